From an optimization exercise on the open Yosys and OpenROAD flow, aimed at small area, a short achievable clock period and few clock cycles; shortcuts taken in it are not production practice.
In this exercise RTL edits were held to simulation tests only and were not proved equivalent to the original.
Order is by start time. A run may have started before the one above it ended, and the first run may already hold edits.
Some runs may be left out. An edit can pass the tests and still lose a function that they never use.

==> flow/config.mk <==
export PLATFORM = sky130hd
export DESIGN_NAME = e_mdu_multicycle
export DESIGN_NICKNAME = e_mdu_multicycle
export VERILOG_FILES = /design/flow/design.v
export SDC_FILE = /design/flow/constraint.sdc
export NUM_CORES = 4
export LEC_CHECK = 0
export CAP_MARGIN = 20
export CORE_MARGIN = 2
export CORE_UTILIZATION = 30
export SLEW_MARGIN = 20
==> flow/run.sh <==
#!/bin/bash
# synth_recipe.tcl (not shown) runs the flow's synth.tcl, then flattens the netlist and writes it again
# the make line also repeats each setting of config.mk as NAME=value (left out here)
make -C /OpenROAD-flow-scripts/flow DESIGN_CONFIG=/design/flow/config.mk WORK_HOME=/design/flow/orfs CLKGATE_MAP_FILE= SYNTH_SCRIPT=/design/flow/synth_recipe.tcl finish
==> flow/design.v <==
package e_mdu_multicycle_pkg;
  typedef enum logic [4:0] {
    MDU_NONE  = 5'd0,
    MDU_MULT  = 5'd1,
    MDU_MULTU = 5'd2,
    MDU_DIV   = 5'd3,
    MDU_DIVU  = 5'd4,
    MDU_MADD  = 5'd5,
    MDU_MADDU = 5'd6,
    MDU_MSUB  = 5'd7,
    MDU_MSUBU = 5'd8,
    MDU_MFHI  = 5'd9,
    MDU_MFLO  = 5'd10,
    MDU_MTHI  = 5'd11,
    MDU_MTLO  = 5'd12
  } mdu_op_e;
  typedef enum logic [1:0] {
    IDLE = 2'd0,
    MUL  = 2'd1,
    DIV  = 2'd2
  } mdu_state_e;
endpackage
module mdu_divide #(
  parameter int K = 4
) (
  input  logic [31:0] rem_i,    
  input  logic [31:0] quo_i,    
  input  logic [31:0] dsr,      
  output logic [31:0] rem_o,
  output logic [31:0] quo_o
);
  logic [31:0] r, q;
  logic [32:0] t;
  always_comb begin
    r = rem_i;
    q = quo_i;
    for (int i = 0; i < K; i++) begin
      t = {r, q[31]} - {1'b0, dsr};
      if (t[32]) r = {r[30:0], q[31]};
      else       r = t[31:0];
      q = {q[30:0], ~t[32]};
    end
    rem_o = r;
    quo_o = q;
  end
endmodule
module mdu_bitlen (
  input  logic [31:0] x,
  output logic [5:0]  len
);
  always_comb begin
    len = 6'd0;
    for (int i = 0; i < 32; i++)
      if (x[i]) len = 6'(i + 1);
  end
endmodule
module mdu_mul (
  input  logic [31:0] a,
  input  logic [31:0] b,
  input  logic        a_x,
  input  logic        b_x,
  input  logic        sub,
  input  logic [63:0] acc,
  output logic [63:0] y
);
  logic one0, two0, neg0;
  logic [33:0] pp0;
  logic one1, two1, neg1;
  logic [33:0] pp1;
  logic one2, two2, neg2;
  logic [33:0] pp2;
  logic one3, two3, neg3;
  logic [33:0] pp3;
  logic one4, two4, neg4;
  logic [33:0] pp4;
  logic one5, two5, neg5;
  logic [33:0] pp5;
  logic one6, two6, neg6;
  logic [33:0] pp6;
  logic one7, two7, neg7;
  logic [33:0] pp7;
  logic one8, two8, neg8;
  logic [33:0] pp8;
  logic one9, two9, neg9;
  logic [33:0] pp9;
  logic one10, two10, neg10;
  logic [33:0] pp10;
  logic one11, two11, neg11;
  logic [33:0] pp11;
  logic one12, two12, neg12;
  logic [33:0] pp12;
  logic one13, two13, neg13;
  logic [33:0] pp13;
  logic one14, two14, neg14;
  logic [33:0] pp14;
  logic one15, two15, neg15;
  logic [33:0] pp15;
  logic one16, two16, neg16;
  logic [33:0] pp16;
  logic s1, c2;
  logic s3, c4;
  logic s5, c6;
  logic s7, c8;
  logic s9, c10;
  logic s11, c12;
  logic s13, c14;
  logic s15, c16;
  logic s17, c18;
  logic s19, c20;
  logic s21, c22;
  logic s23, c24;
  logic s25, c26;
  logic s27, c28;
  logic s29, c30;
  logic s31, c32;
  logic s33, c34;
  logic s35, c36;
  logic s37, c38;
  logic s39, c40;
  logic s41, c42;
  logic s43, c44;
  logic s45, c46;
  logic s47, c48;
  logic s49, c50;
  logic s51, c52;
  logic s53, c54;
  logic s55, c56;
  logic s57, c58;
  logic s59, c60;
  logic s61, c62;
  logic s63, c64;
  logic s65, c66;
  logic s67, c68;
  logic s69, c70;
  logic s71, c72;
  logic s73, c74;
  logic s75, c76;
  logic s77, c78;
  logic s79, c80;
  logic s81, c82;
  logic s83, c84;
  logic s85, c86;
  logic s87, c88;
  logic s89, c90;
  logic s91, c92;
  logic s93, c94;
  logic s95, c96;
  logic s97, c98;
  logic s99, c100;
  logic s101, c102;
  logic s103, c104;
  logic s105, c106;
  logic s107, c108;
  logic s109, c110;
  logic s111, c112;
  logic s113, c114;
  logic s115, c116;
  logic s117, c118;
  logic s119, c120;
  logic s121, c122;
  logic s123, c124;
  logic s125, c126;
  logic s127, c128;
  logic s129, c130;
  logic s131, c132;
  logic s133, c134;
  logic s135, c136;
  logic s137, c138;
  logic s139, c140;
  logic s141, c142;
  logic s143, c144;
  logic s145, c146;
  logic s147, c148;
  logic s149, c150;
  logic s151, c152;
  logic s153, c154;
  logic s155, c156;
  logic s157, c158;
  logic s159, c160;
  logic s161, c162;
  logic s163, c164;
  logic s165, c166;
  logic s167, c168;
  logic s169, c170;
  logic s171, c172;
  logic s173, c174;
  logic s175, c176;
  logic s177, c178;
  logic s179, c180;
  logic s181, c182;
  logic s183, c184;
  logic s185, c186;
  logic s187, c188;
  logic s189, c190;
  logic s191, c192;
  logic s193, c194;
  logic s195, c196;
  logic s197, c198;
  logic s199, c200;
  logic s201, c202;
  logic s203, c204;
  logic s205, c206;
  logic s207, c208;
  logic s209, c210;
  logic s211, c212;
  logic s213, c214;
  logic s215, c216;
  logic s217, c218;
  logic s219, c220;
  logic s221, c222;
  logic s223, c224;
  logic s225, c226;
  logic s227, c228;
  logic s229, c230;
  logic s231, c232;
  logic s233, c234;
  logic s235, c236;
  logic s237, c238;
  logic s239, c240;
  logic s241, c242;
  logic s243, c244;
  logic s245, c246;
  logic s247, c248;
  logic s249, c250;
  logic s251, c252;
  logic s253, c254;
  logic s255, c256;
  logic s257, c258;
  logic s259, c260;
  logic s261, c262;
  logic s263, c264;
  logic s265, c266;
  logic s267, c268;
  logic s269, c270;
  logic s271, c272;
  logic s273, c274;
  logic s275, c276;
  logic s277, c278;
  logic s279, c280;
  logic s281, c282;
  logic s283, c284;
  logic s285, c286;
  logic s287, c288;
  logic s289, c290;
  logic s291, c292;
  logic s293, c294;
  logic s295, c296;
  logic s297, c298;
  logic s299, c300;
  logic s301, c302;
  logic s303, c304;
  logic s305, c306;
  logic s307, c308;
  logic s309, c310;
  logic s311, c312;
  logic s313, c314;
  logic s315, c316;
  logic s317, c318;
  logic s319, c320;
  logic s321, c322;
  logic s323, c324;
  logic s325, c326;
  logic s327, c328;
  logic s329, c330;
  logic s331, c332;
  logic s333, c334;
  logic s335, c336;
  logic s337, c338;
  logic s339, c340;
  logic s341, c342;
  logic s343, c344;
  logic s345, c346;
  logic s347, c348;
  logic s349, c350;
  logic s351, c352;
  logic s353, c354;
  logic s355, c356;
  logic s357, c358;
  logic s359, c360;
  logic s361, c362;
  logic s363, c364;
  logic s365, c366;
  logic s367, c368;
  logic s369, c370;
  logic s371, c372;
  logic s373, c374;
  logic s375, c376;
  logic s377, c378;
  logic s379, c380;
  logic s381, c382;
  logic s383, c384;
  logic s385, c386;
  logic s387, c388;
  logic s389, c390;
  logic s391, c392;
  logic s393, c394;
  logic s395, c396;
  logic s397, c398;
  logic s399, c400;
  logic s401, c402;
  logic s403, c404;
  logic s405, c406;
  logic s407, c408;
  logic s409, c410;
  logic s411, c412;
  logic s413, c414;
  logic s415, c416;
  logic s417, c418;
  logic s419, c420;
  logic s421, c422;
  logic s423, c424;
  logic s425, c426;
  logic s427, c428;
  logic s429, c430;
  logic s431, c432;
  logic s433, c434;
  logic s435, c436;
  logic s437, c438;
  logic s439, c440;
  logic s441, c442;
  logic s443, c444;
  logic s445, c446;
  logic s447, c448;
  logic s449, c450;
  logic s451, c452;
  logic s453, c454;
  logic s455, c456;
  logic s457, c458;
  logic s459, c460;
  logic s461, c462;
  logic s463, c464;
  logic s465, c466;
  logic s467, c468;
  logic s469, c470;
  logic s471, c472;
  logic s473, c474;
  logic s475, c476;
  logic s477, c478;
  logic s479, c480;
  logic s481, c482;
  logic s483, c484;
  logic s485, c486;
  logic s487, c488;
  logic s489, c490;
  logic s491, c492;
  logic s493, c494;
  logic s495, c496;
  logic s497, c498;
  logic s499, c500;
  logic s501, c502;
  logic s503, c504;
  logic s505, c506;
  logic s507, c508;
  logic s509, c510;
  logic s511, c512;
  logic s513, c514;
  logic s515, c516;
  logic s517, c518;
  logic s519, c520;
  logic s521, c522;
  logic s523, c524;
  logic s525, c526;
  logic s527, c528;
  logic s529, c530;
  logic s531, c532;
  logic s533, c534;
  logic s535, c536;
  logic s537, c538;
  logic s539, c540;
  logic s541, c542;
  logic s543, c544;
  logic s545, c546;
  logic s547, c548;
  logic s549, c550;
  logic s551, c552;
  logic s553, c554;
  logic s555, c556;
  logic s557, c558;
  logic s559, c560;
  logic s561, c562;
  logic s563, c564;
  logic s565, c566;
  logic s567, c568;
  logic s569, c570;
  logic s571, c572;
  logic s573, c574;
  logic s575, c576;
  logic s577, c578;
  logic s579, c580;
  logic s581, c582;
  logic s583, c584;
  logic s585, c586;
  logic s587, c588;
  logic s589, c590;
  logic s591, c592;
  logic s593, c594;
  logic s595, c596;
  logic s597, c598;
  logic s599, c600;
  logic s601, c602;
  logic s603, c604;
  logic s605, c606;
  logic s607, c608;
  logic s609, c610;
  logic s611, c612;
  logic s613, c614;
  logic s615, c616;
  logic s617, c618;
  logic s619, c620;
  logic s621, c622;
  logic s623, c624;
  logic s625, c626;
  logic s627, c628;
  logic s629, c630;
  logic s631, c632;
  logic s633, c634;
  logic s635, c636;
  logic s637, c638;
  logic s639, c640;
  logic s641, c642;
  logic s643, c644;
  logic s645, c646;
  logic s647, c648;
  logic s649, c650;
  logic s651, c652;
  logic s653, c654;
  logic s655, c656;
  logic s657, c658;
  logic s659, c660;
  logic s661, c662;
  logic s663, c664;
  logic s665, c666;
  logic s667, c668;
  logic s669, c670;
  logic s671, c672;
  logic s673, c674;
  logic s675, c676;
  logic s677, c678;
  logic s679, c680;
  logic s681, c682;
  logic s683, c684;
  logic s685, c686;
  logic s687, c688;
  logic s689, c690;
  logic s691, c692;
  logic s693, c694;
  logic s695, c696;
  logic s697, c698;
  logic s699, c700;
  logic s701, c702;
  logic s703, c704;
  logic s705, c706;
  logic s707, c708;
  logic s709, c710;
  logic s711, c712;
  logic s713, c714;
  logic s715, c716;
  logic s717, c718;
  logic s719, c720;
  logic s721, c722;
  logic s723, c724;
  logic s725, c726;
  logic s727, c728;
  logic s729, c730;
  logic s731, c732;
  logic s733, c734;
  logic s735, c736;
  logic s737, c738;
  logic s739, c740;
  logic s741, c742;
  logic s743, c744;
  logic s745, c746;
  logic s747, c748;
  logic s749, c750;
  logic s751, c752;
  logic s753, c754;
  logic s755, c756;
  logic s757, c758;
  logic s759, c760;
  logic s761, c762;
  logic s763, c764;
  logic s765, c766;
  logic s767, c768;
  logic s769, c770;
  logic s771, c772;
  logic s773, c774;
  logic s775, c776;
  logic s777, c778;
  logic s779, c780;
  logic s781, c782;
  logic s783, c784;
  logic s785, c786;
  logic s787, c788;
  logic s789, c790;
  logic s791, c792;
  logic s793, c794;
  logic s795, c796;
  logic s797, c798;
  logic s799, c800;
  logic s801, c802;
  logic s803, c804;
  logic s805, c806;
  logic s807, c808;
  logic s809, c810;
  logic s811, c812;
  logic s813, c814;
  logic s815, c816;
  logic s817, c818;
  logic s819, c820;
  logic s821, c822;
  logic s823, c824;
  logic s825, c826;
  logic s827, c828;
  logic s829, c830;
  logic s831, c832;
  logic s833, c834;
  logic s835, c836;
  logic s837, c838;
  logic s839, c840;
  logic s841, c842;
  logic s843, c844;
  logic s845, c846;
  logic s847, c848;
  logic s849, c850;
  logic s851, c852;
  logic s853, c854;
  logic s855, c856;
  logic s857, c858;
  logic s859, c860;
  logic s861, c862;
  logic s863, c864;
  logic s865, c866;
  logic s867, c868;
  logic s869, c870;
  logic s871, c872;
  logic s873, c874;
  logic s875, c876;
  logic s877, c878;
  logic s879, c880;
  logic s881, c882;
  logic s883, c884;
  logic s885, c886;
  logic s887, c888;
  logic s889, c890;
  logic s891, c892;
  logic s893, c894;
  logic s895, c896;
  logic s897, c898;
  logic s899, c900;
  logic s901, c902;
  logic s903, c904;
  logic s905, c906;
  logic s907, c908;
  logic s909, c910;
  logic s911, c912;
  logic s913, c914;
  logic s915, c916;
  logic s917, c918;
  logic s919, c920;
  logic s921, c922;
  logic s923, c924;
  logic s925, c926;
  logic s927, c928;
  logic s929, c930;
  logic s931, c932;
  logic s933, c934;
  logic s935, c936;
  logic s937, c938;
  logic s939, c940;
  logic s941, c942;
  logic s943, c944;
  logic s945, c946;
  logic s947, c948;
  logic s949, c950;
  logic s951, c952;
  logic s953, c954;
  logic s955, c956;
  logic s957, c958;
  logic s959, c960;
  logic s961, c962;
  logic s963, c964;
  logic s965, c966;
  logic s967, c968;
  logic s969, c970;
  logic s971, c972;
  logic s973, c974;
  logic s975, c976;
  logic s977, c978;
  logic s979, c980;
  logic s981, c982;
  logic s983, c984;
  logic s985, c986;
  logic s987, c988;
  logic s989, c990;
  logic s991, c992;
  logic s993, c994;
  logic s995, c996;
  logic s997, c998;
  logic s999, c1000;
  logic s1001, c1002;
  logic s1003, c1004;
  logic s1005, c1006;
  logic s1007, c1008;
  logic s1009, c1010;
  logic s1011, c1012;
  logic s1013, c1014;
  logic s1015, c1016;
  logic s1017, c1018;
  logic s1019, c1020;
  logic s1021, c1022;
  logic s1023, c1024;
  logic s1025, c1026;
  logic s1027, c1028;
  logic s1029, c1030;
  logic s1031, c1032;
  logic s1033, c1034;
  logic s1035, c1036;
  logic s1037, c1038;
  logic s1039, c1040;
  logic s1041, c1042;
  logic s1043, c1044;
  logic s1045, c1046;
  logic s1047, c1048;
  logic s1049, c1050;
  logic s1051, c1052;
  logic s1053, c1054;
  logic s1055, c1056;
  logic s1057, c1058;
  logic s1059, c1060;
  logic s1061, c1062;
  logic s1063, c1064;
  logic s1065, c1066;
  logic s1067, c1068;
  logic s1069, c1070;
  logic s1071, c1072;
  logic s1073, c1074;
  logic s1075, c1076;
  logic s1077, c1078;
  logic s1079, c1080;
  logic s1081, c1082;
  logic s1083, c1084;
  logic s1085, c1086;
  logic s1087, c1088;
  logic s1089, c1090;
  logic s1091, c1092;
  logic s1093, c1094;
  logic s1095, c1096;
  logic s1097, c1098;
  logic s1099, c1100;
  logic s1101, c1102;
  logic s1103, c1104;
  logic s1105, c1106;
  logic s1107, c1108;
  logic s1109, c1110;
  logic s1111, c1112;
  logic s1113, c1114;
  logic s1115, c1116;
  logic s1117, c1118;
  logic s1119, c1120;
  logic s1121, c1122;
  logic s1123, c1124;
  logic s1125, c1126;
  logic s1127, c1128;
  logic s1129, c1130;
  logic s1131, c1132;
  logic s1133, c1134;
  logic s1135, c1136;
  logic s1137, c1138;
  logic s1139, c1140;
  logic s1141, c1142;
  logic s1143, c1144;
  logic s1145, c1146;
  logic s1147, c1148;
  logic s1149, c1150;
  logic s1151, c1152;
  logic s1153, c1154;
  logic s1155, c1156;
  logic s1157, c1158;
  logic s1159, c1160;
  logic s1161, c1162;
  logic s1163, c1164;
  logic s1165, c1166;
  logic s1167, c1168;
  logic s1169, c1170;
  logic s1171, c1172;
  logic s1173, c1174;
  logic s1175, c1176;
  logic s1177, c1178;
  logic s1179, c1180;
  logic s1181, c1182;
  logic [63:0] r0, r1;
  assign one0 = b[0] ^ 1'b0;
  assign two0 = (b[1] & ~b[0] & ~1'b0) | (~b[1] & b[0] & 1'b0);
  assign neg0 = b[1] ^ sub;
  assign pp0[0] = ((one0 & a[0]) | (two0 & 1'b0)) ^ neg0;
  assign pp0[1] = ((one0 & a[1]) | (two0 & a[0])) ^ neg0;
  assign pp0[2] = ((one0 & a[2]) | (two0 & a[1])) ^ neg0;
  assign pp0[3] = ((one0 & a[3]) | (two0 & a[2])) ^ neg0;
  assign pp0[4] = ((one0 & a[4]) | (two0 & a[3])) ^ neg0;
  assign pp0[5] = ((one0 & a[5]) | (two0 & a[4])) ^ neg0;
  assign pp0[6] = ((one0 & a[6]) | (two0 & a[5])) ^ neg0;
  assign pp0[7] = ((one0 & a[7]) | (two0 & a[6])) ^ neg0;
  assign pp0[8] = ((one0 & a[8]) | (two0 & a[7])) ^ neg0;
  assign pp0[9] = ((one0 & a[9]) | (two0 & a[8])) ^ neg0;
  assign pp0[10] = ((one0 & a[10]) | (two0 & a[9])) ^ neg0;
  assign pp0[11] = ((one0 & a[11]) | (two0 & a[10])) ^ neg0;
  assign pp0[12] = ((one0 & a[12]) | (two0 & a[11])) ^ neg0;
  assign pp0[13] = ((one0 & a[13]) | (two0 & a[12])) ^ neg0;
  assign pp0[14] = ((one0 & a[14]) | (two0 & a[13])) ^ neg0;
  assign pp0[15] = ((one0 & a[15]) | (two0 & a[14])) ^ neg0;
  assign pp0[16] = ((one0 & a[16]) | (two0 & a[15])) ^ neg0;
  assign pp0[17] = ((one0 & a[17]) | (two0 & a[16])) ^ neg0;
  assign pp0[18] = ((one0 & a[18]) | (two0 & a[17])) ^ neg0;
  assign pp0[19] = ((one0 & a[19]) | (two0 & a[18])) ^ neg0;
  assign pp0[20] = ((one0 & a[20]) | (two0 & a[19])) ^ neg0;
  assign pp0[21] = ((one0 & a[21]) | (two0 & a[20])) ^ neg0;
  assign pp0[22] = ((one0 & a[22]) | (two0 & a[21])) ^ neg0;
  assign pp0[23] = ((one0 & a[23]) | (two0 & a[22])) ^ neg0;
  assign pp0[24] = ((one0 & a[24]) | (two0 & a[23])) ^ neg0;
  assign pp0[25] = ((one0 & a[25]) | (two0 & a[24])) ^ neg0;
  assign pp0[26] = ((one0 & a[26]) | (two0 & a[25])) ^ neg0;
  assign pp0[27] = ((one0 & a[27]) | (two0 & a[26])) ^ neg0;
  assign pp0[28] = ((one0 & a[28]) | (two0 & a[27])) ^ neg0;
  assign pp0[29] = ((one0 & a[29]) | (two0 & a[28])) ^ neg0;
  assign pp0[30] = ((one0 & a[30]) | (two0 & a[29])) ^ neg0;
  assign pp0[31] = ((one0 & a[31]) | (two0 & a[30])) ^ neg0;
  assign pp0[32] = ((one0 & a_x) | (two0 & a[31])) ^ neg0;
  assign pp0[33] = ((one0 & a_x) | (two0 & a_x)) ^ neg0;
  assign one1 = b[2] ^ b[1];
  assign two1 = (b[3] & ~b[2] & ~b[1]) | (~b[3] & b[2] & b[1]);
  assign neg1 = b[3] ^ sub;
  assign pp1[0] = ((one1 & a[0]) | (two1 & 1'b0)) ^ neg1;
  assign pp1[1] = ((one1 & a[1]) | (two1 & a[0])) ^ neg1;
  assign pp1[2] = ((one1 & a[2]) | (two1 & a[1])) ^ neg1;
  assign pp1[3] = ((one1 & a[3]) | (two1 & a[2])) ^ neg1;
  assign pp1[4] = ((one1 & a[4]) | (two1 & a[3])) ^ neg1;
  assign pp1[5] = ((one1 & a[5]) | (two1 & a[4])) ^ neg1;
  assign pp1[6] = ((one1 & a[6]) | (two1 & a[5])) ^ neg1;
  assign pp1[7] = ((one1 & a[7]) | (two1 & a[6])) ^ neg1;
  assign pp1[8] = ((one1 & a[8]) | (two1 & a[7])) ^ neg1;
  assign pp1[9] = ((one1 & a[9]) | (two1 & a[8])) ^ neg1;
  assign pp1[10] = ((one1 & a[10]) | (two1 & a[9])) ^ neg1;
  assign pp1[11] = ((one1 & a[11]) | (two1 & a[10])) ^ neg1;
  assign pp1[12] = ((one1 & a[12]) | (two1 & a[11])) ^ neg1;
  assign pp1[13] = ((one1 & a[13]) | (two1 & a[12])) ^ neg1;
  assign pp1[14] = ((one1 & a[14]) | (two1 & a[13])) ^ neg1;
  assign pp1[15] = ((one1 & a[15]) | (two1 & a[14])) ^ neg1;
  assign pp1[16] = ((one1 & a[16]) | (two1 & a[15])) ^ neg1;
  assign pp1[17] = ((one1 & a[17]) | (two1 & a[16])) ^ neg1;
  assign pp1[18] = ((one1 & a[18]) | (two1 & a[17])) ^ neg1;
  assign pp1[19] = ((one1 & a[19]) | (two1 & a[18])) ^ neg1;
  assign pp1[20] = ((one1 & a[20]) | (two1 & a[19])) ^ neg1;
  assign pp1[21] = ((one1 & a[21]) | (two1 & a[20])) ^ neg1;
  assign pp1[22] = ((one1 & a[22]) | (two1 & a[21])) ^ neg1;
  assign pp1[23] = ((one1 & a[23]) | (two1 & a[22])) ^ neg1;
  assign pp1[24] = ((one1 & a[24]) | (two1 & a[23])) ^ neg1;
  assign pp1[25] = ((one1 & a[25]) | (two1 & a[24])) ^ neg1;
  assign pp1[26] = ((one1 & a[26]) | (two1 & a[25])) ^ neg1;
  assign pp1[27] = ((one1 & a[27]) | (two1 & a[26])) ^ neg1;
  assign pp1[28] = ((one1 & a[28]) | (two1 & a[27])) ^ neg1;
  assign pp1[29] = ((one1 & a[29]) | (two1 & a[28])) ^ neg1;
  assign pp1[30] = ((one1 & a[30]) | (two1 & a[29])) ^ neg1;
  assign pp1[31] = ((one1 & a[31]) | (two1 & a[30])) ^ neg1;
  assign pp1[32] = ((one1 & a_x) | (two1 & a[31])) ^ neg1;
  assign pp1[33] = ((one1 & a_x) | (two1 & a_x)) ^ neg1;
  assign one2 = b[4] ^ b[3];
  assign two2 = (b[5] & ~b[4] & ~b[3]) | (~b[5] & b[4] & b[3]);
  assign neg2 = b[5] ^ sub;
  assign pp2[0] = ((one2 & a[0]) | (two2 & 1'b0)) ^ neg2;
  assign pp2[1] = ((one2 & a[1]) | (two2 & a[0])) ^ neg2;
  assign pp2[2] = ((one2 & a[2]) | (two2 & a[1])) ^ neg2;
  assign pp2[3] = ((one2 & a[3]) | (two2 & a[2])) ^ neg2;
  assign pp2[4] = ((one2 & a[4]) | (two2 & a[3])) ^ neg2;
  assign pp2[5] = ((one2 & a[5]) | (two2 & a[4])) ^ neg2;
  assign pp2[6] = ((one2 & a[6]) | (two2 & a[5])) ^ neg2;
  assign pp2[7] = ((one2 & a[7]) | (two2 & a[6])) ^ neg2;
  assign pp2[8] = ((one2 & a[8]) | (two2 & a[7])) ^ neg2;
  assign pp2[9] = ((one2 & a[9]) | (two2 & a[8])) ^ neg2;
  assign pp2[10] = ((one2 & a[10]) | (two2 & a[9])) ^ neg2;
  assign pp2[11] = ((one2 & a[11]) | (two2 & a[10])) ^ neg2;
  assign pp2[12] = ((one2 & a[12]) | (two2 & a[11])) ^ neg2;
  assign pp2[13] = ((one2 & a[13]) | (two2 & a[12])) ^ neg2;
  assign pp2[14] = ((one2 & a[14]) | (two2 & a[13])) ^ neg2;
  assign pp2[15] = ((one2 & a[15]) | (two2 & a[14])) ^ neg2;
  assign pp2[16] = ((one2 & a[16]) | (two2 & a[15])) ^ neg2;
  assign pp2[17] = ((one2 & a[17]) | (two2 & a[16])) ^ neg2;
  assign pp2[18] = ((one2 & a[18]) | (two2 & a[17])) ^ neg2;
  assign pp2[19] = ((one2 & a[19]) | (two2 & a[18])) ^ neg2;
  assign pp2[20] = ((one2 & a[20]) | (two2 & a[19])) ^ neg2;
  assign pp2[21] = ((one2 & a[21]) | (two2 & a[20])) ^ neg2;
  assign pp2[22] = ((one2 & a[22]) | (two2 & a[21])) ^ neg2;
  assign pp2[23] = ((one2 & a[23]) | (two2 & a[22])) ^ neg2;
  assign pp2[24] = ((one2 & a[24]) | (two2 & a[23])) ^ neg2;
  assign pp2[25] = ((one2 & a[25]) | (two2 & a[24])) ^ neg2;
  assign pp2[26] = ((one2 & a[26]) | (two2 & a[25])) ^ neg2;
  assign pp2[27] = ((one2 & a[27]) | (two2 & a[26])) ^ neg2;
  assign pp2[28] = ((one2 & a[28]) | (two2 & a[27])) ^ neg2;
  assign pp2[29] = ((one2 & a[29]) | (two2 & a[28])) ^ neg2;
  assign pp2[30] = ((one2 & a[30]) | (two2 & a[29])) ^ neg2;
  assign pp2[31] = ((one2 & a[31]) | (two2 & a[30])) ^ neg2;
  assign pp2[32] = ((one2 & a_x) | (two2 & a[31])) ^ neg2;
  assign pp2[33] = ((one2 & a_x) | (two2 & a_x)) ^ neg2;
  assign one3 = b[6] ^ b[5];
  assign two3 = (b[7] & ~b[6] & ~b[5]) | (~b[7] & b[6] & b[5]);
  assign neg3 = b[7] ^ sub;
  assign pp3[0] = ((one3 & a[0]) | (two3 & 1'b0)) ^ neg3;
  assign pp3[1] = ((one3 & a[1]) | (two3 & a[0])) ^ neg3;
  assign pp3[2] = ((one3 & a[2]) | (two3 & a[1])) ^ neg3;
  assign pp3[3] = ((one3 & a[3]) | (two3 & a[2])) ^ neg3;
  assign pp3[4] = ((one3 & a[4]) | (two3 & a[3])) ^ neg3;
  assign pp3[5] = ((one3 & a[5]) | (two3 & a[4])) ^ neg3;
  assign pp3[6] = ((one3 & a[6]) | (two3 & a[5])) ^ neg3;
  assign pp3[7] = ((one3 & a[7]) | (two3 & a[6])) ^ neg3;
  assign pp3[8] = ((one3 & a[8]) | (two3 & a[7])) ^ neg3;
  assign pp3[9] = ((one3 & a[9]) | (two3 & a[8])) ^ neg3;
  assign pp3[10] = ((one3 & a[10]) | (two3 & a[9])) ^ neg3;
  assign pp3[11] = ((one3 & a[11]) | (two3 & a[10])) ^ neg3;
  assign pp3[12] = ((one3 & a[12]) | (two3 & a[11])) ^ neg3;
  assign pp3[13] = ((one3 & a[13]) | (two3 & a[12])) ^ neg3;
  assign pp3[14] = ((one3 & a[14]) | (two3 & a[13])) ^ neg3;
  assign pp3[15] = ((one3 & a[15]) | (two3 & a[14])) ^ neg3;
  assign pp3[16] = ((one3 & a[16]) | (two3 & a[15])) ^ neg3;
  assign pp3[17] = ((one3 & a[17]) | (two3 & a[16])) ^ neg3;
  assign pp3[18] = ((one3 & a[18]) | (two3 & a[17])) ^ neg3;
  assign pp3[19] = ((one3 & a[19]) | (two3 & a[18])) ^ neg3;
  assign pp3[20] = ((one3 & a[20]) | (two3 & a[19])) ^ neg3;
  assign pp3[21] = ((one3 & a[21]) | (two3 & a[20])) ^ neg3;
  assign pp3[22] = ((one3 & a[22]) | (two3 & a[21])) ^ neg3;
  assign pp3[23] = ((one3 & a[23]) | (two3 & a[22])) ^ neg3;
  assign pp3[24] = ((one3 & a[24]) | (two3 & a[23])) ^ neg3;
  assign pp3[25] = ((one3 & a[25]) | (two3 & a[24])) ^ neg3;
  assign pp3[26] = ((one3 & a[26]) | (two3 & a[25])) ^ neg3;
  assign pp3[27] = ((one3 & a[27]) | (two3 & a[26])) ^ neg3;
  assign pp3[28] = ((one3 & a[28]) | (two3 & a[27])) ^ neg3;
  assign pp3[29] = ((one3 & a[29]) | (two3 & a[28])) ^ neg3;
  assign pp3[30] = ((one3 & a[30]) | (two3 & a[29])) ^ neg3;
  assign pp3[31] = ((one3 & a[31]) | (two3 & a[30])) ^ neg3;
  assign pp3[32] = ((one3 & a_x) | (two3 & a[31])) ^ neg3;
  assign pp3[33] = ((one3 & a_x) | (two3 & a_x)) ^ neg3;
  assign one4 = b[8] ^ b[7];
  assign two4 = (b[9] & ~b[8] & ~b[7]) | (~b[9] & b[8] & b[7]);
  assign neg4 = b[9] ^ sub;
  assign pp4[0] = ((one4 & a[0]) | (two4 & 1'b0)) ^ neg4;
  assign pp4[1] = ((one4 & a[1]) | (two4 & a[0])) ^ neg4;
  assign pp4[2] = ((one4 & a[2]) | (two4 & a[1])) ^ neg4;
  assign pp4[3] = ((one4 & a[3]) | (two4 & a[2])) ^ neg4;
  assign pp4[4] = ((one4 & a[4]) | (two4 & a[3])) ^ neg4;
  assign pp4[5] = ((one4 & a[5]) | (two4 & a[4])) ^ neg4;
  assign pp4[6] = ((one4 & a[6]) | (two4 & a[5])) ^ neg4;
  assign pp4[7] = ((one4 & a[7]) | (two4 & a[6])) ^ neg4;
  assign pp4[8] = ((one4 & a[8]) | (two4 & a[7])) ^ neg4;
  assign pp4[9] = ((one4 & a[9]) | (two4 & a[8])) ^ neg4;
  assign pp4[10] = ((one4 & a[10]) | (two4 & a[9])) ^ neg4;
  assign pp4[11] = ((one4 & a[11]) | (two4 & a[10])) ^ neg4;
  assign pp4[12] = ((one4 & a[12]) | (two4 & a[11])) ^ neg4;
  assign pp4[13] = ((one4 & a[13]) | (two4 & a[12])) ^ neg4;
  assign pp4[14] = ((one4 & a[14]) | (two4 & a[13])) ^ neg4;
  assign pp4[15] = ((one4 & a[15]) | (two4 & a[14])) ^ neg4;
  assign pp4[16] = ((one4 & a[16]) | (two4 & a[15])) ^ neg4;
  assign pp4[17] = ((one4 & a[17]) | (two4 & a[16])) ^ neg4;
  assign pp4[18] = ((one4 & a[18]) | (two4 & a[17])) ^ neg4;
  assign pp4[19] = ((one4 & a[19]) | (two4 & a[18])) ^ neg4;
  assign pp4[20] = ((one4 & a[20]) | (two4 & a[19])) ^ neg4;
  assign pp4[21] = ((one4 & a[21]) | (two4 & a[20])) ^ neg4;
  assign pp4[22] = ((one4 & a[22]) | (two4 & a[21])) ^ neg4;
  assign pp4[23] = ((one4 & a[23]) | (two4 & a[22])) ^ neg4;
  assign pp4[24] = ((one4 & a[24]) | (two4 & a[23])) ^ neg4;
  assign pp4[25] = ((one4 & a[25]) | (two4 & a[24])) ^ neg4;
  assign pp4[26] = ((one4 & a[26]) | (two4 & a[25])) ^ neg4;
  assign pp4[27] = ((one4 & a[27]) | (two4 & a[26])) ^ neg4;
  assign pp4[28] = ((one4 & a[28]) | (two4 & a[27])) ^ neg4;
  assign pp4[29] = ((one4 & a[29]) | (two4 & a[28])) ^ neg4;
  assign pp4[30] = ((one4 & a[30]) | (two4 & a[29])) ^ neg4;
  assign pp4[31] = ((one4 & a[31]) | (two4 & a[30])) ^ neg4;
  assign pp4[32] = ((one4 & a_x) | (two4 & a[31])) ^ neg4;
  assign pp4[33] = ((one4 & a_x) | (two4 & a_x)) ^ neg4;
  assign one5 = b[10] ^ b[9];
  assign two5 = (b[11] & ~b[10] & ~b[9]) | (~b[11] & b[10] & b[9]);
  assign neg5 = b[11] ^ sub;
  assign pp5[0] = ((one5 & a[0]) | (two5 & 1'b0)) ^ neg5;
  assign pp5[1] = ((one5 & a[1]) | (two5 & a[0])) ^ neg5;
  assign pp5[2] = ((one5 & a[2]) | (two5 & a[1])) ^ neg5;
  assign pp5[3] = ((one5 & a[3]) | (two5 & a[2])) ^ neg5;
  assign pp5[4] = ((one5 & a[4]) | (two5 & a[3])) ^ neg5;
  assign pp5[5] = ((one5 & a[5]) | (two5 & a[4])) ^ neg5;
  assign pp5[6] = ((one5 & a[6]) | (two5 & a[5])) ^ neg5;
  assign pp5[7] = ((one5 & a[7]) | (two5 & a[6])) ^ neg5;
  assign pp5[8] = ((one5 & a[8]) | (two5 & a[7])) ^ neg5;
  assign pp5[9] = ((one5 & a[9]) | (two5 & a[8])) ^ neg5;
  assign pp5[10] = ((one5 & a[10]) | (two5 & a[9])) ^ neg5;
  assign pp5[11] = ((one5 & a[11]) | (two5 & a[10])) ^ neg5;
  assign pp5[12] = ((one5 & a[12]) | (two5 & a[11])) ^ neg5;
  assign pp5[13] = ((one5 & a[13]) | (two5 & a[12])) ^ neg5;
  assign pp5[14] = ((one5 & a[14]) | (two5 & a[13])) ^ neg5;
  assign pp5[15] = ((one5 & a[15]) | (two5 & a[14])) ^ neg5;
  assign pp5[16] = ((one5 & a[16]) | (two5 & a[15])) ^ neg5;
  assign pp5[17] = ((one5 & a[17]) | (two5 & a[16])) ^ neg5;
  assign pp5[18] = ((one5 & a[18]) | (two5 & a[17])) ^ neg5;
  assign pp5[19] = ((one5 & a[19]) | (two5 & a[18])) ^ neg5;
  assign pp5[20] = ((one5 & a[20]) | (two5 & a[19])) ^ neg5;
  assign pp5[21] = ((one5 & a[21]) | (two5 & a[20])) ^ neg5;
  assign pp5[22] = ((one5 & a[22]) | (two5 & a[21])) ^ neg5;
  assign pp5[23] = ((one5 & a[23]) | (two5 & a[22])) ^ neg5;
  assign pp5[24] = ((one5 & a[24]) | (two5 & a[23])) ^ neg5;
  assign pp5[25] = ((one5 & a[25]) | (two5 & a[24])) ^ neg5;
  assign pp5[26] = ((one5 & a[26]) | (two5 & a[25])) ^ neg5;
  assign pp5[27] = ((one5 & a[27]) | (two5 & a[26])) ^ neg5;
  assign pp5[28] = ((one5 & a[28]) | (two5 & a[27])) ^ neg5;
  assign pp5[29] = ((one5 & a[29]) | (two5 & a[28])) ^ neg5;
  assign pp5[30] = ((one5 & a[30]) | (two5 & a[29])) ^ neg5;
  assign pp5[31] = ((one5 & a[31]) | (two5 & a[30])) ^ neg5;
  assign pp5[32] = ((one5 & a_x) | (two5 & a[31])) ^ neg5;
  assign pp5[33] = ((one5 & a_x) | (two5 & a_x)) ^ neg5;
  assign one6 = b[12] ^ b[11];
  assign two6 = (b[13] & ~b[12] & ~b[11]) | (~b[13] & b[12] & b[11]);
  assign neg6 = b[13] ^ sub;
  assign pp6[0] = ((one6 & a[0]) | (two6 & 1'b0)) ^ neg6;
  assign pp6[1] = ((one6 & a[1]) | (two6 & a[0])) ^ neg6;
  assign pp6[2] = ((one6 & a[2]) | (two6 & a[1])) ^ neg6;
  assign pp6[3] = ((one6 & a[3]) | (two6 & a[2])) ^ neg6;
  assign pp6[4] = ((one6 & a[4]) | (two6 & a[3])) ^ neg6;
  assign pp6[5] = ((one6 & a[5]) | (two6 & a[4])) ^ neg6;
  assign pp6[6] = ((one6 & a[6]) | (two6 & a[5])) ^ neg6;
  assign pp6[7] = ((one6 & a[7]) | (two6 & a[6])) ^ neg6;
  assign pp6[8] = ((one6 & a[8]) | (two6 & a[7])) ^ neg6;
  assign pp6[9] = ((one6 & a[9]) | (two6 & a[8])) ^ neg6;
  assign pp6[10] = ((one6 & a[10]) | (two6 & a[9])) ^ neg6;
  assign pp6[11] = ((one6 & a[11]) | (two6 & a[10])) ^ neg6;
  assign pp6[12] = ((one6 & a[12]) | (two6 & a[11])) ^ neg6;
  assign pp6[13] = ((one6 & a[13]) | (two6 & a[12])) ^ neg6;
  assign pp6[14] = ((one6 & a[14]) | (two6 & a[13])) ^ neg6;
  assign pp6[15] = ((one6 & a[15]) | (two6 & a[14])) ^ neg6;
  assign pp6[16] = ((one6 & a[16]) | (two6 & a[15])) ^ neg6;
  assign pp6[17] = ((one6 & a[17]) | (two6 & a[16])) ^ neg6;
  assign pp6[18] = ((one6 & a[18]) | (two6 & a[17])) ^ neg6;
  assign pp6[19] = ((one6 & a[19]) | (two6 & a[18])) ^ neg6;
  assign pp6[20] = ((one6 & a[20]) | (two6 & a[19])) ^ neg6;
  assign pp6[21] = ((one6 & a[21]) | (two6 & a[20])) ^ neg6;
  assign pp6[22] = ((one6 & a[22]) | (two6 & a[21])) ^ neg6;
  assign pp6[23] = ((one6 & a[23]) | (two6 & a[22])) ^ neg6;
  assign pp6[24] = ((one6 & a[24]) | (two6 & a[23])) ^ neg6;
  assign pp6[25] = ((one6 & a[25]) | (two6 & a[24])) ^ neg6;
  assign pp6[26] = ((one6 & a[26]) | (two6 & a[25])) ^ neg6;
  assign pp6[27] = ((one6 & a[27]) | (two6 & a[26])) ^ neg6;
  assign pp6[28] = ((one6 & a[28]) | (two6 & a[27])) ^ neg6;
  assign pp6[29] = ((one6 & a[29]) | (two6 & a[28])) ^ neg6;
  assign pp6[30] = ((one6 & a[30]) | (two6 & a[29])) ^ neg6;
  assign pp6[31] = ((one6 & a[31]) | (two6 & a[30])) ^ neg6;
  assign pp6[32] = ((one6 & a_x) | (two6 & a[31])) ^ neg6;
  assign pp6[33] = ((one6 & a_x) | (two6 & a_x)) ^ neg6;
  assign one7 = b[14] ^ b[13];
  assign two7 = (b[15] & ~b[14] & ~b[13]) | (~b[15] & b[14] & b[13]);
  assign neg7 = b[15] ^ sub;
  assign pp7[0] = ((one7 & a[0]) | (two7 & 1'b0)) ^ neg7;
  assign pp7[1] = ((one7 & a[1]) | (two7 & a[0])) ^ neg7;
  assign pp7[2] = ((one7 & a[2]) | (two7 & a[1])) ^ neg7;
  assign pp7[3] = ((one7 & a[3]) | (two7 & a[2])) ^ neg7;
  assign pp7[4] = ((one7 & a[4]) | (two7 & a[3])) ^ neg7;
  assign pp7[5] = ((one7 & a[5]) | (two7 & a[4])) ^ neg7;
  assign pp7[6] = ((one7 & a[6]) | (two7 & a[5])) ^ neg7;
  assign pp7[7] = ((one7 & a[7]) | (two7 & a[6])) ^ neg7;
  assign pp7[8] = ((one7 & a[8]) | (two7 & a[7])) ^ neg7;
  assign pp7[9] = ((one7 & a[9]) | (two7 & a[8])) ^ neg7;
  assign pp7[10] = ((one7 & a[10]) | (two7 & a[9])) ^ neg7;
  assign pp7[11] = ((one7 & a[11]) | (two7 & a[10])) ^ neg7;
  assign pp7[12] = ((one7 & a[12]) | (two7 & a[11])) ^ neg7;
  assign pp7[13] = ((one7 & a[13]) | (two7 & a[12])) ^ neg7;
  assign pp7[14] = ((one7 & a[14]) | (two7 & a[13])) ^ neg7;
  assign pp7[15] = ((one7 & a[15]) | (two7 & a[14])) ^ neg7;
  assign pp7[16] = ((one7 & a[16]) | (two7 & a[15])) ^ neg7;
  assign pp7[17] = ((one7 & a[17]) | (two7 & a[16])) ^ neg7;
  assign pp7[18] = ((one7 & a[18]) | (two7 & a[17])) ^ neg7;
  assign pp7[19] = ((one7 & a[19]) | (two7 & a[18])) ^ neg7;
  assign pp7[20] = ((one7 & a[20]) | (two7 & a[19])) ^ neg7;
  assign pp7[21] = ((one7 & a[21]) | (two7 & a[20])) ^ neg7;
  assign pp7[22] = ((one7 & a[22]) | (two7 & a[21])) ^ neg7;
  assign pp7[23] = ((one7 & a[23]) | (two7 & a[22])) ^ neg7;
  assign pp7[24] = ((one7 & a[24]) | (two7 & a[23])) ^ neg7;
  assign pp7[25] = ((one7 & a[25]) | (two7 & a[24])) ^ neg7;
  assign pp7[26] = ((one7 & a[26]) | (two7 & a[25])) ^ neg7;
  assign pp7[27] = ((one7 & a[27]) | (two7 & a[26])) ^ neg7;
  assign pp7[28] = ((one7 & a[28]) | (two7 & a[27])) ^ neg7;
  assign pp7[29] = ((one7 & a[29]) | (two7 & a[28])) ^ neg7;
  assign pp7[30] = ((one7 & a[30]) | (two7 & a[29])) ^ neg7;
  assign pp7[31] = ((one7 & a[31]) | (two7 & a[30])) ^ neg7;
  assign pp7[32] = ((one7 & a_x) | (two7 & a[31])) ^ neg7;
  assign pp7[33] = ((one7 & a_x) | (two7 & a_x)) ^ neg7;
  assign one8 = b[16] ^ b[15];
  assign two8 = (b[17] & ~b[16] & ~b[15]) | (~b[17] & b[16] & b[15]);
  assign neg8 = b[17] ^ sub;
  assign pp8[0] = ((one8 & a[0]) | (two8 & 1'b0)) ^ neg8;
  assign pp8[1] = ((one8 & a[1]) | (two8 & a[0])) ^ neg8;
  assign pp8[2] = ((one8 & a[2]) | (two8 & a[1])) ^ neg8;
  assign pp8[3] = ((one8 & a[3]) | (two8 & a[2])) ^ neg8;
  assign pp8[4] = ((one8 & a[4]) | (two8 & a[3])) ^ neg8;
  assign pp8[5] = ((one8 & a[5]) | (two8 & a[4])) ^ neg8;
  assign pp8[6] = ((one8 & a[6]) | (two8 & a[5])) ^ neg8;
  assign pp8[7] = ((one8 & a[7]) | (two8 & a[6])) ^ neg8;
  assign pp8[8] = ((one8 & a[8]) | (two8 & a[7])) ^ neg8;
  assign pp8[9] = ((one8 & a[9]) | (two8 & a[8])) ^ neg8;
  assign pp8[10] = ((one8 & a[10]) | (two8 & a[9])) ^ neg8;
  assign pp8[11] = ((one8 & a[11]) | (two8 & a[10])) ^ neg8;
  assign pp8[12] = ((one8 & a[12]) | (two8 & a[11])) ^ neg8;
  assign pp8[13] = ((one8 & a[13]) | (two8 & a[12])) ^ neg8;
  assign pp8[14] = ((one8 & a[14]) | (two8 & a[13])) ^ neg8;
  assign pp8[15] = ((one8 & a[15]) | (two8 & a[14])) ^ neg8;
  assign pp8[16] = ((one8 & a[16]) | (two8 & a[15])) ^ neg8;
  assign pp8[17] = ((one8 & a[17]) | (two8 & a[16])) ^ neg8;
  assign pp8[18] = ((one8 & a[18]) | (two8 & a[17])) ^ neg8;
  assign pp8[19] = ((one8 & a[19]) | (two8 & a[18])) ^ neg8;
  assign pp8[20] = ((one8 & a[20]) | (two8 & a[19])) ^ neg8;
  assign pp8[21] = ((one8 & a[21]) | (two8 & a[20])) ^ neg8;
  assign pp8[22] = ((one8 & a[22]) | (two8 & a[21])) ^ neg8;
  assign pp8[23] = ((one8 & a[23]) | (two8 & a[22])) ^ neg8;
  assign pp8[24] = ((one8 & a[24]) | (two8 & a[23])) ^ neg8;
  assign pp8[25] = ((one8 & a[25]) | (two8 & a[24])) ^ neg8;
  assign pp8[26] = ((one8 & a[26]) | (two8 & a[25])) ^ neg8;
  assign pp8[27] = ((one8 & a[27]) | (two8 & a[26])) ^ neg8;
  assign pp8[28] = ((one8 & a[28]) | (two8 & a[27])) ^ neg8;
  assign pp8[29] = ((one8 & a[29]) | (two8 & a[28])) ^ neg8;
  assign pp8[30] = ((one8 & a[30]) | (two8 & a[29])) ^ neg8;
  assign pp8[31] = ((one8 & a[31]) | (two8 & a[30])) ^ neg8;
  assign pp8[32] = ((one8 & a_x) | (two8 & a[31])) ^ neg8;
  assign pp8[33] = ((one8 & a_x) | (two8 & a_x)) ^ neg8;
  assign one9 = b[18] ^ b[17];
  assign two9 = (b[19] & ~b[18] & ~b[17]) | (~b[19] & b[18] & b[17]);
  assign neg9 = b[19] ^ sub;
  assign pp9[0] = ((one9 & a[0]) | (two9 & 1'b0)) ^ neg9;
  assign pp9[1] = ((one9 & a[1]) | (two9 & a[0])) ^ neg9;
  assign pp9[2] = ((one9 & a[2]) | (two9 & a[1])) ^ neg9;
  assign pp9[3] = ((one9 & a[3]) | (two9 & a[2])) ^ neg9;
  assign pp9[4] = ((one9 & a[4]) | (two9 & a[3])) ^ neg9;
  assign pp9[5] = ((one9 & a[5]) | (two9 & a[4])) ^ neg9;
  assign pp9[6] = ((one9 & a[6]) | (two9 & a[5])) ^ neg9;
  assign pp9[7] = ((one9 & a[7]) | (two9 & a[6])) ^ neg9;
  assign pp9[8] = ((one9 & a[8]) | (two9 & a[7])) ^ neg9;
  assign pp9[9] = ((one9 & a[9]) | (two9 & a[8])) ^ neg9;
  assign pp9[10] = ((one9 & a[10]) | (two9 & a[9])) ^ neg9;
  assign pp9[11] = ((one9 & a[11]) | (two9 & a[10])) ^ neg9;
  assign pp9[12] = ((one9 & a[12]) | (two9 & a[11])) ^ neg9;
  assign pp9[13] = ((one9 & a[13]) | (two9 & a[12])) ^ neg9;
  assign pp9[14] = ((one9 & a[14]) | (two9 & a[13])) ^ neg9;
  assign pp9[15] = ((one9 & a[15]) | (two9 & a[14])) ^ neg9;
  assign pp9[16] = ((one9 & a[16]) | (two9 & a[15])) ^ neg9;
  assign pp9[17] = ((one9 & a[17]) | (two9 & a[16])) ^ neg9;
  assign pp9[18] = ((one9 & a[18]) | (two9 & a[17])) ^ neg9;
  assign pp9[19] = ((one9 & a[19]) | (two9 & a[18])) ^ neg9;
  assign pp9[20] = ((one9 & a[20]) | (two9 & a[19])) ^ neg9;
  assign pp9[21] = ((one9 & a[21]) | (two9 & a[20])) ^ neg9;
  assign pp9[22] = ((one9 & a[22]) | (two9 & a[21])) ^ neg9;
  assign pp9[23] = ((one9 & a[23]) | (two9 & a[22])) ^ neg9;
  assign pp9[24] = ((one9 & a[24]) | (two9 & a[23])) ^ neg9;
  assign pp9[25] = ((one9 & a[25]) | (two9 & a[24])) ^ neg9;
  assign pp9[26] = ((one9 & a[26]) | (two9 & a[25])) ^ neg9;
  assign pp9[27] = ((one9 & a[27]) | (two9 & a[26])) ^ neg9;
  assign pp9[28] = ((one9 & a[28]) | (two9 & a[27])) ^ neg9;
  assign pp9[29] = ((one9 & a[29]) | (two9 & a[28])) ^ neg9;
  assign pp9[30] = ((one9 & a[30]) | (two9 & a[29])) ^ neg9;
  assign pp9[31] = ((one9 & a[31]) | (two9 & a[30])) ^ neg9;
  assign pp9[32] = ((one9 & a_x) | (two9 & a[31])) ^ neg9;
  assign pp9[33] = ((one9 & a_x) | (two9 & a_x)) ^ neg9;
  assign one10 = b[20] ^ b[19];
  assign two10 = (b[21] & ~b[20] & ~b[19]) | (~b[21] & b[20] & b[19]);
  assign neg10 = b[21] ^ sub;
  assign pp10[0] = ((one10 & a[0]) | (two10 & 1'b0)) ^ neg10;
  assign pp10[1] = ((one10 & a[1]) | (two10 & a[0])) ^ neg10;
  assign pp10[2] = ((one10 & a[2]) | (two10 & a[1])) ^ neg10;
  assign pp10[3] = ((one10 & a[3]) | (two10 & a[2])) ^ neg10;
  assign pp10[4] = ((one10 & a[4]) | (two10 & a[3])) ^ neg10;
  assign pp10[5] = ((one10 & a[5]) | (two10 & a[4])) ^ neg10;
  assign pp10[6] = ((one10 & a[6]) | (two10 & a[5])) ^ neg10;
  assign pp10[7] = ((one10 & a[7]) | (two10 & a[6])) ^ neg10;
  assign pp10[8] = ((one10 & a[8]) | (two10 & a[7])) ^ neg10;
  assign pp10[9] = ((one10 & a[9]) | (two10 & a[8])) ^ neg10;
  assign pp10[10] = ((one10 & a[10]) | (two10 & a[9])) ^ neg10;
  assign pp10[11] = ((one10 & a[11]) | (two10 & a[10])) ^ neg10;
  assign pp10[12] = ((one10 & a[12]) | (two10 & a[11])) ^ neg10;
  assign pp10[13] = ((one10 & a[13]) | (two10 & a[12])) ^ neg10;
  assign pp10[14] = ((one10 & a[14]) | (two10 & a[13])) ^ neg10;
  assign pp10[15] = ((one10 & a[15]) | (two10 & a[14])) ^ neg10;
  assign pp10[16] = ((one10 & a[16]) | (two10 & a[15])) ^ neg10;
  assign pp10[17] = ((one10 & a[17]) | (two10 & a[16])) ^ neg10;
  assign pp10[18] = ((one10 & a[18]) | (two10 & a[17])) ^ neg10;
  assign pp10[19] = ((one10 & a[19]) | (two10 & a[18])) ^ neg10;
  assign pp10[20] = ((one10 & a[20]) | (two10 & a[19])) ^ neg10;
  assign pp10[21] = ((one10 & a[21]) | (two10 & a[20])) ^ neg10;
  assign pp10[22] = ((one10 & a[22]) | (two10 & a[21])) ^ neg10;
  assign pp10[23] = ((one10 & a[23]) | (two10 & a[22])) ^ neg10;
  assign pp10[24] = ((one10 & a[24]) | (two10 & a[23])) ^ neg10;
  assign pp10[25] = ((one10 & a[25]) | (two10 & a[24])) ^ neg10;
  assign pp10[26] = ((one10 & a[26]) | (two10 & a[25])) ^ neg10;
  assign pp10[27] = ((one10 & a[27]) | (two10 & a[26])) ^ neg10;
  assign pp10[28] = ((one10 & a[28]) | (two10 & a[27])) ^ neg10;
  assign pp10[29] = ((one10 & a[29]) | (two10 & a[28])) ^ neg10;
  assign pp10[30] = ((one10 & a[30]) | (two10 & a[29])) ^ neg10;
  assign pp10[31] = ((one10 & a[31]) | (two10 & a[30])) ^ neg10;
  assign pp10[32] = ((one10 & a_x) | (two10 & a[31])) ^ neg10;
  assign pp10[33] = ((one10 & a_x) | (two10 & a_x)) ^ neg10;
  assign one11 = b[22] ^ b[21];
  assign two11 = (b[23] & ~b[22] & ~b[21]) | (~b[23] & b[22] & b[21]);
  assign neg11 = b[23] ^ sub;
  assign pp11[0] = ((one11 & a[0]) | (two11 & 1'b0)) ^ neg11;
  assign pp11[1] = ((one11 & a[1]) | (two11 & a[0])) ^ neg11;
  assign pp11[2] = ((one11 & a[2]) | (two11 & a[1])) ^ neg11;
  assign pp11[3] = ((one11 & a[3]) | (two11 & a[2])) ^ neg11;
  assign pp11[4] = ((one11 & a[4]) | (two11 & a[3])) ^ neg11;
  assign pp11[5] = ((one11 & a[5]) | (two11 & a[4])) ^ neg11;
  assign pp11[6] = ((one11 & a[6]) | (two11 & a[5])) ^ neg11;
  assign pp11[7] = ((one11 & a[7]) | (two11 & a[6])) ^ neg11;
  assign pp11[8] = ((one11 & a[8]) | (two11 & a[7])) ^ neg11;
  assign pp11[9] = ((one11 & a[9]) | (two11 & a[8])) ^ neg11;
  assign pp11[10] = ((one11 & a[10]) | (two11 & a[9])) ^ neg11;
  assign pp11[11] = ((one11 & a[11]) | (two11 & a[10])) ^ neg11;
  assign pp11[12] = ((one11 & a[12]) | (two11 & a[11])) ^ neg11;
  assign pp11[13] = ((one11 & a[13]) | (two11 & a[12])) ^ neg11;
  assign pp11[14] = ((one11 & a[14]) | (two11 & a[13])) ^ neg11;
  assign pp11[15] = ((one11 & a[15]) | (two11 & a[14])) ^ neg11;
  assign pp11[16] = ((one11 & a[16]) | (two11 & a[15])) ^ neg11;
  assign pp11[17] = ((one11 & a[17]) | (two11 & a[16])) ^ neg11;
  assign pp11[18] = ((one11 & a[18]) | (two11 & a[17])) ^ neg11;
  assign pp11[19] = ((one11 & a[19]) | (two11 & a[18])) ^ neg11;
  assign pp11[20] = ((one11 & a[20]) | (two11 & a[19])) ^ neg11;
  assign pp11[21] = ((one11 & a[21]) | (two11 & a[20])) ^ neg11;
  assign pp11[22] = ((one11 & a[22]) | (two11 & a[21])) ^ neg11;
  assign pp11[23] = ((one11 & a[23]) | (two11 & a[22])) ^ neg11;
  assign pp11[24] = ((one11 & a[24]) | (two11 & a[23])) ^ neg11;
  assign pp11[25] = ((one11 & a[25]) | (two11 & a[24])) ^ neg11;
  assign pp11[26] = ((one11 & a[26]) | (two11 & a[25])) ^ neg11;
  assign pp11[27] = ((one11 & a[27]) | (two11 & a[26])) ^ neg11;
  assign pp11[28] = ((one11 & a[28]) | (two11 & a[27])) ^ neg11;
  assign pp11[29] = ((one11 & a[29]) | (two11 & a[28])) ^ neg11;
  assign pp11[30] = ((one11 & a[30]) | (two11 & a[29])) ^ neg11;
  assign pp11[31] = ((one11 & a[31]) | (two11 & a[30])) ^ neg11;
  assign pp11[32] = ((one11 & a_x) | (two11 & a[31])) ^ neg11;
  assign pp11[33] = ((one11 & a_x) | (two11 & a_x)) ^ neg11;
  assign one12 = b[24] ^ b[23];
  assign two12 = (b[25] & ~b[24] & ~b[23]) | (~b[25] & b[24] & b[23]);
  assign neg12 = b[25] ^ sub;
  assign pp12[0] = ((one12 & a[0]) | (two12 & 1'b0)) ^ neg12;
  assign pp12[1] = ((one12 & a[1]) | (two12 & a[0])) ^ neg12;
  assign pp12[2] = ((one12 & a[2]) | (two12 & a[1])) ^ neg12;
  assign pp12[3] = ((one12 & a[3]) | (two12 & a[2])) ^ neg12;
  assign pp12[4] = ((one12 & a[4]) | (two12 & a[3])) ^ neg12;
  assign pp12[5] = ((one12 & a[5]) | (two12 & a[4])) ^ neg12;
  assign pp12[6] = ((one12 & a[6]) | (two12 & a[5])) ^ neg12;
  assign pp12[7] = ((one12 & a[7]) | (two12 & a[6])) ^ neg12;
  assign pp12[8] = ((one12 & a[8]) | (two12 & a[7])) ^ neg12;
  assign pp12[9] = ((one12 & a[9]) | (two12 & a[8])) ^ neg12;
  assign pp12[10] = ((one12 & a[10]) | (two12 & a[9])) ^ neg12;
  assign pp12[11] = ((one12 & a[11]) | (two12 & a[10])) ^ neg12;
  assign pp12[12] = ((one12 & a[12]) | (two12 & a[11])) ^ neg12;
  assign pp12[13] = ((one12 & a[13]) | (two12 & a[12])) ^ neg12;
  assign pp12[14] = ((one12 & a[14]) | (two12 & a[13])) ^ neg12;
  assign pp12[15] = ((one12 & a[15]) | (two12 & a[14])) ^ neg12;
  assign pp12[16] = ((one12 & a[16]) | (two12 & a[15])) ^ neg12;
  assign pp12[17] = ((one12 & a[17]) | (two12 & a[16])) ^ neg12;
  assign pp12[18] = ((one12 & a[18]) | (two12 & a[17])) ^ neg12;
  assign pp12[19] = ((one12 & a[19]) | (two12 & a[18])) ^ neg12;
  assign pp12[20] = ((one12 & a[20]) | (two12 & a[19])) ^ neg12;
  assign pp12[21] = ((one12 & a[21]) | (two12 & a[20])) ^ neg12;
  assign pp12[22] = ((one12 & a[22]) | (two12 & a[21])) ^ neg12;
  assign pp12[23] = ((one12 & a[23]) | (two12 & a[22])) ^ neg12;
  assign pp12[24] = ((one12 & a[24]) | (two12 & a[23])) ^ neg12;
  assign pp12[25] = ((one12 & a[25]) | (two12 & a[24])) ^ neg12;
  assign pp12[26] = ((one12 & a[26]) | (two12 & a[25])) ^ neg12;
  assign pp12[27] = ((one12 & a[27]) | (two12 & a[26])) ^ neg12;
  assign pp12[28] = ((one12 & a[28]) | (two12 & a[27])) ^ neg12;
  assign pp12[29] = ((one12 & a[29]) | (two12 & a[28])) ^ neg12;
  assign pp12[30] = ((one12 & a[30]) | (two12 & a[29])) ^ neg12;
  assign pp12[31] = ((one12 & a[31]) | (two12 & a[30])) ^ neg12;
  assign pp12[32] = ((one12 & a_x) | (two12 & a[31])) ^ neg12;
  assign pp12[33] = ((one12 & a_x) | (two12 & a_x)) ^ neg12;
  assign one13 = b[26] ^ b[25];
  assign two13 = (b[27] & ~b[26] & ~b[25]) | (~b[27] & b[26] & b[25]);
  assign neg13 = b[27] ^ sub;
  assign pp13[0] = ((one13 & a[0]) | (two13 & 1'b0)) ^ neg13;
  assign pp13[1] = ((one13 & a[1]) | (two13 & a[0])) ^ neg13;
  assign pp13[2] = ((one13 & a[2]) | (two13 & a[1])) ^ neg13;
  assign pp13[3] = ((one13 & a[3]) | (two13 & a[2])) ^ neg13;
  assign pp13[4] = ((one13 & a[4]) | (two13 & a[3])) ^ neg13;
  assign pp13[5] = ((one13 & a[5]) | (two13 & a[4])) ^ neg13;
  assign pp13[6] = ((one13 & a[6]) | (two13 & a[5])) ^ neg13;
  assign pp13[7] = ((one13 & a[7]) | (two13 & a[6])) ^ neg13;
  assign pp13[8] = ((one13 & a[8]) | (two13 & a[7])) ^ neg13;
  assign pp13[9] = ((one13 & a[9]) | (two13 & a[8])) ^ neg13;
  assign pp13[10] = ((one13 & a[10]) | (two13 & a[9])) ^ neg13;
  assign pp13[11] = ((one13 & a[11]) | (two13 & a[10])) ^ neg13;
  assign pp13[12] = ((one13 & a[12]) | (two13 & a[11])) ^ neg13;
  assign pp13[13] = ((one13 & a[13]) | (two13 & a[12])) ^ neg13;
  assign pp13[14] = ((one13 & a[14]) | (two13 & a[13])) ^ neg13;
  assign pp13[15] = ((one13 & a[15]) | (two13 & a[14])) ^ neg13;
  assign pp13[16] = ((one13 & a[16]) | (two13 & a[15])) ^ neg13;
  assign pp13[17] = ((one13 & a[17]) | (two13 & a[16])) ^ neg13;
  assign pp13[18] = ((one13 & a[18]) | (two13 & a[17])) ^ neg13;
  assign pp13[19] = ((one13 & a[19]) | (two13 & a[18])) ^ neg13;
  assign pp13[20] = ((one13 & a[20]) | (two13 & a[19])) ^ neg13;
  assign pp13[21] = ((one13 & a[21]) | (two13 & a[20])) ^ neg13;
  assign pp13[22] = ((one13 & a[22]) | (two13 & a[21])) ^ neg13;
  assign pp13[23] = ((one13 & a[23]) | (two13 & a[22])) ^ neg13;
  assign pp13[24] = ((one13 & a[24]) | (two13 & a[23])) ^ neg13;
  assign pp13[25] = ((one13 & a[25]) | (two13 & a[24])) ^ neg13;
  assign pp13[26] = ((one13 & a[26]) | (two13 & a[25])) ^ neg13;
  assign pp13[27] = ((one13 & a[27]) | (two13 & a[26])) ^ neg13;
  assign pp13[28] = ((one13 & a[28]) | (two13 & a[27])) ^ neg13;
  assign pp13[29] = ((one13 & a[29]) | (two13 & a[28])) ^ neg13;
  assign pp13[30] = ((one13 & a[30]) | (two13 & a[29])) ^ neg13;
  assign pp13[31] = ((one13 & a[31]) | (two13 & a[30])) ^ neg13;
  assign pp13[32] = ((one13 & a_x) | (two13 & a[31])) ^ neg13;
  assign pp13[33] = ((one13 & a_x) | (two13 & a_x)) ^ neg13;
  assign one14 = b[28] ^ b[27];
  assign two14 = (b[29] & ~b[28] & ~b[27]) | (~b[29] & b[28] & b[27]);
  assign neg14 = b[29] ^ sub;
  assign pp14[0] = ((one14 & a[0]) | (two14 & 1'b0)) ^ neg14;
  assign pp14[1] = ((one14 & a[1]) | (two14 & a[0])) ^ neg14;
  assign pp14[2] = ((one14 & a[2]) | (two14 & a[1])) ^ neg14;
  assign pp14[3] = ((one14 & a[3]) | (two14 & a[2])) ^ neg14;
  assign pp14[4] = ((one14 & a[4]) | (two14 & a[3])) ^ neg14;
  assign pp14[5] = ((one14 & a[5]) | (two14 & a[4])) ^ neg14;
  assign pp14[6] = ((one14 & a[6]) | (two14 & a[5])) ^ neg14;
  assign pp14[7] = ((one14 & a[7]) | (two14 & a[6])) ^ neg14;
  assign pp14[8] = ((one14 & a[8]) | (two14 & a[7])) ^ neg14;
  assign pp14[9] = ((one14 & a[9]) | (two14 & a[8])) ^ neg14;
  assign pp14[10] = ((one14 & a[10]) | (two14 & a[9])) ^ neg14;
  assign pp14[11] = ((one14 & a[11]) | (two14 & a[10])) ^ neg14;
  assign pp14[12] = ((one14 & a[12]) | (two14 & a[11])) ^ neg14;
  assign pp14[13] = ((one14 & a[13]) | (two14 & a[12])) ^ neg14;
  assign pp14[14] = ((one14 & a[14]) | (two14 & a[13])) ^ neg14;
  assign pp14[15] = ((one14 & a[15]) | (two14 & a[14])) ^ neg14;
  assign pp14[16] = ((one14 & a[16]) | (two14 & a[15])) ^ neg14;
  assign pp14[17] = ((one14 & a[17]) | (two14 & a[16])) ^ neg14;
  assign pp14[18] = ((one14 & a[18]) | (two14 & a[17])) ^ neg14;
  assign pp14[19] = ((one14 & a[19]) | (two14 & a[18])) ^ neg14;
  assign pp14[20] = ((one14 & a[20]) | (two14 & a[19])) ^ neg14;
  assign pp14[21] = ((one14 & a[21]) | (two14 & a[20])) ^ neg14;
  assign pp14[22] = ((one14 & a[22]) | (two14 & a[21])) ^ neg14;
  assign pp14[23] = ((one14 & a[23]) | (two14 & a[22])) ^ neg14;
  assign pp14[24] = ((one14 & a[24]) | (two14 & a[23])) ^ neg14;
  assign pp14[25] = ((one14 & a[25]) | (two14 & a[24])) ^ neg14;
  assign pp14[26] = ((one14 & a[26]) | (two14 & a[25])) ^ neg14;
  assign pp14[27] = ((one14 & a[27]) | (two14 & a[26])) ^ neg14;
  assign pp14[28] = ((one14 & a[28]) | (two14 & a[27])) ^ neg14;
  assign pp14[29] = ((one14 & a[29]) | (two14 & a[28])) ^ neg14;
  assign pp14[30] = ((one14 & a[30]) | (two14 & a[29])) ^ neg14;
  assign pp14[31] = ((one14 & a[31]) | (two14 & a[30])) ^ neg14;
  assign pp14[32] = ((one14 & a_x) | (two14 & a[31])) ^ neg14;
  assign pp14[33] = ((one14 & a_x) | (two14 & a_x)) ^ neg14;
  assign one15 = b[30] ^ b[29];
  assign two15 = (b[31] & ~b[30] & ~b[29]) | (~b[31] & b[30] & b[29]);
  assign neg15 = b[31] ^ sub;
  assign pp15[0] = ((one15 & a[0]) | (two15 & 1'b0)) ^ neg15;
  assign pp15[1] = ((one15 & a[1]) | (two15 & a[0])) ^ neg15;
  assign pp15[2] = ((one15 & a[2]) | (two15 & a[1])) ^ neg15;
  assign pp15[3] = ((one15 & a[3]) | (two15 & a[2])) ^ neg15;
  assign pp15[4] = ((one15 & a[4]) | (two15 & a[3])) ^ neg15;
  assign pp15[5] = ((one15 & a[5]) | (two15 & a[4])) ^ neg15;
  assign pp15[6] = ((one15 & a[6]) | (two15 & a[5])) ^ neg15;
  assign pp15[7] = ((one15 & a[7]) | (two15 & a[6])) ^ neg15;
  assign pp15[8] = ((one15 & a[8]) | (two15 & a[7])) ^ neg15;
  assign pp15[9] = ((one15 & a[9]) | (two15 & a[8])) ^ neg15;
  assign pp15[10] = ((one15 & a[10]) | (two15 & a[9])) ^ neg15;
  assign pp15[11] = ((one15 & a[11]) | (two15 & a[10])) ^ neg15;
  assign pp15[12] = ((one15 & a[12]) | (two15 & a[11])) ^ neg15;
  assign pp15[13] = ((one15 & a[13]) | (two15 & a[12])) ^ neg15;
  assign pp15[14] = ((one15 & a[14]) | (two15 & a[13])) ^ neg15;
  assign pp15[15] = ((one15 & a[15]) | (two15 & a[14])) ^ neg15;
  assign pp15[16] = ((one15 & a[16]) | (two15 & a[15])) ^ neg15;
  assign pp15[17] = ((one15 & a[17]) | (two15 & a[16])) ^ neg15;
  assign pp15[18] = ((one15 & a[18]) | (two15 & a[17])) ^ neg15;
  assign pp15[19] = ((one15 & a[19]) | (two15 & a[18])) ^ neg15;
  assign pp15[20] = ((one15 & a[20]) | (two15 & a[19])) ^ neg15;
  assign pp15[21] = ((one15 & a[21]) | (two15 & a[20])) ^ neg15;
  assign pp15[22] = ((one15 & a[22]) | (two15 & a[21])) ^ neg15;
  assign pp15[23] = ((one15 & a[23]) | (two15 & a[22])) ^ neg15;
  assign pp15[24] = ((one15 & a[24]) | (two15 & a[23])) ^ neg15;
  assign pp15[25] = ((one15 & a[25]) | (two15 & a[24])) ^ neg15;
  assign pp15[26] = ((one15 & a[26]) | (two15 & a[25])) ^ neg15;
  assign pp15[27] = ((one15 & a[27]) | (two15 & a[26])) ^ neg15;
  assign pp15[28] = ((one15 & a[28]) | (two15 & a[27])) ^ neg15;
  assign pp15[29] = ((one15 & a[29]) | (two15 & a[28])) ^ neg15;
  assign pp15[30] = ((one15 & a[30]) | (two15 & a[29])) ^ neg15;
  assign pp15[31] = ((one15 & a[31]) | (two15 & a[30])) ^ neg15;
  assign pp15[32] = ((one15 & a_x) | (two15 & a[31])) ^ neg15;
  assign pp15[33] = ((one15 & a_x) | (two15 & a_x)) ^ neg15;
  assign one16 = b_x ^ b[31];
  assign two16 = (b_x & ~b_x & ~b[31]) | (~b_x & b_x & b[31]);
  assign neg16 = b_x ^ sub;
  assign pp16[0] = ((one16 & a[0]) | (two16 & 1'b0)) ^ neg16;
  assign pp16[1] = ((one16 & a[1]) | (two16 & a[0])) ^ neg16;
  assign pp16[2] = ((one16 & a[2]) | (two16 & a[1])) ^ neg16;
  assign pp16[3] = ((one16 & a[3]) | (two16 & a[2])) ^ neg16;
  assign pp16[4] = ((one16 & a[4]) | (two16 & a[3])) ^ neg16;
  assign pp16[5] = ((one16 & a[5]) | (two16 & a[4])) ^ neg16;
  assign pp16[6] = ((one16 & a[6]) | (two16 & a[5])) ^ neg16;
  assign pp16[7] = ((one16 & a[7]) | (two16 & a[6])) ^ neg16;
  assign pp16[8] = ((one16 & a[8]) | (two16 & a[7])) ^ neg16;
  assign pp16[9] = ((one16 & a[9]) | (two16 & a[8])) ^ neg16;
  assign pp16[10] = ((one16 & a[10]) | (two16 & a[9])) ^ neg16;
  assign pp16[11] = ((one16 & a[11]) | (two16 & a[10])) ^ neg16;
  assign pp16[12] = ((one16 & a[12]) | (two16 & a[11])) ^ neg16;
  assign pp16[13] = ((one16 & a[13]) | (two16 & a[12])) ^ neg16;
  assign pp16[14] = ((one16 & a[14]) | (two16 & a[13])) ^ neg16;
  assign pp16[15] = ((one16 & a[15]) | (two16 & a[14])) ^ neg16;
  assign pp16[16] = ((one16 & a[16]) | (two16 & a[15])) ^ neg16;
  assign pp16[17] = ((one16 & a[17]) | (two16 & a[16])) ^ neg16;
  assign pp16[18] = ((one16 & a[18]) | (two16 & a[17])) ^ neg16;
  assign pp16[19] = ((one16 & a[19]) | (two16 & a[18])) ^ neg16;
  assign pp16[20] = ((one16 & a[20]) | (two16 & a[19])) ^ neg16;
  assign pp16[21] = ((one16 & a[21]) | (two16 & a[20])) ^ neg16;
  assign pp16[22] = ((one16 & a[22]) | (two16 & a[21])) ^ neg16;
  assign pp16[23] = ((one16 & a[23]) | (two16 & a[22])) ^ neg16;
  assign pp16[24] = ((one16 & a[24]) | (two16 & a[23])) ^ neg16;
  assign pp16[25] = ((one16 & a[25]) | (two16 & a[24])) ^ neg16;
  assign pp16[26] = ((one16 & a[26]) | (two16 & a[25])) ^ neg16;
  assign pp16[27] = ((one16 & a[27]) | (two16 & a[26])) ^ neg16;
  assign pp16[28] = ((one16 & a[28]) | (two16 & a[27])) ^ neg16;
  assign pp16[29] = ((one16 & a[29]) | (two16 & a[28])) ^ neg16;
  assign pp16[30] = ((one16 & a[30]) | (two16 & a[29])) ^ neg16;
  assign pp16[31] = ((one16 & a[31]) | (two16 & a[30])) ^ neg16;
  assign pp16[32] = ((one16 & a_x) | (two16 & a[31])) ^ neg16;
  assign pp16[33] = ((one16 & a_x) | (two16 & a_x)) ^ neg16;
  assign s1 = pp0[22] ^ pp1[20];
  assign c2 = pp0[22] & pp1[20];
  assign s3 = pp0[23] ^ pp1[21];
  assign c4 = pp0[23] & pp1[21];
  assign s5 = pp0[24] ^ pp1[22] ^ pp2[20];
  assign c6 = (pp0[24] ^ pp1[22]) ? pp2[20] : pp0[24];
  assign s7 = pp3[18] ^ pp4[16];
  assign c8 = pp3[18] & pp4[16];
  assign s9 = pp0[25] ^ pp1[23] ^ pp2[21];
  assign c10 = (pp0[25] ^ pp1[23]) ? pp2[21] : pp0[25];
  assign s11 = pp3[19] ^ pp4[17];
  assign c12 = pp3[19] & pp4[17];
  assign s13 = pp0[26] ^ pp1[24] ^ pp2[22];
  assign c14 = (pp0[26] ^ pp1[24]) ? pp2[22] : pp0[26];
  assign s15 = pp3[20] ^ pp4[18] ^ pp5[16];
  assign c16 = (pp3[20] ^ pp4[18]) ? pp5[16] : pp3[20];
  assign s17 = pp6[14] ^ pp7[12];
  assign c18 = pp6[14] & pp7[12];
  assign s19 = pp0[27] ^ pp1[25] ^ pp2[23];
  assign c20 = (pp0[27] ^ pp1[25]) ? pp2[23] : pp0[27];
  assign s21 = pp3[21] ^ pp4[19] ^ pp5[17];
  assign c22 = (pp3[21] ^ pp4[19]) ? pp5[17] : pp3[21];
  assign s23 = pp6[15] ^ pp7[13];
  assign c24 = pp6[15] & pp7[13];
  assign s25 = pp0[28] ^ pp1[26] ^ pp2[24];
  assign c26 = (pp0[28] ^ pp1[26]) ? pp2[24] : pp0[28];
  assign s27 = pp3[22] ^ pp4[20] ^ pp5[18];
  assign c28 = (pp3[22] ^ pp4[20]) ? pp5[18] : pp3[22];
  assign s29 = pp6[16] ^ pp7[14] ^ pp8[12];
  assign c30 = (pp6[16] ^ pp7[14]) ? pp8[12] : pp6[16];
  assign s31 = pp9[10] ^ pp10[8];
  assign c32 = pp9[10] & pp10[8];
  assign s33 = pp0[29] ^ pp1[27] ^ pp2[25];
  assign c34 = (pp0[29] ^ pp1[27]) ? pp2[25] : pp0[29];
  assign s35 = pp3[23] ^ pp4[21] ^ pp5[19];
  assign c36 = (pp3[23] ^ pp4[21]) ? pp5[19] : pp3[23];
  assign s37 = pp6[17] ^ pp7[15] ^ pp8[13];
  assign c38 = (pp6[17] ^ pp7[15]) ? pp8[13] : pp6[17];
  assign s39 = pp9[11] ^ pp10[9];
  assign c40 = pp9[11] & pp10[9];
  assign s41 = pp0[30] ^ pp1[28] ^ pp2[26];
  assign c42 = (pp0[30] ^ pp1[28]) ? pp2[26] : pp0[30];
  assign s43 = pp3[24] ^ pp4[22] ^ pp5[20];
  assign c44 = (pp3[24] ^ pp4[22]) ? pp5[20] : pp3[24];
  assign s45 = pp6[18] ^ pp7[16] ^ pp8[14];
  assign c46 = (pp6[18] ^ pp7[16]) ? pp8[14] : pp6[18];
  assign s47 = pp9[12] ^ pp10[10] ^ pp11[8];
  assign c48 = (pp9[12] ^ pp10[10]) ? pp11[8] : pp9[12];
  assign s49 = pp12[6] ^ pp13[4];
  assign c50 = pp12[6] & pp13[4];
  assign s51 = pp0[31] ^ pp1[29] ^ pp2[27];
  assign c52 = (pp0[31] ^ pp1[29]) ? pp2[27] : pp0[31];
  assign s53 = pp3[25] ^ pp4[23] ^ pp5[21];
  assign c54 = (pp3[25] ^ pp4[23]) ? pp5[21] : pp3[25];
  assign s55 = pp6[19] ^ pp7[17] ^ pp8[15];
  assign c56 = (pp6[19] ^ pp7[17]) ? pp8[15] : pp6[19];
  assign s57 = pp9[13] ^ pp10[11] ^ pp11[9];
  assign c58 = (pp9[13] ^ pp10[11]) ? pp11[9] : pp9[13];
  assign s59 = pp12[7] ^ pp13[5];
  assign c60 = pp12[7] & pp13[5];
  assign s61 = pp0[32] ^ pp1[30] ^ pp2[28];
  assign c62 = (pp0[32] ^ pp1[30]) ? pp2[28] : pp0[32];
  assign s63 = pp3[26] ^ pp4[24] ^ pp5[22];
  assign c64 = (pp3[26] ^ pp4[24]) ? pp5[22] : pp3[26];
  assign s65 = pp6[20] ^ pp7[18] ^ pp8[16];
  assign c66 = (pp6[20] ^ pp7[18]) ? pp8[16] : pp6[20];
  assign s67 = pp9[14] ^ pp10[12] ^ pp11[10];
  assign c68 = (pp9[14] ^ pp10[12]) ? pp11[10] : pp9[14];
  assign s69 = pp12[8] ^ pp13[6] ^ pp14[4];
  assign c70 = (pp12[8] ^ pp13[6]) ? pp14[4] : pp12[8];
  assign s71 = pp15[2] ^ pp16[0];
  assign c72 = pp15[2] & pp16[0];
  assign s73 = ~pp0[33] ^ pp1[31] ^ pp2[29];
  assign c74 = (~pp0[33] ^ pp1[31]) ? pp2[29] : ~pp0[33];
  assign s75 = pp3[27] ^ pp4[25] ^ pp5[23];
  assign c76 = (pp3[27] ^ pp4[25]) ? pp5[23] : pp3[27];
  assign s77 = pp6[21] ^ pp7[19] ^ pp8[17];
  assign c78 = (pp6[21] ^ pp7[19]) ? pp8[17] : pp6[21];
  assign s79 = pp9[15] ^ pp10[13] ^ pp11[11];
  assign c80 = (pp9[15] ^ pp10[13]) ? pp11[11] : pp9[15];
  assign s81 = pp12[9] ^ pp13[7] ^ pp14[5];
  assign c82 = (pp12[9] ^ pp13[7]) ? pp14[5] : pp12[9];
  assign s83 = pp15[3] ^ pp16[1] ^ 1'b1;
  assign c84 = (pp15[3] ^ pp16[1]) ? 1'b1 : pp15[3];
  assign s85 = pp1[32] ^ pp2[30] ^ pp3[28];
  assign c86 = (pp1[32] ^ pp2[30]) ? pp3[28] : pp1[32];
  assign s87 = pp4[26] ^ pp5[24] ^ pp6[22];
  assign c88 = (pp4[26] ^ pp5[24]) ? pp6[22] : pp4[26];
  assign s89 = pp7[20] ^ pp8[18] ^ pp9[16];
  assign c90 = (pp7[20] ^ pp8[18]) ? pp9[16] : pp7[20];
  assign s91 = pp10[14] ^ pp11[12] ^ pp12[10];
  assign c92 = (pp10[14] ^ pp11[12]) ? pp12[10] : pp10[14];
  assign s93 = pp13[8] ^ pp14[6] ^ pp15[4];
  assign c94 = (pp13[8] ^ pp14[6]) ? pp15[4] : pp13[8];
  assign s95 = pp16[2] ^ 1'b1;
  assign c96 = pp16[2] & 1'b1;
  assign s97 = ~pp1[33] ^ pp2[31] ^ pp3[29];
  assign c98 = (~pp1[33] ^ pp2[31]) ? pp3[29] : ~pp1[33];
  assign s99 = pp4[27] ^ pp5[25] ^ pp6[23];
  assign c100 = (pp4[27] ^ pp5[25]) ? pp6[23] : pp4[27];
  assign s101 = pp7[21] ^ pp8[19] ^ pp9[17];
  assign c102 = (pp7[21] ^ pp8[19]) ? pp9[17] : pp7[21];
  assign s103 = pp10[15] ^ pp11[13] ^ pp12[11];
  assign c104 = (pp10[15] ^ pp11[13]) ? pp12[11] : pp10[15];
  assign s105 = pp13[9] ^ pp14[7] ^ pp15[5];
  assign c106 = (pp13[9] ^ pp14[7]) ? pp15[5] : pp13[9];
  assign s107 = pp2[32] ^ pp3[30] ^ pp4[28];
  assign c108 = (pp2[32] ^ pp3[30]) ? pp4[28] : pp2[32];
  assign s109 = pp5[26] ^ pp6[24] ^ pp7[22];
  assign c110 = (pp5[26] ^ pp6[24]) ? pp7[22] : pp5[26];
  assign s111 = pp8[20] ^ pp9[18] ^ pp10[16];
  assign c112 = (pp8[20] ^ pp9[18]) ? pp10[16] : pp8[20];
  assign s113 = pp11[14] ^ pp12[12] ^ pp13[10];
  assign c114 = (pp11[14] ^ pp12[12]) ? pp13[10] : pp11[14];
  assign s115 = pp14[8] ^ pp15[6];
  assign c116 = pp14[8] & pp15[6];
  assign s117 = ~pp2[33] ^ pp3[31] ^ pp4[29];
  assign c118 = (~pp2[33] ^ pp3[31]) ? pp4[29] : ~pp2[33];
  assign s119 = pp5[27] ^ pp6[25] ^ pp7[23];
  assign c120 = (pp5[27] ^ pp6[25]) ? pp7[23] : pp5[27];
  assign s121 = pp8[21] ^ pp9[19] ^ pp10[17];
  assign c122 = (pp8[21] ^ pp9[19]) ? pp10[17] : pp8[21];
  assign s123 = pp11[15] ^ pp12[13] ^ pp13[11];
  assign c124 = (pp11[15] ^ pp12[13]) ? pp13[11] : pp11[15];
  assign s125 = pp3[32] ^ pp4[30] ^ pp5[28];
  assign c126 = (pp3[32] ^ pp4[30]) ? pp5[28] : pp3[32];
  assign s127 = pp6[26] ^ pp7[24] ^ pp8[22];
  assign c128 = (pp6[26] ^ pp7[24]) ? pp8[22] : pp6[26];
  assign s129 = pp9[20] ^ pp10[18] ^ pp11[16];
  assign c130 = (pp9[20] ^ pp10[18]) ? pp11[16] : pp9[20];
  assign s131 = pp12[14] ^ pp13[12];
  assign c132 = pp12[14] & pp13[12];
  assign s133 = ~pp3[33] ^ pp4[31] ^ pp5[29];
  assign c134 = (~pp3[33] ^ pp4[31]) ? pp5[29] : ~pp3[33];
  assign s135 = pp6[27] ^ pp7[25] ^ pp8[23];
  assign c136 = (pp6[27] ^ pp7[25]) ? pp8[23] : pp6[27];
  assign s137 = pp9[21] ^ pp10[19] ^ pp11[17];
  assign c138 = (pp9[21] ^ pp10[19]) ? pp11[17] : pp9[21];
  assign s139 = pp4[32] ^ pp5[30] ^ pp6[28];
  assign c140 = (pp4[32] ^ pp5[30]) ? pp6[28] : pp4[32];
  assign s141 = pp7[26] ^ pp8[24] ^ pp9[22];
  assign c142 = (pp7[26] ^ pp8[24]) ? pp9[22] : pp7[26];
  assign s143 = pp10[20] ^ pp11[18];
  assign c144 = pp10[20] & pp11[18];
  assign s145 = ~pp4[33] ^ pp5[31] ^ pp6[29];
  assign c146 = (~pp4[33] ^ pp5[31]) ? pp6[29] : ~pp4[33];
  assign s147 = pp7[27] ^ pp8[25] ^ pp9[23];
  assign c148 = (pp7[27] ^ pp8[25]) ? pp9[23] : pp7[27];
  assign s149 = pp5[32] ^ pp6[30] ^ pp7[28];
  assign c150 = (pp5[32] ^ pp6[30]) ? pp7[28] : pp5[32];
  assign s151 = pp8[26] ^ pp9[24];
  assign c152 = pp8[26] & pp9[24];
  assign s153 = ~pp5[33] ^ pp6[31] ^ pp7[29];
  assign c154 = (~pp5[33] ^ pp6[31]) ? pp7[29] : ~pp5[33];
  assign s155 = pp6[32] ^ pp7[30];
  assign c156 = pp6[32] & pp7[30];
  assign s157 = pp0[14] ^ pp1[12];
  assign c158 = pp0[14] & pp1[12];
  assign s159 = pp0[15] ^ pp1[13];
  assign c160 = pp0[15] & pp1[13];
  assign s161 = pp0[16] ^ pp1[14] ^ pp2[12];
  assign c162 = (pp0[16] ^ pp1[14]) ? pp2[12] : pp0[16];
  assign s163 = pp3[10] ^ pp4[8];
  assign c164 = pp3[10] & pp4[8];
  assign s165 = pp0[17] ^ pp1[15] ^ pp2[13];
  assign c166 = (pp0[17] ^ pp1[15]) ? pp2[13] : pp0[17];
  assign s167 = pp3[11] ^ pp4[9];
  assign c168 = pp3[11] & pp4[9];
  assign s169 = pp0[18] ^ pp1[16] ^ pp2[14];
  assign c170 = (pp0[18] ^ pp1[16]) ? pp2[14] : pp0[18];
  assign s171 = pp3[12] ^ pp4[10] ^ pp5[8];
  assign c172 = (pp3[12] ^ pp4[10]) ? pp5[8] : pp3[12];
  assign s173 = pp6[6] ^ pp7[4];
  assign c174 = pp6[6] & pp7[4];
  assign s175 = pp0[19] ^ pp1[17] ^ pp2[15];
  assign c176 = (pp0[19] ^ pp1[17]) ? pp2[15] : pp0[19];
  assign s177 = pp3[13] ^ pp4[11] ^ pp5[9];
  assign c178 = (pp3[13] ^ pp4[11]) ? pp5[9] : pp3[13];
  assign s179 = pp6[7] ^ pp7[5];
  assign c180 = pp6[7] & pp7[5];
  assign s181 = pp0[20] ^ pp1[18] ^ pp2[16];
  assign c182 = (pp0[20] ^ pp1[18]) ? pp2[16] : pp0[20];
  assign s183 = pp3[14] ^ pp4[12] ^ pp5[10];
  assign c184 = (pp3[14] ^ pp4[12]) ? pp5[10] : pp3[14];
  assign s185 = pp6[8] ^ pp7[6] ^ pp8[4];
  assign c186 = (pp6[8] ^ pp7[6]) ? pp8[4] : pp6[8];
  assign s187 = pp9[2] ^ pp10[0];
  assign c188 = pp9[2] & pp10[0];
  assign s189 = pp0[21] ^ pp1[19] ^ pp2[17];
  assign c190 = (pp0[21] ^ pp1[19]) ? pp2[17] : pp0[21];
  assign s191 = pp3[15] ^ pp4[13] ^ pp5[11];
  assign c192 = (pp3[15] ^ pp4[13]) ? pp5[11] : pp3[15];
  assign s193 = pp6[9] ^ pp7[7] ^ pp8[5];
  assign c194 = (pp6[9] ^ pp7[7]) ? pp8[5] : pp6[9];
  assign s195 = pp9[3] ^ pp10[1];
  assign c196 = pp9[3] & pp10[1];
  assign s197 = pp2[18] ^ pp3[16] ^ pp4[14];
  assign c198 = (pp2[18] ^ pp3[16]) ? pp4[14] : pp2[18];
  assign s199 = pp5[12] ^ pp6[10] ^ pp7[8];
  assign c200 = (pp5[12] ^ pp6[10]) ? pp7[8] : pp5[12];
  assign s201 = pp8[6] ^ pp9[4] ^ pp10[2];
  assign c202 = (pp8[6] ^ pp9[4]) ? pp10[2] : pp8[6];
  assign s203 = pp11[0] ^ neg11 ^ acc[22];
  assign c204 = (pp11[0] ^ neg11) ? acc[22] : pp11[0];
  assign s205 = pp2[19] ^ pp3[17] ^ pp4[15];
  assign c206 = (pp2[19] ^ pp3[17]) ? pp4[15] : pp2[19];
  assign s207 = pp5[13] ^ pp6[11] ^ pp7[9];
  assign c208 = (pp5[13] ^ pp6[11]) ? pp7[9] : pp5[13];
  assign s209 = pp8[7] ^ pp9[5] ^ pp10[3];
  assign c210 = (pp8[7] ^ pp9[5]) ? pp10[3] : pp8[7];
  assign s211 = pp11[1] ^ acc[23] ^ c2;
  assign c212 = (pp11[1] ^ acc[23]) ? c2 : pp11[1];
  assign s213 = pp5[14] ^ pp6[12] ^ pp7[10];
  assign c214 = (pp5[14] ^ pp6[12]) ? pp7[10] : pp5[14];
  assign s215 = pp8[8] ^ pp9[6] ^ pp10[4];
  assign c216 = (pp8[8] ^ pp9[6]) ? pp10[4] : pp8[8];
  assign s217 = pp11[2] ^ pp12[0] ^ neg12;
  assign c218 = (pp11[2] ^ pp12[0]) ? neg12 : pp11[2];
  assign s219 = acc[24] ^ c4 ^ s5;
  assign c220 = (acc[24] ^ c4) ? s5 : acc[24];
  assign s221 = pp5[15] ^ pp6[13] ^ pp7[11];
  assign c222 = (pp5[15] ^ pp6[13]) ? pp7[11] : pp5[15];
  assign s223 = pp8[9] ^ pp9[7] ^ pp10[5];
  assign c224 = (pp8[9] ^ pp9[7]) ? pp10[5] : pp8[9];
  assign s225 = pp11[3] ^ pp12[1] ^ acc[25];
  assign c226 = (pp11[3] ^ pp12[1]) ? acc[25] : pp11[3];
  assign s227 = c6 ^ c8 ^ s9;
  assign c228 = (c6 ^ c8) ? s9 : c6;
  assign s229 = pp8[10] ^ pp9[8] ^ pp10[6];
  assign c230 = (pp8[10] ^ pp9[8]) ? pp10[6] : pp8[10];
  assign s231 = pp11[4] ^ pp12[2] ^ pp13[0];
  assign c232 = (pp11[4] ^ pp12[2]) ? pp13[0] : pp11[4];
  assign s233 = neg13 ^ acc[26] ^ c10;
  assign c234 = (neg13 ^ acc[26]) ? c10 : neg13;
  assign s235 = c12 ^ s13 ^ s15;
  assign c236 = (c12 ^ s13) ? s15 : c12;
  assign s237 = pp8[11] ^ pp9[9] ^ pp10[7];
  assign c238 = (pp8[11] ^ pp9[9]) ? pp10[7] : pp8[11];
  assign s239 = pp11[5] ^ pp12[3] ^ pp13[1];
  assign c240 = (pp11[5] ^ pp12[3]) ? pp13[1] : pp11[5];
  assign s241 = acc[27] ^ c14 ^ c16;
  assign c242 = (acc[27] ^ c14) ? c16 : acc[27];
  assign s243 = c18 ^ s19 ^ s21;
  assign c244 = (c18 ^ s19) ? s21 : c18;
  assign s245 = pp11[6] ^ pp12[4] ^ pp13[2];
  assign c246 = (pp11[6] ^ pp12[4]) ? pp13[2] : pp11[6];
  assign s247 = pp14[0] ^ neg14 ^ acc[28];
  assign c248 = (pp14[0] ^ neg14) ? acc[28] : pp14[0];
  assign s249 = c20 ^ c22 ^ c24;
  assign c250 = (c20 ^ c22) ? c24 : c20;
  assign s251 = s25 ^ s27 ^ s29;
  assign c252 = (s25 ^ s27) ? s29 : s25;
  assign s253 = pp11[7] ^ pp12[5] ^ pp13[3];
  assign c254 = (pp11[7] ^ pp12[5]) ? pp13[3] : pp11[7];
  assign s255 = pp14[1] ^ acc[29] ^ c26;
  assign c256 = (pp14[1] ^ acc[29]) ? c26 : pp14[1];
  assign s257 = c28 ^ c30 ^ c32;
  assign c258 = (c28 ^ c30) ? c32 : c28;
  assign s259 = s33 ^ s35 ^ s37;
  assign c260 = (s33 ^ s35) ? s37 : s33;
  assign s261 = pp14[2] ^ pp15[0] ^ neg15;
  assign c262 = (pp14[2] ^ pp15[0]) ? neg15 : pp14[2];
  assign s263 = acc[30] ^ c34 ^ c36;
  assign c264 = (acc[30] ^ c34) ? c36 : acc[30];
  assign s265 = c38 ^ c40 ^ s41;
  assign c266 = (c38 ^ c40) ? s41 : c38;
  assign s267 = s43 ^ s45 ^ s47;
  assign c268 = (s43 ^ s45) ? s47 : s43;
  assign s269 = pp14[3] ^ pp15[1] ^ acc[31];
  assign c270 = (pp14[3] ^ pp15[1]) ? acc[31] : pp14[3];
  assign s271 = c42 ^ c44 ^ c46;
  assign c272 = (c42 ^ c44) ? c46 : c42;
  assign s273 = c48 ^ c50 ^ s51;
  assign c274 = (c48 ^ c50) ? s51 : c48;
  assign s275 = s53 ^ s55 ^ s57;
  assign c276 = (s53 ^ s55) ? s57 : s53;
  assign s277 = neg16 ^ acc[32] ^ c52;
  assign c278 = (neg16 ^ acc[32]) ? c52 : neg16;
  assign s279 = c54 ^ c56 ^ c58;
  assign c280 = (c54 ^ c56) ? c58 : c54;
  assign s281 = c60 ^ s61 ^ s63;
  assign c282 = (c60 ^ s61) ? s63 : c60;
  assign s283 = s65 ^ s67 ^ s69;
  assign c284 = (s65 ^ s67) ? s69 : s65;
  assign s285 = acc[33] ^ c62 ^ c64;
  assign c286 = (acc[33] ^ c62) ? c64 : acc[33];
  assign s287 = c66 ^ c68 ^ c70;
  assign c288 = (c66 ^ c68) ? c70 : c66;
  assign s289 = c72 ^ s73 ^ s75;
  assign c290 = (c72 ^ s73) ? s75 : c72;
  assign s291 = s77 ^ s79 ^ s81;
  assign c292 = (s77 ^ s79) ? s81 : s77;
  assign s293 = acc[34] ^ c74 ^ c76;
  assign c294 = (acc[34] ^ c74) ? c76 : acc[34];
  assign s295 = c78 ^ c80 ^ c82;
  assign c296 = (c78 ^ c80) ? c82 : c78;
  assign s297 = c84 ^ s85 ^ s87;
  assign c298 = (c84 ^ s85) ? s87 : c84;
  assign s299 = s89 ^ s91 ^ s93;
  assign c300 = (s89 ^ s91) ? s93 : s89;
  assign s301 = pp16[3] ^ acc[35] ^ c86;
  assign c302 = (pp16[3] ^ acc[35]) ? c86 : pp16[3];
  assign s303 = c88 ^ c90 ^ c92;
  assign c304 = (c88 ^ c90) ? c92 : c88;
  assign s305 = c94 ^ c96 ^ s97;
  assign c306 = (c94 ^ c96) ? s97 : c94;
  assign s307 = s99 ^ s101 ^ s103;
  assign c308 = (s99 ^ s101) ? s103 : s99;
  assign s309 = pp16[4] ^ 1'b1 ^ acc[36];
  assign c310 = (pp16[4] ^ 1'b1) ? acc[36] : pp16[4];
  assign s311 = c98 ^ c100 ^ c102;
  assign c312 = (c98 ^ c100) ? c102 : c98;
  assign s313 = c104 ^ c106 ^ s107;
  assign c314 = (c104 ^ c106) ? s107 : c104;
  assign s315 = s109 ^ s111 ^ s113;
  assign c316 = (s109 ^ s111) ? s113 : s109;
  assign s317 = pp14[9] ^ pp15[7] ^ pp16[5];
  assign c318 = (pp14[9] ^ pp15[7]) ? pp16[5] : pp14[9];
  assign s319 = acc[37] ^ c108 ^ c110;
  assign c320 = (acc[37] ^ c108) ? c110 : acc[37];
  assign s321 = c112 ^ c114 ^ c116;
  assign c322 = (c112 ^ c114) ? c116 : c112;
  assign s323 = s117 ^ s119 ^ s121;
  assign c324 = (s117 ^ s119) ? s121 : s117;
  assign s325 = pp14[10] ^ pp15[8] ^ pp16[6];
  assign c326 = (pp14[10] ^ pp15[8]) ? pp16[6] : pp14[10];
  assign s327 = 1'b1 ^ acc[38] ^ c118;
  assign c328 = (1'b1 ^ acc[38]) ? c118 : 1'b1;
  assign s329 = c120 ^ c122 ^ c124;
  assign c330 = (c120 ^ c122) ? c124 : c120;
  assign s331 = s125 ^ s127 ^ s129;
  assign c332 = (s125 ^ s127) ? s129 : s125;
  assign s333 = pp12[15] ^ pp13[13] ^ pp14[11];
  assign c334 = (pp12[15] ^ pp13[13]) ? pp14[11] : pp12[15];
  assign s335 = pp15[9] ^ pp16[7] ^ acc[39];
  assign c336 = (pp15[9] ^ pp16[7]) ? acc[39] : pp15[9];
  assign s337 = c126 ^ c128 ^ c130;
  assign c338 = (c126 ^ c128) ? c130 : c126;
  assign s339 = c132 ^ s133 ^ s135;
  assign c340 = (c132 ^ s133) ? s135 : c132;
  assign s341 = pp12[16] ^ pp13[14] ^ pp14[12];
  assign c342 = (pp12[16] ^ pp13[14]) ? pp14[12] : pp12[16];
  assign s343 = pp15[10] ^ pp16[8] ^ 1'b1;
  assign c344 = (pp15[10] ^ pp16[8]) ? 1'b1 : pp15[10];
  assign s345 = acc[40] ^ c134 ^ c136;
  assign c346 = (acc[40] ^ c134) ? c136 : acc[40];
  assign s347 = c138 ^ s139 ^ s141;
  assign c348 = (c138 ^ s139) ? s141 : c138;
  assign s349 = pp10[21] ^ pp11[19] ^ pp12[17];
  assign c350 = (pp10[21] ^ pp11[19]) ? pp12[17] : pp10[21];
  assign s351 = pp13[15] ^ pp14[13] ^ pp15[11];
  assign c352 = (pp13[15] ^ pp14[13]) ? pp15[11] : pp13[15];
  assign s353 = pp16[9] ^ acc[41] ^ c140;
  assign c354 = (pp16[9] ^ acc[41]) ? c140 : pp16[9];
  assign s355 = c142 ^ c144 ^ s145;
  assign c356 = (c142 ^ c144) ? s145 : c142;
  assign s357 = pp10[22] ^ pp11[20] ^ pp12[18];
  assign c358 = (pp10[22] ^ pp11[20]) ? pp12[18] : pp10[22];
  assign s359 = pp13[16] ^ pp14[14] ^ pp15[12];
  assign c360 = (pp13[16] ^ pp14[14]) ? pp15[12] : pp13[16];
  assign s361 = pp16[10] ^ 1'b1 ^ acc[42];
  assign c362 = (pp16[10] ^ 1'b1) ? acc[42] : pp16[10];
  assign s363 = c146 ^ c148 ^ s149;
  assign c364 = (c146 ^ c148) ? s149 : c146;
  assign s365 = pp8[27] ^ pp9[25] ^ pp10[23];
  assign c366 = (pp8[27] ^ pp9[25]) ? pp10[23] : pp8[27];
  assign s367 = pp11[21] ^ pp12[19] ^ pp13[17];
  assign c368 = (pp11[21] ^ pp12[19]) ? pp13[17] : pp11[21];
  assign s369 = pp14[15] ^ pp15[13] ^ pp16[11];
  assign c370 = (pp14[15] ^ pp15[13]) ? pp16[11] : pp14[15];
  assign s371 = acc[43] ^ c150 ^ c152;
  assign c372 = (acc[43] ^ c150) ? c152 : acc[43];
  assign s373 = pp8[28] ^ pp9[26] ^ pp10[24];
  assign c374 = (pp8[28] ^ pp9[26]) ? pp10[24] : pp8[28];
  assign s375 = pp11[22] ^ pp12[20] ^ pp13[18];
  assign c376 = (pp11[22] ^ pp12[20]) ? pp13[18] : pp11[22];
  assign s377 = pp14[16] ^ pp15[14] ^ pp16[12];
  assign c378 = (pp14[16] ^ pp15[14]) ? pp16[12] : pp14[16];
  assign s379 = 1'b1 ^ acc[44] ^ c154;
  assign c380 = (1'b1 ^ acc[44]) ? c154 : 1'b1;
  assign s381 = ~pp6[33] ^ pp7[31] ^ pp8[29];
  assign c382 = (~pp6[33] ^ pp7[31]) ? pp8[29] : ~pp6[33];
  assign s383 = pp9[27] ^ pp10[25] ^ pp11[23];
  assign c384 = (pp9[27] ^ pp10[25]) ? pp11[23] : pp9[27];
  assign s385 = pp12[21] ^ pp13[19] ^ pp14[17];
  assign c386 = (pp12[21] ^ pp13[19]) ? pp14[17] : pp12[21];
  assign s387 = pp15[15] ^ pp16[13] ^ acc[45];
  assign c388 = (pp15[15] ^ pp16[13]) ? acc[45] : pp15[15];
  assign s389 = pp7[32] ^ pp8[30] ^ pp9[28];
  assign c390 = (pp7[32] ^ pp8[30]) ? pp9[28] : pp7[32];
  assign s391 = pp10[26] ^ pp11[24] ^ pp12[22];
  assign c392 = (pp10[26] ^ pp11[24]) ? pp12[22] : pp10[26];
  assign s393 = pp13[20] ^ pp14[18] ^ pp15[16];
  assign c394 = (pp13[20] ^ pp14[18]) ? pp15[16] : pp13[20];
  assign s395 = pp16[14] ^ 1'b1;
  assign c396 = pp16[14] & 1'b1;
  assign s397 = ~pp7[33] ^ pp8[31] ^ pp9[29];
  assign c398 = (~pp7[33] ^ pp8[31]) ? pp9[29] : ~pp7[33];
  assign s399 = pp10[27] ^ pp11[25] ^ pp12[23];
  assign c400 = (pp10[27] ^ pp11[25]) ? pp12[23] : pp10[27];
  assign s401 = pp13[21] ^ pp14[19] ^ pp15[17];
  assign c402 = (pp13[21] ^ pp14[19]) ? pp15[17] : pp13[21];
  assign s403 = pp8[32] ^ pp9[30] ^ pp10[28];
  assign c404 = (pp8[32] ^ pp9[30]) ? pp10[28] : pp8[32];
  assign s405 = pp11[26] ^ pp12[24] ^ pp13[22];
  assign c406 = (pp11[26] ^ pp12[24]) ? pp13[22] : pp11[26];
  assign s407 = pp14[20] ^ pp15[18];
  assign c408 = pp14[20] & pp15[18];
  assign s409 = ~pp8[33] ^ pp9[31] ^ pp10[29];
  assign c410 = (~pp8[33] ^ pp9[31]) ? pp10[29] : ~pp8[33];
  assign s411 = pp11[27] ^ pp12[25] ^ pp13[23];
  assign c412 = (pp11[27] ^ pp12[25]) ? pp13[23] : pp11[27];
  assign s413 = pp9[32] ^ pp10[30] ^ pp11[28];
  assign c414 = (pp9[32] ^ pp10[30]) ? pp11[28] : pp9[32];
  assign s415 = pp12[26] ^ pp13[24];
  assign c416 = pp12[26] & pp13[24];
  assign s417 = ~pp9[33] ^ pp10[31] ^ pp11[29];
  assign c418 = (~pp9[33] ^ pp10[31]) ? pp11[29] : ~pp9[33];
  assign s419 = pp10[32] ^ pp11[30];
  assign c420 = pp10[32] & pp11[30];
  assign s421 = pp0[8] ^ pp1[6];
  assign c422 = pp0[8] & pp1[6];
  assign s423 = pp0[9] ^ pp1[7];
  assign c424 = pp0[9] & pp1[7];
  assign s425 = pp0[10] ^ pp1[8] ^ pp2[6];
  assign c426 = (pp0[10] ^ pp1[8]) ? pp2[6] : pp0[10];
  assign s427 = pp3[4] ^ pp4[2];
  assign c428 = pp3[4] & pp4[2];
  assign s429 = pp0[11] ^ pp1[9] ^ pp2[7];
  assign c430 = (pp0[11] ^ pp1[9]) ? pp2[7] : pp0[11];
  assign s431 = pp3[5] ^ pp4[3];
  assign c432 = pp3[5] & pp4[3];
  assign s433 = pp0[12] ^ pp1[10] ^ pp2[8];
  assign c434 = (pp0[12] ^ pp1[10]) ? pp2[8] : pp0[12];
  assign s435 = pp3[6] ^ pp4[4] ^ pp5[2];
  assign c436 = (pp3[6] ^ pp4[4]) ? pp5[2] : pp3[6];
  assign s437 = pp6[0] ^ neg6;
  assign c438 = pp6[0] & neg6;
  assign s439 = pp0[13] ^ pp1[11] ^ pp2[9];
  assign c440 = (pp0[13] ^ pp1[11]) ? pp2[9] : pp0[13];
  assign s441 = pp3[7] ^ pp4[5] ^ pp5[3];
  assign c442 = (pp3[7] ^ pp4[5]) ? pp5[3] : pp3[7];
  assign s443 = pp6[1] ^ acc[13];
  assign c444 = pp6[1] & acc[13];
  assign s445 = pp2[10] ^ pp3[8] ^ pp4[6];
  assign c446 = (pp2[10] ^ pp3[8]) ? pp4[6] : pp2[10];
  assign s447 = pp5[4] ^ pp6[2] ^ pp7[0];
  assign c448 = (pp5[4] ^ pp6[2]) ? pp7[0] : pp5[4];
  assign s449 = neg7 ^ acc[14] ^ s157;
  assign c450 = (neg7 ^ acc[14]) ? s157 : neg7;
  assign s451 = pp2[11] ^ pp3[9] ^ pp4[7];
  assign c452 = (pp2[11] ^ pp3[9]) ? pp4[7] : pp2[11];
  assign s453 = pp5[5] ^ pp6[3] ^ pp7[1];
  assign c454 = (pp5[5] ^ pp6[3]) ? pp7[1] : pp5[5];
  assign s455 = acc[15] ^ c158 ^ s159;
  assign c456 = (acc[15] ^ c158) ? s159 : acc[15];
  assign s457 = pp5[6] ^ pp6[4] ^ pp7[2];
  assign c458 = (pp5[6] ^ pp6[4]) ? pp7[2] : pp5[6];
  assign s459 = pp8[0] ^ neg8 ^ acc[16];
  assign c460 = (pp8[0] ^ neg8) ? acc[16] : pp8[0];
  assign s461 = c160 ^ s161 ^ s163;
  assign c462 = (c160 ^ s161) ? s163 : c160;
  assign s463 = pp5[7] ^ pp6[5] ^ pp7[3];
  assign c464 = (pp5[7] ^ pp6[5]) ? pp7[3] : pp5[7];
  assign s465 = pp8[1] ^ acc[17] ^ c162;
  assign c466 = (pp8[1] ^ acc[17]) ? c162 : pp8[1];
  assign s467 = c164 ^ s165 ^ s167;
  assign c468 = (c164 ^ s165) ? s167 : c164;
  assign s469 = pp8[2] ^ pp9[0] ^ neg9;
  assign c470 = (pp8[2] ^ pp9[0]) ? neg9 : pp8[2];
  assign s471 = acc[18] ^ c166 ^ c168;
  assign c472 = (acc[18] ^ c166) ? c168 : acc[18];
  assign s473 = s169 ^ s171 ^ s173;
  assign c474 = (s169 ^ s171) ? s173 : s169;
  assign s475 = pp8[3] ^ pp9[1] ^ acc[19];
  assign c476 = (pp8[3] ^ pp9[1]) ? acc[19] : pp8[3];
  assign s477 = c170 ^ c172 ^ c174;
  assign c478 = (c170 ^ c172) ? c174 : c170;
  assign s479 = s175 ^ s177 ^ s179;
  assign c480 = (s175 ^ s177) ? s179 : s175;
  assign s481 = neg10 ^ acc[20] ^ c176;
  assign c482 = (neg10 ^ acc[20]) ? c176 : neg10;
  assign s483 = c178 ^ c180 ^ s181;
  assign c484 = (c178 ^ c180) ? s181 : c178;
  assign s485 = s183 ^ s185 ^ s187;
  assign c486 = (s183 ^ s185) ? s187 : s183;
  assign s487 = acc[21] ^ c182 ^ c184;
  assign c488 = (acc[21] ^ c182) ? c184 : acc[21];
  assign s489 = c186 ^ c188 ^ s189;
  assign c490 = (c186 ^ c188) ? s189 : c186;
  assign s491 = s191 ^ s193 ^ s195;
  assign c492 = (s191 ^ s193) ? s195 : s191;
  assign s493 = s1 ^ c190 ^ c192;
  assign c494 = (s1 ^ c190) ? c192 : s1;
  assign s495 = c194 ^ c196 ^ s197;
  assign c496 = (c194 ^ c196) ? s197 : c194;
  assign s497 = s199 ^ s201 ^ s203;
  assign c498 = (s199 ^ s201) ? s203 : s199;
  assign s499 = s3 ^ c198 ^ c200;
  assign c500 = (s3 ^ c198) ? c200 : s3;
  assign s501 = c202 ^ c204 ^ s205;
  assign c502 = (c202 ^ c204) ? s205 : c202;
  assign s503 = s207 ^ s209 ^ s211;
  assign c504 = (s207 ^ s209) ? s211 : s207;
  assign s505 = s7 ^ c206 ^ c208;
  assign c506 = (s7 ^ c206) ? c208 : s7;
  assign s507 = c210 ^ c212 ^ s213;
  assign c508 = (c210 ^ c212) ? s213 : c210;
  assign s509 = s215 ^ s217 ^ s219;
  assign c510 = (s215 ^ s217) ? s219 : s215;
  assign s511 = s11 ^ c214 ^ c216;
  assign c512 = (s11 ^ c214) ? c216 : s11;
  assign s513 = c218 ^ c220 ^ s221;
  assign c514 = (c218 ^ c220) ? s221 : c218;
  assign s515 = s223 ^ s225 ^ s227;
  assign c516 = (s223 ^ s225) ? s227 : s223;
  assign s517 = s17 ^ c222 ^ c224;
  assign c518 = (s17 ^ c222) ? c224 : s17;
  assign s519 = c226 ^ c228 ^ s229;
  assign c520 = (c226 ^ c228) ? s229 : c226;
  assign s521 = s231 ^ s233 ^ s235;
  assign c522 = (s231 ^ s233) ? s235 : s231;
  assign s523 = s23 ^ c230 ^ c232;
  assign c524 = (s23 ^ c230) ? c232 : s23;
  assign s525 = c234 ^ c236 ^ s237;
  assign c526 = (c234 ^ c236) ? s237 : c234;
  assign s527 = s239 ^ s241 ^ s243;
  assign c528 = (s239 ^ s241) ? s243 : s239;
  assign s529 = s31 ^ c238 ^ c240;
  assign c530 = (s31 ^ c238) ? c240 : s31;
  assign s531 = c242 ^ c244 ^ s245;
  assign c532 = (c242 ^ c244) ? s245 : c242;
  assign s533 = s247 ^ s249 ^ s251;
  assign c534 = (s247 ^ s249) ? s251 : s247;
  assign s535 = s39 ^ c246 ^ c248;
  assign c536 = (s39 ^ c246) ? c248 : s39;
  assign s537 = c250 ^ c252 ^ s253;
  assign c538 = (c250 ^ c252) ? s253 : c250;
  assign s539 = s255 ^ s257 ^ s259;
  assign c540 = (s255 ^ s257) ? s259 : s255;
  assign s541 = s49 ^ c254 ^ c256;
  assign c542 = (s49 ^ c254) ? c256 : s49;
  assign s543 = c258 ^ c260 ^ s261;
  assign c544 = (c258 ^ c260) ? s261 : c258;
  assign s545 = s263 ^ s265 ^ s267;
  assign c546 = (s263 ^ s265) ? s267 : s263;
  assign s547 = s59 ^ c262 ^ c264;
  assign c548 = (s59 ^ c262) ? c264 : s59;
  assign s549 = c266 ^ c268 ^ s269;
  assign c550 = (c266 ^ c268) ? s269 : c266;
  assign s551 = s271 ^ s273 ^ s275;
  assign c552 = (s271 ^ s273) ? s275 : s271;
  assign s553 = s71 ^ c270 ^ c272;
  assign c554 = (s71 ^ c270) ? c272 : s71;
  assign s555 = c274 ^ c276 ^ s277;
  assign c556 = (c274 ^ c276) ? s277 : c274;
  assign s557 = s279 ^ s281 ^ s283;
  assign c558 = (s279 ^ s281) ? s283 : s279;
  assign s559 = s83 ^ c278 ^ c280;
  assign c560 = (s83 ^ c278) ? c280 : s83;
  assign s561 = c282 ^ c284 ^ s285;
  assign c562 = (c282 ^ c284) ? s285 : c282;
  assign s563 = s287 ^ s289 ^ s291;
  assign c564 = (s287 ^ s289) ? s291 : s287;
  assign s565 = s95 ^ c286 ^ c288;
  assign c566 = (s95 ^ c286) ? c288 : s95;
  assign s567 = c290 ^ c292 ^ s293;
  assign c568 = (c290 ^ c292) ? s293 : c290;
  assign s569 = s295 ^ s297 ^ s299;
  assign c570 = (s295 ^ s297) ? s299 : s295;
  assign s571 = s105 ^ c294 ^ c296;
  assign c572 = (s105 ^ c294) ? c296 : s105;
  assign s573 = c298 ^ c300 ^ s301;
  assign c574 = (c298 ^ c300) ? s301 : c298;
  assign s575 = s303 ^ s305 ^ s307;
  assign c576 = (s303 ^ s305) ? s307 : s303;
  assign s577 = s115 ^ c302 ^ c304;
  assign c578 = (s115 ^ c302) ? c304 : s115;
  assign s579 = c306 ^ c308 ^ s309;
  assign c580 = (c306 ^ c308) ? s309 : c306;
  assign s581 = s311 ^ s313 ^ s315;
  assign c582 = (s311 ^ s313) ? s315 : s311;
  assign s583 = s123 ^ c310 ^ c312;
  assign c584 = (s123 ^ c310) ? c312 : s123;
  assign s585 = c314 ^ c316 ^ s317;
  assign c586 = (c314 ^ c316) ? s317 : c314;
  assign s587 = s319 ^ s321 ^ s323;
  assign c588 = (s319 ^ s321) ? s323 : s319;
  assign s589 = s131 ^ c318 ^ c320;
  assign c590 = (s131 ^ c318) ? c320 : s131;
  assign s591 = c322 ^ c324 ^ s325;
  assign c592 = (c322 ^ c324) ? s325 : c322;
  assign s593 = s327 ^ s329 ^ s331;
  assign c594 = (s327 ^ s329) ? s331 : s327;
  assign s595 = s137 ^ c326 ^ c328;
  assign c596 = (s137 ^ c326) ? c328 : s137;
  assign s597 = c330 ^ c332 ^ s333;
  assign c598 = (c330 ^ c332) ? s333 : c330;
  assign s599 = s335 ^ s337 ^ s339;
  assign c600 = (s335 ^ s337) ? s339 : s335;
  assign s601 = s143 ^ c334 ^ c336;
  assign c602 = (s143 ^ c334) ? c336 : s143;
  assign s603 = c338 ^ c340 ^ s341;
  assign c604 = (c338 ^ c340) ? s341 : c338;
  assign s605 = s343 ^ s345 ^ s347;
  assign c606 = (s343 ^ s345) ? s347 : s343;
  assign s607 = s147 ^ c342 ^ c344;
  assign c608 = (s147 ^ c342) ? c344 : s147;
  assign s609 = c346 ^ c348 ^ s349;
  assign c610 = (c346 ^ c348) ? s349 : c346;
  assign s611 = s351 ^ s353 ^ s355;
  assign c612 = (s351 ^ s353) ? s355 : s351;
  assign s613 = s151 ^ c350 ^ c352;
  assign c614 = (s151 ^ c350) ? c352 : s151;
  assign s615 = c354 ^ c356 ^ s357;
  assign c616 = (c354 ^ c356) ? s357 : c354;
  assign s617 = s359 ^ s361 ^ s363;
  assign c618 = (s359 ^ s361) ? s363 : s359;
  assign s619 = s153 ^ c358 ^ c360;
  assign c620 = (s153 ^ c358) ? c360 : s153;
  assign s621 = c362 ^ c364 ^ s365;
  assign c622 = (c362 ^ c364) ? s365 : c362;
  assign s623 = s367 ^ s369 ^ s371;
  assign c624 = (s367 ^ s369) ? s371 : s367;
  assign s625 = s155 ^ c366 ^ c368;
  assign c626 = (s155 ^ c366) ? c368 : s155;
  assign s627 = c370 ^ c372 ^ s373;
  assign c628 = (c370 ^ c372) ? s373 : c370;
  assign s629 = s375 ^ s377 ^ s379;
  assign c630 = (s375 ^ s377) ? s379 : s375;
  assign s631 = c156 ^ c374 ^ c376;
  assign c632 = (c156 ^ c374) ? c376 : c156;
  assign s633 = c378 ^ c380 ^ s381;
  assign c634 = (c378 ^ c380) ? s381 : c378;
  assign s635 = s383 ^ s385 ^ s387;
  assign c636 = (s383 ^ s385) ? s387 : s383;
  assign s637 = acc[46] ^ c382 ^ c384;
  assign c638 = (acc[46] ^ c382) ? c384 : acc[46];
  assign s639 = c386 ^ c388 ^ s389;
  assign c640 = (c386 ^ c388) ? s389 : c386;
  assign s641 = s391 ^ s393 ^ s395;
  assign c642 = (s391 ^ s393) ? s395 : s391;
  assign s643 = pp16[15] ^ acc[47] ^ c390;
  assign c644 = (pp16[15] ^ acc[47]) ? c390 : pp16[15];
  assign s645 = c392 ^ c394 ^ c396;
  assign c646 = (c392 ^ c394) ? c396 : c392;
  assign s647 = s397 ^ s399 ^ s401;
  assign c648 = (s397 ^ s399) ? s401 : s397;
  assign s649 = pp16[16] ^ 1'b1 ^ acc[48];
  assign c650 = (pp16[16] ^ 1'b1) ? acc[48] : pp16[16];
  assign s651 = c398 ^ c400 ^ c402;
  assign c652 = (c398 ^ c400) ? c402 : c398;
  assign s653 = s403 ^ s405 ^ s407;
  assign c654 = (s403 ^ s405) ? s407 : s403;
  assign s655 = pp14[21] ^ pp15[19] ^ pp16[17];
  assign c656 = (pp14[21] ^ pp15[19]) ? pp16[17] : pp14[21];
  assign s657 = acc[49] ^ c404 ^ c406;
  assign c658 = (acc[49] ^ c404) ? c406 : acc[49];
  assign s659 = c408 ^ s409 ^ s411;
  assign c660 = (c408 ^ s409) ? s411 : c408;
  assign s661 = pp14[22] ^ pp15[20] ^ pp16[18];
  assign c662 = (pp14[22] ^ pp15[20]) ? pp16[18] : pp14[22];
  assign s663 = 1'b1 ^ acc[50] ^ c410;
  assign c664 = (1'b1 ^ acc[50]) ? c410 : 1'b1;
  assign s665 = c412 ^ s413 ^ s415;
  assign c666 = (c412 ^ s413) ? s415 : c412;
  assign s667 = pp12[27] ^ pp13[25] ^ pp14[23];
  assign c668 = (pp12[27] ^ pp13[25]) ? pp14[23] : pp12[27];
  assign s669 = pp15[21] ^ pp16[19] ^ acc[51];
  assign c670 = (pp15[21] ^ pp16[19]) ? acc[51] : pp15[21];
  assign s671 = c414 ^ c416 ^ s417;
  assign c672 = (c414 ^ c416) ? s417 : c414;
  assign s673 = pp12[28] ^ pp13[26] ^ pp14[24];
  assign c674 = (pp12[28] ^ pp13[26]) ? pp14[24] : pp12[28];
  assign s675 = pp15[22] ^ pp16[20] ^ 1'b1;
  assign c676 = (pp15[22] ^ pp16[20]) ? 1'b1 : pp15[22];
  assign s677 = acc[52] ^ c418 ^ s419;
  assign c678 = (acc[52] ^ c418) ? s419 : acc[52];
  assign s679 = ~pp10[33] ^ pp11[31] ^ pp12[29];
  assign c680 = (~pp10[33] ^ pp11[31]) ? pp12[29] : ~pp10[33];
  assign s681 = pp13[27] ^ pp14[25] ^ pp15[23];
  assign c682 = (pp13[27] ^ pp14[25]) ? pp15[23] : pp13[27];
  assign s683 = pp16[21] ^ acc[53] ^ c420;
  assign c684 = (pp16[21] ^ acc[53]) ? c420 : pp16[21];
  assign s685 = pp11[32] ^ pp12[30] ^ pp13[28];
  assign c686 = (pp11[32] ^ pp12[30]) ? pp13[28] : pp11[32];
  assign s687 = pp14[26] ^ pp15[24] ^ pp16[22];
  assign c688 = (pp14[26] ^ pp15[24]) ? pp16[22] : pp14[26];
  assign s689 = 1'b1 ^ acc[54];
  assign c690 = 1'b1 & acc[54];
  assign s691 = ~pp11[33] ^ pp12[31] ^ pp13[29];
  assign c692 = (~pp11[33] ^ pp12[31]) ? pp13[29] : ~pp11[33];
  assign s693 = pp14[27] ^ pp15[25] ^ pp16[23];
  assign c694 = (pp14[27] ^ pp15[25]) ? pp16[23] : pp14[27];
  assign s695 = pp12[32] ^ pp13[30] ^ pp14[28];
  assign c696 = (pp12[32] ^ pp13[30]) ? pp14[28] : pp12[32];
  assign s697 = pp15[26] ^ pp16[24];
  assign c698 = pp15[26] & pp16[24];
  assign s699 = ~pp12[33] ^ pp13[31] ^ pp14[29];
  assign c700 = (~pp12[33] ^ pp13[31]) ? pp14[29] : ~pp12[33];
  assign s701 = pp13[32] ^ pp14[30];
  assign c702 = pp13[32] & pp14[30];
  assign s703 = pp0[4] ^ pp1[2];
  assign c704 = pp0[4] & pp1[2];
  assign s705 = pp0[5] ^ pp1[3];
  assign c706 = pp0[5] & pp1[3];
  assign s707 = pp0[6] ^ pp1[4] ^ pp2[2];
  assign c708 = (pp0[6] ^ pp1[4]) ? pp2[2] : pp0[6];
  assign s709 = pp3[0] ^ neg3;
  assign c710 = pp3[0] & neg3;
  assign s711 = pp0[7] ^ pp1[5] ^ pp2[3];
  assign c712 = (pp0[7] ^ pp1[5]) ? pp2[3] : pp0[7];
  assign s713 = pp3[1] ^ acc[7];
  assign c714 = pp3[1] & acc[7];
  assign s715 = pp2[4] ^ pp3[2] ^ pp4[0];
  assign c716 = (pp2[4] ^ pp3[2]) ? pp4[0] : pp2[4];
  assign s717 = neg4 ^ acc[8] ^ s421;
  assign c718 = (neg4 ^ acc[8]) ? s421 : neg4;
  assign s719 = pp2[5] ^ pp3[3] ^ pp4[1];
  assign c720 = (pp2[5] ^ pp3[3]) ? pp4[1] : pp2[5];
  assign s721 = acc[9] ^ c422 ^ s423;
  assign c722 = (acc[9] ^ c422) ? s423 : acc[9];
  assign s723 = pp5[0] ^ neg5 ^ acc[10];
  assign c724 = (pp5[0] ^ neg5) ? acc[10] : pp5[0];
  assign s725 = c424 ^ s425 ^ s427;
  assign c726 = (c424 ^ s425) ? s427 : c424;
  assign s727 = pp5[1] ^ acc[11] ^ c426;
  assign c728 = (pp5[1] ^ acc[11]) ? c426 : pp5[1];
  assign s729 = c428 ^ s429 ^ s431;
  assign c730 = (c428 ^ s429) ? s431 : c428;
  assign s731 = acc[12] ^ c430 ^ c432;
  assign c732 = (acc[12] ^ c430) ? c432 : acc[12];
  assign s733 = s433 ^ s435 ^ s437;
  assign c734 = (s433 ^ s435) ? s437 : s433;
  assign s735 = c434 ^ c436 ^ c438;
  assign c736 = (c434 ^ c436) ? c438 : c434;
  assign s737 = s439 ^ s441 ^ s443;
  assign c738 = (s439 ^ s441) ? s443 : s439;
  assign s739 = c440 ^ c442 ^ c444;
  assign c740 = (c440 ^ c442) ? c444 : c440;
  assign s741 = s445 ^ s447 ^ s449;
  assign c742 = (s445 ^ s447) ? s449 : s445;
  assign s743 = c446 ^ c448 ^ c450;
  assign c744 = (c446 ^ c448) ? c450 : c446;
  assign s745 = s451 ^ s453 ^ s455;
  assign c746 = (s451 ^ s453) ? s455 : s451;
  assign s747 = c452 ^ c454 ^ c456;
  assign c748 = (c452 ^ c454) ? c456 : c452;
  assign s749 = s457 ^ s459 ^ s461;
  assign c750 = (s457 ^ s459) ? s461 : s457;
  assign s751 = c458 ^ c460 ^ c462;
  assign c752 = (c458 ^ c460) ? c462 : c458;
  assign s753 = s463 ^ s465 ^ s467;
  assign c754 = (s463 ^ s465) ? s467 : s463;
  assign s755 = c464 ^ c466 ^ c468;
  assign c756 = (c464 ^ c466) ? c468 : c464;
  assign s757 = s469 ^ s471 ^ s473;
  assign c758 = (s469 ^ s471) ? s473 : s469;
  assign s759 = c470 ^ c472 ^ c474;
  assign c760 = (c470 ^ c472) ? c474 : c470;
  assign s761 = s475 ^ s477 ^ s479;
  assign c762 = (s475 ^ s477) ? s479 : s475;
  assign s763 = c476 ^ c478 ^ c480;
  assign c764 = (c476 ^ c478) ? c480 : c476;
  assign s765 = s481 ^ s483 ^ s485;
  assign c766 = (s481 ^ s483) ? s485 : s481;
  assign s767 = c482 ^ c484 ^ c486;
  assign c768 = (c482 ^ c484) ? c486 : c482;
  assign s769 = s487 ^ s489 ^ s491;
  assign c770 = (s487 ^ s489) ? s491 : s487;
  assign s771 = c488 ^ c490 ^ c492;
  assign c772 = (c488 ^ c490) ? c492 : c488;
  assign s773 = s493 ^ s495 ^ s497;
  assign c774 = (s493 ^ s495) ? s497 : s493;
  assign s775 = c494 ^ c496 ^ c498;
  assign c776 = (c494 ^ c496) ? c498 : c494;
  assign s777 = s499 ^ s501 ^ s503;
  assign c778 = (s499 ^ s501) ? s503 : s499;
  assign s779 = c500 ^ c502 ^ c504;
  assign c780 = (c500 ^ c502) ? c504 : c500;
  assign s781 = s505 ^ s507 ^ s509;
  assign c782 = (s505 ^ s507) ? s509 : s505;
  assign s783 = c506 ^ c508 ^ c510;
  assign c784 = (c506 ^ c508) ? c510 : c506;
  assign s785 = s511 ^ s513 ^ s515;
  assign c786 = (s511 ^ s513) ? s515 : s511;
  assign s787 = c512 ^ c514 ^ c516;
  assign c788 = (c512 ^ c514) ? c516 : c512;
  assign s789 = s517 ^ s519 ^ s521;
  assign c790 = (s517 ^ s519) ? s521 : s517;
  assign s791 = c518 ^ c520 ^ c522;
  assign c792 = (c518 ^ c520) ? c522 : c518;
  assign s793 = s523 ^ s525 ^ s527;
  assign c794 = (s523 ^ s525) ? s527 : s523;
  assign s795 = c524 ^ c526 ^ c528;
  assign c796 = (c524 ^ c526) ? c528 : c524;
  assign s797 = s529 ^ s531 ^ s533;
  assign c798 = (s529 ^ s531) ? s533 : s529;
  assign s799 = c530 ^ c532 ^ c534;
  assign c800 = (c530 ^ c532) ? c534 : c530;
  assign s801 = s535 ^ s537 ^ s539;
  assign c802 = (s535 ^ s537) ? s539 : s535;
  assign s803 = c536 ^ c538 ^ c540;
  assign c804 = (c536 ^ c538) ? c540 : c536;
  assign s805 = s541 ^ s543 ^ s545;
  assign c806 = (s541 ^ s543) ? s545 : s541;
  assign s807 = c542 ^ c544 ^ c546;
  assign c808 = (c542 ^ c544) ? c546 : c542;
  assign s809 = s547 ^ s549 ^ s551;
  assign c810 = (s547 ^ s549) ? s551 : s547;
  assign s811 = c548 ^ c550 ^ c552;
  assign c812 = (c548 ^ c550) ? c552 : c548;
  assign s813 = s553 ^ s555 ^ s557;
  assign c814 = (s553 ^ s555) ? s557 : s553;
  assign s815 = c554 ^ c556 ^ c558;
  assign c816 = (c554 ^ c556) ? c558 : c554;
  assign s817 = s559 ^ s561 ^ s563;
  assign c818 = (s559 ^ s561) ? s563 : s559;
  assign s819 = c560 ^ c562 ^ c564;
  assign c820 = (c560 ^ c562) ? c564 : c560;
  assign s821 = s565 ^ s567 ^ s569;
  assign c822 = (s565 ^ s567) ? s569 : s565;
  assign s823 = c566 ^ c568 ^ c570;
  assign c824 = (c566 ^ c568) ? c570 : c566;
  assign s825 = s571 ^ s573 ^ s575;
  assign c826 = (s571 ^ s573) ? s575 : s571;
  assign s827 = c572 ^ c574 ^ c576;
  assign c828 = (c572 ^ c574) ? c576 : c572;
  assign s829 = s577 ^ s579 ^ s581;
  assign c830 = (s577 ^ s579) ? s581 : s577;
  assign s831 = c578 ^ c580 ^ c582;
  assign c832 = (c578 ^ c580) ? c582 : c578;
  assign s833 = s583 ^ s585 ^ s587;
  assign c834 = (s583 ^ s585) ? s587 : s583;
  assign s835 = c584 ^ c586 ^ c588;
  assign c836 = (c584 ^ c586) ? c588 : c584;
  assign s837 = s589 ^ s591 ^ s593;
  assign c838 = (s589 ^ s591) ? s593 : s589;
  assign s839 = c590 ^ c592 ^ c594;
  assign c840 = (c590 ^ c592) ? c594 : c590;
  assign s841 = s595 ^ s597 ^ s599;
  assign c842 = (s595 ^ s597) ? s599 : s595;
  assign s843 = c596 ^ c598 ^ c600;
  assign c844 = (c596 ^ c598) ? c600 : c596;
  assign s845 = s601 ^ s603 ^ s605;
  assign c846 = (s601 ^ s603) ? s605 : s601;
  assign s847 = c602 ^ c604 ^ c606;
  assign c848 = (c602 ^ c604) ? c606 : c602;
  assign s849 = s607 ^ s609 ^ s611;
  assign c850 = (s607 ^ s609) ? s611 : s607;
  assign s851 = c608 ^ c610 ^ c612;
  assign c852 = (c608 ^ c610) ? c612 : c608;
  assign s853 = s613 ^ s615 ^ s617;
  assign c854 = (s613 ^ s615) ? s617 : s613;
  assign s855 = c614 ^ c616 ^ c618;
  assign c856 = (c614 ^ c616) ? c618 : c614;
  assign s857 = s619 ^ s621 ^ s623;
  assign c858 = (s619 ^ s621) ? s623 : s619;
  assign s859 = c620 ^ c622 ^ c624;
  assign c860 = (c620 ^ c622) ? c624 : c620;
  assign s861 = s625 ^ s627 ^ s629;
  assign c862 = (s625 ^ s627) ? s629 : s625;
  assign s863 = c626 ^ c628 ^ c630;
  assign c864 = (c626 ^ c628) ? c630 : c626;
  assign s865 = s631 ^ s633 ^ s635;
  assign c866 = (s631 ^ s633) ? s635 : s631;
  assign s867 = c632 ^ c634 ^ c636;
  assign c868 = (c632 ^ c634) ? c636 : c632;
  assign s869 = s637 ^ s639 ^ s641;
  assign c870 = (s637 ^ s639) ? s641 : s637;
  assign s871 = c638 ^ c640 ^ c642;
  assign c872 = (c638 ^ c640) ? c642 : c638;
  assign s873 = s643 ^ s645 ^ s647;
  assign c874 = (s643 ^ s645) ? s647 : s643;
  assign s875 = c644 ^ c646 ^ c648;
  assign c876 = (c644 ^ c646) ? c648 : c644;
  assign s877 = s649 ^ s651 ^ s653;
  assign c878 = (s649 ^ s651) ? s653 : s649;
  assign s879 = c650 ^ c652 ^ c654;
  assign c880 = (c650 ^ c652) ? c654 : c650;
  assign s881 = s655 ^ s657 ^ s659;
  assign c882 = (s655 ^ s657) ? s659 : s655;
  assign s883 = c656 ^ c658 ^ c660;
  assign c884 = (c656 ^ c658) ? c660 : c656;
  assign s885 = s661 ^ s663 ^ s665;
  assign c886 = (s661 ^ s663) ? s665 : s661;
  assign s887 = c662 ^ c664 ^ c666;
  assign c888 = (c662 ^ c664) ? c666 : c662;
  assign s889 = s667 ^ s669 ^ s671;
  assign c890 = (s667 ^ s669) ? s671 : s667;
  assign s891 = c668 ^ c670 ^ c672;
  assign c892 = (c668 ^ c670) ? c672 : c668;
  assign s893 = s673 ^ s675 ^ s677;
  assign c894 = (s673 ^ s675) ? s677 : s673;
  assign s895 = c674 ^ c676 ^ c678;
  assign c896 = (c674 ^ c676) ? c678 : c674;
  assign s897 = s679 ^ s681 ^ s683;
  assign c898 = (s679 ^ s681) ? s683 : s679;
  assign s899 = c680 ^ c682 ^ c684;
  assign c900 = (c680 ^ c682) ? c684 : c680;
  assign s901 = s685 ^ s687 ^ s689;
  assign c902 = (s685 ^ s687) ? s689 : s685;
  assign s903 = acc[55] ^ c686 ^ c688;
  assign c904 = (acc[55] ^ c686) ? c688 : acc[55];
  assign s905 = c690 ^ s691 ^ s693;
  assign c906 = (c690 ^ s691) ? s693 : c690;
  assign s907 = 1'b1 ^ acc[56] ^ c692;
  assign c908 = (1'b1 ^ acc[56]) ? c692 : 1'b1;
  assign s909 = c694 ^ s695 ^ s697;
  assign c910 = (c694 ^ s695) ? s697 : c694;
  assign s911 = pp15[27] ^ pp16[25] ^ acc[57];
  assign c912 = (pp15[27] ^ pp16[25]) ? acc[57] : pp15[27];
  assign s913 = c696 ^ c698 ^ s699;
  assign c914 = (c696 ^ c698) ? s699 : c696;
  assign s915 = pp15[28] ^ pp16[26] ^ 1'b1;
  assign c916 = (pp15[28] ^ pp16[26]) ? 1'b1 : pp15[28];
  assign s917 = acc[58] ^ c700 ^ s701;
  assign c918 = (acc[58] ^ c700) ? s701 : acc[58];
  assign s919 = ~pp13[33] ^ pp14[31] ^ pp15[29];
  assign c920 = (~pp13[33] ^ pp14[31]) ? pp15[29] : ~pp13[33];
  assign s921 = pp16[27] ^ acc[59] ^ c702;
  assign c922 = (pp16[27] ^ acc[59]) ? c702 : pp16[27];
  assign s923 = pp14[32] ^ pp15[30] ^ pp16[28];
  assign c924 = (pp14[32] ^ pp15[30]) ? pp16[28] : pp14[32];
  assign s925 = 1'b1 ^ acc[60];
  assign c926 = 1'b1 & acc[60];
  assign s927 = ~pp14[33] ^ pp15[31] ^ pp16[29];
  assign c928 = (~pp14[33] ^ pp15[31]) ? pp16[29] : ~pp14[33];
  assign s929 = pp15[32] ^ pp16[30];
  assign c930 = pp15[32] & pp16[30];
  assign s931 = pp0[2] ^ pp1[0];
  assign c932 = pp0[2] & pp1[0];
  assign s933 = pp0[3] ^ pp1[1];
  assign c934 = pp0[3] & pp1[1];
  assign s935 = pp2[0] ^ neg2 ^ acc[4];
  assign c936 = (pp2[0] ^ neg2) ? acc[4] : pp2[0];
  assign s937 = pp2[1] ^ acc[5] ^ c704;
  assign c938 = (pp2[1] ^ acc[5]) ? c704 : pp2[1];
  assign s939 = acc[6] ^ c706 ^ s707;
  assign c940 = (acc[6] ^ c706) ? s707 : acc[6];
  assign s941 = c708 ^ c710 ^ s711;
  assign c942 = (c708 ^ c710) ? s711 : c708;
  assign s943 = c712 ^ c714 ^ s715;
  assign c944 = (c712 ^ c714) ? s715 : c712;
  assign s945 = c716 ^ c718 ^ s719;
  assign c946 = (c716 ^ c718) ? s719 : c716;
  assign s947 = c720 ^ c722 ^ s723;
  assign c948 = (c720 ^ c722) ? s723 : c720;
  assign s949 = c724 ^ c726 ^ s727;
  assign c950 = (c724 ^ c726) ? s727 : c724;
  assign s951 = c728 ^ c730 ^ s731;
  assign c952 = (c728 ^ c730) ? s731 : c728;
  assign s953 = c732 ^ c734 ^ s735;
  assign c954 = (c732 ^ c734) ? s735 : c732;
  assign s955 = c736 ^ c738 ^ s739;
  assign c956 = (c736 ^ c738) ? s739 : c736;
  assign s957 = c740 ^ c742 ^ s743;
  assign c958 = (c740 ^ c742) ? s743 : c740;
  assign s959 = c744 ^ c746 ^ s747;
  assign c960 = (c744 ^ c746) ? s747 : c744;
  assign s961 = c748 ^ c750 ^ s751;
  assign c962 = (c748 ^ c750) ? s751 : c748;
  assign s963 = c752 ^ c754 ^ s755;
  assign c964 = (c752 ^ c754) ? s755 : c752;
  assign s965 = c756 ^ c758 ^ s759;
  assign c966 = (c756 ^ c758) ? s759 : c756;
  assign s967 = c760 ^ c762 ^ s763;
  assign c968 = (c760 ^ c762) ? s763 : c760;
  assign s969 = c764 ^ c766 ^ s767;
  assign c970 = (c764 ^ c766) ? s767 : c764;
  assign s971 = c768 ^ c770 ^ s771;
  assign c972 = (c768 ^ c770) ? s771 : c768;
  assign s973 = c772 ^ c774 ^ s775;
  assign c974 = (c772 ^ c774) ? s775 : c772;
  assign s975 = c776 ^ c778 ^ s779;
  assign c976 = (c776 ^ c778) ? s779 : c776;
  assign s977 = c780 ^ c782 ^ s783;
  assign c978 = (c780 ^ c782) ? s783 : c780;
  assign s979 = c784 ^ c786 ^ s787;
  assign c980 = (c784 ^ c786) ? s787 : c784;
  assign s981 = c788 ^ c790 ^ s791;
  assign c982 = (c788 ^ c790) ? s791 : c788;
  assign s983 = c792 ^ c794 ^ s795;
  assign c984 = (c792 ^ c794) ? s795 : c792;
  assign s985 = c796 ^ c798 ^ s799;
  assign c986 = (c796 ^ c798) ? s799 : c796;
  assign s987 = c800 ^ c802 ^ s803;
  assign c988 = (c800 ^ c802) ? s803 : c800;
  assign s989 = c804 ^ c806 ^ s807;
  assign c990 = (c804 ^ c806) ? s807 : c804;
  assign s991 = c808 ^ c810 ^ s811;
  assign c992 = (c808 ^ c810) ? s811 : c808;
  assign s993 = c812 ^ c814 ^ s815;
  assign c994 = (c812 ^ c814) ? s815 : c812;
  assign s995 = c816 ^ c818 ^ s819;
  assign c996 = (c816 ^ c818) ? s819 : c816;
  assign s997 = c820 ^ c822 ^ s823;
  assign c998 = (c820 ^ c822) ? s823 : c820;
  assign s999 = c824 ^ c826 ^ s827;
  assign c1000 = (c824 ^ c826) ? s827 : c824;
  assign s1001 = c828 ^ c830 ^ s831;
  assign c1002 = (c828 ^ c830) ? s831 : c828;
  assign s1003 = c832 ^ c834 ^ s835;
  assign c1004 = (c832 ^ c834) ? s835 : c832;
  assign s1005 = c836 ^ c838 ^ s839;
  assign c1006 = (c836 ^ c838) ? s839 : c836;
  assign s1007 = c840 ^ c842 ^ s843;
  assign c1008 = (c840 ^ c842) ? s843 : c840;
  assign s1009 = c844 ^ c846 ^ s847;
  assign c1010 = (c844 ^ c846) ? s847 : c844;
  assign s1011 = c848 ^ c850 ^ s851;
  assign c1012 = (c848 ^ c850) ? s851 : c848;
  assign s1013 = c852 ^ c854 ^ s855;
  assign c1014 = (c852 ^ c854) ? s855 : c852;
  assign s1015 = c856 ^ c858 ^ s859;
  assign c1016 = (c856 ^ c858) ? s859 : c856;
  assign s1017 = c860 ^ c862 ^ s863;
  assign c1018 = (c860 ^ c862) ? s863 : c860;
  assign s1019 = c864 ^ c866 ^ s867;
  assign c1020 = (c864 ^ c866) ? s867 : c864;
  assign s1021 = c868 ^ c870 ^ s871;
  assign c1022 = (c868 ^ c870) ? s871 : c868;
  assign s1023 = c872 ^ c874 ^ s875;
  assign c1024 = (c872 ^ c874) ? s875 : c872;
  assign s1025 = c876 ^ c878 ^ s879;
  assign c1026 = (c876 ^ c878) ? s879 : c876;
  assign s1027 = c880 ^ c882 ^ s883;
  assign c1028 = (c880 ^ c882) ? s883 : c880;
  assign s1029 = c884 ^ c886 ^ s887;
  assign c1030 = (c884 ^ c886) ? s887 : c884;
  assign s1031 = c888 ^ c890 ^ s891;
  assign c1032 = (c888 ^ c890) ? s891 : c888;
  assign s1033 = c892 ^ c894 ^ s895;
  assign c1034 = (c892 ^ c894) ? s895 : c892;
  assign s1035 = c896 ^ c898 ^ s899;
  assign c1036 = (c896 ^ c898) ? s899 : c896;
  assign s1037 = c900 ^ c902 ^ s903;
  assign c1038 = (c900 ^ c902) ? s903 : c900;
  assign s1039 = c904 ^ c906 ^ s907;
  assign c1040 = (c904 ^ c906) ? s907 : c904;
  assign s1041 = c908 ^ c910 ^ s911;
  assign c1042 = (c908 ^ c910) ? s911 : c908;
  assign s1043 = c912 ^ c914 ^ s915;
  assign c1044 = (c912 ^ c914) ? s915 : c912;
  assign s1045 = c916 ^ c918 ^ s919;
  assign c1046 = (c916 ^ c918) ? s919 : c916;
  assign s1047 = c920 ^ c922 ^ s923;
  assign c1048 = (c920 ^ c922) ? s923 : c920;
  assign s1049 = acc[61] ^ c924 ^ c926;
  assign c1050 = (acc[61] ^ c924) ? c926 : acc[61];
  assign s1051 = 1'b1 ^ acc[62] ^ c928;
  assign c1052 = (1'b1 ^ acc[62]) ? c928 : 1'b1;
  assign s1053 = ~pp15[33] ^ pp16[31] ^ acc[63];
  assign c1054 = (~pp15[33] ^ pp16[31]) ? acc[63] : ~pp15[33];
  assign s1055 = pp0[0] ^ neg0;
  assign c1056 = pp0[0] & neg0;
  assign s1057 = pp0[1] ^ acc[1];
  assign c1058 = pp0[1] & acc[1];
  assign s1059 = neg1 ^ acc[2] ^ s931;
  assign c1060 = (neg1 ^ acc[2]) ? s931 : neg1;
  assign s1061 = acc[3] ^ c932 ^ s933;
  assign c1062 = (acc[3] ^ c932) ? s933 : acc[3];
  assign s1063 = s703 ^ c934 ^ s935;
  assign c1064 = (s703 ^ c934) ? s935 : s703;
  assign s1065 = s705 ^ c936 ^ s937;
  assign c1066 = (s705 ^ c936) ? s937 : s705;
  assign s1067 = s709 ^ c938 ^ s939;
  assign c1068 = (s709 ^ c938) ? s939 : s709;
  assign s1069 = s713 ^ c940 ^ s941;
  assign c1070 = (s713 ^ c940) ? s941 : s713;
  assign s1071 = s717 ^ c942 ^ s943;
  assign c1072 = (s717 ^ c942) ? s943 : s717;
  assign s1073 = s721 ^ c944 ^ s945;
  assign c1074 = (s721 ^ c944) ? s945 : s721;
  assign s1075 = s725 ^ c946 ^ s947;
  assign c1076 = (s725 ^ c946) ? s947 : s725;
  assign s1077 = s729 ^ c948 ^ s949;
  assign c1078 = (s729 ^ c948) ? s949 : s729;
  assign s1079 = s733 ^ c950 ^ s951;
  assign c1080 = (s733 ^ c950) ? s951 : s733;
  assign s1081 = s737 ^ c952 ^ s953;
  assign c1082 = (s737 ^ c952) ? s953 : s737;
  assign s1083 = s741 ^ c954 ^ s955;
  assign c1084 = (s741 ^ c954) ? s955 : s741;
  assign s1085 = s745 ^ c956 ^ s957;
  assign c1086 = (s745 ^ c956) ? s957 : s745;
  assign s1087 = s749 ^ c958 ^ s959;
  assign c1088 = (s749 ^ c958) ? s959 : s749;
  assign s1089 = s753 ^ c960 ^ s961;
  assign c1090 = (s753 ^ c960) ? s961 : s753;
  assign s1091 = s757 ^ c962 ^ s963;
  assign c1092 = (s757 ^ c962) ? s963 : s757;
  assign s1093 = s761 ^ c964 ^ s965;
  assign c1094 = (s761 ^ c964) ? s965 : s761;
  assign s1095 = s765 ^ c966 ^ s967;
  assign c1096 = (s765 ^ c966) ? s967 : s765;
  assign s1097 = s769 ^ c968 ^ s969;
  assign c1098 = (s769 ^ c968) ? s969 : s769;
  assign s1099 = s773 ^ c970 ^ s971;
  assign c1100 = (s773 ^ c970) ? s971 : s773;
  assign s1101 = s777 ^ c972 ^ s973;
  assign c1102 = (s777 ^ c972) ? s973 : s777;
  assign s1103 = s781 ^ c974 ^ s975;
  assign c1104 = (s781 ^ c974) ? s975 : s781;
  assign s1105 = s785 ^ c976 ^ s977;
  assign c1106 = (s785 ^ c976) ? s977 : s785;
  assign s1107 = s789 ^ c978 ^ s979;
  assign c1108 = (s789 ^ c978) ? s979 : s789;
  assign s1109 = s793 ^ c980 ^ s981;
  assign c1110 = (s793 ^ c980) ? s981 : s793;
  assign s1111 = s797 ^ c982 ^ s983;
  assign c1112 = (s797 ^ c982) ? s983 : s797;
  assign s1113 = s801 ^ c984 ^ s985;
  assign c1114 = (s801 ^ c984) ? s985 : s801;
  assign s1115 = s805 ^ c986 ^ s987;
  assign c1116 = (s805 ^ c986) ? s987 : s805;
  assign s1117 = s809 ^ c988 ^ s989;
  assign c1118 = (s809 ^ c988) ? s989 : s809;
  assign s1119 = s813 ^ c990 ^ s991;
  assign c1120 = (s813 ^ c990) ? s991 : s813;
  assign s1121 = s817 ^ c992 ^ s993;
  assign c1122 = (s817 ^ c992) ? s993 : s817;
  assign s1123 = s821 ^ c994 ^ s995;
  assign c1124 = (s821 ^ c994) ? s995 : s821;
  assign s1125 = s825 ^ c996 ^ s997;
  assign c1126 = (s825 ^ c996) ? s997 : s825;
  assign s1127 = s829 ^ c998 ^ s999;
  assign c1128 = (s829 ^ c998) ? s999 : s829;
  assign s1129 = s833 ^ c1000 ^ s1001;
  assign c1130 = (s833 ^ c1000) ? s1001 : s833;
  assign s1131 = s837 ^ c1002 ^ s1003;
  assign c1132 = (s837 ^ c1002) ? s1003 : s837;
  assign s1133 = s841 ^ c1004 ^ s1005;
  assign c1134 = (s841 ^ c1004) ? s1005 : s841;
  assign s1135 = s845 ^ c1006 ^ s1007;
  assign c1136 = (s845 ^ c1006) ? s1007 : s845;
  assign s1137 = s849 ^ c1008 ^ s1009;
  assign c1138 = (s849 ^ c1008) ? s1009 : s849;
  assign s1139 = s853 ^ c1010 ^ s1011;
  assign c1140 = (s853 ^ c1010) ? s1011 : s853;
  assign s1141 = s857 ^ c1012 ^ s1013;
  assign c1142 = (s857 ^ c1012) ? s1013 : s857;
  assign s1143 = s861 ^ c1014 ^ s1015;
  assign c1144 = (s861 ^ c1014) ? s1015 : s861;
  assign s1145 = s865 ^ c1016 ^ s1017;
  assign c1146 = (s865 ^ c1016) ? s1017 : s865;
  assign s1147 = s869 ^ c1018 ^ s1019;
  assign c1148 = (s869 ^ c1018) ? s1019 : s869;
  assign s1149 = s873 ^ c1020 ^ s1021;
  assign c1150 = (s873 ^ c1020) ? s1021 : s873;
  assign s1151 = s877 ^ c1022 ^ s1023;
  assign c1152 = (s877 ^ c1022) ? s1023 : s877;
  assign s1153 = s881 ^ c1024 ^ s1025;
  assign c1154 = (s881 ^ c1024) ? s1025 : s881;
  assign s1155 = s885 ^ c1026 ^ s1027;
  assign c1156 = (s885 ^ c1026) ? s1027 : s885;
  assign s1157 = s889 ^ c1028 ^ s1029;
  assign c1158 = (s889 ^ c1028) ? s1029 : s889;
  assign s1159 = s893 ^ c1030 ^ s1031;
  assign c1160 = (s893 ^ c1030) ? s1031 : s893;
  assign s1161 = s897 ^ c1032 ^ s1033;
  assign c1162 = (s897 ^ c1032) ? s1033 : s897;
  assign s1163 = s901 ^ c1034 ^ s1035;
  assign c1164 = (s901 ^ c1034) ? s1035 : s901;
  assign s1165 = s905 ^ c1036 ^ s1037;
  assign c1166 = (s905 ^ c1036) ? s1037 : s905;
  assign s1167 = s909 ^ c1038 ^ s1039;
  assign c1168 = (s909 ^ c1038) ? s1039 : s909;
  assign s1169 = s913 ^ c1040 ^ s1041;
  assign c1170 = (s913 ^ c1040) ? s1041 : s913;
  assign s1171 = s917 ^ c1042 ^ s1043;
  assign c1172 = (s917 ^ c1042) ? s1043 : s917;
  assign s1173 = s921 ^ c1044 ^ s1045;
  assign c1174 = (s921 ^ c1044) ? s1045 : s921;
  assign s1175 = s925 ^ c1046 ^ s1047;
  assign c1176 = (s925 ^ c1046) ? s1047 : s925;
  assign s1177 = s927 ^ c1048 ^ s1049;
  assign c1178 = (s927 ^ c1048) ? s1049 : s927;
  assign s1179 = s929 ^ c1050 ^ s1051;
  assign c1180 = (s929 ^ c1050) ? s1051 : s929;
  assign s1181 = c930 ^ c1052 ^ s1053;
  assign c1182 = (c930 ^ c1052) ? s1053 : c930;
  assign r0 = {c1180, c1178, c1176, c1174, c1172, c1170, c1168, c1166, c1164, c1162, c1160, c1158, c1156, c1154, c1152, c1150, c1148, c1146, c1144, c1142, c1140, c1138, c1136, c1134, c1132, c1130, c1128, c1126, c1124, c1122, c1120, c1118, c1116, c1114, c1112, c1110, c1108, c1106, c1104, c1102, c1100, c1098, c1096, c1094, c1092, c1090, c1088, c1086, c1084, c1082, c1080, c1078, c1076, c1074, c1072, c1070, c1068, c1066, c1064, c1062, c1060, c1058, c1056, acc[0]};
  assign r1 = {s1181, s1179, s1177, s1175, s1173, s1171, s1169, s1167, s1165, s1163, s1161, s1159, s1157, s1155, s1153, s1151, s1149, s1147, s1145, s1143, s1141, s1139, s1137, s1135, s1133, s1131, s1129, s1127, s1125, s1123, s1121, s1119, s1117, s1115, s1113, s1111, s1109, s1107, s1105, s1103, s1101, s1099, s1097, s1095, s1093, s1091, s1089, s1087, s1085, s1083, s1081, s1079, s1077, s1075, s1073, s1071, s1069, s1067, s1065, s1063, s1061, s1059, s1057, s1055};
  assign y = r0 + r1;
endmodule
import e_mdu_multicycle_pkg::*;
module e_mdu_multicycle (
  input  logic        i_clk,
  input  logic        i_reset_n,
  input  logic [31:0] i_srcA,
  input  logic [31:0] i_srcB,
  input  logic [4:0]  i_mduOp,
  input  logic        i_start,
  input  logic        i_flush,
  output logic [31:0] or_hi,
  output logic [31:0] or_lo,
  output logic [31:0] or_result,
  output logic        or_busy,
  output logic        o_done
);
  localparam int DIV_K  = 4;              
  localparam int DIV_NC = 32 / DIV_K;     
  localparam int CntW   = $clog2(DIV_NC);
  logic              busy_q, done_q;
  logic [31:0]       hi_q, lo_q;
  logic [31:0]       rem_q, quo_q, dsr_q;
  logic [CntW-1:0]   cnt_q;
  logic              negq_q, negr_q;
  logic accept;
  logic op_mul, op_div, op_acc, op_sub, mul_sgn, div_sgn, op_mthi, op_mtlo;
  assign accept  = i_start && !i_flush && !busy_q;
  assign op_mul  = (i_mduOp == MDU_MULT) || (i_mduOp == MDU_MULTU) ||
                   (i_mduOp == MDU_MADD) || (i_mduOp == MDU_MADDU) ||
                   (i_mduOp == MDU_MSUB) || (i_mduOp == MDU_MSUBU);
  assign op_div  = (i_mduOp == MDU_DIV) || (i_mduOp == MDU_DIVU);
  assign op_acc  = (i_mduOp == MDU_MADD) || (i_mduOp == MDU_MADDU) ||
                   (i_mduOp == MDU_MSUB) || (i_mduOp == MDU_MSUBU);
  assign op_sub  = (i_mduOp == MDU_MSUB) || (i_mduOp == MDU_MSUBU);
  assign mul_sgn = (i_mduOp == MDU_MULT) || (i_mduOp == MDU_MADD) || (i_mduOp == MDU_MSUB);
  assign div_sgn = (i_mduOp == MDU_DIV);
  assign op_mthi = (i_mduOp == MDU_MTHI);
  assign op_mtlo = (i_mduOp == MDU_MTLO);
  logic [63:0] mul_y;
  mdu_mul u_mul (
    .a   (i_srcA),
    .b   (i_srcB),
    .a_x (mul_sgn & i_srcA[31]),
    .b_x (mul_sgn & i_srcB[31]),
    .sub (op_sub),
    .acc (op_acc ? {hi_q, lo_q} : 64'd0),
    .y   (mul_y)
  );
  logic              sa, sb, b_zero, q_zero;
  logic [31:0]       abs_a, abs_b;
  logic [5:0]        len_a, len_b;
  logic [5:0]        nq;
  logic [CntW:0]     ncyc;
  logic [CntW-1:0]   skip;
  logic [63:0]       init;
  assign sa     = div_sgn & i_srcA[31];
  assign sb     = div_sgn & i_srcB[31];
  assign abs_a  = sa ? (32'd0 - i_srcA) : i_srcA;
  assign abs_b  = sb ? (32'd0 - i_srcB) : i_srcB;
  assign b_zero = (i_srcB == 32'd0);
  mdu_bitlen u_len_a (.x(abs_a), .len(len_a));
  mdu_bitlen u_len_b (.x(abs_b), .len(len_b));
  assign q_zero = (len_a < len_b);
  assign nq     = len_a - len_b;                        
  assign ncyc   = (CntW+1)'(nq / DIV_K) + 1'b1;        
  assign skip   = CntW'(DIV_NC - ncyc);                 
  assign init   = {32'd0, abs_a} << (DIV_K * skip);
  logic [31:0] rem_n, quo_n, rem_fix, quo_fix;
  mdu_divide #(.K(DIV_K)) u_divide (
    .rem_i (rem_q),
    .quo_i (quo_q),
    .dsr   (dsr_q),
    .rem_o (rem_n),
    .quo_o (quo_n)
  );
  assign rem_fix = negr_q ? (32'd0 - rem_n) : rem_n;
  assign quo_fix = negq_q ? (32'd0 - quo_n) : quo_n;
  logic last, div_quick;
  assign last      = (cnt_q == '0);
  assign div_quick = b_zero || q_zero;
  always_ff @(posedge i_clk or negedge i_reset_n) begin
    if (!i_reset_n) begin
      busy_q <= 1'b0;
      done_q <= 1'b0;
      hi_q   <= '0;
      lo_q   <= '0;
    end else begin
      done_q <= 1'b0;
      if (busy_q) begin
        if (i_flush) begin
          busy_q <= 1'b0;
        end else if (last) begin
          busy_q <= 1'b0;
          done_q <= 1'b1;
          hi_q   <= rem_fix;
          lo_q   <= quo_fix;
        end
      end else if (accept) begin
        if (op_mul) begin
          done_q <= 1'b1;
          hi_q   <= mul_y[63:32];
          lo_q   <= mul_y[31:0];
        end else if (op_div) begin
          if (div_quick) begin
            done_q <= 1'b1;
            hi_q   <= i_srcA;
            lo_q   <= b_zero ? 32'hFFFF_FFFF : 32'd0;
          end else begin
            busy_q <= 1'b1;
          end
        end else if (op_mthi) begin
          hi_q <= i_srcA;
        end else if (op_mtlo) begin
          lo_q <= i_srcA;
        end
      end
    end
  end
  always_ff @(posedge i_clk) begin
    if (busy_q) begin
      rem_q <= rem_n;
      quo_q <= quo_n;
      cnt_q <= cnt_q - 1'b1;
    end else begin
      rem_q  <= init[63:32];
      quo_q  <= init[31:0];
      dsr_q  <= abs_b;
      cnt_q  <= CntW'(ncyc - 1'b1);
      negq_q <= sa ^ sb;
      negr_q <= sa;
    end
  end
  assign or_hi   = hi_q;
  assign or_lo   = lo_q;
  assign or_busy = busy_q;
  assign o_done  = done_q;
  always_comb begin
    case (i_mduOp)
      MDU_MFHI: or_result = hi_q;
      MDU_MFLO: or_result = lo_q;
      default:  or_result = '0;
    endcase
  end
endmodule
==> flow/constraint.sdc <==
create_clock -name core_clock -period 110.0 [get_ports {i_clk}]
set_input_delay 22.0000 -clock core_clock [delete_from_list [all_inputs] [get_ports {i_clk}]]
set_output_delay 22.0000 -clock core_clock [all_outputs]
set_load 0.01 [all_outputs]
==> reports/summary.json, run 1 <==
{
  "finalHoldViolations": 0,
  "globalRouteMet2Util_pct": 41.6,
  "post_synth_fa_ha_maj_area_fraction_pct": 13.7,
  "gr-usage-met1_pct": 32.0,
  "clk-insertion-delay-late_ns": 0.48,
  "final_nets": 7312,
  "synth_compound_area_share_pct": 24.5,
  "reg2regPathDepth": 63,
  "cts.repair.resized": 0,
  "design.core.area_sq_um": 178000,
  "htree_levels": 4,
  "timing.slew.headroom_pct": 23.5,
  "wl_per_cell_um": 26.6,
  "worst_setup_hold_path_clk_slew_ns": 0.08,
  "hold_depth": 1,
  "slew_violations": 0,
  "outcome": "complete, no violations",
  "seq_total_area_yosys_pct": 7.46,
  "syn_avg_cell_area_sq_um": 7.59,
  "vias_post_dr": 55200,
  "finalWeightedCongestion": 0.962,
  "drc_errors": 0,
  "post_synth_num_cell_types": 142,
  "fin_crit_sh_pct": 42.8,
  "synth_enable_flop_cells": 34,
  "critPathSlowestCell": "nor2b_4",
  "cts.root.buffer_cell": "clkbuf_16",
  "drt_wl_total_mm": 248,
  "synth.mux.area_fraction_pct": 2.47,
  "cts_setup_buffers": 0,
  "fin_setup_tns_ns": 0,
  "ctsLongestPathBuffers": 2,
  "finClkSkew_ns": 0.0210,
  "worstSetupEndpointType": "primary output",
  "grt_antenna_before_repair": 6,
  "crit_path_start_kind": "input pin",
  "classification_of_the_worst_setup_path": "input pin to primary output",
  "worstPathArrival_ns": 25.06,
  "netlist_area_before_placement_sq_um": 53800,
  "mostFrequentLayoutCells": "xnor2_1 (1246), xor2_1 (711), nand2_1 (560)",
  "floorplan.die.height_um": 428,
  "drive_above_1_share_pct": 6.26,
  "timing.final.crit_period_ns": 47.06,
  "timing.final.setup_violations": 0,
  "area.growth.synth_to_final_pct": 8.58,
  "tritoncts": "built",
  "critical_path.most_common_cell": "clkdlybuf4s50_1",
  "dominantRegCellSynth": "dfxtp_1",
  "worst_slew_pin_slew_ns": 1.15,
  "rows": 155,
  "yosys.area.top_type_share_pct": 20.4,
  "io_buffers": 170,
  "pin_count": 171,
  "ys_async_sr_fraction_pct": 39.5,
  "maxClockFrequency_mhz": 21.2,
  "drt_first_iter_violations": 5880,
  "global_route.usage.total_pct": 26.2,
  "synth-simple-area-share_pct": 13.0,
  "fp.dieW_um": 428,
  "drv.max_cap_violation_count": 0,
  "yosysWarningCount": 3,
  "slowest_delay_ns": 0.90,
  "critical_path.cell_chain": "clkdlybuf4s50_1, buf_4, inv_1, nand3b_1, nor2b_4, a22o_1, clkdlybuf4s50_1",
  "gr-max-usage-layer": "met2",
  "worst-path-max-fanout": 32,
  "ys_ff_latch": 167,
  "final_common_cell": "xnor2_1",
  "die_area_sq_um": 183000,
  "holdBufCountCts": 0,
  "grt_max_degree": 81,
  "synth_largest_area_cell": "xnor2_1",
  "grt_remaining_overflow": 0,
  "clock_sinks": 167,
  "dominant_combinational_cell_family_by_area_after_synthesis": "XOR/XNOR gates",
  "xor_xnor_share_of_the_synthesized_area_pct": 33.4,
  "first_pass_grt_wire_length_mm": 358,
  "grt_setup_unrepaired": "no",
  "detailedPlacementHpwl_mm": 187,
  "hold_class": "flip-flop to flip-flop",
  "drt-pass1-iter-count": 8,
  "initial_core_util_pct": 30.2,
  "synthesis.instances": 7093,
  "hold_slack_ns": 0.520,
  "grtUsageMet3_pct": 4.17,
  "worst-endpoint-required_ns": 88.00,
  "synth.area.top_cells": "xnor2_1 (20%), xor2_1 (12%), maj3_1 (7.1%), ha_1 (6.3%), a22o_1 (6.1%)",
  "inserted_clock_buffers": 17,
  "number_of_global_route_vias_before_repair": 53000,
  "post_drt_via_cell_ratio": 5.91,
  "ant_nets": 0
}
cells in the mapped netlist (14+ instances only):
master	count
a2111oi_0	14
a211oi_1	41
a21boi_0	14
a21o_1	110
a21oi_1	386
a221oi_1	21
a22o_1	374
a22oi_1	174
a31oi_1	56
and2_1	50
and3_1	37
buf_1	59
buf_2	56
clkbuf_1	350
dfrtp_1	66
dfxtp_1	67
edfxtp_1	34
ha_1	271
inv_1	255
maj3_1	380
mux2_2	42
mux2i_1	83
nand2_1	561
nand2b_1	44
nand3_1	101
nand4_1	41
nor2_1	427
nor2b_1	29
nor3_1	61
nor3b_1	14
nor4_1	21
o211ai_1	32
o21a_1	53
o21ai_0	340
o21ai_1	23
o21bai_1	32
o221ai_1	20
o22ai_1	28
o31ai_1	25
or2_2	26
or3_1	29
xnor2_1	1253
xnor2_2	17
xor2_1	711
cell families after synthesis:
logic type	count (synthesis)
adders and majority gates	665
muxes	127
AOI/OAI and AO/OA	1889
buffers and inverters	741
xor gates and xnor gates	2000
DFF	167
and+or+nand+nor	1504
critical path: cells and delay by family:
kind / cells / cell delay [ns]
and+or+nand+nor: 2 / 1.14
buffers and inverters: 4 / 1.47
AOI/OAI and AO/OA: 1 / 0.40
worst paths after layout:
check                                       end  slack, ns          startpoint
max in group asynchronous      busy_q$_DFF_PN0_      87.45           i_reset_n
setup reg to reg           hi_q[18]$_DFFE_PN0P_      92.52  dsr_q[1]$_DFFE_PN_
setup / recovery                   or_result[0]      62.94          i_mduOp[4]
hold / removal                 cnt_q[0]$_DFF_P_       0.52    cnt_q[0]$_DFF_P_
hold reg to reg                cnt_q[0]$_DFF_P_       0.52    cnt_q[0]$_DFF_P_
min in group asynchronous  lo_q[19]$_DFFE_PN0P_      21.33           i_reset_n
sequential cells by signal, summed over array words and instances, names as in the netlist:
| signal | count |
|---|---|
| busy_q | 1 |
| cnt_q | 3 |
| done_q | 1 |
| dsr_q | 32 |
| hi_q | 32 |
| lo_q | 32 |
| negq_q | 1 |
| negr_q | 1 |
| quo_q | 32 |
| rem_q | 32 |
metal layers:
metal  vias to the layer above  share of wire (%)
met4                         2                8.4
met1                     26700                 39
met3                       809                8.3
li1                      24800                  -
met2                      2869                 44
met5                         -             0.0044
stage by stage:
stage | utilization [%] | instances | setup slack, ns | area (sq um)
after floorplan | - | 7093 | 64.75 | 53800
after global placement | 32.4 | 9298 | 62.99 | 57900
after detailed placement | 32.4 | 9298 | 62.94 | 57900
after CTS | 32.8 | 9330 | 62.95 | 58400
after global routing | 32.8 | 9333 | 62.83 | 58400
final | 32.8 | 9336 | 62.94 | 58500
cell type report:
class | count | area [sq um]
Clock buffer | 24 | 518
Multi-Input combinational cell | 6185 | 47200
Timing Repair Buffer | 330 | 2740
Inverter | 262 | 987
Antenna cell | 5 | 12.5
Tap cell | 2355 | 2950
Clock inverter | 8 | 58.8
Fill cell | 18900 | 120000
Sequential cell | 167 | 4020
Testbench counts, summed over its fixed seeds: cycles 6,745.
Power of run 1 is not shown: default switching activity piles up to over one toggle a cycle in this logic, so the estimate is an artifact.
==> run 2: too many edits to list; what changed since run 1 <==
flow/design.v: 2649 -> 2076 lines; modules unchanged: 2
  mdu_mul: edited, 2450 -> 1859 lines, shown in part
  mdu_fa: new, 4 lines
  mdu_ha: new, 4 lines
  e_mdu_multicycle: edited, 142 -> 152 lines
==> module mdu_mul as of run 2, first 87 of 1859 lines <==
module mdu_mul (
  input  logic [31:0] a,
  input  logic [31:0] b,
  input  logic        a_x,
  input  logic        b_x,
  input  logic        sub,
  input  logic [63:0] acc,
  output logic [63:0] y
);
  logic one0, two0, neg0;
  logic [33:0] pp0;
  logic one1, two1, neg1;
  logic [33:0] pp1;
  logic one2, two2, neg2;
  logic [33:0] pp2;
  logic one3, two3, neg3;
  logic [33:0] pp3;
  logic one4, two4, neg4;
  logic [33:0] pp4;
  logic one5, two5, neg5;
  logic [33:0] pp5;
  logic one6, two6, neg6;
  logic [33:0] pp6;
  logic one7, two7, neg7;
  logic [33:0] pp7;
  logic one8, two8, neg8;
  logic [33:0] pp8;
  logic one9, two9, neg9;
  logic [33:0] pp9;
  logic one10, two10, neg10;
  logic [33:0] pp10;
  logic one11, two11, neg11;
  logic [33:0] pp11;
  logic one12, two12, neg12;
  logic [33:0] pp12;
  logic one13, two13, neg13;
  logic [33:0] pp13;
  logic one14, two14, neg14;
  logic [33:0] pp14;
  logic one15, two15, neg15;
  logic [33:0] pp15;
  logic one16, two16, neg16;
  logic [33:0] pp16;
  logic s1, c2;
  logic s3, c4;
  logic s5, c6;
  logic s7, c8;
  logic s9, c10;
  logic s11, c12;
  logic s13, c14;
  logic s15, c16;
  logic s17, c18;
  logic s19, c20;
  logic s21, c22;
  logic s23, c24;
  logic s25, c26;
  logic s27, c28;
  logic s29, c30;
  logic s31, c32;
  logic s33, c34;
  logic s35, c36;
  logic s37, c38;
  logic s39, c40;
  logic s41, c42;
  logic s43, c44;
  logic s45, c46;
  logic s47, c48;
  logic s49, c50;
  logic s51, c52;
  logic s53, c54;
  logic s55, c56;
  logic s57, c58;
  logic s59, c60;
  logic s61, c62;
  logic s63, c64;
  logic s65, c66;
  logic s67, c68;
  logic s69, c70;
  logic s71, c72;
  logic s73, c74;
  logic s75, c76;
  logic s77, c78;
  logic s79, c80;
  logic s81, c82;
  logic s83, c84;
  logic s85, c86;
  logic s87, c88;
==> module mdu_fa as of run 2 <==
module mdu_fa (input logic a, input logic b, input logic c, output logic s, output logic co);
  assign s  = a ^ b ^ c;
  assign co = (a & b) | (a & c) | (b & c);
endmodule
==> module mdu_ha as of run 2 <==
module mdu_ha (input logic a, input logic b, output logic s, output logic co);
  assign s  = a ^ b;
  assign co = a & b;
endmodule
==> module e_mdu_multicycle, changes in run 2 <==
@@ -20,6 +20,8 @@
   logic [31:0]       rem_q, quo_q, dsr_q;
   logic [CntW-1:0]   cnt_q;
   logic              negq_q, negr_q;
+  logic              dshow_q;          
+  logic [31:0]       hi_v, lo_v;       
   logic accept;
   logic op_mul, op_div, op_acc, op_sub, mul_sgn, div_sgn, op_mthi, op_mtlo;
   assign accept  = i_start && !i_flush && !busy_q;
@@ -41,7 +43,7 @@
     .a_x (mul_sgn & i_srcA[31]),
     .b_x (mul_sgn & i_srcB[31]),
     .sub (op_sub),
-    .acc (op_acc ? {hi_q, lo_q} : 64'd0),
+    .acc (op_acc ? {hi_v, lo_v} : 64'd0),
     .y   (mul_y)
   );
   logic              sa, sb, b_zero, q_zero;
@@ -73,25 +75,30 @@
   );
   assign rem_fix = negr_q ? (32'd0 - rem_n) : rem_n;
   assign quo_fix = negq_q ? (32'd0 - quo_n) : quo_n;
+  assign hi_v = dshow_q ? rem_fix : hi_q;
+  assign lo_v = dshow_q ? quo_fix : lo_q;
   logic last, div_quick;
   assign last      = (cnt_q == '0);
   assign div_quick = b_zero || q_zero;
   always_ff @(posedge i_clk or negedge i_reset_n) begin
     if (!i_reset_n) begin
-      busy_q <= 1'b0;
-      done_q <= 1'b0;
-      hi_q   <= '0;
-      lo_q   <= '0;
+      busy_q  <= 1'b0;
+      done_q  <= 1'b0;
+      dshow_q <= 1'b0;
+      hi_q    <= '0;
+      lo_q    <= '0;
     end else begin
-      done_q <= 1'b0;
+      done_q  <= 1'b0;
+      dshow_q <= 1'b0;
+      hi_q    <= hi_v;
+      lo_q    <= lo_v;
       if (busy_q) begin
         if (i_flush) begin
           busy_q <= 1'b0;
         end else if (last) begin
-          busy_q <= 1'b0;
-          done_q <= 1'b1;
-          hi_q   <= rem_fix;
-          lo_q   <= quo_fix;
+          busy_q  <= 1'b0;
+          done_q  <= 1'b1;
+          dshow_q <= 1'b1;
         end
       end else if (accept) begin
         if (op_mul) begin
@@ -103,6 +110,9 @@
             done_q <= 1'b1;
             hi_q   <= i_srcA;
             lo_q   <= b_zero ? 32'hFFFF_FFFF : 32'd0;
+          end else if (ncyc == (CntW+1)'(1)) begin
+            done_q  <= 1'b1;
+            dshow_q <= 1'b1;
           end else begin
             busy_q <= 1'b1;
           end
@@ -123,19 +133,19 @@
       rem_q  <= init[63:32];
       quo_q  <= init[31:0];
       dsr_q  <= abs_b;
-      cnt_q  <= CntW'(ncyc - 1'b1);
+      cnt_q  <= CntW'(ncyc - 2'd2);
       negq_q <= sa ^ sb;
       negr_q <= sa;
     end
   end
-  assign or_hi   = hi_q;
-  assign or_lo   = lo_q;
+  assign or_hi   = hi_v;
+  assign or_lo   = lo_v;
   assign or_busy = busy_q;
   assign o_done  = done_q;
   always_comb begin
     case (i_mduOp)
-      MDU_MFHI: or_result = hi_q;
-      MDU_MFLO: or_result = lo_q;
+      MDU_MFHI: or_result = hi_v;
+      MDU_MFLO: or_result = lo_v;
       default:  or_result = '0;
     endcase
   end
--- a/flow/config.mk
+++ b/flow/config.mk
@@ -9,3 +9,4 @@
 export CORE_MARGIN = 2
 export CORE_UTILIZATION = 30
 export SLEW_MARGIN = 20
+export SYNTH_HIERARCHICAL = 1
==> reports/summary.json, run 2 <==
{
  "outcome": {"value": "complete, no violations", "change": "unchanged"},
  "crit_path_start_kind": {"value": "input pin", "change": "unchanged"},
  "synth.area.top_cells": {"value": "fa_1 (23%), xnor2_1 (14%), a22oi_1 (7.9%), ha_1 (6.5%), a21oi_1 (3.5%)", "change": "was xnor2_1 (20%), xor2_1 (12%), maj3_1 (7.1%), ha_1 (6.3%), a22o_1 (6.1%)"},
  "synth_compound_area_share": {"value": 25.2, "unit": "%", "change": "was 24.5%"},
  "yosysWarningCount": {"value": 9, "change": "was 3"},
  "ant_nets": {"value": 0, "change": "unchanged"},
  "final_common_cell": {"value": "xnor2_1", "change": "unchanged"},
  "post_synth_num_cell_types": {"value": 111, "change": "was 142"},
  "detailedPlacementHpwl": {"value": 167, "unit": "mm", "change": "was 187 mm"},
  "netlist_area_before_placement": {"value": 48200, "unit": "sq um", "change": "was 53800 sq um"},
  "yosys.area.top_type_share": {"value": 22.7, "unit": "%", "change": "was 20.4%"},
  "finalHoldViolations": {"value": 0, "change": "unchanged"},
  "hold_path_startpoint": {"value": "cnt_q[0]$_DFF_P_", "change": "unchanged"},
  "timing.slew.headroom": {"value": 6.21, "unit": "%", "change": "was 23.5%"},
  "seq_total_area_yosys": {"value": 8.37, "unit": "%", "change": "was 7.46%"},
  "clock_sinks": {"value": 168, "change": "was 167"},
  "critPathSlowestCell": {"value": "or4b_2", "change": "was nor2b_4"},
  "drt_first_iter_violations": {"value": 6561, "change": "was 5880"},
  "fin_crit_sh": {"value": 42.7, "unit": "%", "change": "was 42.8%"},
  "timing.final.crit_period": {"value": 46.94, "unit": "ns", "change": "was 47.06 ns"},
  "grt_antenna_before_repair": {"value": 25, "change": "was 6"},
  "fill_cells": {"value": 16800, "change": "was 18900"},
  "drt_wl_total": {"value": 233, "unit": "mm", "change": "was 248 mm"},
  "worstSetupEndpointType": {"value": "primary output", "change": "unchanged"},
  "fp.dieW": {"value": 405, "unit": "um", "change": "was 428 um"},
  "post_synth_fa_ha_maj_area_fraction": {"value": 29.3, "unit": "%", "change": "was 13.7%"},
  "synth.mux.area_fraction": {"value": 1.47, "unit": "%", "change": "was 2.47%"},
  "cts_setup_buffers": {"value": 0, "change": "unchanged"},
  "drv.max_cap_violation_count": {"value": 0, "change": "unchanged"},
  "tritoncts": {"value": "built", "change": "unchanged"},
  "drc_errors": {"value": 0, "change": "unchanged"},
  "io_buffers": {"value": 170, "change": "unchanged"},
  "finClkSkew": {"value": 0.0147, "unit": "ns", "change": "was 0.0210 ns"},
  "rows": {"value": 147, "change": "was 155"},
  "synthesis.instances": {"value": 5753, "change": "was 7093"},
  "ctsLongestPathBuffers": {"value": 2, "change": "unchanged"},
  "wl_per_cell": {"value": 29.9, "unit": "um", "change": "was 26.6 um"},
  "slew_violations": {"value": 0, "change": "unchanged"},
  "synth_most_common_cell": {"value": "xnor2_1", "change": "unchanged"},
  "fin_setup_tns": {"value": 0, "unit": "ns", "change": "unchanged"},
  "regToRegStartpoint": {"value": "dsr_q[1]$_DFFE_PN_", "change": "unchanged"},
  "initial_core_util": {"value": 30.1, "unit": "%", "change": "was 30.2%"},
  "die_area": {"value": 164000, "unit": "sq um", "change": "was 183000 sq um"},
  "synth-simple-area-share": {"value": 12.3, "unit": "%", "change": "was 13.0%"},
  "first_pass_grt_wire_length": {"value": 332, "unit": "mm", "change": "was 358 mm"},
  "number_of_global_route_vias_before_repair": {"value": 47900, "change": "was 53000"},
  "finalWeightedCongestion": {"value": 0.994, "change": "was 0.962"},
  "mostFrequentLayoutCells": {"value": "xnor2_1 (750), fa_1 (548), a22oi_1 (509)", "change": "was xnor2_1 (1246), xor2_1 (711), nand2_1 (560)"},
  "final_nets": {"value": 6478, "change": "was 7312"},
  "ys_ff_latch": {"value": 168, "change": "was 167"},
  "slowest_delay": {"value": 1.02, "unit": "ns", "change": "was 0.90 ns"},
  "dominant_combinational_cell_family_by_area_after_synthesis": {"value": "adder cells", "change": "was XOR/XNOR gates"},
  "clk-insertion-delay-late": {"value": 0.48, "unit": "ns", "change": "about the same"},
  "maxClockFrequency": {"value": 21.3, "unit": "MHz", "change": "was 21.2 MHz"},
  "critical_path.cell_chain": {"value": "clkdlybuf4s50_1, inv_1, nand2_1, or4b_2, o21ai_0, clkdlybuf4s50_1", "change": "was clkdlybuf4s50_1, buf_4, inv_1, nand3b_1, nor2b_4, a22o_1, clkdlybuf4s50_1"},
  "cts.repair.resized": {"value": 0, "change": "unchanged"},
  "grt_setup_unrepaired": {"value": "no", "change": "unchanged"},
  "floorplan.die.height": {"value": 405, "unit": "um", "change": "was 428 um"},
  "timing.final.setup_violations": {"value": 0, "change": "unchanged"},
  "worst_setup_hold_path_clk_slew": {"value": 0.06, "unit": "ns", "change": "was 0.08 ns"},
  "cts.root.buffer_cell": {"value": "clkbuf_16", "change": "unchanged"},
  "global_route.usage.total": {"value": 27.4, "unit": "%", "change": "was 26.2%"},
  "dominantRegCellSynth": {"value": "dfxtp_1", "change": "unchanged"},
  "hold_depth": {"value": 1, "change": "unchanged"},
  "drt-pass1-iter-count": {"value": 8, "change": "unchanged"},
  "post_drt_via_cell_ratio": {"value": 6.26, "change": "was 5.91"},
  "classification_of_the_worst_setup_path": {"value": "input pin to primary output", "change": "unchanged"},
  "area.growth.synth_to_final": {"value": 9.27, "unit": "%", "change": "was 8.58%"},
  "design.core.area": {"value": 160000, "unit": "sq um", "change": "was 178000 sq um"},
  "r2r_setup_slack": {"value": 85.61, "unit": "ns", "change": "was 92.52 ns"},
  "hold_class": {"value": "flip-flop to flip-flop", "change": "unchanged"},
  "worst-endpoint-required": {"value": 88.00, "unit": "ns", "change": "about the same"},
  "critical_path.most_common_cell": {"value": "clkdlybuf4s50_1", "change": "unchanged"},
  "area_of_the_multi_input_gates": {"value": 41600, "unit": "sq um", "change": "was 47200 sq um"},
  "drive_above_1_share": {"value": 7.32, "unit": "%", "change": "was 6.26%"},
  "xor_xnor_share_of_the_synthesized_area": {"value": 16.9, "unit": "%", "change": "was 33.4%"},
  "htree_levels": {"value": 4, "change": "unchanged"},
  "timing.rr.end": {"value": "hi_q[30]$_DFF_PN0_", "change": "was hi_q[18]$_DFFE_PN0P_"},
  "synth_largest_area_cell": {"value": "fa_1", "change": "was xnor2_1"},
  "synth_enable_flop_cells": {"value": 34, "change": "unchanged"},
  "ys_async_sr_fraction": {"value": 39.9, "unit": "%", "change": "was 39.5%"},
  "pin_count": {"value": 171, "change": "unchanged"},
  "reg2regPathDepth": {"value": 72, "change": "was 63"},
  "vias_post_dr": {"value": 48800, "change": "was 55200"},
  "worst_slew_pin_slew": {"value": 1.41, "unit": "ns", "change": "was 1.15 ns"},
  "syn_avg_cell_area": {"value": 8.38, "unit": "sq um", "change": "was 7.59 sq um"},
  "grt_remaining_overflow": {"value": 0, "change": "unchanged"},
  "holdBufCountCts": {"value": 0, "change": "unchanged"},
  "grt_max_degree": {"value": 83, "change": "was 81"},
  "inserted_clock_buffers": {"value": 17, "change": "unchanged"},
  "worstPathArrival": {"value": 24.94, "unit": "ns", "change": "was 25.06 ns"},
  "timing.hold.worst_endpoint": {"value": "cnt_q[0]$_DFF_P_", "change": "unchanged"},
  "synth.cells.most_frequent": {"value": "xnor2_1 (750), fa_1 (548), a22oi_1 (509), nand2_1 (397), clkbuf_1 (377)", "change": "was xnor2_1 (1253), xor2_1 (711), nand2_1 (561), nor2_1 (427), a21oi_1 (386)"},
  "worst-path-max-fanout": {"value": 32, "change": "unchanged"},
  "combined_flip_flop_and_latch_cell_area": {"value": 4040, "unit": "sq um", "change": "was 4020 sq um"}
}
-- run 2: cell count changes after synthesis, moves of 47 or more --
cell / delta
o21ai_0: -93
nor2_1: -62
a22oi_1: +335
maj3_1: -380
a22o_1: -362
fa_1: +543
xor2_1: -537
mux2i_1: -47
nand2_1: -164
xnor2_1: -503
a21oi_1: -47
nand3_1: -50
-- run 2: Yosys stat by module (local to each module, per instance), a selection --
| module | flops+latches | times used |
|---|---|---|
| mdu_fa | 0 | 543 |
| e_mdu_multicycle | 168 | 1 |
| mdu_bitlen | 0 | 2 |
| mdu_mul | 0 | 1 |
| mdu_ha | 0 | 48 |
-- run 2: logic make-up after synthesis --
logic type | after synthesis
adder cells (fa/ha/maj) | 800
multiplexers | 62
buffers and inverters | 765
flip-flops | 168
AND/OR/NAND/NOR | 1253
XOR/XNOR | 927
other | 1
AO/OA/AOI/OAI | 1777
-- run 2: cell type report --
type | count | share of cell area (%)
Inverter | 242 | 1.73
Sequential cell | 168 | 7.67
Antenna cell | 12 | 0.0570
Tap cell | 2160 | 5.13
Multi-Input combinational cell | 4835 | 78.9
Clock inverter | 10 | 0.150
Clock buffer | 22 | 0.983
Timing Repair Buffer | 341 | 5.34
-- run 2: metal layers --
metal	track usage (%)	up-vias	part of all wire [%]
met1	33.9	24100	37
li1	-	20100	-
met5	0.476	-	0.12
met3	10.8	839	14
met4	13.7	28	5.7
met2	41.2	3662	43
-- run 2: worst max-delay path: cells and delay by family --
kind	cells	cell delay, ns
AOI/OAI and AO/OA	1	0.37
buffers and inverters	3	1.44
and+or+nand+nor	2	1.11
-- run 2: worst max path at each step --
stage	start	to	slack, ns	depth (start not counted)
2_1_floorplan	i_mduOp[4]	or_result[13]	64.47	7
3_3_place_gp	i_mduOp[4]	or_result[20]	63.18	6
3_5_place_dp	i_mduOp[4]	or_result[13]	63.13	6
4_1_cts	i_mduOp[4]	or_result[13]	63.12	6
5_1_grt	i_mduOp[4]	or_result[20]	62.97	6
6_report	i_mduOp[4]	or_result[20]	63.06	6
-- run 2: stage by stage --
step	util, %	std cells	hold slack [ns]	setup slack (ns)	area (sq um)
3_5_place_dp	32.5	7746	0.430	63.13	52100
2_1_floorplan	-	5768	0.410	64.47	48300
3_3_place_gp	32.5	7746	0.424	63.18	52100
5_1_grt	32.9	7778	0.464	62.97	52700
6_report	32.9	7790	0.434	63.06	52700
4_1_cts	32.9	7778	0.439	63.12	52700
Testbench counts for the RTL of run 2, summed over its fixed seeds: cycles 6,156.
Power of run 2 is left out for the same reason.
==> run 3, diff against run 2 <==
--- a/flow/design.v
+++ b/flow/design.v
@@ -21,24 +21,26 @@
   } mdu_state_e;
 endpackage
 module mdu_divide #(
-  parameter int K = 4
+  parameter int K  = 4,
+  parameter int QW = 32
 ) (
-  input  logic [31:0] rem_i,    
-  input  logic [31:0] quo_i,    
-  input  logic [31:0] dsr,      
-  output logic [31:0] rem_o,
-  output logic [31:0] quo_o
+  input  logic [31:0]   rem_i,    
+  input  logic [QW-1:0] quo_i,    
+  input  logic [31:0]   dsr,      
+  output logic [31:0]   rem_o,
+  output logic [QW-1:0] quo_o
 );
-  logic [31:0] r, q;
+  logic [31:0]   r;
+  logic [QW-1:0] q;
   logic [32:0] t;
   always_comb begin
     r = rem_i;
     q = quo_i;
     for (int i = 0; i < K; i++) begin
-      t = {r, q[31]} - {1'b0, dsr};
-      if (t[32]) r = {r[30:0], q[31]};
+      t = {r, q[QW-1]} - {1'b0, dsr};
+      if (t[32]) r = {r[30:0], q[QW-1]};
       else       r = t[31:0];
-      q = {q[30:0], ~t[32]};
+      q = {q[QW-2:0], ~t[32]};
     end
     rem_o = r;
     quo_o = q;
@@ -54,6 +56,17 @@
       if (x[i]) len = 6'(i + 1);
   end
 endmodule
+module mdu_rsel (
+  input  logic [4:0] op,
+  input  logic [7:0] hi,
+  input  logic [7:0] lo,
+  output logic [7:0] res
+);
+  logic sel_hi, sel_lo;
+  assign sel_hi = (op == 5'd9);
+  assign sel_lo = (op == 5'd10);
+  assign res    = ({8{sel_hi}} & hi) | ({8{sel_lo}} & lo);
+endmodule
 module mdu_mul (
   input  logic [31:0] a,
   input  logic [31:0] b,
@@ -1936,12 +1949,14 @@
   output logic        or_busy,
   output logic        o_done
 );
-  localparam int DIV_K  = 4;              
-  localparam int DIV_NC = 32 / DIV_K;     
+  localparam int DIV_K  = 4;                         
+  localparam int DIV_NC = (32 + DIV_K - 1) / DIV_K;   
+  localparam int QW     = DIV_K * DIV_NC;            
   localparam int CntW   = $clog2(DIV_NC);
   logic              busy_q, done_q;
   logic [31:0]       hi_q, lo_q;
-  logic [31:0]       rem_q, quo_q, dsr_q;
+  logic [31:0]       rem_q, dsr_q;
+  logic [QW-1:0]     quo_q;
   logic [CntW-1:0]   cnt_q;
   logic              negq_q, negr_q;
   logic              dshow_q;          
@@ -1976,7 +1991,7 @@
   logic [5:0]        nq;
   logic [CntW:0]     ncyc;
   logic [CntW-1:0]   skip;
-  logic [63:0]       init;
+  logic [QW+31:0]    init;
   assign sa     = div_sgn & i_srcA[31];
   assign sb     = div_sgn & i_srcB[31];
   assign abs_a  = sa ? (32'd0 - i_srcA) : i_srcA;
@@ -1988,9 +2003,10 @@
   assign nq     = len_a - len_b;                        
   assign ncyc   = (CntW+1)'(nq / DIV_K) + 1'b1;        
   assign skip   = CntW'(DIV_NC - ncyc);                 
-  assign init   = {32'd0, abs_a} << (DIV_K * skip);
-  logic [31:0] rem_n, quo_n, rem_fix, quo_fix;
-  mdu_divide #(.K(DIV_K)) u_divide (
+  assign init   = {(QW)'(0), abs_a} << (DIV_K * skip);
+  logic [31:0]   rem_n, rem_fix, quo_fix;
+  logic [QW-1:0] quo_n;
+  mdu_divide #(.K(DIV_K), .QW(QW)) u_divide (
     .rem_i (rem_q),
     .quo_i (quo_q),
     .dsr   (dsr_q),
@@ -1998,7 +2014,7 @@
     .quo_o (quo_n)
   );
   assign rem_fix = negr_q ? (32'd0 - rem_n) : rem_n;
-  assign quo_fix = negq_q ? (32'd0 - quo_n) : quo_n;
+  assign quo_fix = negq_q ? (32'd0 - quo_n[31:0]) : quo_n[31:0];
   assign hi_v = dshow_q ? rem_fix : hi_q;
   assign lo_v = dshow_q ? quo_fix : lo_q;
   logic last, div_quick;
@@ -2054,8 +2070,8 @@
       quo_q <= quo_n;
       cnt_q <= cnt_q - 1'b1;
     end else begin
-      rem_q  <= init[63:32];
-      quo_q  <= init[31:0];
+      rem_q  <= init[QW+31:QW];
+      quo_q  <= init[QW-1:0];
       dsr_q  <= abs_b;
       cnt_q  <= CntW'(ncyc - 2'd2);
       negq_q <= sa ^ sb;
@@ -2066,11 +2082,12 @@
   assign or_lo   = lo_v;
   assign or_busy = busy_q;
   assign o_done  = done_q;
-  always_comb begin
-    case (i_mduOp)
-      MDU_MFHI: or_result = hi_v;
-      MDU_MFLO: or_result = lo_v;
-      default:  or_result = '0;
-    endcase
+  for (genvar g = 0; g < 4; g++) begin : g_rsel
+    mdu_rsel u_rsel (
+      .op  (i_mduOp),
+      .hi  (hi_v[8*g +: 8]),
+      .lo  (lo_v[8*g +: 8]),
+      .res (or_result[8*g +: 8])
+    );
   end
 endmodule
==> reports/summary.json, run 3 <==
{
  "outcome": {"value": "complete, no violations", "change": "unchanged"},
  "hold_depth": {"value": 1, "change": "unchanged"},
  "die_area": {"value": 165000, "unit": "sq um", "change": "was 164000 sq um"},
  "syn_avg_cell_area": {"value": 8.37, "unit": "sq um", "change": "was 8.38 sq um"},
  "final_common_cell": {"value": "xnor2_1", "change": "unchanged"},
  "timing.slew.headroom": {"value": 15.3, "unit": "%", "change": "was 6.21%"},
  "clock_sinks": {"value": 168, "change": "unchanged"},
  "timing.final.setup_violations": {"value": 0, "change": "unchanged"},
  "ys_async_sr_fraction": {"value": 39.9, "unit": "%", "change": "unchanged"},
  "crit_path_start_kind": {"value": "input pin", "change": "unchanged"},
  "grt_setup_unrepaired": {"value": "no", "change": "unchanged"},
  "post_synth_num_cell_types": {"value": 107, "change": "was 111"},
  "post_drt_via_cell_ratio": {"value": 6.16, "change": "was 6.26"},
  "fin_crit_sh": {"value": 42.3, "unit": "%", "change": "was 42.7%"},
  "synth_largest_area_cell": {"value": "fa_1", "change": "unchanged"},
  "first_pass_grt_wire_length": {"value": 331, "unit": "mm", "change": "was 332 mm"},
  "drv.max_cap_violation_count": {"value": 0, "change": "unchanged"},
  "detailedPlacementHpwl": {"value": 166, "unit": "mm", "change": "was 167 mm"},
  "slowest_delay": {"value": 0.92, "unit": "ns", "change": "was 1.02 ns"},
  "worstSetupEndpointType": {"value": "primary output", "change": "unchanged"},
  "htree_levels": {"value": 4, "change": "unchanged"},
  "drt-pass1-iter-count": {"value": 9, "change": "was 8"},
  "drive_above_1_share": {"value": 7.32, "unit": "%", "change": "about the same"},
  "cts.repair.resized": {"value": 0, "change": "unchanged"},
  "worst_slew_pin_slew": {"value": 1.26, "unit": "ns", "change": "was 1.41 ns"},
  "gr-max-usage-layer": {"value": "met2", "change": "unchanged"},
  "maxClockFrequency": {"value": 21.5, "unit": "MHz", "change": "was 21.3 MHz"},
  "number_of_global_route_vias_before_repair": {"value": 48100, "change": "was 47900"},
  "finalWeightedCongestion": {"value": 0.987, "change": "was 0.994"},
  "classification_of_the_worst_setup_path": {"value": "input pin to primary output", "change": "unchanged"},
  "critPathSlowestCell": {"value": "or3b_1", "change": "was or4b_2"},
  "holdBufCountCts": {"value": 0, "change": "unchanged"},
  "drt_first_iter_violations": {"value": 6369, "change": "was 6561"},
  "area.growth.synth_to_final": {"value": 8.95, "unit": "%", "change": "was 9.27%"},
  "ant_nets": {"value": 0, "change": "unchanged"},
  "critical_path.most_common_cell": {"value": "clkdlybuf4s50_1", "change": "unchanged"},
  "clk-insertion-delay-late": {"value": 0.51, "unit": "ns", "change": "was 0.48 ns"},
  "fin_setup_tns": {"value": 0, "unit": "ns", "change": "unchanged"},
  "hold_class": {"value": "flip-flop to flip-flop", "change": "unchanged"},
  "initial_core_util": {"value": 30.3, "unit": "%", "change": "was 30.1%"},
  "synth_enable_flop_cells": {"value": 34, "change": "unchanged"},
  "reg2regPathDepth": {"value": 75, "change": "was 72"},
  "gr-usage-met1": {"value": 34.3, "unit": "%", "change": "was 33.9%"},
  "fp.dieW": {"value": 407, "unit": "um", "change": "was 405 um"},
  "dominantRegCellSynth": {"value": "dfxtp_1", "change": "unchanged"},
  "worst-endpoint-required": {"value": 88.00, "unit": "ns", "change": "about the same"},
  "final_nets": {"value": 6528, "change": "was 6478"},
  "grt_max_degree": {"value": 75, "change": "was 83"},
  "slew_violations": {"value": 0, "change": "unchanged"},
  "drt_wl_total": {"value": 230, "unit": "mm", "change": "was 233 mm"},
  "synth.area.top_cells": {"value": "fa_1 (23%), xnor2_1 (13%), a22oi_1 (8.1%), ha_1 (6.5%), dfrtp_1 (3.4%)", "change": "was fa_1 (23%), xnor2_1 (14%), a22oi_1 (7.9%), ha_1 (6.5%), a21oi_1 (3.5%)"},
  "cts.root.buffer_cell": {"value": "clkbuf_16", "change": "unchanged"},
  "worst_setup_hold_path_clk_slew": {"value": 0.07, "unit": "ns", "change": "was 0.06 ns"},
  "worstPathArrival": {"value": 24.49, "unit": "ns", "change": "was 24.94 ns"},
  "finClkSkew": {"value": 0.0178, "unit": "ns", "change": "was 0.0147 ns"},
  "grtUsageMet3": {"value": 9.37, "unit": "%", "change": "was 10.8%"},
  "design.core.area": {"value": 161000, "unit": "sq um", "change": "was 160000 sq um"},
  "globalRouteMet2Util": {"value": 40.7, "unit": "%", "change": "was 41.2%"},
  "synth.cells.most_frequent": {"value": "xnor2_1 (748), fa_1 (548), a22oi_1 (522), nand2_1 (426), clkbuf_1 (375)", "change": "was xnor2_1 (750), fa_1 (548), a22oi_1 (509), nand2_1 (397), clkbuf_1 (377)"},
  "io_buffers": {"value": 170, "change": "unchanged"},
  "rows": {"value": 147, "change": "unchanged"},
  "grt_antenna_before_repair": {"value": 15, "change": "was 25"},
  "yosys.area.top_type_share": {"value": 22.6, "unit": "%", "change": "was 22.7%"},
  "yosysWarningCount": {"value": 9, "change": "unchanged"},
  "cts_setup_buffers": {"value": 0, "change": "unchanged"},
  "critical_path.cell_chain": {"value": "clkdlybuf4s50_1, or3b_1, a21oi_2, clkdlybuf4s50_1", "change": "was clkdlybuf4s50_1, inv_1, nand2_1, or4b_2, o21ai_0, clkdlybuf4s50_1"},
  "finalHoldViolations": {"value": 0, "change": "unchanged"},
  "seq_total_area_yosys": {"value": 8.30, "unit": "%", "change": "was 8.37%"},
  "pin_count": {"value": 171, "change": "unchanged"},
  "synthesis.instances": {"value": 5811, "change": "was 5753"},
  "global_route.usage.total": {"value": 27.1, "unit": "%", "change": "was 27.4%"},
  "netlist_area_before_placement": {"value": 48600, "unit": "sq um", "change": "was 48200 sq um"},
  "drc_errors": {"value": 0, "change": "unchanged"},
  "mostFrequentLayoutCells": {"value": "xnor2_1 (748), fa_1 (548), a22oi_1 (522)", "change": "was xnor2_1 (750), fa_1 (548), a22oi_1 (509)"},
  "ctsLongestPathBuffers": {"value": 2, "change": "unchanged"},
  "tritoncts": {"value": "built", "change": "unchanged"},
  "wl_per_cell": {"value": 29.4, "unit": "um", "change": "was 29.9 um"},
  "floorplan.die.height": {"value": 407, "unit": "um", "change": "was 405 um"},
  "inserted_clock_buffers": {"value": 17, "change": "unchanged"},
  "timing.final.crit_period": {"value": 46.49, "unit": "ns", "change": "was 46.94 ns"},
  "synth_most_common_cell": {"value": "xnor2_1", "change": "unchanged"},
  "grt_remaining_overflow": {"value": 0, "change": "unchanged"},
  "vias_post_dr": {"value": 48300, "change": "was 48800"},
  "worst-path-max-fanout": {"value": 15, "change": "was 32"},
  "ys_ff_latch": {"value": 168, "change": "unchanged"}
}
==> run 3: final timing paths <==
kind	start	end	slack, ns
max	i_mduOp[4]	or_result[29]	63.51
min	cnt_q[0]$_DFF_P_	cnt_q[0]$_DFF_P_	0.44
max reg2reg	dsr_q[1]$_DFFE_PN_	hi_q[30]$_DFF_PN0_	85.58
min reg2reg	cnt_q[0]$_DFF_P_	cnt_q[0]$_DFF_P_	0.44
max in group asynchronous	i_reset_n	dshow_q$_DFF_PN0_	87.71
min in group asynchronous	i_reset_n	lo_q[6]$_DFF_PN0_	21.59
==> run 3: kinds of logic (layout without fill, tap and decap cells) <==
| group | count (synthesis) | in the layout | synth area share [%] |
|---|---|---|---|
| AO/OA/AOI/OAI | 1803 | 1803 | 25.4 |
| XOR/XNOR | 936 | 936 | 17.0 |
| adder cells (fa/ha/maj) | 800 | 800 | 29.0 |
| buffers and inverters | 771 | 613 | 6.46 |
| flip-flops | 168 | 168 | 8.30 |
| multiplexers | 41 | 41 | 0.895 |
| other | 1 | 23 | 0.00771 |
| AND/OR/NAND/NOR | 1291 | 1291 | 12.9 |
==> run 3: Yosys stat by module, one instance, submodules excluded, excerpt <==
module	area [sq um]	copies in the design	flip-flops and latches
mdu_fa	20.0	543	0
mdu_rsel	220	4	0
e_mdu_multicycle	12000	1	168
mdu_bitlen	334	2	0
mdu_ha	12.5	48	0
mdu_mul	15200	1	0
==> run 3: metal layers <==
layer  share of wire, %  vias to the layer above
met3                 13                      760
met4                5.7                       14
met1                 39                    23900
met5              0.039                        -
li1                   -                    20300
met2                 43                     3281
==> run 3: layout make-up <==
cell class / instances / area, sq um
Antenna cell: 7 / 17.5
Clock buffer: 19 / 464
Clock inverter: 13 / 128
Fill cell: 16900 / 108000
Inverter: 245 / 925
Multi-Input combinational cell: 4887 / 41900
Sequential cell: 168 / 4040
Tap cell: 2160 / 2700
Timing Repair Buffer: 336 / 2780
==> run 3: metrics by stage <==
step           hold WS [ns]  instance area, sq um  setup slack [ns]  utilization, %  cells
5_1_grt               0.470                 53000             63.37            33.0   7828
3_3_place_gp          0.424                 52400             63.58            32.6   7794
4_1_cts               0.439                 53000             63.54            32.9   7827
2_1_floorplan         0.411                 48700             65.33               -   5826
6_report              0.437                 53000             63.51            33.0   7835
3_5_place_dp          0.430                 52400             63.54            32.6   7795
==> run 3: worst max-delay path: cells and delay by family <==
family	cells	cell delay [ns]
compound gates	1	0.26
simple gates	1	0.92
buf+inv	2	1.29
Testbench counts for the RTL of run 3, summed over its fixed seeds: cycles 6,156.
Power of run 3 is left out for the same reason.
==> run 4, diff against run 3 <==
==> flow/flow/run.sh (new file) <==
#!/bin/bash
set -e
cp standard.sh flow_standard_copy.txt
echo 'export BUFFER_PORTS_ARGS = -buffer_cell sky130_fd_sc_hd__buf_2' >> config.mk
export BUFFER_PORTS_ARGS="-buffer_cell sky130_fd_sc_hd__buf_2"
bash standard.sh > standard.log 2>&1
==> flow/standard.sh (new file) <==
#!/bin/bash
# synth_recipe.tcl (not shown) runs the flow's synth.tcl, then flattens the netlist and writes it again
# the make line also repeats each setting of config.mk as NAME=value (left out here)
make -C /OpenROAD-flow-scripts/flow DESIGN_CONFIG=/design/flow/config.mk WORK_HOME=/design/flow/orfs CLKGATE_MAP_FILE= SYNTH_SCRIPT=/design/flow/synth_recipe.tcl "${@:-finish}"
--- a/flow/config.mk
+++ b/flow/config.mk
@@ -10,3 +10,4 @@
 export CORE_UTILIZATION = 30
 export SLEW_MARGIN = 20
 export SYNTH_HIERARCHICAL = 1
+export BUFFER_PORTS_ARGS = -buffer_cell sky130_fd_sc_hd__buf_2
removed: flow/run.sh
==> reports/summary.json, run 4 <==
{
  "outcome": {"value": "complete, no violations", "change": "unchanged"},
  "finalHoldViolations": {"value": 0, "change": "unchanged"},
  "post_synth_num_cell_types": {"value": 107, "change": "unchanged"},
  "global_route.usage.total": {"value": 26.6, "unit": "%", "change": "was 27.1%"},
  "finalWeightedCongestion": {"value": 0.979, "change": "was 0.987"},
  "fin_setup_tns": {"value": 0, "unit": "ns", "change": "unchanged"},
  "drc_errors": {"value": 0, "change": "unchanged"},
  "synth.cells.most_frequent": {"value": "xnor2_1 (748), fa_1 (548), a22oi_1 (522), nand2_1 (426), clkbuf_1 (375)", "change": "unchanged"},
  "ys_ff_latch": {"value": 168, "change": "unchanged"},
  "worst_setup_hold_path_clk_slew": {"value": 0.07, "unit": "ns", "change": "about the same"},
  "worst-endpoint-required": {"value": 88.00, "unit": "ns", "change": "about the same"},
  "io_buffers": {"value": 170, "change": "unchanged"},
  "area.growth.synth_to_final": {"value": 7.53, "unit": "%", "change": "was 8.95%"},
  "vias_post_dr": {"value": 48200, "change": "was 48300"},
  "drt-pass1-iter-count": {"value": 8, "change": "was 9"},
  "number_of_global_route_vias_before_repair": {"value": 47300, "change": "was 48100"},
  "drt_first_iter_violations": {"value": 6174, "change": "was 6369"},
  "ctsLongestPathBuffers": {"value": 2, "change": "unchanged"},
  "dominantRegCellSynth": {"value": "dfxtp_1", "change": "unchanged"},
  "area_of_the_multi_input_gates": {"value": 41900, "unit": "sq um", "change": "about the same"},
  "ys_async_sr_fraction": {"value": 39.9, "unit": "%", "change": "unchanged"},
  "worst-path-max-fanout": {"value": 15, "change": "unchanged"},
  "crit_path_start_kind": {"value": "input pin", "change": "unchanged"},
  "synthesis.instances": {"value": 5811, "change": "unchanged"},
  "yosys.area.top_type_share": {"value": 22.6, "unit": "%", "change": "unchanged"},
  "grt_antenna_before_repair": {"value": 23, "change": "was 15"},
  "drv.max_cap_violation_count": {"value": 0, "change": "unchanged"},
  "worstPathArrival": {"value": 23.49, "unit": "ns", "change": "was 24.49 ns"},
  "seq_total_area_yosys": {"value": 8.30, "unit": "%", "change": "unchanged"},
  "floorplan.die.height": {"value": 407, "unit": "um", "change": "unchanged"},
  "synth_largest_area_cell": {"value": "fa_1", "change": "unchanged"},
  "tritoncts": {"value": "built", "change": "unchanged"},
  "worstSetupEndpointType": {"value": "primary output", "change": "unchanged"},
  "yosysWarningCount": {"value": 9, "change": "unchanged"},
  "first_pass_grt_wire_length": {"value": 325, "unit": "mm", "change": "was 331 mm"},
  "synth_enable_flop_cells": {"value": 34, "change": "unchanged"},
  "wl_per_cell": {"value": 28.8, "unit": "um", "change": "was 29.4 um"},
  "timing.final.setup_violations": {"value": 0, "change": "unchanged"},
  "drt_wl_total": {"value": 226, "unit": "mm", "change": "was 230 mm"},
  "final_nets": {"value": 6528, "change": "unchanged"},
  "cts.repair.resized": {"value": 0, "change": "unchanged"},
  "worst_slew_pin_slew": {"value": 1.19, "unit": "ns", "change": "was 1.26 ns"},
  "die_area": {"value": 165000, "unit": "sq um", "change": "unchanged"},
  "classification_of_the_worst_setup_path": {"value": "input pin to primary output", "change": "unchanged"},
  "design.core.area": {"value": 161000, "unit": "sq um", "change": "unchanged"},
  "fill_cells": {"value": 17000, "change": "was 16900"},
  "hold_class": {"value": "flip-flop to flip-flop", "change": "unchanged"},
  "timing.slew.headroom": {"value": 20.9, "unit": "%", "change": "was 15.3%"},
  "grt_max_degree": {"value": 75, "change": "unchanged"},
  "fp.dieW": {"value": 407, "unit": "um", "change": "unchanged"},
  "clock_sinks": {"value": 168, "change": "unchanged"},
  "mostFrequentLayoutCells": {"value": "xnor2_1 (748), fa_1 (548), a22oi_1 (522)", "change": "unchanged"},
  "timing.final.crit_period": {"value": 45.49, "unit": "ns", "change": "was 46.49 ns"},
  "syn_avg_cell_area": {"value": 8.37, "unit": "sq um", "change": "unchanged"},
  "holdBufCountCts": {"value": 0, "change": "unchanged"},
  "cts_setup_buffers": {"value": 0, "change": "unchanged"},
  "detailedPlacementHpwl": {"value": 167, "unit": "mm", "change": "was 166 mm"},
  "synth_most_common_cell": {"value": "xnor2_1", "change": "unchanged"},
  "combined_flip_flop_and_latch_cell_area": {"value": 4040, "unit": "sq um", "change": "unchanged"},
  "clk-insertion-delay-late": {"value": 0.51, "unit": "ns", "change": "about the same"},
  "post_drt_via_cell_ratio": {"value": 6.15, "change": "was 6.16"},
  "grt_setup_unrepaired": {"value": "no", "change": "unchanged"},
  "maxClockFrequency": {"value": 22.0, "unit": "MHz", "change": "was 21.5 MHz"},
  "rows": {"value": 147, "change": "unchanged"},
  "final_common_cell": {"value": "xnor2_1", "change": "unchanged"},
  "finClkSkew": {"value": 0.0107, "unit": "ns", "change": "was 0.0178 ns"},
  "cts.root.buffer_cell": {"value": "clkbuf_16", "change": "unchanged"},
  "slew_violations": {"value": 0, "change": "unchanged"},
  "pin_count": {"value": 171, "change": "unchanged"},
  "drive_above_1_share": {"value": 9.65, "unit": "%", "change": "was 7.32%"},
  "ant_nets": {"value": 0, "change": "unchanged"},
  "fin_crit_sh": {"value": 41.4, "unit": "%", "change": "was 42.3%"},
  "initial_core_util": {"value": 30.3, "unit": "%", "change": "unchanged"},
  "grt_remaining_overflow": {"value": 0, "change": "unchanged"},
  "inserted_clock_buffers": {"value": 17, "change": "unchanged"},
  "htree_levels": {"value": 4, "change": "unchanged"},
  "synth.area.top_cells": {"value": "fa_1 (23%), xnor2_1 (13%), a22oi_1 (8.1%), ha_1 (6.5%), dfrtp_1 (3.4%)", "change": "unchanged"},
  "netlist_area_before_placement": {"value": 48600, "unit": "sq um", "change": "unchanged"}
}
[run 4: final timing paths]
check | startpoint | end | slack (ns) | cells past startpoint
worst max-delay path | i_mduOp[4] | or_result[25] | 64.51 | 4
worst min-delay path | cnt_q[0]$_DFF_P_ | cnt_q[0]$_DFF_P_ | 0.44 | 1
worst max register to register | dsr_q[1]$_DFFE_PN_ | hi_q[29]$_DFF_PN0_ | 85.29 | 74
worst min register to register | cnt_q[0]$_DFF_P_ | cnt_q[0]$_DFF_P_ | 0.44 | 1
max in group asynchronous | i_reset_n | dshow_q$_DFF_PN0_ | 87.72 | 1
min in group asynchronous | i_reset_n | lo_q[4]$_DFF_PN0_ | 21.58 | 1
[run 4: area by class of cell]
cell class	instances	share of cell area [%]
tap	2160	5.17
multi-input combinational	4887	80.1
sequential	168	7.73
timing repair buffer	336	4.03
antenna	7	0.0335
clock inverter	14	0.287
inverter	245	1.77
clock buffer	18	0.861
[run 4: cell families after synthesis]
kind of cell | after synthesis | synth area share (%)
DFF | 168 | 8.30
muxes | 41 | 0.895
buffers and inverters | 771 | 6.46
adders and majority gates | 800 | 29.0
other | 1 | 0.00771
and+or+nand+nor | 1291 | 12.9
AOI/OAI and AO/OA | 1803 | 25.4
xor gates and xnor gates | 936 | 17.0
[run 4: modules after synthesis, one instance, submodules excluded, excerpt]
module            cells inside  copies in the design  flops+latches  area, sq um
mdu_mul                   2204                     1              0        15200
e_mdu_multicycle          1536                     1            168        12000
mdu_bitlen                  61                     2              0          334
mdu_rsel                    28                     4              0          220
mdu_fa                       1                   543              0         20.0
mdu_ha                       1                    48              0         12.5
[run 4: metrics by stage]
step                      setup slack [ns]  hold WS (ns)  utilization, %  cells  cell area [sq um]
after global routing                 64.41         0.484            32.5   7829              52300
after CTS                            64.54         0.441            32.5   7827              52300
after floorplan                      65.33         0.411               -   5826              48700
after global placement               64.58         0.424            32.1   7794              51700
final                                64.51         0.440            32.5   7835              52300
after detailed placement             64.54         0.430            32.1   7795              51700
[run 4: critical path, stage by stage]
cell and delay, ns:
buf_2 0.19, or3b_1 0.85, a21oi_2 0.28, buf_2 0.16
[run 4: metal layers]
layer / vias up / GRT usage, % / part of all wire, %
met3: 682 / 9.06 / 13
met1: 23900 / 34.0 / 39
met4: 18 / 13.0 / 5.6
li1: 20300 / - / -
met5: - / 1.01 / 0.30
met2: 3318 / 39.5 / 42
Power of run 4 is left out for the same reason.
==> run 5, diff against run 4 <==
--- a/flow/design.v
+++ b/flow/design.v
@@ -1924,7 +1924,12 @@
   mdu_fa u_s1181 (.a(c930), .b(c1052), .c(s1053), .s(s1181), .co(c1182));
   assign r0 = {c1180, c1178, c1176, c1174, c1172, c1170, c1168, c1166, c1164, c1162, c1160, c1158, c1156, c1154, c1152, c1150, c1148, c1146, c1144, c1142, c1140, c1138, c1136, c1134, c1132, c1130, c1128, c1126, c1124, c1122, c1120, c1118, c1116, c1114, c1112, c1110, c1108, c1106, c1104, c1102, c1100, c1098, c1096, c1094, c1092, c1090, c1088, c1086, c1084, c1082, c1080, c1078, c1076, c1074, c1072, c1070, c1068, c1066, c1064, c1062, c1060, c1058, c1056, acc[0]};
   assign r1 = {s1181, s1179, s1177, s1175, s1173, s1171, s1169, s1167, s1165, s1163, s1161, s1159, s1157, s1155, s1153, s1151, s1149, s1147, s1145, s1143, s1141, s1139, s1137, s1135, s1133, s1131, s1129, s1127, s1125, s1123, s1121, s1119, s1117, s1115, s1113, s1111, s1109, s1107, s1105, s1103, s1101, s1099, s1097, s1095, s1093, s1091, s1089, s1087, s1085, s1083, s1081, s1079, s1077, s1075, s1073, s1071, s1069, s1067, s1065, s1063, s1061, s1059, s1057, s1055};
-  assign y = r0 + r1;
+  logic [28:0] rc;
+  assign rc[0] = 1'b0;
+  for (genvar k = 0; k < 28; k++) begin : g_rip
+    mdu_fa u_fa (.a(r0[k]), .b(r1[k]), .c(rc[k]), .s(y[k]), .co(rc[k+1]));
+  end
+  assign y[63:28] = r0[63:28] + r1[63:28] + {35'd0, rc[28]};
 endmodule
 module mdu_fa (input logic a, input logic b, input logic c, output logic s, output logic co);
   assign s  = a ^ b ^ c;
==> reports/summary.json, run 5 <==
{
  "wl_per_cell": {"value": 30.0, "unit": "um", "change": "was 28.8 um"},
  "fin_crit_sh": {"value": 41.3, "unit": "%", "change": "was 41.4%"},
  "combined_flip_flop_and_latch_cell_area": {"value": 4040, "unit": "sq um", "change": "unchanged"},
  "final_nets": {"value": 6191, "change": "was 6528"},
  "synth.cells.most_frequent": {"value": "xnor2_1 (734), fa_1 (577), a22oi_1 (518), nand2_1 (342), clkbuf_1 (338)", "change": "was xnor2_1 (748), fa_1 (548), a22oi_1 (522), nand2_1 (426), clkbuf_1 (375)"},
  "ant_nets": {"value": 0, "change": "unchanged"},
  "design.core.area": {"value": 156000, "unit": "sq um", "change": "was 161000 sq um"},
  "grt_max_degree": {"value": 75, "change": "unchanged"},
  "timing.final.setup_violations": {"value": 0, "change": "unchanged"},
  "grt_setup_unrepaired": {"value": "no", "change": "unchanged"},
  "synth-simple-area-share": {"value": 11.8, "unit": "%", "change": "was 12.9%"},
  "die_area": {"value": 161000, "unit": "sq um", "change": "was 165000 sq um"},
  "drt_first_iter_violations": {"value": 6730, "change": "was 6174"},
  "reg2regPathDepth": {"value": 95, "change": "was 74"},
  "cts_setup_buffers": {"value": 0, "change": "unchanged"},
  "postPlaceCellArea": {"value": 50000, "unit": "sq um", "change": "was 51700 sq um"},
  "timing.hold.worst_endpoint": {"value": "cnt_q[0]$_DFF_P_", "change": "unchanged"},
  "post_layout_nonfiller_instances": {"value": 7408, "change": "was 7835"},
  "hold_slack": {"value": 0.448, "unit": "ns", "change": "was 0.440 ns"},
  "outcome": {"value": "complete, no violations", "change": "unchanged"},
  "fp.dieW": {"value": 401, "unit": "um", "change": "was 407 um"},
  "final_common_cell": {"value": "xnor2_1", "change": "unchanged"},
  "synth_compound_area_share": {"value": 24.6, "unit": "%", "change": "was 25.4%"},
  "clk-insertion-delay-late": {"value": 0.53, "unit": "ns", "change": "was 0.51 ns"},
  "htree_levels": {"value": 4, "change": "unchanged"},
  "mostFrequentLayoutCells": {"value": "xnor2_1 (734), fa_1 (577), a22oi_1 (518)", "change": "was xnor2_1 (748), fa_1 (548), a22oi_1 (522)"},
  "post_drt_via_cell_ratio": {"value": 6.31, "change": "was 6.15"},
  "grt_remaining_overflow": {"value": 0, "change": "unchanged"},
  "regToRegStartpoint": {"value": "dsr_q[1]$_DFFE_PN_", "change": "unchanged"},
  "pin_count": {"value": 171, "change": "unchanged"},
  "place_inst": {"value": 7355, "change": "was 7795"},
  "tritoncts": {"value": "built", "change": "unchanged"},
  "clock_sinks": {"value": 168, "change": "unchanged"},
  "post_synth_fa_ha_maj_area_fraction": {"value": 30.4, "unit": "%", "change": "was 29.0%"},
  "floorplan.die.height": {"value": 401, "unit": "um", "change": "was 407 um"},
  "critPathLaunch": {"value": "i_mduOp[1]", "change": "was i_mduOp[4]"},
  "maxClockFrequency": {"value": 22.0, "unit": "MHz", "change": "about the same"},
  "synth_enable_flop_cells": {"value": 34, "change": "unchanged"},
  "drv.max_cap_violation_count": {"value": 0, "change": "unchanged"},
  "syn_avg_cell_area": {"value": 8.61, "unit": "sq um", "change": "was 8.37 sq um"},
  "area.growth.synth_to_final": {"value": 7.31, "unit": "%", "change": "was 7.53%"},
  "hold_path_startpoint": {"value": "cnt_q[0]$_DFF_P_", "change": "unchanged"},
  "synth_most_common_cell": {"value": "xnor2_1", "change": "unchanged"},
  "drt-pass1-iter-count": {"value": 10, "change": "was 8"},
  "fill_cells": {"value": 16300, "change": "was 17000"},
  "first_pass_grt_wire_length": {"value": 318, "unit": "mm", "change": "was 325 mm"},
  "stdcell_area": {"value": 50700, "unit": "sq um", "change": "was 52300 sq um"},
  "fin_setup_tns": {"value": 0, "unit": "ns", "change": "unchanged"},
  "drive_above_1_share": {"value": 9.90, "unit": "%", "change": "was 9.65%"},
  "synth_largest_area_cell": {"value": "fa_1", "change": "unchanged"},
  "synth.mux.area_fraction": {"value": 1.28, "unit": "%", "change": "was 0.895%"},
  "synth.area.top_cells": {"value": "fa_1 (24%), xnor2_1 (14%), a22oi_1 (8.2%), ha_1 (5.9%), dfrtp_1 (3.6%)", "change": "was fa_1 (23%), xnor2_1 (13%), a22oi_1 (8.1%), ha_1 (6.5%), dfrtp_1 (3.4%)"},
  "drt_wl_total": {"value": 222, "unit": "mm", "change": "was 226 mm"},
  "worstPathArrival": {"value": 23.38, "unit": "ns", "change": "was 23.49 ns"},
  "ys_ff_latch": {"value": 168, "change": "unchanged"},
  "hold_depth": {"value": 1, "change": "unchanged"},
  "ctsLongestPathBuffers": {"value": 2, "change": "unchanged"},
  "classification_of_the_worst_setup_path": {"value": "input pin to primary output", "change": "unchanged"},
  "worst_slew_pin_slew": {"value": 1.13, "unit": "ns", "change": "was 1.19 ns"},
  "yosys.area.top_type_share": {"value": 24.5, "unit": "%", "change": "was 22.6%"},
  "rows": {"value": 145, "change": "was 147"},
  "xor_xnor_share_of_the_synthesized_area": {"value": 16.9, "unit": "%", "change": "was 17.0%"},
  "io_buffers": {"value": 170, "change": "unchanged"},
  "yosysWarningCount": {"value": 9, "change": "unchanged"},
  "vias_post_dr": {"value": 46700, "change": "was 48200"},
  "crit_path_start_kind": {"value": "input pin", "change": "unchanged"},
  "post_synth_num_cell_types": {"value": 105, "change": "was 107"},
  "synthesis.instances": {"value": 5480, "change": "was 5811"},
  "seq_total_area_yosys": {"value": 8.56, "unit": "%", "change": "was 8.30%"},
  "detailedPlacementHpwl": {"value": 156, "unit": "mm", "change": "was 167 mm"},
  "cts.repair.resized": {"value": 0, "change": "unchanged"},
  "finalHoldViolations": {"value": 0, "change": "unchanged"},
  "number_of_global_route_vias_before_repair": {"value": 45900, "change": "was 47300"},
  "initial_core_util": {"value": 30.2, "unit": "%", "change": "was 30.3%"},
  "ys_async_sr_fraction": {"value": 39.9, "unit": "%", "change": "unchanged"},
  "timing.slew.headroom": {"value": 24.8, "unit": "%", "change": "was 20.9%"},
  "netlist_area_before_placement": {"value": 47200, "unit": "sq um", "change": "was 48600 sq um"},
  "worstSetupEndpointType": {"value": "primary output", "change": "unchanged"},
  "inserted_clock_buffers": {"value": 17, "change": "unchanged"},
  "drc_errors": {"value": 0, "change": "unchanged"},
  "grt_antenna_before_repair": {"value": 60, "change": "was 23"},
  "r2r_setup_slack": {"value": 79.34, "unit": "ns", "change": "was 85.29 ns"},
  "worst-path-max-fanout": {"value": 74, "change": "was 15"},
  "timing.rr.end": {"value": "hi_q[21]$_DFF_PN0_", "change": "was hi_q[29]$_DFF_PN0_"},
  "worst_setup_hold_path_clk_slew": {"value": 0.07, "unit": "ns", "change": "about the same"},
  "hold_class": {"value": "flip-flop to flip-flop", "change": "unchanged"},
  "finalWeightedCongestion": {"value": 0.975, "change": "was 0.979"},
  "cts.root.buffer_cell": {"value": "clkbuf_16", "change": "unchanged"},
  "timing.final.crit_period": {"value": 45.38, "unit": "ns", "change": "was 45.49 ns"},
  "dominantRegCellSynth": {"value": "dfxtp_1", "change": "unchanged"},
  "global_route.usage.total": {"value": 26.7, "unit": "%", "change": "was 26.6%"},
  "area_of_the_multi_input_gates": {"value": 40600, "unit": "sq um", "change": "was 41900 sq um"},
  "worst-endpoint-required": {"value": 88.00, "unit": "ns", "change": "about the same"},
  "dominant_combinational_cell_family_by_area_after_synthesis": {"value": "adder cells", "change": "unchanged"},
  "slew_violations": {"value": 0, "change": "unchanged"},
  "finClkSkew": {"value": 0.0350, "unit": "ns", "change": "was 0.0107 ns"},
  "holdBufCountCts": {"value": 0, "change": "unchanged"}
}
run 5: metrics by stage:
step | util, % | setup WS, ns
2_1_floorplan | - | 65.33
3_3_place_gp | 32.0 | 64.70
3_5_place_dp | 32.0 | 64.67
4_1_cts | 32.4 | 64.66
5_1_grt | 32.4 | 64.48
6_report | 32.4 | 64.62
run 5: per-module statistics from Yosys, one instance, submodules excluded, a selection:
module,flip-flops and latches,copies in the design,cells inside
mdu_fa,0,571,1
mdu_bitlen,0,2,61
e_mdu_multicycle,168,1,1536
mdu_mul,0,1,1923
mdu_rsel,0,4,28
mdu_ha,0,48,1
run 5: per-layer routing:
metal  vias up  share of wire (%)  track usage [%]
met5         -               0.16            0.297
met4        50                6.7             14.8
met3       970                 15             11.9
met2      3682                 40             37.5
met1     22900                 38             33.7
li1      19100                  -                -
run 5: cell families after synthesis:
logic type      Yosys count
compound gates         1677
simple gates           1132
xor+xnor                904
fa+ha+maj               800
buf+inv                 742
flops                   168
mux                      55
other cells               2
run 5: cell type report:
cell class              instances  area share (%)
repair buffers                308            3.75
inverters                     238            1.76
flip-flops and latches        168            7.98
clock inverters                14           0.301
diodes                         19          0.0939
clock buffers                  18           0.847
well taps                    2058            5.08
multi-input cells            4585            80.2
run 5: worst max-delay path by stage:
| stage | to | slack (ns) |
|---|---|---|
| final | or_result[25] | 64.62 |
| after global routing | or_result[2] | 64.48 |
| after CTS | or_result[17] | 64.66 |
| after detailed placement | or_result[17] | 64.67 |
| after global placement | or_result[26] | 64.70 |
| after floorplan | or_result[0] | 65.33 |
run 5: worst max-delay path, cell delays in order:
cell and delay, ns:
buf_2 0.78, nand3b_1 0.22, a21oi_2 0.19, buf_2 0.17
Testbench counts for the RTL of run 5, summed over its fixed seeds: cycles 6,156.
Power of run 5 is left out for the same reason.
==> run 6, diff against run 5 <==
==> flow/flow/run.sh (replaced) <==
#!/bin/bash
set -e
cp standard.sh flow_standard_copy.txt
echo 'export BUFFER_PORTS_ARGS = -buffer_cell sky130_fd_sc_hd__buf_2' >> config.mk
echo 'export SETUP_SLACK_MARGIN = 65.8' >> config.mk
bash standard.sh > standard.log 2>&1
--- a/flow/config.mk
+++ b/flow/config.mk
@@ -11,3 +11,4 @@
 export SLEW_MARGIN = 20
 export SYNTH_HIERARCHICAL = 1
 export BUFFER_PORTS_ARGS = -buffer_cell sky130_fd_sc_hd__buf_2
+export SETUP_SLACK_MARGIN = 65.8
==> reports/summary.json, run 6 <==
{
  "ant_nets": {"value": 0, "change": "unchanged"},
  "post_synth_num_cell_types": {"value": 105, "change": "unchanged"},
  "fill_cells": {"value": 16300, "change": "about the same"},
  "worstPathArrival": {"value": 22.92, "unit": "ns", "change": "was 23.38 ns"},
  "number_of_global_route_vias_before_repair": {"value": 46000, "change": "was 45900"},
  "drc_errors": {"value": 0, "change": "unchanged"},
  "floorplan.die.height": {"value": 401, "unit": "um", "change": "unchanged"},
  "maxClockFrequency": {"value": 22.3, "unit": "MHz", "change": "was 22.0 MHz"},
  "inserted_clock_buffers": {"value": 17, "change": "unchanged"},
  "post_layout_nonfiller_instances": {"value": 7418, "change": "was 7408"},
  "die_area": {"value": 161000, "unit": "sq um", "change": "unchanged"},
  "hold_class": {"value": "flip-flop to flip-flop", "change": "unchanged"},
  "first_pass_grt_wire_length": {"value": 318, "unit": "mm", "change": "about the same"},
  "tritoncts": {"value": "built", "change": "unchanged"},
  "outcome": {"value": "complete, no violations", "change": "unchanged"},
  "ctsLongestPathBuffers": {"value": 2, "change": "unchanged"},
  "syn_avg_cell_area": {"value": 8.61, "unit": "sq um", "change": "unchanged"},
  "htree_levels": {"value": 4, "change": "unchanged"},
  "clock_sinks": {"value": 168, "change": "unchanged"},
  "classification_of_the_worst_setup_path": {"value": "input pin to primary output", "change": "unchanged"},
  "regToRegStartpoint": {"value": "dsr_q[1]$_DFFE_PN_", "change": "unchanged"},
  "worst-endpoint-required": {"value": 88.00, "unit": "ns", "change": "about the same"},
  "fin_setup_tns": {"value": 0, "unit": "ns", "change": "unchanged"},
  "design.core.area": {"value": 156000, "unit": "sq um", "change": "unchanged"},
  "slew_violations": {"value": 0, "change": "unchanged"},
  "synth_most_common_cell": {"value": "xnor2_1", "change": "unchanged"},
  "initial_core_util": {"value": 30.2, "unit": "%", "change": "unchanged"},
  "global_route.usage.total": {"value": 26.7, "unit": "%", "change": "about the same"},
  "drt-pass1-iter-count": {"value": 7, "change": "was 10"},
  "timing.slew.headroom": {"value": 23.1, "unit": "%", "change": "was 24.8%"},
  "final_nets": {"value": 6195, "change": "was 6191"},
  "io_buffers": {"value": 170, "change": "unchanged"},
  "rows": {"value": 145, "change": "unchanged"},
  "synth.area.top_cells": {"value": "fa_1 (24%), xnor2_1 (14%), a22oi_1 (8.2%), ha_1 (5.9%), dfrtp_1 (3.6%)", "change": "unchanged"},
  "grt_remaining_overflow": {"value": 0, "change": "unchanged"},
  "worst_setup_hold_path_clk_slew": {"value": 0.07, "unit": "ns", "change": "about the same"},
  "yosysWarningCount": {"value": 9, "change": "unchanged"},
  "drt_first_iter_violations": {"value": 6840, "change": "was 6730"},
  "drv.max_cap_violation_count": {"value": 0, "change": "unchanged"},
  "clk-insertion-delay-late": {"value": 0.54, "unit": "ns", "change": "was 0.53 ns"},
  "ys_async_sr_fraction": {"value": 39.9, "unit": "%", "change": "unchanged"},
  "fp.dieW": {"value": 401, "unit": "um", "change": "unchanged"},
  "worst-path-max-fanout": {"value": 8, "change": "was 74"},
  "mostFrequentLayoutCells": {"value": "xnor2_1 (734), fa_1 (577), a22oi_1 (518)", "change": "unchanged"},
  "timing.final.crit_period": {"value": 44.92, "unit": "ns", "change": "was 45.38 ns"},
  "finalHoldViolations": {"value": 0, "change": "unchanged"},
  "timing.final.setup_violations": {"value": 0, "change": "unchanged"},
  "synth.cells.most_frequent": {"value": "xnor2_1 (734), fa_1 (577), a22oi_1 (518), nand2_1 (342), clkbuf_1 (338)", "change": "unchanged"},
  "grt_antenna_before_repair": {"value": 57, "change": "was 60"},
  "area.growth.synth_to_final": {"value": 7.61, "unit": "%", "change": "was 7.31%"},
  "seq_total_area_yosys": {"value": 8.56, "unit": "%", "change": "unchanged"},
  "grt_max_degree": {"value": 75, "change": "unchanged"},
  "hold_path_startpoint": {"value": "cnt_q[0]$_DFF_P_", "change": "unchanged"},
  "drive_above_1_share": {"value": 10.0, "unit": "%", "change": "was 9.90%"},
  "final_common_cell": {"value": "xnor2_1", "change": "unchanged"},
  "vias_post_dr": {"value": 46800, "change": "was 46700"},
  "worst_slew_pin_slew": {"value": 1.14, "unit": "ns", "change": "was 1.13 ns"},
  "finalWeightedCongestion": {"value": 0.975, "change": "unchanged"},
  "cts.root.buffer_cell": {"value": "clkbuf_16", "change": "unchanged"},
  "worstSetupEndpointType": {"value": "primary output", "change": "unchanged"},
  "netlist_area_before_placement": {"value": 47200, "unit": "sq um", "change": "unchanged"},
  "dominantRegCellSynth": {"value": "dfxtp_1", "change": "unchanged"},
  "fin_crit_sh": {"value": 40.8, "unit": "%", "change": "was 41.3%"},
  "critPathLaunch": {"value": "i_mduOp[4]", "change": "was i_mduOp[1]"},
  "yosys.area.top_type_share": {"value": 24.5, "unit": "%", "change": "unchanged"},
  "wl_per_cell": {"value": 30.0, "unit": "um", "change": "about the same"},
  "synthesis.instances": {"value": 5480, "change": "unchanged"},
  "post_drt_via_cell_ratio": {"value": 6.31, "change": "about the same"},
  "drt_wl_total": {"value": 223, "unit": "mm", "change": "was 222 mm"},
  "crit_path_start_kind": {"value": "input pin", "change": "unchanged"},
  "finClkSkew": {"value": 0.0412, "unit": "ns", "change": "was 0.0350 ns"},
  "pin_count": {"value": 171, "change": "unchanged"},
  "synth_enable_flop_cells": {"value": 34, "change": "unchanged"},
  "ys_ff_latch": {"value": 168, "change": "unchanged"},
  "synth_largest_area_cell": {"value": "fa_1", "change": "unchanged"},
  "grt_setup_unrepaired": {"value": "yes", "change": "was no"},
  "place_inst": {"value": 7355, "change": "unchanged"},
  "detailedPlacementHpwl": {"value": 156, "unit": "mm", "change": "unchanged"}
}
[run 6: cells by family (layout without fill, tap and decap cells)]
| group | Yosys count | after routing | synth area share, % |
|---|---|---|---|
| AOI/OAI and AO/OA | 1677 | 1677 | 24.6 |
| and+or+nand+nor | 1132 | 1132 | 11.8 |
| xor gates and xnor gates | 904 | 904 | 16.9 |
| adders and majority gates | 800 | 800 | 30.4 |
| buffers and inverters | 742 | 582 | 6.46 |
| DFF | 168 | 168 | 8.56 |
| muxes | 55 | 55 | 1.28 |
| other | 2 | 42 | 0.0159 |
[run 6: metal layers]
metal	part of all wire, %	wire length, um	global-route usage [%]	vias to the layer above
li1	-	-	-	19100
met1	38	83900	33.6	23000
met2	40	90100	37.8	3668
met3	15	33200	11.9	991
met4	6.7	14900	14.6	44
met5	0.17	377	0.624	-
[run 6: cell type report]
cell class	count	area [sq um]	share of cell area, %
Tap cell	2058	2570	5.07
Clock inverter	14	153	0.301
Multi-Input combinational cell	4585	40600	80.0
Sequential cell	168	4040	7.96
Clock buffer	18	429	0.845
Antenna cell	25	62.6	0.123
Timing Repair Buffer	312	2020	3.97
Inverter	238	893	1.76
[run 6: modules after synthesis, one instance, submodules excluded, excerpt]
module            area, sq um  times used  flip-flops and latches
mdu_mul                 13300           1                       0
e_mdu_multicycle        12000           1                     168
mdu_bitlen                334           2                       0
mdu_rsel                  220           4                       0
mdu_fa                   20.0         571                       0
mdu_ha                   12.5          48                       0
[run 6: critical path, cell delays in order]
cell	delay, ns
buf_16	0.13
or3b_4	0.46
a21oi_2	0.16
buf_2	0.15
[run 6: final timing paths]
check	to	slack [ns]	cells past startpoint
max in group asynchronous	dshow_q$_DFF_PN0_	87.43	2
max	or_result[24]	65.08	4
min in group asynchronous	lo_q[11]$_DFF_PN0_	21.29	1
min reg2reg	cnt_q[0]$_DFF_P_	0.45	1
min	cnt_q[0]$_DFF_P_	0.45	1
max reg2reg	hi_q[21]$_DFF_PN0_	79.32	95
[run 6: per-stage QoR]
stage               cell area (sq um)  hold WS, ns  setup WS [ns]  utilization (%)
detailed placement              50000        0.436          64.67             32.0
finish                          50800        0.447          65.08             32.5
floorplan                       47300        0.411          65.33                -
global route                    50700        0.472          65.07             32.5
CTS                             50700        0.447          65.08             32.4
global placement                50000        0.426          64.70             32.0
[run 6: repair_timing]
action                     in CTS  in global routing
gates resized for setup        22                  4
hold buffers                    0                  0
gates cloned                    0                  1
setup buffers                   3                  2
pin swaps                       4                  0
setup endpoints to repair      32                 32
Power of run 6 is left out for the same reason.
==> run 7, diff against run 6 <==
--- a/flow/design.v
+++ b/flow/design.v
@@ -58,14 +58,14 @@
 endmodule
 module mdu_rsel (
   input  logic [4:0] op,
-  input  logic [7:0] hi,
-  input  logic [7:0] lo,
-  output logic [7:0] res
+  input  logic [3:0] hi,
+  input  logic [3:0] lo,
+  output logic [3:0] res
 );
   logic sel_hi, sel_lo;
   assign sel_hi = (op == 5'd9);
   assign sel_lo = (op == 5'd10);
-  assign res    = ({8{sel_hi}} & hi) | ({8{sel_lo}} & lo);
+  assign res    = ({4{sel_hi}} & hi) | ({4{sel_lo}} & lo);
 endmodule
 module mdu_mul (
   input  logic [31:0] a,
@@ -2087,12 +2087,12 @@
   assign or_lo   = lo_v;
   assign or_busy = busy_q;
   assign o_done  = done_q;
-  for (genvar g = 0; g < 4; g++) begin : g_rsel
+  for (genvar g = 0; g < 8; g++) begin : g_rsel
     mdu_rsel u_rsel (
       .op  (i_mduOp),
-      .hi  (hi_v[8*g +: 8]),
-      .lo  (lo_v[8*g +: 8]),
-      .res (or_result[8*g +: 8])
+      .hi  (hi_v[4*g +: 4]),
+      .lo  (lo_v[4*g +: 4]),
+      .res (or_result[4*g +: 4])
     );
   end
 endmodule
--- a/flow/config.mk
+++ b/flow/config.mk
@@ -7,7 +7,7 @@
 export LEC_CHECK = 0
 export CAP_MARGIN = 20
 export CORE_MARGIN = 2
-export CORE_UTILIZATION = 30
+export CORE_UTILIZATION = 50
 export SLEW_MARGIN = 20
 export SYNTH_HIERARCHICAL = 1
 export BUFFER_PORTS_ARGS = -buffer_cell sky130_fd_sc_hd__buf_2
==> reports/summary.json, run 7 <==
{
  "global_route.usage.total": {"value": 43.2, "unit": "%", "change": "was 26.7%"},
  "postPlaceCellArea": {"value": 49000, "unit": "sq um", "change": "was 50000 sq um"},
  "floorplan.die.height": {"value": 311, "unit": "um", "change": "was 401 um"},
  "crit_path_start_kind": {"value": "input pin", "change": "unchanged"},
  "fp.dieW": {"value": 311, "unit": "um", "change": "was 401 um"},
  "critical_path.cell_chain": {"value": "buf_12, or3b_4, a21oi_4, buf_6", "change": "was buf_16, or3b_4, a21oi_2, buf_2"},
  "ys_ff_latch": {"value": 168, "change": "unchanged"},
  "drv.max_cap_violation_count": {"value": 0, "change": "unchanged"},
  "classification_of_the_worst_setup_path": {"value": "input pin to primary output", "change": "unchanged"},
  "worstSetupEndpointType": {"value": "primary output", "change": "unchanged"},
  "slowest_delay": {"value": 0.45, "unit": "ns", "change": "was 0.46 ns"},
  "finalHoldViolations": {"value": 0, "change": "unchanged"},
  "maxClockFrequency": {"value": 22.2, "unit": "MHz", "change": "was 22.3 MHz"},
  "synth_enable_flop_cells": {"value": 34, "change": "unchanged"},
  "critPathSlowestCell": {"value": "or3b_4", "change": "unchanged"},
  "die_area": {"value": 96800, "unit": "sq um", "change": "was 161000 sq um"},
  "io_buffers": {"value": 170, "change": "unchanged"},
  "fin_setup_tns": {"value": 0, "unit": "ns", "change": "unchanged"},
  "holdBufCountCts": {"value": 0, "change": "unchanged"},
  "htree_levels": {"value": 4, "change": "unchanged"},
  "dominant_combinational_cell_family_by_area_after_synthesis": {"value": "adder cells", "change": "unchanged"},
  "vias_post_dr": {"value": 46000, "change": "was 46800"},
  "finalWeightedCongestion": {"value": 1.04, "change": "was 0.975"},
  "post_synth_num_cell_types": {"value": 105, "change": "unchanged"},
  "synth_most_common_cell": {"value": "xnor2_1", "change": "unchanged"},
  "worstPathArrival": {"value": 22.99, "unit": "ns", "change": "was 22.92 ns"},
  "final_nets": {"value": 6210, "change": "was 6195"},
  "synth.area.top_cells": {"value": "fa_1 (24%), xnor2_1 (14%), a22oi_1 (8.2%), ha_1 (5.9%), dfrtp_1 (3.6%)", "change": "unchanged"},
  "syn_avg_cell_area": {"value": 8.62, "unit": "sq um", "change": "was 8.61 sq um"},
  "initial_core_util": {"value": 50.5, "unit": "%", "change": "was 30.2%"},
  "drt_first_iter_violations": {"value": 6032, "change": "was 6840"},
  "stdcell_area": {"value": 49900, "unit": "sq um", "change": "was 50800 sq um"},
  "r2r_setup_slack": {"value": 78.30, "unit": "ns", "change": "was 79.32 ns"},
  "finClkSkew": {"value": 0.0217, "unit": "ns", "change": "was 0.0412 ns"},
  "drt-pass1-iter-count": {"value": 7, "change": "unchanged"},
  "netlist_area_before_placement": {"value": 47200, "unit": "sq um", "change": "about the same"},
  "outcome": {"value": "complete, no violations", "change": "unchanged"},
  "grt_max_degree": {"value": 75, "change": "unchanged"},
  "grt_antenna_before_repair": {"value": 10, "change": "was 57"},
  "area.growth.synth_to_final": {"value": 5.73, "unit": "%", "change": "was 7.61%"},
  "regToRegStartpoint": {"value": "dsr_q[1]$_DFFE_PN_", "change": "unchanged"},
  "ant_nets": {"value": 0, "change": "unchanged"},
  "seq_total_area_yosys": {"value": 8.56, "unit": "%", "change": "about the same"},
  "ys_async_sr_fraction": {"value": 39.9, "unit": "%", "change": "unchanged"},
  "critPathLaunch": {"value": "i_mduOp[2]", "change": "was i_mduOp[4]"},
  "pin_count": {"value": 171, "change": "unchanged"},
  "post_drt_via_cell_ratio": {"value": 6.96, "change": "was 6.31"},
  "slew_violations": {"value": 0, "change": "unchanged"},
  "inserted_clock_buffers": {"value": 17, "change": "unchanged"},
  "mostFrequentLayoutCells": {"value": "xnor2_1 (734), fa_1 (577), a22oi_1 (518)", "change": "unchanged"},
  "xor_xnor_share_of_the_synthesized_area": {"value": 16.9, "unit": "%", "change": "about the same"},
  "synth.cells.most_frequent": {"value": "xnor2_1 (734), fa_1 (577), a22oi_1 (518), nand2_1 (342), clkbuf_1 (338)", "change": "unchanged"},
  "timing.final.crit_period": {"value": 44.99, "unit": "ns", "change": "was 44.92 ns"},
  "finalCoreUtilization": {"value": 53.4, "unit": "%", "change": "was 32.5%"},
  "synth_largest_area_cell": {"value": "fa_1", "change": "unchanged"},
  "synth_compound_area_share": {"value": 24.6, "unit": "%", "change": "about the same"},
  "wl_per_cell": {"value": 32.4, "unit": "um", "change": "was 30.0 um"},
  "rows": {"value": 112, "change": "was 145"},
  "hold_path_startpoint": {"value": "cnt_q[0]$_DFF_P_", "change": "unchanged"},
  "final_common_cell": {"value": "xnor2_1", "change": "unchanged"},
  "drc_errors": {"value": 0, "change": "unchanged"},
  "timing.rr.end": {"value": "hi_q[18]$_DFF_PN0_", "change": "was hi_q[21]$_DFF_PN0_"},
  "drive_above_1_share": {"value": 10.3, "unit": "%", "change": "was 10.0%"},
  "grt_setup_unrepaired": {"value": "yes", "change": "unchanged"},
  "drt_wl_total": {"value": 214, "unit": "mm", "change": "was 223 mm"},
  "worst-endpoint-required": {"value": 88.00, "unit": "ns", "change": "about the same"},
  "timing.slew.headroom": {"value": 11.1, "unit": "%", "change": "was 23.1%"},
  "hold_class": {"value": "flip-flop to flip-flop", "change": "unchanged"},
  "fin_ws": {"value": 65.01, "unit": "ns", "change": "was 65.08 ns"},
  "timing.final.setup_violations": {"value": 0, "change": "unchanged"},
  "first_pass_grt_wire_length": {"value": 310, "unit": "mm", "change": "was 318 mm"},
  "cp-endpoint": {"value": "or_result[31]", "change": "was or_result[24]"},
  "fin_crit_sh": {"value": 40.9, "unit": "%", "change": "was 40.8%"},
  "cts.root.buffer_cell": {"value": "clkbuf_16", "change": "unchanged"},
  "worst_slew_pin_slew": {"value": 1.33, "unit": "ns", "change": "was 1.14 ns"},
  "synth.mux.area_fraction": {"value": 1.28, "unit": "%", "change": "about the same"},
  "post_synth_fa_ha_maj_area_fraction": {"value": 30.4, "unit": "%", "change": "about the same"},
  "crit_cells": {"value": 4, "change": "unchanged"},
  "reg2regPathDepth": {"value": 99, "change": "was 95"},
  "dominantRegCellSynth": {"value": "dfxtp_1", "change": "unchanged"},
  "yosys.area.top_type_share": {"value": 24.5, "unit": "%", "change": "about the same"},
  "crit_family": {"value": "simple AND/OR/NAND/NOR gates", "change": "unchanged"},
  "ctsLongestPathBuffers": {"value": 2, "change": "unchanged"},
  "synth-simple-area-share": {"value": 11.9, "unit": "%", "change": "was 11.8%"},
  "detailedPlacementHpwl": {"value": 152, "unit": "mm", "change": "was 156 mm"},
  "design.core.area": {"value": 93500, "unit": "sq um", "change": "was 156000 sq um"},
  "place_ws": {"value": 64.47, "unit": "ns", "change": "was 64.67 ns"},
  "synthesis.instances": {"value": 5472, "change": "was 5480"},
  "clock_sinks": {"value": 168, "change": "unchanged"},
  "worst-path-max-fanout": {"value": 5, "change": "was 8"},
  "number_of_global_route_vias_before_repair": {"value": 44900, "change": "was 46000"},
  "clk-insertion-delay-late": {"value": 0.49, "unit": "ns", "change": "was 0.54 ns"},
  "crit_buf_inv": {"value": 2, "change": "unchanged"},
  "grt_remaining_overflow": {"value": 0, "change": "unchanged"},
  "worst_setup_hold_path_clk_slew": {"value": 0.08, "unit": "ns", "change": "was 0.07 ns"},
  "tritoncts": {"value": "built", "change": "unchanged"},
  "yosysWarningCount": {"value": 9, "change": "unchanged"}
}
run 7: changes by cell type after synthesis:
| cell | previous run | this run |
|---|---|---|
| or3b_4 | 0 | 8 |
| or3b_1 | 4 | 0 |
| buf_6 | 5 | 1 |
| buf_2 | 82 | 74 |
run 7: final cells by class:
type                       count  area, sq um
antenna                        4         10.0
multi-input combinational   4589        40700
timing repair buffer         323         2120
clock buffer                  21          470
tap                         1254         1570
fill                        8927        43600
inverter                     238          893
clock inverter                11          101
sequential                   168         4040
run 7: timing repair:
item                                    in CTS  in global routing
setup buffers                               10                  0
gates resized for setup                     26                  1
endpoints found under the hold margin        0                  0
endpoints found under the setup margin      32                 32
pin swaps                                    1                  0
gates cloned                                 1                  0
run 7: cells by family after synthesis:
| family | Yosys count |
|---|---|
| flops | 168 |
| buf+inv | 730 |
| fa+ha+maj | 800 |
| compound gates | 1677 |
| xor+xnor | 904 |
| other cells | 2 |
| mux | 55 |
| simple gates | 1136 |
run 7: worst min path at each step:
stage,end,cells after the start
2_1_floorplan,cnt_q[0]$_DFF_P_,1
3_3_place_gp,cnt_q[0]$_DFF_P_,1
3_5_place_dp,cnt_q[0]$_DFF_P_,1
4_1_cts,cnt_q[0]$_DFF_P_,1
5_1_grt,cnt_q[0]$_DFF_P_,1
6_report,cnt_q[0]$_DFF_P_,1
run 7: per-module statistics from Yosys (local to each module, per instance), excerpt:
module	cells inside	copies in the design	flops+latches
mdu_ha	1	48	0
mdu_bitlen	61	2	0
e_mdu_multicycle	1536	1	168
mdu_fa	1	571	0
mdu_mul	1923	1	0
mdu_rsel	13	8	0
run 7: metal layers:
layer  global-route usage (%)  part of all wire (%)  vias up
met5                        0                 0.028        -
met4                     27.4                   7.6        8
met3                     13.6                    13      796
met2                     64.2                    43     3499
met1                     54.3                    37    22500
li1                         -                     -    19200
run 7: per-stage QoR:
step	instances	hold slack, ns
CTS	6602	0.439
detailed placement	6559	0.428
floorplan	5487	0.411
global placement	6558	0.423
finish	6608	0.437
global route	6604	0.464
Testbench counts for the RTL of run 7, summed over its fixed seeds: cycles 6,156.
Power of run 7 is left out for the same reason.
==> run 8, diff against run 7 <==
--- a/flow/config.mk
+++ b/flow/config.mk
@@ -5,10 +5,10 @@
 export SDC_FILE = /design/flow/constraint.sdc
 export NUM_CORES = 4
 export LEC_CHECK = 0
-export CAP_MARGIN = 20
+export CAP_MARGIN = 10
 export CORE_MARGIN = 2
 export CORE_UTILIZATION = 50
-export SLEW_MARGIN = 20
+export SLEW_MARGIN = 10
 export SYNTH_HIERARCHICAL = 1
 export BUFFER_PORTS_ARGS = -buffer_cell sky130_fd_sc_hd__buf_2
 export SETUP_SLACK_MARGIN = 65.8
==> reports/summary.json, run 8 <==
{
  "outcome": {"value": "complete, no violations", "change": "unchanged"},
  "drt-pass1-iter-count": {"value": 8, "change": "was 7"},
  "finalWeightedCongestion": {"value": 1.04, "change": "unchanged"},
  "fp.dieW": {"value": 311, "unit": "um", "change": "unchanged"},
  "maxClockFrequency": {"value": 22.2, "unit": "MHz", "change": "about the same"},
  "yosysWarningCount": {"value": 9, "change": "unchanged"},
  "vias_post_dr": {"value": 46100, "change": "was 46000"},
  "wirelength_met1": {"value": 79.8, "unit": "mm", "change": "was 79.7 mm"},
  "design.core.area": {"value": 93500, "unit": "sq um", "change": "unchanged"},
  "ys_ff_latch": {"value": 168, "change": "unchanged"},
  "fin_setup_tns": {"value": 0, "unit": "ns", "change": "unchanged"},
  "inserted_clock_buffers": {"value": 17, "change": "unchanged"},
  "grt_antenna_before_repair": {"value": 4, "change": "was 10"},
  "post_synth_num_cell_types": {"value": 105, "change": "unchanged"},
  "worst_setup_hold_path_clk_slew": {"value": 0.08, "unit": "ns", "change": "about the same"},
  "mostFrequentLayoutCells": {"value": "xnor2_1 (734), fa_1 (577), a22oi_1 (518)", "change": "unchanged"},
  "area.growth.synth_to_final": {"value": 5.62, "unit": "%", "change": "was 5.73%"},
  "synth.area.top_cells": {"value": "fa_1 (24%), xnor2_1 (14%), a22oi_1 (8.2%), ha_1 (5.9%), dfrtp_1 (3.6%)", "change": "unchanged"},
  "fill_cells": {"value": 8943, "change": "was 8927"},
  "critical_path.cell_chain": {"value": "buf_12, or3b_4, a21oi_4, buf_6", "change": "unchanged"},
  "hold_class": {"value": "flip-flop to flip-flop", "change": "unchanged"},
  "worstPathArrival": {"value": 22.99, "unit": "ns", "change": "about the same"},
  "dominantRegCellSynth": {"value": "dfxtp_1", "change": "unchanged"},
  "ys_async_sr_fraction": {"value": 39.9, "unit": "%", "change": "unchanged"},
  "synth_enable_flop_cells": {"value": 34, "change": "unchanged"},
  "timing.final.crit_period": {"value": 44.99, "unit": "ns", "change": "about the same"},
  "slew_violations": {"value": 0, "change": "unchanged"},
  "crit_family": {"value": "simple AND/OR/NAND/NOR gates", "change": "unchanged"},
  "grt_max_degree": {"value": 75, "change": "unchanged"},
  "syn_avg_cell_area": {"value": 8.62, "unit": "sq um", "change": "unchanged"},
  "final_nets": {"value": 6205, "change": "was 6210"},
  "netlist_area_before_placement": {"value": 47200, "unit": "sq um", "change": "unchanged"},
  "drive_above_1_share": {"value": 10.2, "unit": "%", "change": "was 10.3%"},
  "wl_per_cell": {"value": 32.5, "unit": "um", "change": "was 32.4 um"},
  "drt_wl_total": {"value": 215, "unit": "mm", "change": "was 214 mm"},
  "synth_largest_area_cell": {"value": "fa_1", "change": "unchanged"},
  "floorplan.die.height": {"value": 311, "unit": "um", "change": "unchanged"},
  "finalHoldViolations": {"value": 0, "change": "unchanged"},
  "ctsLongestPathBuffers": {"value": 2, "change": "unchanged"},
  "wl_met2": {"value": 90.7, "unit": "mm", "change": "was 91.1 mm"},
  "die_area": {"value": 96800, "unit": "sq um", "change": "unchanged"},
  "synthesis.instances": {"value": 5472, "change": "unchanged"},
  "final_common_cell": {"value": "xnor2_1", "change": "unchanged"},
  "seq_total_area_yosys": {"value": 8.56, "unit": "%", "change": "unchanged"},
  "clk-insertion-delay-late": {"value": 0.49, "unit": "ns", "change": "about the same"},
  "drc_errors": {"value": 0, "change": "unchanged"},
  "crit_path_start_kind": {"value": "input pin", "change": "unchanged"},
  "grt_remaining_overflow": {"value": 0, "change": "unchanged"},
  "htree_levels": {"value": 4, "change": "unchanged"},
  "worst_slew_pin_slew": {"value": 1.34, "unit": "ns", "change": "was 1.33 ns"},
  "area_of_the_multi_input_gates": {"value": 40700, "unit": "sq um", "change": "about the same"},
  "crit_buf_inv": {"value": 2, "change": "unchanged"},
  "critPathSlowestCell": {"value": "or3b_4", "change": "unchanged"},
  "timing.slew.headroom": {"value": 10.1, "unit": "%", "change": "was 11.1%"},
  "post_drt_via_cell_ratio": {"value": 6.98, "change": "was 6.96"},
  "classification_of_the_worst_setup_path": {"value": "input pin to primary output", "change": "unchanged"},
  "number_of_global_route_vias_before_repair": {"value": 45100, "change": "was 44900"},
  "drv.max_cap_violation_count": {"value": 0, "change": "unchanged"},
  "ant_nets": {"value": 0, "change": "unchanged"},
  "top_layer_used": {"value": "met4", "change": "was met5"},
  "worstSetupEndpointType": {"value": "primary output", "change": "unchanged"},
  "yosys.area.top_type_share": {"value": 24.5, "unit": "%", "change": "unchanged"},
  "timing.final.setup_violations": {"value": 0, "change": "unchanged"},
  "worst-path-max-fanout": {"value": 5, "change": "unchanged"},
  "detailedPlacementHpwl": {"value": 152, "unit": "mm", "change": "about the same"},
  "synth.cells.most_frequent": {"value": "xnor2_1 (734), fa_1 (577), a22oi_1 (518), nand2_1 (342), clkbuf_1 (338)", "change": "unchanged"},
  "first_pass_grt_wire_length": {"value": 310, "unit": "mm", "change": "about the same"},
  "fin_crit_sh": {"value": 40.9, "unit": "%", "change": "about the same"},
  "slowest_delay": {"value": 0.45, "unit": "ns", "change": "about the same"},
  "met3_length": {"value": 27.5, "unit": "mm", "change": "was 27.1 mm"},
  "initial_core_util": {"value": 50.5, "unit": "%", "change": "unchanged"},
  "global_route.usage.total": {"value": 43.2, "unit": "%", "change": "about the same"},
  "io_buffers": {"value": 170, "change": "unchanged"},
  "combined_flip_flop_and_latch_cell_area": {"value": 4040, "unit": "sq um", "change": "unchanged"},
  "synth_most_common_cell": {"value": "xnor2_1", "change": "unchanged"},
  "cts.root.buffer_cell": {"value": "clkbuf_16", "change": "unchanged"},
  "drt_first_iter_violations": {"value": 6176, "change": "was 6032"},
  "clock_sinks": {"value": 168, "change": "unchanged"},
  "rows": {"value": 112, "change": "unchanged"},
  "grt_setup_unrepaired": {"value": "yes", "change": "unchanged"},
  "worst-endpoint-required": {"value": 88.00, "unit": "ns", "change": "about the same"},
  "pin_count": {"value": 171, "change": "unchanged"},
  "finClkSkew": {"value": 0.0285, "unit": "ns", "change": "was 0.0217 ns"},
  "tritoncts": {"value": "built", "change": "unchanged"}
}
## run 8: layout make-up
cell class	count	area share (%)
repair buffers	318	4.18
diodes	5	0.0251
clock buffers	19	0.889
inverters	238	1.79
flip-flops and latches	168	8.12
well taps	1254	3.15
multi-input cells	4589	81.6
clock inverters	13	0.239
## run 8: logic make-up (layout without fill, tap and decap cells)
family          count (synthesis)  after routing  share of synthesized area (%)
xor+xnor                      904            904                           16.9
simple gates                 1136           1136                           11.9
compound gates               1677           1677                           24.6
flops                         168            168                           8.56
other cells                     2             22                         0.0159
buf+inv                       730            588                           6.29
mux                            55             55                           1.28
fa+ha+maj                     800            800                           30.4
## run 8: per-layer routing
metal | global-route usage (%) | vias to the layer above
li1 | - | 19100
met1 | 53.6 | 22700
met2 | 64.1 | 3387
met3 | 14.2 | 837
met4 | 28.4 | 0
met5 | 0 | -
## run 8: timing repair
action,in CTS,in global routing
gates resized for setup,25,2
hold buffers,0,0
setup endpoints to repair,32,32
pin swaps,2,1
setup buffers,7,1
gates cloned,1,0
## run 8: modules after synthesis (local to each module, per instance), excerpt
module,cells,times used,area [sq um],flip-flops and latches
mdu_bitlen,61,2,334,0
mdu_ha,1,48,12.5,0
mdu_rsel,13,8,106,0
mdu_fa,1,571,20.0,0
e_mdu_multicycle,1536,1,12000,168
mdu_mul,1923,1,13300,0
## run 8: stage by stage
stage / worst slack (ns) / cells / util (%) / hold WS [ns] / cell area [sq um]
after floorplan: 65.43 / 5487 / - / 0.411 / 47200
after detailed placement: 64.48 / 6558 / 52.5 / 0.427 / 49000
after global placement: 64.51 / 6558 / 52.5 / 0.423 / 49000
final: 65.01 / 6604 / 53.3 / 0.437 / 49800
after CTS: 65.05 / 6598 / 53.3 / 0.439 / 49800
after global routing: 65.01 / 6599 / 53.3 / 0.463 / 49800
## run 8: path summary, 6_finish.rpt
| check | start | endpoint | slack, ns | depth (start not counted) |
|---|---|---|---|---|
| max in group asynchronous | i_reset_n | dshow_q$_DFF_PN0_ | 87.57 | 1 |
| hold / removal | cnt_q[0]$_DFF_P_ | cnt_q[0]$_DFF_P_ | 0.44 | 1 |
| setup reg to reg | dsr_q[1]$_DFFE_PN_ | hi_q[18]$_DFF_PN0_ | 78.28 | 99 |
| hold reg to reg | cnt_q[0]$_DFF_P_ | cnt_q[0]$_DFF_P_ | 0.44 | 1 |
| min in group asynchronous | i_reset_n | lo_q[6]$_DFF_PN0_ | 21.67 | 1 |
| setup / recovery | i_mduOp[2] | or_result[29] | 65.01 | 4 |
Power of run 8 is left out for the same reason.
==> run 9, diff against run 8 <==
==> flow/flow/run.sh (replaced) <==
#!/bin/bash
set -e
cp standard.sh flow_standard_copy.txt
echo 'export BUFFER_PORTS_ARGS = -buffer_cell sky130_fd_sc_hd__buf_2' >> config.mk
echo 'export SETUP_SLACK_MARGIN = 65.8' >> config.mk
echo "export PRE_GLOBAL_PLACE_TCL = $(pwd)/flow/pre_gpl.tcl" >> config.mk
bash standard.sh > standard.log 2>&1
==> flow/flow/pre_gpl.tcl (new file) <==
# Global placement runs without timing-driven buffering here, so take out synthesis's
# buffers first, as the timing-driven mode would; repair_design re-buffers what needs it.
remove_buffers
--- a/flow/config.mk
+++ b/flow/config.mk
@@ -5,10 +5,12 @@
 export SDC_FILE = /design/flow/constraint.sdc
 export NUM_CORES = 4
 export LEC_CHECK = 0
-export CAP_MARGIN = 10
+export CAP_MARGIN = 20
 export CORE_MARGIN = 2
 export CORE_UTILIZATION = 50
-export SLEW_MARGIN = 10
+export GPL_TIMING_DRIVEN = 0
+export SLEW_MARGIN = 20
 export SYNTH_HIERARCHICAL = 1
 export BUFFER_PORTS_ARGS = -buffer_cell sky130_fd_sc_hd__buf_2
 export SETUP_SLACK_MARGIN = 65.8
+export PRE_GLOBAL_PLACE_TCL = /design/flow/flow/pre_gpl.tcl
==> reports/summary.json, run 9 <==
{
  "ys_async_sr_fraction": {"value": 39.9, "unit": "%", "change": "unchanged"},
  "initial_core_util": {"value": 50.5, "unit": "%", "change": "unchanged"},
  "clk-insertion-delay-late": {"value": 0.47, "unit": "ns", "change": "was 0.49 ns"},
  "maxClockFrequency": {"value": 22.2, "unit": "MHz", "change": "about the same"},
  "timing.slew.headroom": {"value": 13.4, "unit": "%", "change": "was 10.1%"},
  "drive_above_1_share": {"value": 9.22, "unit": "%", "change": "was 10.2%"},
  "vias_post_dr": {"value": 45000, "change": "was 46100"},
  "wl_per_cell": {"value": 30.8, "unit": "um", "change": "was 32.5 um"},
  "post_drt_via_cell_ratio": {"value": 6.89, "change": "was 6.98"},
  "classification_of_the_worst_setup_path": {"value": "input pin to primary output", "change": "unchanged"},
  "yosys.area.top_type_share": {"value": 24.5, "unit": "%", "change": "unchanged"},
  "slew_violations": {"value": 0, "change": "unchanged"},
  "floorplan.die.height": {"value": 311, "unit": "um", "change": "unchanged"},
  "synth_enable_flop_cells": {"value": 34, "change": "unchanged"},
  "ys_ff_latch": {"value": 168, "change": "unchanged"},
  "worstPathArrival": {"value": 23.02, "unit": "ns", "change": "was 22.99 ns"},
  "cts.root.buffer_cell": {"value": "clkbuf_16", "change": "unchanged"},
  "inserted_clock_buffers": {"value": 17, "change": "unchanged"},
  "clock_sinks": {"value": 168, "change": "unchanged"},
  "holdBufCountCts": {"value": 0, "change": "unchanged"},
  "final_common_cell": {"value": "xnor2_1", "change": "unchanged"},
  "tritoncts": {"value": "built", "change": "unchanged"},
  "area.growth.synth_to_final": {"value": 7.80, "unit": "%", "change": "was 5.62%"},
  "design.core.area": {"value": 93500, "unit": "sq um", "change": "unchanged"},
  "post_synth_num_cell_types": {"value": 105, "change": "unchanged"},
  "rows": {"value": 112, "change": "unchanged"},
  "fin_setup_tns": {"value": 0, "unit": "ns", "change": "unchanged"},
  "drt-pass1-iter-count": {"value": 7, "change": "was 8"},
  "critPathLaunch": {"value": "i_mduOp[2]", "change": "unchanged"},
  "final_nets": {"value": 6134, "change": "was 6205"},
  "worst_setup_hold_path_clk_slew": {"value": 0.09, "unit": "ns", "change": "was 0.08 ns"},
  "mostFrequentLayoutCells": {"value": "xnor2_1 (732), fa_1 (577), a22oi_1 (518)", "change": "was xnor2_1 (734), fa_1 (577), a22oi_1 (518)"},
  "grt_remaining_overflow": {"value": 0, "change": "unchanged"},
  "grt_max_degree": {"value": 80, "change": "was 75"},
  "die_area": {"value": 96800, "unit": "sq um", "change": "unchanged"},
  "timing.final.crit_period": {"value": 45.02, "unit": "ns", "change": "was 44.99 ns"},
  "worst-endpoint-required": {"value": 88.00, "unit": "ns", "change": "about the same"},
  "number_of_global_route_vias_before_repair": {"value": 44800, "change": "was 45100"},
  "worst-path-max-fanout": {"value": 4, "change": "was 5"},
  "drc_errors": {"value": 0, "change": "unchanged"},
  "netlist_area_before_placement": {"value": 47200, "unit": "sq um", "change": "unchanged"},
  "drv.max_cap_violation_count": {"value": 0, "change": "unchanged"},
  "synth.area.top_cells": {"value": "fa_1 (24%), xnor2_1 (14%), a22oi_1 (8.2%), ha_1 (5.9%), dfrtp_1 (3.6%)", "change": "unchanged"},
  "fin_crit_sh": {"value": 40.9, "unit": "%", "change": "about the same"},
  "ctsLongestPathBuffers": {"value": 2, "change": "unchanged"},
  "global_route.usage.total": {"value": 40.6, "unit": "%", "change": "was 43.2%"},
  "drt_wl_total": {"value": 201, "unit": "mm", "change": "was 215 mm"},
  "synth_largest_area_cell": {"value": "fa_1", "change": "unchanged"},
  "worst_slew_pin_slew": {"value": 1.29, "unit": "ns", "change": "was 1.34 ns"},
  "grt_setup_unrepaired": {"value": "yes", "change": "unchanged"},
  "finalHoldViolations": {"value": 0, "change": "unchanged"},
  "ant_nets": {"value": 0, "change": "unchanged"},
  "timing.final.setup_violations": {"value": 0, "change": "unchanged"},
  "synth.cells.most_frequent": {"value": "xnor2_1 (734), fa_1 (577), a22oi_1 (518), nand2_1 (342), clkbuf_1 (338)", "change": "unchanged"},
  "htree_levels": {"value": 4, "change": "unchanged"},
  "grt_antenna_before_repair": {"value": 2, "change": "was 4"},
  "outcome": {"value": "complete, no violations", "change": "unchanged"},
  "io_buffers": {"value": 170, "change": "unchanged"},
  "synthesis.instances": {"value": 5472, "change": "unchanged"},
  "fp.dieW": {"value": 311, "unit": "um", "change": "unchanged"},
  "crit_path_start_kind": {"value": "input pin", "change": "unchanged"},
  "worstSetupEndpointType": {"value": "primary output", "change": "unchanged"},
  "hold_path_startpoint": {"value": "cnt_q[0]$_DFF_P_", "change": "unchanged"},
  "drt_first_iter_violations": {"value": 5694, "change": "was 6176"},
  "detailedPlacementHpwl": {"value": 145, "unit": "mm", "change": "was 152 mm"},
  "yosysWarningCount": {"value": 9, "change": "unchanged"},
  "pin_count": {"value": 171, "change": "unchanged"},
  "synth_most_common_cell": {"value": "xnor2_1", "change": "unchanged"},
  "syn_avg_cell_area": {"value": 8.62, "unit": "sq um", "change": "unchanged"},
  "dominantRegCellSynth": {"value": "dfxtp_1", "change": "unchanged"},
  "seq_total_area_yosys": {"value": 8.56, "unit": "%", "change": "unchanged"},
  "finalWeightedCongestion": {"value": 1.01, "change": "was 1.04"},
  "finClkSkew": {"value": 0.0214, "unit": "ns", "change": "was 0.0285 ns"},
  "hold_class": {"value": "flip-flop to flip-flop", "change": "unchanged"},
  "regToRegStartpoint": {"value": "dsr_q[1]$_DFFE_PN_", "change": "unchanged"},
  "first_pass_grt_wire_length": {"value": 297, "unit": "mm", "change": "was 310 mm"}
}
[run 9: changes by cell type in the layout (fill, tap and decap cells not counted), sizes merged]
cell	delta
diode	-4
inv	-6
clkbuf	-2
buf	-71
clkinv	+8
[run 9: area by class of cell]
type / instances / area (sq um)
clock buffer: 17 / 425
tap: 1254 / 1570
timing repair buffer: 247 / 2850
fill: 8639 / 42600
clock inverter: 15 / 179
antenna: 1 / 2.50
multi-input combinational: 4589 / 40800
sequential: 168 / 4050
inverter: 238 / 936
[run 9: through the flow]
stage | hold slack (ns) | worst slack (ns) | util [%] | cell area (sq um) | instances
2_1_floorplan | 0.411 | 65.43 | - | 47200 | 5487
3_3_place_gp | 0.426 | 63.09 | 50.9 | 47600 | 6419
5_1_grt | 0.491 | 64.98 | 54.4 | 50800 | 6528
6_report | 0.439 | 64.98 | 54.4 | 50900 | 6529
4_1_cts | 0.442 | 65.03 | 54.3 | 50800 | 6526
3_5_place_dp | 0.426 | 64.45 | 53.5 | 50000 | 6488
[run 9: worst paths after layout]
check | slack (ns) | depth (start not counted) | endpoint
setup reg to reg | 77.49 | 95 | hi_q[18]$_DFF_PN0_
hold reg to reg | 0.44 | 1 | cnt_q[0]$_DFF_P_
max in group asynchronous | 88.01 | 2 | hi_q[26]$_DFF_PN0_
setup / recovery | 64.98 | 4 | or_result[31]
min in group asynchronous | 21.40 | 1 | busy_q$_DFF_PN0_
hold / removal | 0.44 | 1 | cnt_q[0]$_DFF_P_
[run 9: worst max-delay path, stage by stage]
cell and delay, ns:
buf_12 0.12, or3b_4 0.46, a21oi_4 0.28, buf_6 0.16
[run 9: per-module statistics from Yosys (local to each module, per instance), excerpt]
module	area [sq um]	flops+latches	cells inside	times used
mdu_mul	13300	0	1923	1
e_mdu_multicycle	12000	168	1536	1
mdu_bitlen	334	0	61	2
mdu_rsel	106	0	13	8
mdu_fa	20.0	0	1	571
mdu_ha	12.5	0	1	48
[run 9: what timing repair did]
action / CTS / global route
gates resized for setup: 24 / 5
setup endpoints to repair: 32 / 34
pin swaps: 1 / 0
gates cloned: 1 / 0
setup buffers: 5 / 1
[run 9: cells by family after synthesis]
logic type	Yosys count	share of synthesized area [%]
AOI/OAI and AO/OA	1677	24.6
xor gates and xnor gates	904	16.9
adders and majority gates	800	30.4
buffers and inverters	730	6.29
DFF	168	8.56
muxes	55	1.28
other	2	0.0159
and+or+nand+nor	1136	11.9
[run 9: metal layers]
layer	track usage (%)	vias to the layer above	wire length, um
met2	62.4	2966	88100
met1	52.3	22400	77100
met4	22.7	6	13200
li1	-	19000	-
met3	9.92	709	22500
met5	1.88	-	241
Power of run 9 is left out for the same reason.

## afterwards: timing with drivers on the ports
No port has a modelled driver above. Below, the same layouts with a new extraction and two added sets of constraints.
Step 1 sets driving cells, clkbuf_16 on the clock port and buf_2 on the other inputs (assumed; they add their load-dependent delay and slew).
Step 2, shift: input delay + t, output delay - t, t = (earliest + latest rising clock arrival at the registers) / 2. This alone moves slack from input paths to output paths.
Slacks: no drivers / after step 1 / after step 2; pairs: no drivers / after step 1.
| run | t (ns) | slack for setup (ns) | hold WS [ns] |
|---|---|---|---|
| run 1 | 0.538 | 62.939 / 62.913 / 62.913 | 0.520 / 0.520 / 0.520 |
| run 2 | 0.544 | 63.055 / 62.984 / 62.984 | 0.434 / 0.434 / 0.434 |
| run 3 | 0.572 | 63.506 / 63.484 / 63.484 | 0.437 / 0.437 / 0.437 |
| run 4 | 0.570 | 64.514 / 64.495 / 64.495 | 0.440 / 0.440 / 0.440 |
| run 5 | 0.599 | 64.623 / 64.489 / 64.489 | 0.448 / 0.448 / 0.448 |
| run 6 | 0.599 | 65.080 / 64.813 / 64.813 | 0.447 / 0.447 / 0.447 |
| run 7 | 0.550 | 65.012 / 64.905 / 64.905 | 0.437 / 0.437 / 0.437 |
| run 8 | 0.541 | 65.014 / 64.903 / 64.903 | 0.437 / 0.437 / 0.437 |
| run 9 | 0.525 | 64.976 / 64.811 / 64.811 | 0.439 / 0.439 / 0.439 |
After both steps every run listed still meets setup and hold. The setup slack of run 6, which loses most, moves by -0.267 ns with the drivers and by -0.267 ns with both steps.
